What follows belongs to an exercise in optimizing a design on an open flow for small area, a short achievable clock period and few clock cycles per item; a production flow would make more cautious choices.
Where RTL was checked, it was by simulation tests only, not by an equivalence proof against the original.
Runs are listed by start time; runs that overlapped did not see each other's results, and the first one shown may already differ from the original design.
Not every run is shown, and edits may drop behaviour that the tests do not exercise.
Function not checked in runs 1 to 5, 7, 13 and 21: the RTL went through the layout flow alone.
No activity file was given, so power comes from the tool's default toggle rates.

<file path="design/flow/run.sh">
#!/bin/bash
# synth_recipe.tcl (not shown) runs the flow's synth.tcl, then flattens the netlist and writes it again
# the make line also repeats each setting of config.mk as NAME=value (left out here)
make -C /OpenROAD-flow-scripts/flow DESIGN_CONFIG=/design/flow/config.mk WORK_HOME=/design/flow/orfs CLKGATE_MAP_FILE= SYNTH_SCRIPT=/design/flow/synth_recipe.tcl finish
</file>
<file path="design/flow/constraint.sdc">
create_clock -name core_clock -period 6.5 [get_ports {clk_i}]
set_input_delay 1.3000 -clock core_clock [delete_from_list [all_inputs] [get_ports {clk_i}]]
set_output_delay 1.3000 -clock core_clock [all_outputs]
set_load 0.01 [all_outputs]
</file>
<file path="design/flow/config.mk">
export PLATFORM = sky130hd
export DESIGN_NAME = cave_automaton_generation_unit
export DESIGN_NICKNAME = cave_automaton_generation_unit
export VERILOG_FILES = /design/flow/design.v
export SDC_FILE = /design/flow/constraint.sdc
export NUM_CORES = 4
export LEC_CHECK = 0
export CAP_MARGIN = 20
export CORE_MARGIN = 2
export CORE_UTILIZATION = 40
export PLACE_DENSITY = 0.6
export SLEW_MARGIN = 20
</file>
<file path="design/flow/design.v">
package cag_pkg;
  localparam int unsigned LINE_W    = 64;
  localparam int unsigned CNT_REG_W = 13;
  localparam int unsigned LEN_REG_W = 7;
  localparam int unsigned NUM_W     = 12;
  localparam int unsigned ADDR_W    = 3;
  localparam int unsigned DATA_W    = 32;
  localparam int unsigned MIN_LINES = 6;
  localparam int unsigned MAX_LINES = 4096;
  localparam int unsigned MIN_LEN   = 6;
endpackage
module cag_cell (
  input  logic [2:0] col_s_i,    
  input  logic [2:0] col_c_i,    
  output logic       maj_o
);
  logic [3:0] total;
  assign total = 4'(col_s_i[0]) + 4'(col_s_i[1]) + 4'(col_s_i[2])
               + {3'(col_c_i[0]) + 3'(col_c_i[1]) + 3'(col_c_i[2]), 1'b0};
  assign maj_o = (total >= 4'd5);
endmodule
module cag_row (
  input  logic [cag_pkg::LINE_W-1:0] above_i,
  input  logic [cag_pkg::LINE_W-1:0] cur_i,
  input  logic [cag_pkg::LINE_W-1:0] below_i,
  output logic [cag_pkg::LINE_W-1:0] maj_o
);
  logic [cag_pkg::LINE_W-1:0] col_s, col_c;
  assign col_s = above_i ^ cur_i ^ below_i;
  assign col_c = (above_i & cur_i) | (above_i & below_i) | (cur_i & below_i);
  for (genvar y = 0; y < cag_pkg::LINE_W; y++) begin : g_lane
    if (y >= 3 && y <= cag_pkg::LINE_W - 3) begin : g_cell
      cag_cell u_cell (
        .col_s_i (col_s[y+1:y-1]),
        .col_c_i (col_c[y+1:y-1]),
        .maj_o   (maj_o[y])
      );
    end else begin : g_none
      assign maj_o[y] = 1'b0;
    end
  end
endmodule
module cave_automaton_generation_unit (
  input  logic                          clk_i,
  input  logic                          rst_ni,
  input  logic                          psel,
  input  logic                          penable,
  input  logic                          pwrite,
  input  logic [cag_pkg::ADDR_W-1:0]    paddr,
  input  logic [cag_pkg::DATA_W-1:0]    pwdata,
  output logic [cag_pkg::DATA_W-1:0]    prdata,
  output logic                          pready,
  input  logic                          in_valid_i,
  output logic                          in_ready_o,
  input  logic [cag_pkg::LINE_W-1:0]    line_cells_i,
  output logic                          out_valid_o,
  input  logic                          out_ready_i,
  output logic [cag_pkg::LINE_W-1:0]    new_line_cells_o,
  output logic [cag_pkg::NUM_W-1:0]     line_number_o,
  output logic                          run_last_o,
  output logic                          grid_done_o
);
  localparam int unsigned W  = cag_pkg::LINE_W;
  localparam int unsigned CW = cag_pkg::CNT_REG_W;
  localparam int unsigned LW = cag_pkg::LEN_REG_W;
  localparam int unsigned NW = cag_pkg::NUM_W;
  logic [CW-1:0] line_count_q;
  logic [LW-1:0] line_length_q;
  logic [CW-1:0] rdata_q;
  logic [W-1:0]  a_q, b_q, c_q;
  logic          b_pend_q;       
  logic          b_first_q;      
  logic [NW-1:0] rem_q;          
  logic          rdy_q;          
  logic [W-1:0]  out_cells_q;
  logic [NW-1:0] out_num_q;
  logic          out_last_q, out_done_q, out_valid_q;
  assign pready = 1'b1;
  always_ff @(posedge clk_i or negedge rst_ni) begin
    if (!rst_ni) begin
      line_count_q  <= CW'(64);
      line_length_q <= LW'(64);
    end else if (psel && penable && pwrite) begin
      if (paddr[2]) line_length_q <= pwdata[LW-1:0];
      else          line_count_q  <= pwdata[CW-1:0];
    end
  end
  always_ff @(posedge clk_i) begin
    rdata_q <= paddr[2] ? CW'(line_length_q) : line_count_q;
  end
  assign prdata = cag_pkg::DATA_W'(rdata_q);
  logic [NW-1:0] last_row;
  logic [LW-1:0] len_eff;
  logic [W-1:0]  len_mask, col_in;
  always_comb begin
    if (line_count_q < CW'(cag_pkg::MIN_LINES))      last_row = NW'(cag_pkg::MIN_LINES - 1);
    else if (line_count_q > CW'(cag_pkg::MAX_LINES)) last_row = NW'(cag_pkg::MAX_LINES - 1);
    else                                             last_row = NW'(line_count_q - CW'(1));
    if (line_length_q < LW'(cag_pkg::MIN_LEN))       len_eff = LW'(cag_pkg::MIN_LEN);
    else if (line_length_q > LW'(W))                 len_eff = LW'(W);
    else                                             len_eff = line_length_q;
    for (int y = 0; y < W; y++) begin
      len_mask[y] = (LW'(y) < len_eff);
      col_in[y]   = (y >= 3) && (LW'(y + 3) <= len_eff);
    end
  end
  logic [W-1:0] new_line, maj;
  logic         line_av, out_free, consume, flush, emit, row_in;
  assign line_av  = !rdy_q || in_valid_i;
  assign new_line = rdy_q ? line_cells_i : c_q;
  cag_row u_row (
    .above_i (a_q),
    .cur_i   (b_q),
    .below_i (new_line),
    .maj_o   (maj)
  );
  assign row_in = !b_first_q && (out_num_q >= NW'(2)) && (rem_q >= NW'(2));
  assign out_free = !out_valid_q || out_ready_i;
  assign consume  = line_av && (!b_pend_q || out_free);
  assign flush    = b_pend_q && (rem_q == '0) && !line_av && out_free;
  assign emit     = (consume && b_pend_q) || flush;
  always_ff @(posedge clk_i or negedge rst_ni) begin
    if (!rst_ni) begin
      b_pend_q    <= 1'b0;
      b_first_q   <= 1'b0;
      rem_q       <= '0;
      rdy_q       <= 1'b1;
      out_valid_q <= 1'b0;
    end else begin
      if (consume) begin
        b_pend_q <= 1'b1;
        if (!b_pend_q || rem_q == '0) begin
          b_first_q <= 1'b1;
          rem_q     <= last_row;
        end else begin
          b_first_q <= 1'b0;
          rem_q     <= rem_q - NW'(1);
        end
      end else if (flush) begin
        b_pend_q <= 1'b0;
      end
      rdy_q <= rdy_q ? !(in_valid_i && !consume) : consume;
      if (emit)             out_valid_q <= 1'b1;
      else if (out_ready_i) out_valid_q <= 1'b0;
    end
  end
  always_ff @(posedge clk_i) begin
    if (rdy_q) c_q <= line_cells_i;
    if (consume) begin
      a_q <= b_q;
      b_q <= new_line;
    end
    if (emit) begin
      for (int y = 0; y < W; y++)
        out_cells_q[y] <= (row_in && col_in[y]) ? maj[y] : (b_q[y] && len_mask[y]);
      out_num_q  <= b_first_q ? '0 : out_num_q + NW'(1);
      out_last_q <= (rem_q != NW'(1));
      out_done_q <= (rem_q == '0);
    end
  end
  assign in_ready_o       = rdy_q;
  assign out_valid_o      = out_valid_q;
  assign new_line_cells_o = out_cells_q;
  assign line_number_o    = out_num_q;
  assign run_last_o       = out_last_q;
  assign grid_done_o      = out_done_q;
endmodule
</file>
==> impl_results.md, run 1 <==
* Total GRT Usage at 0.192
* Die Height at approximately 230 um
* Post-DRT Antenna Nets at 0
* Worst vdd ir at 0.210 mV
* Die ar. at 54800 um2
* Multi-input gate area at 11600 um2
* Leak pwr at roughly 10 nW
* Pin count of the biggest net entering global routing at 84
* Final Power at 0.00934 W
* # hold bufs at CTS at 0
* 1st-pass router iterations at 5
* Setup tns final at 0 ns
* Worst setup SP type: flop
* RSZ-0062 raised after global routing: false
* DP HPWL at 38200 um
* First-pass GRT wire length at just over 80000 um
* Max clock buf depth at 3
* Starting DRT DRC Count at 777
* Worst Path Required at 6.81 ns
* Port bufs at around 180
* Fin. Hold Viols at 0
* Clock transition at path regs at 0.06 ns
* Worst-path cell chain: buf_4, mux2_2, fa_1, ha_1, ha_1, inv_1, fa_1, nor2b_1, o22ai_1, and3_1, a31o_2
* FMAX at between 200 and 250 MHz
* Clk root buf: clkbuf_16
* Final Max Slew Viols at 0
* Initial Util at 0.403
* Layout net count at 2491
* Final wirelength at just over 50000 um
* Total number of yosys warnings at 1
* Kind of critical path: reg -> reg
* Clock Sinks at 316
* Yosys cell types at 64
* Register Area at 8550 um2
* Post-synth EDFFs at 203
* Minimum clock period at 4.43 ns
* Global route overflow at 0
* Sequential area share after synthesis at 0.404
* TritonCTS clock tree: done
* Gpl congestion at around 0.83
* PD cells at 376 nW/um2
* Die Wd at 234 um
* Setup repair bufs after CTS at 0
* Share of layout cells above drive strength 1 at 0.0985
* Main synth FF type: edfxtp_1
* Crit-path max cell delay at 1.09 ns
* Top Ports at between 200 and 250
* DR WL/cell at 18.8 um
* Mapped Area at roughly 21000 um2
* Largest area contributor in the netlist: edfxtp_1
* Mean Syn Cell Area at roughly 11 um2
* Fillers at 4662
* Via count at 14300
* Floorplan row count at 84
* Core ar. at between 50000 and 60000 um2
* Worst Hold Class: reg -> reg
* Slew headroom at 0.270
* CTS Buf Count at 37
* Synth top area cells: edfxtp_1 (29%), ha_1 (14%), fa_1 (12%)
* Crit share post-route at 0.682
* Residual DRC count at 0
* Critical path arrival at 4.75 ns
* R2R setup slack at 2.07 ns
* DR vias/cell at 5.21
* Most frequent cell after synthesis: ha_1
* Critical Path End Type: flop
* Register bit count reported by yosys at about 320
* Number of global-route vias before repair at 15100
* PostCTS Resize Cnt at 0
* Worst-Margin Slew at ~1.1 ns
* Clk_skew at 0.0129 ns
* MaxCap Viol Count at 0
* Area share of the largest cell type after synthesis at 0.288
* Top post-synthesis cells by count: ha_1 (240), edfxtp_1 (203), inv_1 (193), a21oi_1 (169), fa_1 (122)
* Status: finished clean
* Slowest stage cell, crit path: dfstp_4
* Post-synth ARST share at 0.114
* Worst-skew pair later-pin latency at approximately 0.56 ns
* Layout area overhead at 17.4%
* Final setup fails at 0
* Gate Count Post-Synth at 1852
* Antenna violations before repair at 2
* Max H-tree Level at 2
* CP max FO at 47
power by group:
group	internal, W	total (W)	switching [W]	leakage (nW)
clock	0.00123	0.00210	0.000863	0.594
sequential	0.00256	0.00280	0.000241	3.04
combinational	0.00210	0.00445	0.00235	6.34
total	0.00589	0.00934	0.00346	9.97
routing by layer:
layer,track usage,part of all wire,vias up
met3,0.0455,0.056,108
met2,0.314,0.47,329
li1,-,-,6846
met5,0,0.00051,-
met4,0.0690,0.034,4
met1,0.249,0.44,6988
cells in the final DEF, fill, tap and decap left out, types with 27 or more instances in the layout:
master	instances
mux2_2	94
ha_1	240
o21ai_0	55
a21oi_1	169
nand2_1	74
edfxtp_1	203
nor2_1	57
dfxtp_1	77
clkdlybuf4s50_1	177
xor2_1	29
nand2b_1	27
dfrtp_1	33
nor2b_1	55
clkbuf_16	39
inv_1	192
fa_1	122
o22ai_1	40
xnor2_1	106
cell families after synthesis:
group	synth area share
compound gates	0.100
xor+xnor	0.0559
fa+ha+maj	0.257
buf+inv	0.0520
flops	0.404
mux	0.0533
other cells	0.000355
simple gates	0.0770
layout make-up:
cell class / count / share of cell area
Tap cell: 688 / 0.0346
Inverter: 194 / 0.0295
Antenna cell: 1 / 0.000101
Multi-Input combinational cell: 1285 / 0.467
Clock inverter: 15 / 0.00640
Timing Repair Buffer: 189 / 0.0754
Sequential cell: 316 / 0.344
Clock buffer: 52 / 0.0429
stage by stage:
step	instance area [um2]	utilization	hold WS [ns]	setup WS, ns	cells
4_1_cts	24800	0.474	0.423	2.00	2739
5_1_grt	24800	0.474	0.441	1.85	2739
2_1_floorplan	21200	-	0.447	0.230	1870
3_3_place_gp	23600	0.450	0.402	1.76	2672
6_report	24800	0.474	0.420	2.07	2740
3_5_place_dp	23600	0.450	0.405	1.73	2672
worst paths after layout:
path                            startpoint                to  cells past startpoint
worst max-delay path                 rdy_q   out_cells_q[34]                     11
max in group asynchronous           rst_ni  line_length_q[6]                      2
worst max register to register       rdy_q   out_cells_q[34]                     11
worst min-delay path                b_q[0]    out_cells_q[0]                      0
min in group asynchronous           rst_ni         rem_q[10]                      2
worst min register to register      b_q[0]    out_cells_q[0]                      0
registers in the layout, indices dropped and copies added, names as in the netlist, 7 cells and up:
name,flops
out_num_q,12
rem_q,12
line_length_q,7
c_q,64
rdata_q,13
line_count_q,13
a_q,61
b_q,64
out_cells_q,64
worst max-delay path, delay by kind of cell (launching register included):
family,cells,cell delay (ns)
AND/OR/NAND/NOR,2,0.32
flip-flops,1,1.09
adder cells (fa/ha/maj),4,1.50
buffers and inverters,2,0.50
multiplexers,1,0.42
AO/OA/AOI/OAI,2,0.31
==> inputs of run 2 (changes only) <==
--- a/design/flow/design.v
+++ b/design/flow/design.v
@@ -14,10 +14,11 @@
   input  logic [2:0] col_c_i,    
   output logic       maj_o
 );
-  logic [3:0] total;
-  assign total = 4'(col_s_i[0]) + 4'(col_s_i[1]) + 4'(col_s_i[2])
-               + {3'(col_c_i[0]) + 3'(col_c_i[1]) + 3'(col_c_i[2]), 1'b0};
-  assign maj_o = (total >= 4'd5);
+  logic k_ge2, k_all, k_any;
+  assign k_ge2 = (col_c_i[0] & col_c_i[1]) | (col_c_i[0] & col_c_i[2]) | (col_c_i[1] & col_c_i[2]);
+  assign k_all = &col_c_i;
+  assign k_any = |col_c_i;
+  assign maj_o = (k_ge2 & (|col_s_i)) | k_all | (k_any & (&col_s_i));
 endmodule
 module cag_row (
   input  logic [cag_pkg::LINE_W-1:0] above_i,
--- a/design/flow/config.mk
+++ b/design/flow/config.mk
@@ -9,4 +9,5 @@
 export CORE_MARGIN = 2
 export CORE_UTILIZATION = 40
 export PLACE_DENSITY = 0.6
+export SETUP_SLACK_MARGIN = 4.2
 export SLEW_MARGIN = 20
==> run 2 against run 1 <==
Sequential cell count is the same. Non-clock buffer count grew 260. Die area shrank 15%. Wire length grew 5.7%. First-iteration DRC count grew 37%. Sequential power shrank 3%. Critical path type unchanged. Highest routed layer unchanged.
==> impl_results.md, run 2 <==
* Status: finished clean
* Worst Path Required at 6.87 ns
* Most frequent cells in the layout: inv_1 (213), edfxtp_1 (203), buf_4 (168), nand2_1 (122), a21oi_1 (88)
* Clk_skew at roughly 0.017 ns
* Register bit count reported by yosys at 316
* Top post-synthesis cells by count: inv_1 (217), edfxtp_1 (203), nand2_1 (128), a21oi_1 (110)
* Post-route cell area at 25000 um2
* Die Wd at 215 um
* Largest area contributor in the netlist: edfxtp_1
* Area share of the largest cell type after synthesis at 0.342
* Worst Hold Class: reg -> reg
* TritonCTS clock tree: done
* Max H-tree Level at 2
* Antenna violations before repair at 5
* Total GRT Usage at 0.221
* Worst-path cell chain: buf_12, buf_16, mux2i_4, fa_2, or2_4, maj3_2, a21o_1, a2111o_1, o31ai_2
* Setup tns final at 0 ns
* Post-synth EDFFs at 203
* Post-synth ARST share at 0.114
* Max clock buf depth at 3
* DR vias/cell at 5.48
* Critical Path End Type: flop
* Starting DRT DRC Count at 1064
* Worst-skew pair later-pin latency at 0.55 ns
* Fin. Hold Viols at 0
* Gate Count Post-Synth at 1748
* Critical path arrival at about 3.4 ns
* Die ar. at roughly 46000 um2
* Die Height at 215 um
* Commonest non-fill, non-tap cell in the layout: inv_1
* Final setup fails at 0
* Clk root buf: clkbuf_16
* Crit share post-route at 0.462
* Top Layer Used: met5
* Hold path start: b_q[1]
* Post-DP Area at 20800 um2
* M1 wire length at 22800 um
* Place WS at approximately 2.6 ns
* DP HPWL at 31900 um
* Via count at 15000
* Top Ports at between 200 and 250
* Routed met3 length at 3440 um
* Mapped Area at 17800 um2
* Mean Syn Cell Area at 10.2 um2
* Post-route setup slack at 3.50 ns
* Slowest stage cell, crit path: dfstp_4
* CP top delay family: adder cells
* Layout net count at 2290
* Kind of critical path: reg -> reg
* Total number of yosys warnings at 1
* Reg-to-Reg Start: rdy_q
* WL met2 at 26500 um
* Port bufs at 177
* Slew headroom at 0.385
* Worst-Margin Slew at 0.923 ns
* Global route overflow at 0
* Yosys cell types at ~80
* Initial Util at 0.404
* CTS Buf Count at 37
* First-pass GRT wire length at 79900 um
* 1st-pass router iterations at 5
* Most frequent cell after synthesis: inv_1
* PD cells at 324 nW/um2
* Largest registers: b_q x64, c_q x64, out_cells_q x64
* DR WL/cell at ~20 um
* Crit-path max cell delay at 0.63 ns
* Leak pwr at 10.3 nW
* Residual DRC count at 0
* Final wirelength at 54400 um
* Main synth FF type: edfxtp_1
* Share of layout cells above drive strength 1 at 0.340
* Floorplan row count at 77
* Worst setup SP type: flop
* Gpl congestion at 0.827
* Post-DRT Antenna Nets at 0
* RSZ-0062 raised after global routing: true
* Minimum clock period at 3.00 ns
* Worst setup path startpoint: rdy_q
* Clock transition at path regs at 0.06 ns
* FMAX at 333 MHz
* Synth top area cells: edfxtp_1 (34%), dfxtp_1 (8.6%), fa_1 (6.8%)
* Buf+Inv Stages, Crit Path at 2
* Number of global-route vias before repair at 14200
* Core ar. at 44100 um2
* Clock Sinks at 316
* Sequential area share after synthesis at 0.479
* Layout area overhead at 40.4%
* MaxCap Viol Count at 0
* Worst vdd ir at 0.237 mV
* Pin count of the biggest net entering global routing at 67
* Final Max Slew Viols at 0
* CP max FO at 7
run 2: cell types whose count changed in the layout (fill, tap and decap cells not counted), moves of 101 or more:
cell | previous run | this run
buf_4 | 11 | 168
fa_1 | 122 | 1
ha_1 | 240 | 5
clkdlybuf4s50_1 | 177 | 38
xnor2_1 | 106 | 5
run 2: power by group:
group | internal [W] | switching (W) | total [W]
clock network | 0.00133 | 0.000842 | 0.00217
registers | 0.00252 | 0.000189 | 0.00271
logic | 0.00152 | 0.00172 | 0.00323
run 2: layout make-up:
cell class                      count  area, um2
Antenna cell                        4       10.0
Multi-Input combinational cell   1091       9300
Sequential cell                   316       8560
Clock inverter                     14        159
Fill cell                        3769      19100
Inverter                          218        847
Clock buffer                       54       1120
Tap cell                          592        741
Timing Repair inverter              4       73.8
Timing Repair Buffer              449       4220
run 2: cells by family after synthesis:
| kind of cell | share of synthesized area |
|---|---|
| other | 0.000421 |
| AND/OR/NAND/NOR | 0.103 |
| buffers and inverters | 0.0835 |
| AO/OA/AOI/OAI | 0.180 |
| XOR/XNOR | 0.00786 |
| adder cells (fa/ha/maj) | 0.0800 |
| flip-flops | 0.479 |
| multiplexers | 0.0658 |
run 2: path summary, 6_finish.rpt:
check	to	depth (start not counted)	slack, ns
setup reg to reg	out_cells_q[43]	9	3.50
setup / recovery	out_cells_q[43]	9	3.50
max in group asynchronous	line_count_q[6]	2	4.96
hold / removal	out_cells_q[1]	0	0.42
min in group asynchronous	b_pend_q	2	1.18
hold reg to reg	out_cells_q[1]	0	0.42
run 2: through the flow:
step                hold slack [ns]  total power, W   util  cells
floorplan                     0.426         0.00455      -   1766
global placement              0.404         0.00516  0.471   2408
detailed placement            0.411         0.00524  0.471   2408
CTS                           0.421         0.00781  0.538   2647
global route                  0.450         0.00852  0.567   2739
finish                        0.423         0.00811  0.567   2742
run 2: routing by layer:
metal / vias up / track usage
met1: 7401 / 0.288
met2: 501 / 0.362
li1: 7026 / -
met3: 106 / 0.0456
met5: - / 0
met4: 4 / 0.0825
run 2: timing repair:
item                                    4_1_cts  5_1_grt
pin swaps                                    88       92
hold buffers                                  0        0
gates cloned                                 15        3
gates resized for setup                     603      132
setup buffers                               156       88
endpoints found under the setup margin      415      315
==> inputs of run 3 (changes only) <==
--- a/design/flow/config.mk
+++ b/design/flow/config.mk
@@ -9,5 +9,5 @@
 export CORE_MARGIN = 2
 export CORE_UTILIZATION = 40
 export PLACE_DENSITY = 0.6
-export SETUP_SLACK_MARGIN = 4.2
+export SETUP_SLACK_MARGIN = 3.5
 export SLEW_MARGIN = 20
==> run 3 against run 2 <==
Still clean on timing, DRC and antenna. First-iteration DRC count is 9.6% lower. Wire length decreased by 11%. Sequential power barely moved. Final cell count is 5.1% lower. Maximum frequency fell by 4.5%. Synthesized area did not move. Register-to-register slack lost 0.09 ns. Die area did not move. Sequential cell count is the same. Largest power group unchanged.
==> impl_results.md, run 3 <==
* Status: finished clean
* Layout net count at 2155
* Reg-to-Reg Start: rdy_q
* Worst-Margin Slew at around 0.8 ns
* Most frequent cell after synthesis: inv_1
* Die Wd at 215 um
* Placed Instances at between 2000 and 2500
* DP HPWL at 31000 um
* Area share of the largest cell type after synthesis at 0.342
* Total GRT Usage at 0.203
* DR vias/cell at 5.45
* MaxCap Viol Count at 0
* Slew headroom at 0.451
* PD cells at about 330 nW/um2
* Number of global-route vias before repair at 13500
* Final Power at 0.00759 W
* Pin count of the biggest net entering global routing at 68
* Setup tns final at 0 ns
* Layout area overhead at 30.8%
* Finished Layout Cells at 2603
* Worst Path Required at ~6.9 ns
* # hold bufs at CTS at 0
* Largest registers: b_q x64, c_q x64, out_cells_q x64
* Port bufs at 177
* First-pass GRT wire length at 74700 um
* Worst-skew pair later-pin latency at around 0.56 ns
* RSZ-0062 raised after global routing: true
* Die ar. at 46300 um2
* Largest area contributor in the netlist: edfxtp_1
* Starting DRT DRC Count at just under 1000
* Crit Reg-Reg Endpoint: out_cells_q[33]
* Met1 Use GR at 0.277
* Share of layout cells above drive strength 1 at 0.204
* DR WL/cell at 18.5 um
* FMAX at approximately 320 MHz
* Mapped Area at about 18000 um2
* Met2 Use GR at 0.318
* Met3 Usage GRT at 0.0408
* Initial Util at 0.404
* Core ar. at 44100 um2
* Post-route cell area at 23300 um2
* Max clock buf depth at 3
* Most frequent cells in the layout: inv_1 (216), edfxtp_1 (203), clkdlybuf4s50_1 (150), nand2_1 (126), a21oi_1 (104)
* Antenna violations before repair at 0
* Via count at 14200
* Post-DRT Antenna Nets at 0
* Clock Sinks at ~320
* 1st-pass router iterations at 5
* Total number of yosys warnings at 1
* CP max FO at 6
* TritonCTS clock tree: done
* Crit share post-route at 0.484
* Hold EP: out_cells_q[0]
* Max H-tree Level at 2
* Global route overflow at 0
* Kind of critical path: in -> reg
* Commonest non-fill, non-tap cell in the layout: inv_1
* Sequential area share after synthesis at 0.479
* Synth top area cells: edfxtp_1 (34%), dfxtp_1 (8.6%), fa_1 (6.8%)
* Fin. Hold Viols at 0
* Yosys cell types at 81
* Minimum clock period at 3.14 ns
* Hold path start: b_q[0]
* Worst vdd ir at 0.198 mV
* Floorplan row count at 77
* CTS Buf Count at 37
* Hold Crit Depth at 0
* Top post-synthesis cells by count: inv_1 (217), edfxtp_1 (203), nand2_1 (128), a21oi_1 (110)
* Ant diodes at 0
* Top Ports at 219
* Main synth FF type: edfxtp_1
* R2R depth at 11
* GRT Max-Usage Layer: met2
* Final setup fails at 0
* Critical Path End Type: flop
* Clk_skew at around 0.015 ns
* Gate Count Post-Synth at 1748
* R2R setup slack at ~3.4 ns
* Worst Hold Class: reg -> reg
* Post-synth ARST share at 0.114
* Register bit count reported by yosys at 316
* Residual DRC count at 0
* Post-synth EDFFs at 203
* Die Height at around 220 um
* Final Max Slew Viols at 0
* Post-DP Area at 20100 um2
* Critical path arrival at roughly 3.5 ns
* Clk root buf: clkbuf_16
* Leak pwr at 9.36 nW
* Clock transition at path regs at 0.06 ns
* Final wirelength at 48200 um
* Worst setup SP type: input port
* Gpl congestion at 0.831
* Mean Syn Cell Area at 10.2 um2
run 3: cell counts after synthesis:
No cell type changed its count.
run 3: cells by family after synthesis:
kind of cell             after synthesis  share of synthesized area
AO/OA/AOI/OAI                        480                      0.180
multiplexers                         113                     0.0658
buffers and inverters                361                     0.0835
flip-flops                           316                      0.479
AND/OR/NAND/NOR                      380                      0.103
adder cells (fa/ha/maj)               80                     0.0800
XOR/XNOR                              16                    0.00786
other                                  2                   0.000421
run 3: layer usage:
layer	wire (um)	share of wire
met1	21500	0.45
met2	22400	0.46
met3	2740	0.057
met4	1520	0.032
met5	0	0
run 3: power by group:
group          switching, W  internal, W
Combinational       0.00149      0.00132
Sequential         0.000216      0.00252
Clock              0.000863      0.00119
run 3: cell type report:
cell class | instances | area, um2
multi-input combinational | 1090 | 8740
clock inverter | 22 | 198
timing repair buffer | 318 | 3240
fill | 3967 | 20800
timing repair inverter | 1 | 16.3
sequential | 316 | 8550
clock buffer | 46 | 1000
inverter | 218 | 845
tap | 592 | 741
run 3: worst max-delay path by stage:
stage,startpoint,endpoint,cells past startpoint
CTS,line_cells_i[24],out_cells_q[23],8
global placement,in_valid_i,rem_q[7],7
global route,rdy_q,out_cells_q[36],11
floorplan,line_cells_i[44],out_cells_q[43],7
detailed placement,in_valid_i,rem_q[7],7
finish,line_cells_i[24],out_cells_q[23],8
run 3: critical path: stages:
cell,delay (ns)
clkdlybuf4s50_1,0.45
mux2i_4,0.18
fa_2,0.52
o21a_1,0.21
o22ai_1,0.10
a221oi_1,0.10
or4_1,0.43
a22oi_2,0.23
run 3: stage by stage:
step                worst slack [ns]  hold WS (ns)  utilization
finish                          3.36         0.418        0.529
global route                    3.27         0.429        0.529
CTS                             3.37         0.420        0.505
detailed placement              2.37         0.417        0.457
global placement                2.40         0.403        0.457
floorplan                       3.29         0.426            -
run 3: timing repair:
item,4_1_cts,5_1_grt
gates cloned,3,1
setup buffers,73,55
resized for setup,87,160
setup endpoints to repair,122,115
pin swaps,35,96
==> inputs of run 4 (changes only) <==
--- a/design/flow/design.v
+++ b/design/flow/design.v
@@ -27,8 +27,9 @@
   output logic [cag_pkg::LINE_W-1:0] maj_o
 );
   logic [cag_pkg::LINE_W-1:0] col_s, col_c;
-  assign col_s = above_i ^ cur_i ^ below_i;
-  assign col_c = (above_i & cur_i) | (above_i & below_i) | (cur_i & below_i);
+  for (genvar y = 0; y < cag_pkg::LINE_W; y++) begin : g_col
+    assign {col_c[y], col_s[y]} = 2'(above_i[y]) + 2'(cur_i[y]) + 2'(below_i[y]);
+  end
   for (genvar y = 0; y < cag_pkg::LINE_W; y++) begin : g_lane
     if (y >= 3 && y <= cag_pkg::LINE_W - 3) begin : g_cell
       cag_cell u_cell (
@@ -68,10 +69,11 @@
   logic [CW-1:0] line_count_q;
   logic [LW-1:0] line_length_q;
   logic [CW-1:0] rdata_q;
-  logic [W-1:0]  a_q, b_q, c_q;
+  logic [W-1:0]  a_q, b_q;
   logic          b_pend_q;       
-  logic          b_first_q;      
   logic [NW-1:0] rem_q;          
+  logic [W-1:0]  p_cells_q;
+  logic          p_last_q, p_done_q;
   logic          rdy_q;          
   logic [W-1:0]  out_cells_q;
   logic [NW-1:0] out_num_q;
@@ -105,58 +107,65 @@
       col_in[y]   = (y >= 3) && (LW'(y + 3) <= len_eff);
     end
   end
-  logic [W-1:0] new_line, maj;
-  logic         line_av, out_free, consume, flush, emit, row_in;
-  assign line_av  = !rdy_q || in_valid_i;
-  assign new_line = rdy_q ? line_cells_i : c_q;
+  logic [W-1:0] maj, beat_cells;
+  logic         row_in, beat_last, beat_done;
   cag_row u_row (
     .above_i (a_q),
     .cur_i   (b_q),
-    .below_i (new_line),
+    .below_i (line_cells_i),
     .maj_o   (maj)
   );
-  assign row_in = !b_first_q && (out_num_q >= NW'(2)) && (rem_q >= NW'(2));
+  assign row_in    = !out_done_q && (out_num_q >= NW'(2)) && (rem_q >= NW'(2));
+  assign beat_last = (rem_q != NW'(1));
+  assign beat_done = (rem_q == '0);
+  always_comb begin
+    for (int y = 0; y < W; y++)
+      beat_cells[y] = (row_in && col_in[y]) ? maj[y] : (b_q[y] && len_mask[y]);
+  end
+  logic in_fire, flush, emit, out_free, to_out, to_skid, skid_out, out_load;
+  assign in_fire  = in_valid_i && rdy_q;
+  assign flush    = rdy_q && !in_valid_i && b_pend_q && beat_done;
+  assign emit     = (in_fire && b_pend_q) || flush;
   assign out_free = !out_valid_q || out_ready_i;
-  assign consume  = line_av && (!b_pend_q || out_free);
-  assign flush    = b_pend_q && (rem_q == '0) && !line_av && out_free;
-  assign emit     = (consume && b_pend_q) || flush;
+  assign to_out   = emit && out_free;
+  assign to_skid  = emit && !out_free;
+  assign skid_out = !rdy_q && out_ready_i;
+  assign out_load = to_out || skid_out;
   always_ff @(posedge clk_i or negedge rst_ni) begin
     if (!rst_ni) begin
       b_pend_q    <= 1'b0;
-      b_first_q   <= 1'b0;
       rem_q       <= '0;
       rdy_q       <= 1'b1;
       out_valid_q <= 1'b0;
+      out_done_q  <= 1'b1;
     end else begin
-      if (consume) begin
+      if (in_fire) begin
         b_pend_q <= 1'b1;
-        if (!b_pend_q || rem_q == '0) begin
-          b_first_q <= 1'b1;
-          rem_q     <= last_row;
-        end else begin
-          b_first_q <= 1'b0;
-          rem_q     <= rem_q - NW'(1);
-        end
+        rem_q    <= (!b_pend_q || beat_done) ? last_row : rem_q - NW'(1);
       end else if (flush) begin
         b_pend_q <= 1'b0;
       end
-      rdy_q <= rdy_q ? !(in_valid_i && !consume) : consume;
-      if (emit)             out_valid_q <= 1'b1;
+      if (!rdy_q) rdy_q <= out_ready_i;
+      else        rdy_q <= !to_skid;
+      if (out_load)         out_valid_q <= 1'b1;
       else if (out_ready_i) out_valid_q <= 1'b0;
+      if (out_load)         out_done_q  <= rdy_q ? beat_done : p_done_q;
     end
   end
   always_ff @(posedge clk_i) begin
-    if (rdy_q) c_q <= line_cells_i;
-    if (consume) begin
+    if (in_fire) begin
       a_q <= b_q;
-      b_q <= new_line;
+      b_q <= line_cells_i;
     end
-    if (emit) begin
-      for (int y = 0; y < W; y++)
-        out_cells_q[y] <= (row_in && col_in[y]) ? maj[y] : (b_q[y] && len_mask[y]);
-      out_num_q  <= b_first_q ? '0 : out_num_q + NW'(1);
-      out_last_q <= (rem_q != NW'(1));
-      out_done_q <= (rem_q == '0);
+    if (rdy_q) begin
+      p_cells_q <= beat_cells;
+      p_last_q  <= beat_last;
+      p_done_q  <= beat_done;
+    end
+    if (out_load) begin
+      out_cells_q <= rdy_q ? beat_cells : p_cells_q;
+      out_last_q  <= rdy_q ? beat_last : p_last_q;
+      out_num_q   <= out_done_q ? '0 : out_num_q + NW'(1);
     end
   end
   assign in_ready_o       = rdy_q;
--- a/design/flow/config.mk
+++ b/design/flow/config.mk
@@ -9,5 +9,5 @@
 export CORE_MARGIN = 2
 export CORE_UTILIZATION = 40
 export PLACE_DENSITY = 0.6
-export SETUP_SLACK_MARGIN = 3.5
+export SETUP_SLACK_MARGIN = 4.0
 export SLEW_MARGIN = 20
==> run 4 against run 3 <==
Die area fell by 2.0%. Power rose by 5.3%. Wire length rose by 15%. Global-route usage rose by 2.9 points.
==> impl_results.md, run 4 <==
* Top post-synthesis cells by count: edfxtp_1 (202), nand2_1 (137), o21ai_0 (129), inv_1 (125), a21oi_1 (109)
* Residual DRC count at 0
* Post-DRT Antenna Nets at 0
* Max clock buf depth at 3
* Post-synth EDFFs at 202
* Worst setup SP type: input port
* First-pass GRT wire length at 81100 um
* Slew headroom at 0.331
* Multi-input gate area at around 9200 um2
* Crit Reg-Reg Endpoint: out_cells_q[61]
* Main synth FF type: edfxtp_1
* PD cells at between 300 and 400 nW/um2
* Hold path start: b_q[38]
* Die ar. at 45300 um2
* Critical Path End Type: flop
* Gpl congestion at 0.861
* Fillers at 3674
* DR vias/cell at approximately 5.7
* Post-synth ARST share at 0.114
* Crit share post-route at 0.412
* Critical path arrival at 3.04 ns
* Core ar. at 43100 um2
* Register bit count reported by yosys at between 300 and 400
* Mapped Area at 17500 um2
* Max H-tree Level at 2
* Gate Count Post-Synth at roughly 1700
* Die Wd at around 210 um
* Hold Crit Depth at 0
* Worst vdd ir at approximately 0.19 mV
* Leak pwr at 9.31 nW
* Global route overflow at 0
* Area share of the largest cell type after synthesis at 0.347
* Number of global-route vias before repair at approximately 14000
* Total number of yosys warnings at 1
* Post-route setup slack at 3.82 ns
* Largest area contributor in the netlist: edfxtp_1
* Register Area at between 8000 and 9000 um2
* Total GRT Usage at 0.232
* Reg-to-Reg Start: out_num_q[1]
* Clock transition at path regs at around 0.060 ns
* Mean Syn Cell Area at 10.3 um2
* # hold bufs at CTS at 0
* Largest registers: b_q x64, out_cells_q x64, p_cells_q x64
* Final setup fails at 0
* Die Height at 213 um
* Most frequent cells in the layout: edfxtp_1 (202), buf_4 (129), nand2_1 (125), inv_1 (91), o21ai_0 (82)
* Clk root buf: clkbuf_16
* FMAX at 373 MHz
* TritonCTS clock tree: done
* Minimum clock period at 2.68 ns
* Sequential area share after synthesis at 0.490
* R2R setup slack at 3.99 ns
* Final Power at 0.00799 W
* Clk_skew at 0.0205 ns
* RSZ-0062 raised after global routing: true
* Setup tns final at 0 ns
* Port bufs at 177
* Worst Hold Class: reg -> reg
* DR WL/cell at 21.1 um
* Worst-skew pair later-pin latency at approximately 0.57 ns
* Yosys cell types at 85
* Kind of critical path: in -> reg
* Initial Util at 0.405
* MaxCap Viol Count at 0
* DP HPWL at between 30000 and 40000 um
* Share of layout cells above drive strength 1 at 0.358
* Worst Path Required at 6.86 ns
* CTS Buf Count at 39
* Antenna violations before repair at 2
* Most frequent cell after synthesis: edfxtp_1
* Commonest non-fill, non-tap cell in the layout: edfxtp_1
* Final core occ at 0.558
* Floorplan row count at 76
* R2R depth at 9
* CP max FO at 6
* Pin count of the biggest net entering global routing at 68
* Final wirelength at 55300 um
* Layout net count at around 2200
* Fin. Hold Viols at 0
* Layout area overhead at 37.7%
* Place WS at 2.56 ns
* Final Max Slew Viols at 0
* Via count at roughly 15000
* Starting DRT DRC Count at 1073
* Hold EP: a_q[38]
* Synth top area cells: edfxtp_1 (35%), dfxtp_1 (9.1%), fa_1 (7.0%)
* 1st-pass router iterations at 5
* Hold Slack at 0.449 ns
* Top Ports at 219
* Clock Sinks at 317
* Status: finished clean
* Worst-Margin Slew at about 0.99 ns
## run 4: layout make-up
type | instances | area share
Antenna cell | 3 | 0.000312
Clock buffer | 49 | 0.0447
Clock inverter | 23 | 0.0119
Inverter | 127 | 0.0263
Multi-Input combinational cell | 1145 | 0.384
Sequential cell | 317 | 0.356
Tap cell | 585 | 0.0304
Timing Repair Buffer | 374 | 0.145
Timing Repair inverter | 1 | 0.000676
## run 4: kinds of logic (layout without fill, tap and decap cells)
logic type                 after synthesis  count (layout)  share of synthesized area
xor gates and xnor gates                17              17                    0.00853
and+or+nand+nor                        484             484                      0.139
muxes                                   42              42                     0.0264
other                                    2              23                   0.000430
AOI/OAI and AO/OA                      503             503                      0.194
buffers and inverters                  258             574                     0.0604
DFF                                    317             317                      0.490
adders and majority gates               79              79                     0.0811
## run 4: worst max-delay path by stage
stage / startpoint / end / slack (ns)
2_1_floorplan: in_valid_i / out_cells_q[0] / 3.36
6_report: line_cells_i[60] / out_cells_q[59] / 3.82
3_5_place_dp: rem_q[0] / out_cells_q[53] / 2.56
4_1_cts: line_cells_i[60] / out_cells_q[59] / 3.86
3_3_place_gp: rem_q[0] / out_cells_q[21] / 2.55
5_1_grt: line_cells_i[16] / out_cells_q[17] / 3.80
## run 4: through the flow
step / instances / instance area [um2]
6_report: 2624 / 24100
5_1_grt: 2621 / 24000
4_1_cts: 2570 / 23000
3_5_place_dp: 2365 / 20200
3_3_place_gp: 2365 / 20200
2_1_floorplan: 1720 / 18500
## run 4: worst max-delay path, stage by stage
cell      delay, ns
buf_8          0.11
clkinv_8       0.03
fa_2           0.51
or4_1          0.52
o211ai_1       0.12
nand4_1        0.15
o211ai_1       0.30
## run 4: where the power goes
group | internal (W) | total [W] | switching (W) | leakage (nW)
clock | 0.00142 | 0.00233 | 0.000913 | 0.665
combinational | 0.00125 | 0.00282 | 0.00156 | 5.62
sequential | 0.00261 | 0.00285 | 0.000236 | 3.02
## run 4: routing by layer
layer	GRT usage	vias to the layer above	routed length (um)
met3	0.0487	91	3990
met2	0.371	511	26000
met4	0.0895	0	1470
met1	0.310	7481	23800
met5	0	-	0
li1	-	6909	-
## run 4: what timing repair did
item | CTS | global route
resized for setup | 664 | 188
pin swaps | 185 | 166
cloned | 1 | 7
setup buffers | 132 | 44
setup endpoints to repair | 315 | 248
==> inputs of run 5 (changes only) <==
--- a/design/flow/config.mk
+++ b/design/flow/config.mk
@@ -9,5 +9,5 @@
 export CORE_MARGIN = 2
 export CORE_UTILIZATION = 40
 export PLACE_DENSITY = 0.6
-export SETUP_SLACK_MARGIN = 4.0
+export SETUP_SLACK_MARGIN = 3.0
 export SLEW_MARGIN = 20
==> run 5 against run 4 <==
Still clean on timing, DRC and antenna. Sequential cell count did not move. Sequential share of layout area increased by 5.3 points. Combinational power down 26%. Non-clock buffer count fell by 182. Worst setup slack lost 0.72 ns. Power is 11% lower. Via count decreased by 6.4%. Maximum frequency fell by 21%. Synthesized area unchanged. Hold slack worse by 0.0013 ns. First-iteration DRC count is 4.7% lower. Clock power fell by 8.6%. Critical path type unchanged. Critical endpoint is now out_cells_q[21]. Largest cell class is now flip-flops and latches. Largest power group unchanged. Highest routed layer is now met5.
==> impl_results.md, run 5 <==
* Worst-skew pair later-pin latency at 0.56 ns
* # hold bufs at CTS at 0
* Yosys cell types at 85
* Die Wd at 213 um
* Core ar. at 43100 um2
* Clk pwr share at 0.300
* Max H-tree Level at 2
* Residual DRC count at 0
* Post-synth ARST share at 0.114
* PD cells at 340 nW/um2
* Kind of critical path: in -> reg
* TritonCTS clock tree: done
* Clk_skew at 0.0163 ns
* Crit share post-route at 0.522
* Port bufs at ~180
* Commonest non-fill, non-tap cell in the layout: edfxtp_1
* Combinational share of power at 0.296
* Die ar. at ~45000 um2
* Total GRT Usage at 0.216
* Finished Layout Cells at 2436
* Place WS at around 2.5 ns
* Status: finished clean
* FMAX at 295 MHz
* Share of layout cells above drive strength 1 at 0.0703
* Main synth FF type: edfxtp_1
* Area share of the largest cell type after synthesis at 0.347
* Largest registers: b_q x64, out_cells_q x64, p_cells_q x64
* Initial Util at 0.405
* Placed Instances at 2365
* Fillers at 3912
* Starting DRT DRC Count at 1023
* Final wirelength at between 40000 and 50000 um
* Flop pwr share at 0.404
* Worst setup SP type: input port
* Slowest stage cell, crit path: fa_1
* 1st-pass router iterations at 8
* R2R setup slack at 3.16 ns
* Setup tns final at 0 ns
* Post-synth EDFFs at a little over 200
* DR vias/cell at 5.76
* Critical Path End Type: flop
* Post-route setup slack at 3.10 ns
* Final core occ at 0.485
* Slew headroom at 0.328
* R2R depth at 5
* Gate Count Post-Synth at around 1700
* Antenna violations before repair at 2
* Clock transition at path regs at 0.07 ns
* CP max FO at 8
* Number of global-route vias before repair at 13400
* Reg-to-Reg Start: rdy_q
* Switching pwr at 0.00234 W
* Worst setup path startpoint: line_cells_i[20]
* Worst vdd ir at 0.234 mV
* Sw frac at 0.330
* Mean Syn Cell Area at 10.3 um2
* CTS Buf Count at 38
* Global route overflow at 0
* Max clock buf depth at 3
* Final setup fails at 0
* Layout net count at between 1500 and 2000
* Via count at 14000
* MaxCap Viol Count at 0
* Fin. Hold Viols at 0
* Die Height at roughly 210 um
* RSZ-0062 raised after global routing: false
* Top Ports at 219
* Crit Reg-Reg Endpoint: out_cells_q[9]
* Hold Crit Depth at 0
* Most frequent cell after synthesis: edfxtp_1
* Critical path arrival at 3.82 ns
* Total number of yosys warnings at 1
* Worst Path Required at 6.92 ns
* Most frequent cells in the layout: edfxtp_1 (202), clkdlybuf4s50_1 (177), nand2_1 (136), o21ai_0 (129), inv_1 (125)
* Minimum clock period at 3.40 ns
* Worst-path cell chain: clkdlybuf4s50_1, fa_1, a21o_1, o21ai_0, a221o_1, o31ai_1, mux2_2
* Register bit count reported by yosys at 317
* Gpl congestion at 0.844
* Synth top area cells: edfxtp_1 (35%), dfxtp_1 (9.1%), fa_1 (7.0%)
* Layout area overhead at 19.6%
* Leak pwr at 7.75 nW
* Post-DRT Antenna Nets at 0
* Floorplan row count at 76
* DR WL/cell at 20.1 um
* DP HPWL at 33800 um
* Worst Hold Class: reg -> reg
* Top post-synthesis cells by count: edfxtp_1 (202), nand2_1 (137), o21ai_0 (129), inv_1 (125), a21oi_1 (109)
* CP endpoint: out_cells_q[21]
* Pint at 0.00476 W
* Final Max Slew Viols at 0
* Final Power at ~0.0071 W
* Crit-path max cell delay at between 0.7 and 0.8 ns
* Pin count of the biggest net entering global routing at 76
* First-pass GRT wire length at 75600 um
* Clock Sinks at around 320
* Worst-Margin Slew at 0.998 ns
* Mapped Area at about 17000 um2
* Sequential area share after synthesis at 0.490
* Largest area contributor in the netlist: edfxtp_1
* Clk root buf: clkbuf_16
[run 5: final cells by class]
cell class / instances / area [um2] / share of cell area
inverters: 127 / 483 / 0.0231
clock buffers: 56 / 1120 / 0.0538
repair buffers: 192 / 1910 / 0.0914
clock inverters: 13 / 111 / 0.00533
diodes: 1 / 2.50 / 0.000120
multi-input cells: 1145 / 7960 / 0.381
flip-flops and latches: 317 / 8560 / 0.410
well taps: 585 / 732 / 0.0351
[run 5: worst max-delay path, delay by kind of cell]
family                   cells  cell delay, ns
AO/OA/AOI/OAI                4            0.94
adder cells (fa/ha/maj)      1            0.78
multiplexers                 1            0.25
buffers and inverters        1            0.54
[run 5: cells by family (layout without fill, tap and decap cells)]
kind of cell,after synthesis,after routing,synth area share
XOR/XNOR,17,17,0.00853
flip-flops,317,317,0.490
buffers and inverters,258,388,0.0604
other,2,21,0.000430
AO/OA/AOI/OAI,503,503,0.194
adder cells (fa/ha/maj),79,79,0.0811
AND/OR/NAND/NOR,484,484,0.139
multiplexers,42,42,0.0264
[run 5: power by group through the flow]
stage	clock, W	combinational (W)	sequential, W
final	0.00213	0.00210	0.00287
after global routing	0.00225	0.00230	0.00291
after detailed placement	0	0.00207	0.00291
after floorplan	0	0.00129	0.00286
after CTS	0.00218	0.00209	0.00287
after global placement	0	0.00202	0.00290
[run 5: repair_timing]
item	4_1_cts	5_1_grt
hold endpoints to repair	0	0
setup buffers	1	0
gates resized for setup	4	2
endpoints found under the setup margin	53	3
[run 5: layer usage]
| metal | routed length [um] | vias to the layer above | GRT usage |
|---|---|---|---|
| li1 | - | 6520 | - |
| met1 | 21500 | 6916 | 0.290 |
| met2 | 22800 | 493 | 0.342 |
| met4 | 1590 | 4 | 0.0868 |
| met5 | 20 | - | 0 |
| met3 | 3150 | 106 | 0.0429 |
[run 5: how the worst min path moves through the flow]
stage | startpoint | end
final | b_q[37] | a_q[37]
after global routing | b_q[38] | a_q[38]
after CTS | b_q[38] | a_q[38]
after detailed placement | b_q[38] | a_q[38]
after global placement | p_cells_q[44] | p_cells_q[44]
after floorplan | p_cells_q[23] | p_cells_q[23]
[run 5: per-stage QoR]
stage               hold slack [ns]  instance area, um2
finish                        0.448               20900
global route                  0.466               20900
CTS                           0.450               20900
detailed placement            0.437               19600
global placement              0.434               19600
floorplan                     0.423               17500
==> inputs of run 6 (changes only) <==
--- a/design/flow/design.v
+++ b/design/flow/design.v
@@ -74,10 +74,12 @@
   logic [NW-1:0] rem_q;          
   logic [W-1:0]  p_cells_q;
   logic          p_last_q, p_done_q;
+  logic          p_full_q;       
   logic          rdy_q;          
   logic [W-1:0]  out_cells_q;
   logic [NW-1:0] out_num_q;
   logic          out_last_q, out_done_q, out_valid_q;
+  logic          out_fresh_q;    
   assign pready = 1'b1;
   always_ff @(posedge clk_i or negedge rst_ni) begin
     if (!rst_ni) begin
@@ -115,7 +117,9 @@
     .below_i (line_cells_i),
     .maj_o   (maj)
   );
-  assign row_in    = !out_done_q && (out_num_q >= NW'(2)) && (rem_q >= NW'(2));
+  logic num_restart;
+  assign num_restart = out_done_q || out_fresh_q;
+  assign row_in    = !num_restart && (out_num_q >= NW'(2)) && (rem_q >= NW'(2));
   assign beat_last = (rem_q != NW'(1));
   assign beat_done = (rem_q == '0);
   always_comb begin
@@ -123,21 +127,22 @@
       beat_cells[y] = (row_in && col_in[y]) ? maj[y] : (b_q[y] && len_mask[y]);
   end
   logic in_fire, flush, emit, out_free, to_out, to_skid, skid_out, out_load;
-  assign in_fire  = in_valid_i && rdy_q;
-  assign flush    = rdy_q && !in_valid_i && b_pend_q && beat_done;
+  assign in_fire  = in_valid_i && !p_full_q;
+  assign flush    = !p_full_q && !in_valid_i && b_pend_q && beat_done;
   assign emit     = (in_fire && b_pend_q) || flush;
   assign out_free = !out_valid_q || out_ready_i;
   assign to_out   = emit && out_free;
   assign to_skid  = emit && !out_free;
-  assign skid_out = !rdy_q && out_ready_i;
+  assign skid_out = p_full_q && out_ready_i;
   assign out_load = to_out || skid_out;
   always_ff @(posedge clk_i or negedge rst_ni) begin
     if (!rst_ni) begin
       b_pend_q    <= 1'b0;
       rem_q       <= '0;
+      p_full_q    <= 1'b0;
       rdy_q       <= 1'b1;
       out_valid_q <= 1'b0;
-      out_done_q  <= 1'b1;
+      out_fresh_q <= 1'b1;
     end else begin
       if (in_fire) begin
         b_pend_q <= 1'b1;
@@ -145,11 +150,16 @@
       end else if (flush) begin
         b_pend_q <= 1'b0;
       end
-      if (!rdy_q) rdy_q <= out_ready_i;
-      else        rdy_q <= !to_skid;
+      if (p_full_q) begin
+        p_full_q <= !out_ready_i;
+        rdy_q    <= out_ready_i;
+      end else begin
+        p_full_q <= to_skid;
+        rdy_q    <= !to_skid;
+      end
       if (out_load)         out_valid_q <= 1'b1;
       else if (out_ready_i) out_valid_q <= 1'b0;
-      if (out_load)         out_done_q  <= rdy_q ? beat_done : p_done_q;
+      if (out_load)         out_fresh_q <= 1'b0;
     end
   end
   always_ff @(posedge clk_i) begin
@@ -157,15 +167,16 @@
       a_q <= b_q;
       b_q <= line_cells_i;
     end
-    if (rdy_q) begin
+    if (!p_full_q) begin
       p_cells_q <= beat_cells;
       p_last_q  <= beat_last;
       p_done_q  <= beat_done;
     end
     if (out_load) begin
-      out_cells_q <= rdy_q ? beat_cells : p_cells_q;
-      out_last_q  <= rdy_q ? beat_last : p_last_q;
-      out_num_q   <= out_done_q ? '0 : out_num_q + NW'(1);
+      out_cells_q <= p_full_q ? p_cells_q : beat_cells;
+      out_last_q  <= p_full_q ? p_last_q : beat_last;
+      out_done_q  <= p_full_q ? p_done_q : beat_done;
+      out_num_q   <= num_restart ? '0 : out_num_q + NW'(1);
     end
   end
   assign in_ready_o       = rdy_q;
--- a/design/flow/config.mk
+++ b/design/flow/config.mk
@@ -9,5 +9,5 @@
 export CORE_MARGIN = 2
 export CORE_UTILIZATION = 40
 export PLACE_DENSITY = 0.6
-export SETUP_SLACK_MARGIN = 3.0
+export SETUP_SLACK_MARGIN = 4.0
 export SLEW_MARGIN = 20
==> run 6 against run 5 <==
Combinational power is 15% higher. Largest power group unchanged. Die area is 0.25% higher. Register-to-register slack better by 0.81 ns.
==> impl_results.md, run 6 <==
* Slowest stage cell, crit path: fa_2
* Worst Hold Class: reg -> reg
* Max clock buf depth at 3
* Yosys cell types at 88
* Leak pwr at 9.17 nW
* Gate Count Post-Synth at 1698
* Layout area overhead at 35.7%
* Commonest non-fill, non-tap cell in the layout: edfxtp_1
* Number of global-route vias before repair at 14700
* Top Ports at 219
* Die ar. at 45500 um2
* Register bit count reported by yosys at 319
* Largest registers: b_q x64, out_cells_q x64, p_cells_q x64
* Worst-skew pair later-pin latency at 0.55 ns
* First-pass GRT wire length at around 83000 um
* Met1 Use GR at 0.320
* Clock transition at path regs at 0.06 ns
* RSZ-0062 raised after global routing: true
* Port bufs at 177
* DR WL/cell at between 20 and 25 um
* Worst Path Required at a little under 7 ns
* Final Max Slew Viols at 0
* CTS Buf Count at 38
* Layout net count at 2179
* Place WS at 2.72 ns
* Ant diodes at 0
* DP HPWL at 33600 um
* TritonCTS clock tree: done
* Sequential area share after synthesis at 0.492
* Mean Syn Cell Area at about 10 um2
* GRT Max-Usage Layer: met2
* Final core occ at 0.551
* FMAX at approximately 360 MHz
* Worst vdd ir at 0.205 mV
* Setup tns final at 0 ns
* Clk_skew at between 0.01 and 0.015 ns
* Initial Util at 0.406
* Post-synth EDFFs at ~200
* Total number of yosys warnings at 1
* 1st-pass router iterations at 5
* Mapped Area at between 15000 and 20000 um2
* Fin. Hold Viols at 0
* Post-DP Area at 20200 um2
* Main synth FF type: edfxtp_1
* Post-DRT Antenna Nets at 0
* Area share of the largest cell type after synthesis at 0.348
* Antenna violations before repair at 1
* Critical Path End Type: flop
* Pin count of the biggest net entering global routing at slightly below 70
* Synth top area cells: edfxtp_1 (35%), dfxtp_1 (9.0%), fa_1 (7.0%)
* Met3 Usage GRT at 0.0425
* Post-route cell area at 23800 um2
* Clock Sinks at 319
* Post-synth ARST share at 0.116
* Slew headroom at 0.492
* Final setup fails at 0
* Share of layout cells above drive strength 1 at 0.351
* Met2 Use GR at 0.381
* MaxCap Viol Count at 0
* Most frequent cell after synthesis: edfxtp_1
* Worst setup SP type: input port
* Die Height at 213 um
* Worst-Margin Slew at between 0.7 and 0.8 ns
* Top post-synthesis cells by count: edfxtp_1 (203), nand2_1 (153), a21oi_1 (119), o21ai_0 (112), nor2_1 (110)
* Worst-path cell chain: buf_8, fa_2, o21ai_4, o22a_1, o311a_1, or4_4, o211ai_1
* Clk root buf: clkbuf_16
* Minimum clock period at 2.76 ns
* Via count at approximately 15000
* CP max FO at 5
* Max H-tree Level at 2
* Crit share post-route at 0.424
* Final wirelength at 54200 um
* Gpl congestion at 0.834
* PD cells at 309 nW/um2
* Most frequent cells in the layout: edfxtp_1 (203), nand2_1 (139), buf_4 (138), a21oi_1 (90), nor2_1 (86)
* DR vias/cell at approximately 5.7
* Floorplan row count at 76
* Kind of critical path: in -> reg
* Residual DRC count at 0
* Largest area contributor in the netlist: edfxtp_1
* Post-route setup slack at 3.74 ns
* Starting DRT DRC Count at 1135
* Total GRT Usage at 0.235
* Status: finished clean
* Die Wd at around 210 um
* Global route overflow at 0
* Core ar. at 43200 um2
* Crit-path max cell delay at 0.62 ns
* Critical path arrival at 3.14 ns
[run 6: critical path, delay by kind of cell]
kind                       cells  cell delay, ns
AOI/OAI and AO/OA              4            0.62
adders and majority gates      1            0.62
buffers and inverters          1            0.11
and+or+nand+nor                1            0.48
[run 6: cells by family (layout without fill, tap and decap cells)]
logic type	count (synthesis)	after routing	share of synthesized area
buf+inv	233	548	0.0547
mux	34	34	0.0214
xor+xnor	14	14	0.00700
other cells	2	20	0.000429
fa+ha+maj	83	83	0.0832
compound gates	507	510	0.197
flops	319	319	0.492
simple gates	506	507	0.144
[run 6: repair_timing]
item / CTS / global route
cloned: 6 / 1
hold buffers: 0 / 0
setup buffers: 136 / 44
gates resized for setup: 670 / 188
endpoints found under the setup margin: 321 / 222
pin swaps: 184 / 157
[run 6: per-layer routing]
metal	vias to the layer above	wire length [um]
li1	6947	-
met1	7480	23700
met2	471	25700
met3	101	3310
met4	2	1490
met5	-	11
[run 6: final timing paths]
| path | endpoint | slack (ns) | depth (start not counted) | from |
|---|---|---|---|---|
| hold / removal | a_q[51] | 0.45 | 0 | b_q[51] |
| setup reg to reg | out_cells_q[7] | 3.97 | 5 | line_length_q[1] |
| min in group asynchronous | out_valid_q | 1.16 | 1 | rst_ni |
| setup / recovery | out_cells_q[49] | 3.74 | 7 | line_cells_i[48] |
| hold reg to reg | a_q[51] | 0.45 | 0 | b_q[51] |
| max in group asynchronous | line_count_q[6] | 4.51 | 2 | rst_ni |
[run 6: where the power goes]
group / switching (W) / internal [W] / leakage [nW] / total, W
combinational: 0.00131 / 0.00111 / 5.52 / 0.00242
clock: 0.000855 / 0.00124 / 0.600 / 0.00210
sequential: 0.000256 / 0.00257 / 3.04 / 0.00282
total: 0.00242 / 0.00492 / 9.17 / 0.00734
[run 6: cell type report]
type	count	area, um2
Clock buffer	50	1040
Clock inverter	19	171
Fill cell	3838	19400
Inverter	107	542
Multi-Input combinational cell	1168	9290
Sequential cell	319	8620
Tap cell	585	732
Timing Repair Buffer	370	3340
Timing Repair inverter	2	36.3
[run 6: through the flow]
stage | power [W] | hold WS [ns] | std cells
after floorplan | 0.00414 | 0.420 | 1716
after global placement | 0.00476 | 0.433 | 2364
after detailed placement | 0.00481 | 0.436 | 2364
after CTS | 0.00718 | 0.449 | 2575
after global routing | 0.00770 | 0.467 | 2620
final | 0.00734 | 0.450 | 2620
Testbench counts for the RTL of run 6, summed over its fixed seeds: cycles 5,576, lines 5,552.
==> inputs of run 7 (changes only) <==
--- a/design/flow/design.v
+++ b/design/flow/design.v
@@ -69,7 +69,8 @@
   logic [CW-1:0] line_count_q;
   logic [LW-1:0] line_length_q;
   logic [CW-1:0] rdata_q;
-  logic [W-1:0]  a_q, b_q;
+  logic [W-1:0]  c_q, a_q, b_q;
+  logic          c_valid_q;      
   logic          b_pend_q;       
   logic [NW-1:0] rem_q;          
   logic [W-1:0]  p_cells_q;
@@ -114,7 +115,7 @@
   cag_row u_row (
     .above_i (a_q),
     .cur_i   (b_q),
-    .below_i (line_cells_i),
+    .below_i (c_q),
     .maj_o   (maj)
   );
   logic num_restart;
@@ -126,10 +127,10 @@
     for (int y = 0; y < W; y++)
       beat_cells[y] = (row_in && col_in[y]) ? maj[y] : (b_q[y] && len_mask[y]);
   end
-  logic in_fire, flush, emit, out_free, to_out, to_skid, skid_out, out_load;
-  assign in_fire  = in_valid_i && !p_full_q;
-  assign flush    = !p_full_q && !in_valid_i && b_pend_q && beat_done;
-  assign emit     = (in_fire && b_pend_q) || flush;
+  logic take, flush, emit, out_free, to_out, to_skid, skid_out, out_load;
+  assign take     = c_valid_q && !p_full_q;
+  assign flush    = !p_full_q && !c_valid_q && b_pend_q && beat_done;
+  assign emit     = (take && b_pend_q) || flush;
   assign out_free = !out_valid_q || out_ready_i;
   assign to_out   = emit && out_free;
   assign to_skid  = emit && !out_free;
@@ -137,6 +138,7 @@
   assign out_load = to_out || skid_out;
   always_ff @(posedge clk_i or negedge rst_ni) begin
     if (!rst_ni) begin
+      c_valid_q   <= 1'b0;
       b_pend_q    <= 1'b0;
       rem_q       <= '0;
       p_full_q    <= 1'b0;
@@ -144,7 +146,8 @@
       out_valid_q <= 1'b0;
       out_fresh_q <= 1'b1;
     end else begin
-      if (in_fire) begin
+      if (rdy_q) c_valid_q <= in_valid_i;
+      if (take) begin
         b_pend_q <= 1'b1;
         rem_q    <= (!b_pend_q || beat_done) ? last_row : rem_q - NW'(1);
       end else if (flush) begin
@@ -163,9 +166,10 @@
     end
   end
   always_ff @(posedge clk_i) begin
-    if (in_fire) begin
+    if (rdy_q) c_q <= line_cells_i;
+    if (take) begin
       a_q <= b_q;
-      b_q <= line_cells_i;
+      b_q <= c_q;
     end
     if (!p_full_q) begin
       p_cells_q <= beat_cells;
--- a/design/flow/config.mk
+++ b/design/flow/config.mk
@@ -7,7 +7,7 @@
 export LEC_CHECK = 0
 export CAP_MARGIN = 20
 export CORE_MARGIN = 2
-export CORE_UTILIZATION = 40
-export PLACE_DENSITY = 0.6
-export SETUP_SLACK_MARGIN = 4.0
+export CORE_UTILIZATION = 60
+export PLACE_DENSITY = 0.7
+export SETUP_SLACK_MARGIN = 4.2
 export SLEW_MARGIN = 20
==> run 7 against run 6 <==
Synthesized cell count increased by 3.7%. Largest cell class is now flip-flops and latches. Clock skew is 0.011 ns higher. First-iteration DRC count grew 60%. Still clean. Global-route usage grew 7.7 points. Highest routed layer is now met4. Via count grew 6.5%.
==> impl_results.md, run 7 <==
* R2R depth at 7
* Port bufs at approximately 180
* Die ar. at 33600 um2
* Top Ports at between 200 and 250
* Combinational share of power at 0.397
* Synth top area cells: edfxtp_1 (42%), dfxtp_1 (8.2%), fa_1 (6.3%)
* Sequential area share after synthesis at 0.548
* CP top delay family: flip-flops
* Post-DRT Antenna Nets at 0
* Area share of the largest cell type after synthesis at 0.416
* Starting DRT DRC Count at 1819
* Antenna violations before repair at 0
* RSZ-0062 raised after global routing: true
* Clock transition at path regs at 0.06 ns
* Setup tns final at 0 ns
* Flop pwr share at 0.362
* Reg-to-Reg Start: b_q[53]
* Worst Path Required at between 5 and 6 ns
* Global route overflow at 0
* DP HPWL at 31600 um
* Buf+Inv Stages, Crit Path at 1
* Slew headroom at 0.409
* Worst Hold Class: reg -> reg
* Clock Sinks at roughly 380
* Die Wd at 183 um
* Final setup fails at 0
* Layout net count at 2222
* Register bit count reported by yosys at 384
* Clk root buf: clkbuf_16
* Xor-xnor portion of the synthesized cell area at 0.00682
* Core ar. at about 32000 um2
* Main synth FF type: edfxtp_1
* # hold bufs at CTS at 0
* Fin. Hold Viols at 0
* Total number of yosys warnings at 1
* Hold EP: b_q[1]
* Crit Reg-Reg Endpoint: out_cells_q[52]
* Worst-skew pair later-pin latency at about 0.56 ns
* Gate Count Post-Synth at approximately 1800
* Max clock buf depth at 3
* Worst-Margin Slew at around 0.89 ns
* FMAX at a little under 400 MHz
* Via count at 16000
* Pint at 0.00679 W
* Most frequent cell after synthesis: edfxtp_1
* Post-synth ARST share at 0.0990
* MaxCap Viol Count at 0
* Status: finished clean
* Total GRT Usage at 0.312
* Minimum clock period at ~2.6 ns
* Critical Path End Type: primary output
* Hold path start: c_q[1]
* Routed met3 length at 5730 um
* Sw frac at 0.356
* Commonest non-fill, non-tap cell in the layout: edfxtp_1
* Post-synthesis mux area share at 0.0201
* Mapped Area at 19300 um2
* Ant diodes at 0
* Number of global-route vias before repair at 15000
* Slowest stage cell, crit path: dfstp_4
* Max H-tree Level at 2
* Layout area overhead at 30.1%
* DR WL/cell at 22.6 um
* DR vias/cell at roughly 6.4
* Hold Crit Depth at 0
* Crit share post-route at 0.400
* 1st-pass router iterations at 10
* Crit-path max cell delay at 0.64 ns
* Residual DRC count at 0
* Share of layout cells above drive strength 1 at 0.278
* Pin count of the biggest net entering global routing at 80
* Critical path arrival at roughly 1.3 ns
* Kind of critical path: reg -> out
* Area share of fa/ha/maj cells after synthesis at 0.0714
* Leak pwr at about 9.6 nW
* Largest area contributor in the netlist: edfxtp_1
* Top Layer Used: met4
* Mean Syn Cell Area at 10.9 um2
* Simple-gate area share of the yosys netlist at 0.133
* Worst-path cell chain: buf_6
* First-pass GRT wire length at 81700 um
* Worst setup path startpoint: rdy_q
* M1 wire length at ~22000 um
* Most frequent cells in the layout: edfxtp_1 (267), nand2_1 (144), a21oi_1 (117), buf_4 (115), o21ai_0 (111)
* Top post-synthesis cells by count: edfxtp_1 (267), nand2_1 (150), o21ai_0 (139), a21oi_1 (128), nor2_1 (111)
* Gpl congestion at 0.845
* CTS Buf Count at 42
* Initial Util at 0.611
* TritonCTS clock tree: done
* Final Max Slew Viols at 0
* Hold Slack at approximately 0.41 ns
* Yosys cell types at 79
* Die Height at approximately 180 um
* PD cells at 421 nW/um2
* WL met2 at 26200 um
* Worst vdd ir at approximately 0.23 mV
* Post-synth EDFFs at ~270
* R2R setup slack at 4.06 ns
* Switching pwr at 0.00375 W
* Post-synthesis compound-gate area fraction at 0.173
* Final wirelength at 56200 um
* CP max FO at 2
* Floorplan row count at 65
* Clk pwr share at 0.241
* Clk_skew at 0.0245 ns
* Largest family of logic cells by synthesized area: compound AO/OA/AOI/OAI gates
* Worst setup SP type: flop
## run 7: cell types whose count changed after synthesis, sizes merged, moves of 9 or more
cell / previous run / this run
a21oi: 119 / 128
edfxtp: 203 / 267
inv: 105 / 88
o21ai: 112 / 139
o221ai: 14 / 3
## run 7: logic make-up after synthesis
logic type	count (synthesis)
AND/OR/NAND/NOR	515
AO/OA/AOI/OAI	513
adder cells (fa/ha/maj)	75
flip-flops	384
multiplexers	35
XOR/XNOR	15
other	2
buffers and inverters	221
## run 7: timing repair
action	CTS	global route
setup buffers	66	85
resized for setup	492	200
pin swaps	32	95
endpoints found under the setup margin	416	250
gates cloned	5	12
## run 7: cell type report
| type | instances | area, um2 |
|---|---|---|
| inverter | 89 | 352 |
| fill | 1942 | 6490 |
| multi-input combinational | 1177 | 8820 |
| clock buffer | 60 | 1250 |
| tap | 402 | 503 |
| sequential | 384 | 10600 |
| timing repair buffer | 355 | 3320 |
| clock inverter | 17 | 223 |
## run 7: power by group through the flow
stage	combinational, W	sequential (W)	clock (W)
2_1_floorplan	0.00213	0.00380	0
3_3_place_gp	0.00304	0.00388	0
3_5_place_dp	0.00315	0.00390	0
4_1_cts	0.00345	0.00380	0.00256
5_1_grt	0.00451	0.00388	0.00265
6_report	0.00419	0.00382	0.00254
## run 7: per-stage QoR
stage / setup slack [ns] / std cells / power [W] / area (um2) / util
5_1_grt: 3.88 / 2484 / 0.0110 / 25100 / 0.794
3_3_place_gp: 3.02 / 2239 / 0.00692 / 21200 / 0.672
3_5_place_dp: 3.01 / 2239 / 0.00705 / 21200 / 0.672
2_1_floorplan: 4.04 / 1778 / 0.00593 / 19400 / -
4_1_cts: 3.89 / 2387 / 0.00981 / 23300 / 0.739
6_report: 3.90 / 2484 / 0.0105 / 25100 / 0.794
## run 7: how the worst max path moves through the flow
stage,end,depth (start not counted)
global route,in_ready_o,1
global placement,line_count_q[8],3
finish,in_ready_o,1
detailed placement,line_count_q[4],3
CTS,in_ready_o,1
floorplan,out_cells_q[0],7
## run 7: metal layers
metal	global-route usage	vias up
li1	-	7131
met1	0.426	7721
met2	0.502	934
met3	0.0612	183
met4	0.116	0
met5	0	-
==> inputs of run 8 (changes only) <==
--- a/design/flow/design.v
+++ b/design/flow/design.v
@@ -69,8 +69,7 @@
   logic [CW-1:0] line_count_q;
   logic [LW-1:0] line_length_q;
   logic [CW-1:0] rdata_q;
-  logic [W-1:0]  c_q, a_q, b_q;
-  logic          c_valid_q;      
+  logic [W-1:0]  a_q, b_q;
   logic          b_pend_q;       
   logic [NW-1:0] rem_q;          
   logic [W-1:0]  p_cells_q;
@@ -115,7 +114,7 @@
   cag_row u_row (
     .above_i (a_q),
     .cur_i   (b_q),
-    .below_i (c_q),
+    .below_i (line_cells_i),
     .maj_o   (maj)
   );
   logic num_restart;
@@ -127,10 +126,10 @@
     for (int y = 0; y < W; y++)
       beat_cells[y] = (row_in && col_in[y]) ? maj[y] : (b_q[y] && len_mask[y]);
   end
-  logic take, flush, emit, out_free, to_out, to_skid, skid_out, out_load;
-  assign take     = c_valid_q && !p_full_q;
-  assign flush    = !p_full_q && !c_valid_q && b_pend_q && beat_done;
-  assign emit     = (take && b_pend_q) || flush;
+  logic in_fire, flush, emit, out_free, to_out, to_skid, skid_out, out_load;
+  assign in_fire  = in_valid_i && !p_full_q;
+  assign flush    = !p_full_q && !in_valid_i && b_pend_q && beat_done;
+  assign emit     = (in_fire && b_pend_q) || flush;
   assign out_free = !out_valid_q || out_ready_i;
   assign to_out   = emit && out_free;
   assign to_skid  = emit && !out_free;
@@ -138,7 +137,6 @@
   assign out_load = to_out || skid_out;
   always_ff @(posedge clk_i or negedge rst_ni) begin
     if (!rst_ni) begin
-      c_valid_q   <= 1'b0;
       b_pend_q    <= 1'b0;
       rem_q       <= '0;
       p_full_q    <= 1'b0;
@@ -146,8 +144,7 @@
       out_valid_q <= 1'b0;
       out_fresh_q <= 1'b1;
     end else begin
-      if (rdy_q) c_valid_q <= in_valid_i;
-      if (take) begin
+      if (in_fire) begin
         b_pend_q <= 1'b1;
         rem_q    <= (!b_pend_q || beat_done) ? last_row : rem_q - NW'(1);
       end else if (flush) begin
@@ -166,10 +163,9 @@
     end
   end
   always_ff @(posedge clk_i) begin
-    if (rdy_q) c_q <= line_cells_i;
-    if (take) begin
+    if (in_fire) begin
       a_q <= b_q;
-      b_q <= c_q;
+      b_q <= line_cells_i;
     end
     if (!p_full_q) begin
       p_cells_q <= beat_cells;
--- a/design/flow/config.mk
+++ b/design/flow/config.mk
@@ -8,6 +8,9 @@
 export CAP_MARGIN = 20
 export CORE_MARGIN = 2
 export CORE_UTILIZATION = 60
+export CTS_BUF_LIST = sky130_fd_sc_hd__clkbuf_16
+export CTS_CLUSTER_DIAMETER = 60
+export CTS_CLUSTER_SIZE = 30
 export PLACE_DENSITY = 0.7
-export SETUP_SLACK_MARGIN = 4.2
+export SETUP_SLACK_MARGIN = 4.0
 export SLEW_MARGIN = 20
==> run 8 against run 7 <==
Clock power shrank 21%. Sequential share of layout area shrank 4.7 points. Final area shrank 8.5%. Final cell count shrank 4.7%. Sequential cell count shrank 65. Critical path depth grew 6. Highest routed layer unchanged. Hold slack gained 0.046 ns. Utilization grew 0.46 points. Worst setup slack lost 0.075 ns. Still clean.
==> impl_results.md, run 8 <==
* Status: finished clean
* DP HPWL at approximately 31000 um
* Top Ports at 219
* Area share of the largest cell type after synthesis at 0.348
* Global route overflow at 0
* Ant diodes at 0
* Gate Count Post-Synth at around 1700
* FMAX at 374 MHz
* Antenna violations before repair at 0
* Clk root buf: clkbuf_16
* Crit share post-route at 0.411
* Worst Path Required at 6.91 ns
* Placed Instances at between 2000 and 2500
* Kind of critical path: in -> reg
* Yosys cell types at 88
* Die Wd at roughly 170 um
* Worst Hold Class: reg -> reg
* Residual DRC count at 0
* Most frequent cells in the layout: edfxtp_1 (203), nand2_1 (137), buf_4 (116), a21oi_1 (87), nor2_1 (86)
* Worst-skew pair later-pin latency at 0.60 ns
* Clock Sinks at 319
* Main synth FF type: edfxtp_1
* Commonest non-fill, non-tap cell in the layout: edfxtp_1
* Mapped Area at 17500 um2
* Worst-Margin Slew at between 0.8 and 0.9 ns
* Via count at around 15000
* Core ar. at 28700 um2
* Die Height at 175 um
* PD cells at between 300 and 400 nW/um2
* Layout area overhead at 31.0%
* Total GRT Usage at 0.323
* Finished Layout Cells at 2368
* First-pass GRT wire length at between 70000 and 80000 um
* Total number of yosys warnings at 1
* Clk_skew at 0.0357 ns
* CTS Buf Count at 30
* Port bufs at between 150 and 200
* Final wirelength at between 50000 and 60000 um
* Worst setup SP type: input port
* Post-synth EDFFs at between 200 and 250
* Most frequent cell after synthesis: edfxtp_1
* Pin count of the biggest net entering global routing at 69
* 1st-pass router iterations at 6
* MaxCap Viol Count at 0
* Share of layout cells above drive strength 1 at 0.355
* Synth top area cells: edfxtp_1 (35%), dfxtp_1 (9.0%), fa_1 (7.0%)
* Setup tns final at 0 ns
* Mean Syn Cell Area at 10.3 um2
* Post-DRT Antenna Nets at 0
* RSZ-0062 raised after global routing: true
* Initial Util at 0.610
* Largest area contributor in the netlist: edfxtp_1
* Starting DRT DRC Count at 1870
* Minimum clock period at 2.67 ns
* Slew headroom at 0.424
* Register bit count reported by yosys at around 320
* Worst setup path startpoint: line_cells_i[48]
* Final Max Slew Viols at 0
* Leak pwr at 8.91 nW
* Die ar. at a little over 30000 um2
* Floorplan row count at 62
* Clock transition at path regs at 0.09 ns
* Sequential area share after synthesis at 0.492
* DR vias/cell at around 6.5
* Max clock buf depth at 3
* R2R depth at 5
* Final setup fails at 0
* Max H-tree Level at 1
* Worst vdd ir at 0.297 mV
* Number of global-route vias before repair at 14600
* # hold bufs at CTS at 0
* CP max FO at 5
* Crit Reg-Reg Endpoint: out_cells_q[6]
* Fin. Hold Viols at 0
* CP endpoint: out_cells_q[49]
* Critical path arrival at 3.08 ns
* DR WL/cell at ~22 um
* Layout net count at 2133
* TritonCTS clock tree: done
* Post-synth ARST share at 0.116
* Gpl congestion at slightly below 0.9
* Reg-to-Reg Start: line_length_q[3]
* Critical Path End Type: flop
* Largest registers: b_q x64, out_cells_q x64, p_cells_q x64
* Top post-synthesis cells by count: edfxtp_1 (203), nand2_1 (153), a21oi_1 (119), o21ai_0 (112), nor2_1 (110)
* R2R setup slack at 3.98 ns
[run 8: changes by cell type after synthesis, sizes merged, moves of 6 or more]
cell	previous run	this run
a21oi	128	119
nor3	29	22
a221o	7	15
inv	88	105
nor4	24	18
o21ai	139	112
clkbuf	99	91
edfxtp	267	203
maj3	8	16
a2111oi	6	12
a2bb2oi	1	7
a41o	8	2
o221ai	3	14
[run 8: power breakdown]
| part | internal [W] | leakage (nW) | switching, W | total, W |
|---|---|---|---|---|
| clock network | 0.000983 | 0.561 | 0.00102 | 0.00200 |
| registers | 0.00256 | 3.04 | 0.000252 | 0.00281 |
| logic | 0.00105 | 5.31 | 0.00133 | 0.00238 |
[run 8: area by class of cell]
class | count | area (um2)
inverters | 107 | 532
repair inverters | 2 | 27.5
well taps | 384 | 480
repair buffers | 334 | 2830
flip-flops and latches | 319 | 8620
clock buffers | 31 | 776
multi-input cells | 1166 | 9290
fillers | 1841 | 5770
clock inverters | 25 | 383
[run 8: per-stage QoR]
step / instance area, um2 / hold WS (ns) / power (W) / worst slack [ns] / utilization
4_1_cts: 22300 / 0.460 / 0.00696 / 3.82 / 0.776
2_1_floorplan: 18500 / 0.420 / 0.00414 / 3.38 / -
6_report: 22900 / 0.458 / 0.00720 / 3.83 / 0.799
3_5_place_dp: 20000 / 0.445 / 0.00477 / 2.73 / 0.695
3_3_place_gp: 20000 / 0.430 / 0.00470 / 2.75 / 0.695
5_1_grt: 22900 / 0.469 / 0.00748 / 3.79 / 0.799
[run 8: worst max-delay path: stages]
cell      delay [ns]
buf_8           0.11
fa_2            0.62
o21ai_2         0.11
o22a_1          0.20
o311a_1         0.11
or4_1           0.41
o211ai_1        0.22
[run 8: timing repair]
action,in CTS,in global routing
setup endpoints to repair,322,198
pin swaps,183,154
setup buffers,109,34
resized for setup,686,190
gates cloned,4,2
[run 8: logic make-up after synthesis]
| kind of cell | synth area share |
|---|---|
| and+or+nand+nor | 0.144 |
| muxes | 0.0214 |
| adders and majority gates | 0.0832 |
| buffers and inverters | 0.0547 |
| xor gates and xnor gates | 0.00700 |
| DFF | 0.492 |
| other | 0.000429 |
| AOI/OAI and AO/OA | 0.197 |
[run 8: worst min-delay path by stage]
stage                   from       end  slack, ns  cells past startpoint
CTS                   b_q[2]    a_q[2]       0.46                      0
finish                b_q[2]    a_q[2]       0.46                      0
detailed placement   b_q[46]   a_q[46]       0.44                      0
floorplan           p_done_q  p_done_q       0.42                      2
global route         b_q[46]   a_q[46]       0.47                      0
global placement    p_done_q  p_done_q       0.43                      2
[run 8: per-layer routing]
metal  track usage  routed length (um)  up-vias  part of all wire
li1              -                   -     6841                 -
met1         0.434               20600     7498              0.39
met2         0.522               24700      914              0.47
met3        0.0603                4840      204             0.092
met4         0.131                2430        0             0.046
met5             0                   0        -                 0
Testbench counts for the RTL of run 8, summed over its fixed seeds: cycles 5,576, lines 5,552.
==> inputs of run 9 (changes only) <==
--- a/design/flow/config.mk
+++ b/design/flow/config.mk
@@ -7,10 +7,10 @@
 export LEC_CHECK = 0
 export CAP_MARGIN = 20
 export CORE_MARGIN = 2
-export CORE_UTILIZATION = 60
+export CORE_UTILIZATION = 75
 export CTS_BUF_LIST = sky130_fd_sc_hd__clkbuf_16
 export CTS_CLUSTER_DIAMETER = 60
 export CTS_CLUSTER_SIZE = 30
-export PLACE_DENSITY = 0.7
-export SETUP_SLACK_MARGIN = 4.0
+export PLACE_DENSITY = 0.8
+export SETUP_SLACK_MARGIN = 3.9
 export SLEW_MARGIN = 20
==> run 9 against run 8 <==
The run now fails in 4_1_cts. Synthesized cell count is the same. Synthesized area did not move.
==> impl_results.md, run 9 <==
* Status: stopped before the end
* Last stage: 4_1_cts
* Tool Error: [ERROR DPL-0033] detailed placement checks failed during check placement.
* Main synth FF type: edfxtp_1
* Clk root buf: clkbuf_16
* Total number of yosys warnings at 1
* Largest area contributor in the netlist: edfxtp_1
* Top Ports at 219
* Gate Count Post-Synth at 1698
* CTS Buf Count at 24
* Synth top area cells: edfxtp_1 (35%), dfxtp_1 (9.0%), fa_1 (7.0%)
* Most frequent cell after synthesis: edfxtp_1
* Die Height at 157 um
* Initial Util at 0.769
* DP HPWL at ~33000 um
* Register bit count reported by yosys at 319
* Gpl congestion at 0.950
* # hold bufs at CTS at 0
* Placed Instances at ~2100
* Floorplan row count at 55
* Port bufs at 177
* Max clock buf depth at 3
* Die Wd at between 150 and 200 um
* Sequential area share after synthesis at 0.492
* Post-synth ARST share at 0.116
* Setup repair bufs after CTS at 139
* Max H-tree Level at 1
* Post-synth EDFFs at roughly 200
* Area share of the largest cell type after synthesis at 0.348
* Top post-synthesis cells by count: edfxtp_1 (203), nand2_1 (153), a21oi_1 (119), o21ai_0 (112), nor2_1 (110)
* Mean Syn Cell Area at 10.3 um2
* Mapped Area at 17500 um2
* PostCTS Resize Cnt at roughly 530
* Clock Sinks at around 320
* Post-DP Area at 19800 um2
* Yosys cell types at 88
==> run 9: cell counts after synthesis <==
Identical to the previous run, type by type.
==> run 9: how the worst max path moves through the flow <==
stage | startpoint | end | slack, ns
3_3_place_gp | rem_q[7] | out_cells_q[41] | 2.47
3_5_place_dp | rem_q[7] | out_cells_q[41] | 2.38
2_1_floorplan | line_cells_i[15] | out_cells_q[15] | 3.38
==> run 9: through the flow <==
step	worst slack, ns	util
floorplan	3.38	-
global placement	2.47	0.870
detailed placement	2.38	0.870
==> run 9: power groups by stage <==
stage	Combinational, W	Sequential (W)	Clock, W
after global placement	0.00181	0.00285	0
after detailed placement	0.00192	0.00287	0
after floorplan	0.00135	0.00279	0
==> run 9: kinds of logic after synthesis <==
logic type / Yosys count / synth area share
other: 2 / 0.000429
AOI/OAI and AO/OA: 507 / 0.197
DFF: 319 / 0.492
muxes: 34 / 0.0214
adders and majority gates: 83 / 0.0832
and+or+nand+nor: 506 / 0.144
xor gates and xnor gates: 14 / 0.00700
buffers and inverters: 233 / 0.0547
==> inputs of run 10 (changes only) <==
==> design/flow/config.mk (replaced) <==
export PLATFORM = sky130hd
export DESIGN_NAME = cave_automaton_generation_unit
export DESIGN_NICKNAME = cave_automaton_generation_unit
export VERILOG_FILES = /design/flow/design.v
export SDC_FILE = /design/flow/constraint.sdc
export NUM_CORES = 4
export LEC_CHECK = 0
export CAP_MARGIN = 20
export CORE_MARGIN = 2
export CORE_UTILIZATION = 60
export CTS_BUF_LIST = sky130_fd_sc_hd__clkbuf_8
export CTS_CLUSTER_DIAMETER = 40
export CTS_CLUSTER_SIZE = 12
export PLACE_DENSITY = 0.7
export SETUP_SLACK_MARGIN = 4.0
export SLEW_MARGIN = 20
==> run 10 against run 9 <==
The run now finishes clean. Synthesized area unchanged. Synthesized cell count unchanged.
==> impl_results.md, run 10 <==
* Max clock buf depth at 3
* Share of layout cells above drive strength 1 at 0.362
* Mean Syn Cell Area at 10.3 um2
* Post-synth ARST share at 0.116
* Main synth FF type: edfxtp_1
* Switching pwr at approximately 0.0025 W
* Register bit count reported by yosys at 319
* Layout net count at 2144
* Fillers at between 1500 and 2000
* Commonest non-fill, non-tap cell in the layout: edfxtp_1
* Clk pwr share at 0.270
* Critical Path End Type: flop
* Reg-to-Reg Start: out_num_q[0]
* GRT Max-Usage Layer: met2
* Worst setup path startpoint: line_cells_i[11]
* Residual DRC count at 0
* Combinational share of power at 0.333
* Post-DRT Antenna Nets at 0
* Die Height at 175 um
* Leak pwr at 8.87 nW
* Met2 Use GR at 0.507
* Clock transition at path regs at roughly 0.07 ns
* Minimum clock period at 2.73 ns
* Yosys cell types at 88
* 1st-pass router iterations at 6
* DR vias/cell at 6.43
* Hold path start: b_q[50]
* Critical path arrival at 3.05 ns
* Total GRT Usage at 0.320
* Mapped Area at 17500 um2
* Antenna violations before repair at 0
* Status: finished clean
* Sequential area share after synthesis at 0.492
* Die Wd at 175 um
* Post-route cell area at between 20000 and 25000 um2
* Slew headroom at 0.417
* Total number of yosys warnings at 1
* Crit share post-route at 0.420
* Met3 Usage GRT at 0.0611
* Worst setup SP type: input port
* Synth top area cells: edfxtp_1 (35%), dfxtp_1 (9.0%), fa_1 (7.0%)
* Flop pwr share at 0.397
* Largest area contributor in the netlist: edfxtp_1
* DR WL/cell at 22.1 um
* Post-synth EDFFs at between 200 and 250
* Worst-skew pair later-pin latency at around 0.6 ns
* DP HPWL at 30800 um
* Worst vdd ir at just under 0.2 mV
* Gpl congestion at just under 0.9
* Register Area at 8620 um2
* Kind of critical path: in -> reg
* FMAX at 366 MHz
* Most frequent cell after synthesis: edfxtp_1
* Layout area overhead at 29.9%
* Die ar. at slightly above 30000 um2
* Area share of the largest cell type after synthesis at 0.348
* Post-DP Area at 20000 um2
* Floorplan row count at 62
* Initial Util at 0.610
* TritonCTS clock tree: done
* Worst Path Required at 6.82 ns
* Clk_skew at 0.0388 ns
* Number of global-route vias before repair at 14600
* Pin count of the biggest net entering global routing at 69
* Clk root buf: clkbuf_8
* Via count at 15400
* Final Max Slew Viols at 0
* Top Ports at 219
* Pint at 0.00459 W
* First-pass GRT wire length at around 80000 um
* Hold Slack at between 0.4 and 0.5 ns
* MaxCap Viol Count at 0
* Final wirelength at 52800 um
* Most frequent cells in the layout: edfxtp_1 (203), nand2_1 (139), buf_4 (109), buf_2 (89)
* Starting DRT DRC Count at 1671
* CP max FO at 3
* Worst-Margin Slew at 0.875 ns
* Max H-tree Level at 2
* Multi-input gate area at 9280 um2
* Global route overflow at 0
* Sw frac at 0.352
* Largest registers: b_q x64, out_cells_q x64, p_cells_q x64
* Final setup fails at 0
* Core ar. at about 29000 um2
* Worst Hold Class: reg -> reg
* PD cells at between 300 and 400 nW/um2
* Ant diodes at 0
* Clock Sinks at 319
* CTS Buf Count at 48
* Gate Count Post-Synth at ~1700
* RSZ-0062 raised after global routing: true
* Fin. Hold Viols at 0
* Met1 Use GR at 0.435
* Setup tns final at 0 ns
* Port bufs at 177
* Top post-synthesis cells by count: edfxtp_1 (203), nand2_1 (153), a21oi_1 (119), o21ai_0 (112), nor2_1 (110)
[run 10: layout make-up]
type,count,share of cell area
Clock buffer,49,0.0296
Inverter,107,0.0234
Tap cell,384,0.0211
Timing Repair inverter,2,0.00121
Clock inverter,38,0.0182
Timing Repair Buffer,327,0.120
Sequential cell,319,0.379
Multi-Input combinational cell,1166,0.408
[run 10: final timing paths]
check	cells past startpoint	slack [ns]	endpoint
min in group asynchronous	1	0.85	line_count_q[9]
min	0	0.46	a_q[50]
max reg2reg	10	3.93	out_cells_q[49]
min reg2reg	0	0.46	a_q[50]
max	9	3.77	out_cells_q[11]
max in group asynchronous	1	5.01	p_full_q
[run 10: per-stage QoR]
stage | total power [W] | util | worst slack (ns) | std cells
after floorplan | 0.00414 | - | 3.38 | 1716
after global placement | 0.00470 | 0.695 | 2.75 | 2163
after detailed placement | 0.00477 | 0.695 | 2.73 | 2163
after CTS | 0.00682 | 0.767 | 3.81 | 2362
after global routing | 0.00737 | 0.793 | 3.74 | 2392
final | 0.00708 | 0.793 | 3.77 | 2392
[run 10: worst max-delay path, cell delays in order]
cell and delay, ns:
buf_8 0.10, fa_2 0.49, buf_6 0.14, buf_4 0.13
a211oi_2 0.21, o221ai_1 0.15, a21oi_1 0.19, nor4b_2 0.07
a211o_1 0.27
[run 10: cells by family after synthesis]
| group | count (synthesis) | synth area share |
|---|---|---|
| other | 2 | 0.000429 |
| and+or+nand+nor | 506 | 0.144 |
| adders and majority gates | 83 | 0.0832 |
| AOI/OAI and AO/OA | 507 | 0.197 |
| muxes | 34 | 0.0214 |
| xor gates and xnor gates | 14 | 0.00700 |
| DFF | 319 | 0.492 |
| buffers and inverters | 233 | 0.0547 |
[run 10: metal layers]
metal  vias to the layer above  wire (um)
li1                       6855          -
met1                      7487      20800
met2                       873      24700
met3                       165       5160
met4                         0       2120
met5                         -          0
[run 10: what timing repair did]
| item | in CTS | in global routing |
|---|---|---|
| resized for setup | 655 | 232 |
| hold buffers | 0 | 0 |
| endpoints found under the setup margin | 322 | 210 |
| pin swaps | 178 | 143 |
| cloned | 3 | 4 |
| setup buffers | 109 | 26 |
[run 10: power groups by stage]
stage | Sequential (W) | Combinational (W) | Clock [W]
floorplan | 0.00279 | 0.00135 | 0
global placement | 0.00284 | 0.00186 | 0
detailed placement | 0.00285 | 0.00192 | 0
CTS | 0.00281 | 0.00210 | 0.00192
global route | 0.00285 | 0.00252 | 0.00200
finish | 0.00281 | 0.00236 | 0.00191
==> inputs of run 11 (changes only) <==
--- a/design/flow/config.mk
+++ b/design/flow/config.mk
@@ -8,9 +8,10 @@
 export CAP_MARGIN = 20
 export CORE_MARGIN = 2
 export CORE_UTILIZATION = 60
-export CTS_BUF_LIST = sky130_fd_sc_hd__clkbuf_8
-export CTS_CLUSTER_DIAMETER = 40
-export CTS_CLUSTER_SIZE = 12
+export CTS_BUF_LIST = sky130_fd_sc_hd__clkbuf_16
+export CTS_CLUSTER_DIAMETER = 60
+export CTS_CLUSTER_SIZE = 30
 export PLACE_DENSITY = 0.7
 export SETUP_SLACK_MARGIN = 4.0
 export SLEW_MARGIN = 20
+export TNS_END_PERCENT = 5
==> run 11 against run 10 <==
Clock-buffer cell count decreased by 22. Sequential power is essentially flat. Clock skew decreased by 0.020 ns. Sequential cell count unchanged. Worst setup slack got worse by 0.12 ns. Register-to-register slack worse by 0.18 ns. Largest power group unchanged. Via count decreased by 3.6%. Sequential share of layout area grew 1.3 points. Highest routed layer unchanged. Final area shrank 3.3%. Global-route usage decreased by 2.6 points. Still clean on timing, DRC and antenna. Clock power decreased by 9.9%. Critical path depth fell by 2.
==> impl_results.md, run 11 <==
* Leak pwr at 8.52 nW
* Worst setup SP type: input port
* PD cells at 305 nW/um2
* Worst Hold Class: reg -> reg
* Hold path start: b_q[5]
* Via count at 14800
* Place WS at 2.63 ns
* Worst-skew pair later-pin latency at 0.56 ns
* R2R setup slack at 3.75 ns
* Clk root buf: clkbuf_16
* Final setup fails at 0
* Reg-to-Reg Start: line_length_q[4]
* Hold EP: a_q[5]
* Mean Syn Cell Area at 10.3 um2
* Yosys cell types at 88
* Die Height at 175 um
* FMAX at 351 MHz
* Port bufs at 177
* Commonest non-fill, non-tap cell in the layout: edfxtp_1
* Register bit count reported by yosys at 319
* Max H-tree Level at 1
* Number of global-route vias before repair at 13700
* Floorplan row count at 62
* Total number of yosys warnings at 1
* DP HPWL at 29800 um
* Synth top area cells: edfxtp_1 (35%), dfxtp_1 (9.0%), fa_1 (7.0%)
* Gpl congestion at 0.891
* Crit share post-route at 0.439
* Total GRT Usage at 0.294
* Top post-synthesis cells by count: edfxtp_1 (203), nand2_1 (153), a21oi_1 (119), o21ai_0 (112), nor2_1 (110)
* Top Ports at 219
* Final Max Slew Viols at 0
* Core ar. at 28700 um2
* Post-synth EDFFs at a little over 200
* MaxCap Viol Count at 0
* Crit Reg-Reg Endpoint: out_cells_q[42]
* First-pass GRT wire length at 72500 um
* Final core occ at 0.766
* Largest area contributor in the netlist: edfxtp_1
* Most frequent cell after synthesis: edfxtp_1
* Largest registers: b_q x64, out_cells_q x64, p_cells_q x64
* Starting DRT DRC Count at 1649
* Initial Util at 0.610
* Worst Path Required at approximately 7 ns
* Final wirelength at 47900 um
* Layout area overhead at 25.6%
* Clock transition at path regs at about 0.080 ns
* Critical path arrival at 3.16 ns
* CTS Buf Count at 26
* Worst-Margin Slew at 0.883 ns
* Clock Sinks at approximately 320
* Layout net count at 2093
* Area share of the largest cell type after synthesis at 0.348
* Share of layout cells above drive strength 1 at 0.220
* Max clock buf depth at 3
* TritonCTS clock tree: done
* Most frequent cells in the layout: edfxtp_1 (203), nand2_1 (146), clkdlybuf4s50_1 (109), a21oi_1 (106)
* Post-route setup slack at 3.65 ns
* 1st-pass router iterations at 5
* Fin. Hold Viols at 0
* Residual DRC count at 0
* RSZ-0062 raised after global routing: true
* Main synth FF type: edfxtp_1
* Sequential area share after synthesis at 0.492
* # hold bufs at CTS at 0
* DR WL/cell at between 20 and 25 um
* Kind of critical path: in -> reg
* Critical Path End Type: flop
* CP max FO at 5
* Clk_skew at ~0.018 ns
* Antenna violations before repair at 2
* Die Wd at 175 um
* Hold Crit Depth at 0
* Die ar. at 30600 um2
* Post-synth ARST share at 0.116
* Minimum clock period at around 2.9 ns
* Worst vdd ir at 0.266 mV
* DR vias/cell at 6.37
* Setup tns final at 0 ns
* Pin count of the biggest net entering global routing at 135
* Mapped Area at 17500 um2
* Global route overflow at 0
* R2R depth at 5
* Gate Count Post-Synth at roughly 1700
* Status: finished clean
* Slew headroom at 0.411
* Post-DRT Antenna Nets at 0
run 11: changes by cell type in the layout (fill, tap and decap cells not counted), moves of 24 or more:
cell             delta
clkbuf_16          +24
dlymetal6s2s_1     +24
buf_2              -79
o21ai_0            +29
clkbuf_8           -49
clkdlybuf4s50_1    +88
run 11: per-stage QoR:
stage / std cells / instance area [um2] / power [W] / hold slack [ns]
after CTS: 2281 / 21200 / 0.00653 / 0.464
final: 2326 / 22000 / 0.00672 / 0.458
after detailed placement: 2163 / 19400 / 0.00464 / 0.434
after global routing: 2325 / 22000 / 0.00701 / 0.475
after floorplan: 1716 / 17600 / 0.00397 / 0.420
after global placement: 2163 / 19400 / 0.00459 / 0.430
run 11: worst max path at each step:
stage                startpoint              end  cells past startpoint
5_1_grt        line_cells_i[16]  out_cells_q[15]                      7
3_3_place_gp   line_cells_i[49]  out_cells_q[49]                      7
3_5_place_dp   line_cells_i[11]  out_cells_q[10]                      7
4_1_cts         line_cells_i[5]   out_cells_q[6]                      8
2_1_floorplan  line_cells_i[15]  out_cells_q[15]                      7
6_report       line_cells_i[16]  out_cells_q[15]                      7
run 11: layer usage:
layer	global-route usage	up-vias	wire length, um
met5	0.00962	-	0
met3	0.0463	121	3980
met4	0.109	0	1720
li1	-	6731	-
met2	0.466	747	22400
met1	0.412	7226	19900
run 11: critical path, cell delays in order:
cell,delay [ns]
clkdlybuf4s15_1,0.21
fa_2,0.51
o21a_1,0.24
maj3_2,0.31
o2111ai_2,0.20
nor3_2,0.08
a211o_1,0.30
run 11: timing repair:
action	4_1_cts	5_1_grt
gates cloned	1	2
gates resized for setup	232	167
endpoints found under the setup margin	322	423
pin swaps	99	83
setup buffers	69	41
run 11: cells by family (layout without fill, tap and decap cells):
logic type	count (synthesis)	in the layout	share of synthesized area
AOI/OAI and AO/OA	507	509	0.197
xor gates and xnor gates	14	14	0.00700
adders and majority gates	83	83	0.0832
buffers and inverters	233	455	0.0547
DFF	319	319	0.492
muxes	34	34	0.0214
other	2	22	0.000429
and+or+nand+nor	506	506	0.144
run 11: report_power, final:
| group | leakage, nW | total [W] | internal (W) | switching (W) |
|---|---|---|---|---|
| sequential | 3.05 | 0.00280 | 0.00256 | 0.000244 |
| combinational | 5.01 | 0.00219 | 0.000992 | 0.00120 |
| clock | 0.466 | 0.00172 | 0.000859 | 0.000864 |
run 11: cell type report:
type                    count  area [um2]
multi-input cells        1166        8770
flip-flops and latches    319        8620
fillers                  1959        6710
repair buffers            299        2740
clock buffers              27         676
well taps                 384         480
inverters                 107         428
clock inverters            21         265
repair inverters            1        11.3
diodes                      2        5.00
==> inputs of run 12 (changes only) <==
--- a/design/flow/config.mk
+++ b/design/flow/config.mk
@@ -12,6 +12,5 @@
 export CTS_CLUSTER_DIAMETER = 60
 export CTS_CLUSTER_SIZE = 30
 export PLACE_DENSITY = 0.7
-export SETUP_SLACK_MARGIN = 4.0
+export SETUP_SLACK_MARGIN = 4.3
 export SLEW_MARGIN = 20
-export TNS_END_PERCENT = 5
==> run 12 against run 11 <==
Clock power grew 3%. Still clean. Non-clock buffer count is 117 higher. First-iteration DRC count up 13%. Highest routed layer unchanged. Sequential power is essentially flat. Largest cell class unchanged. Via count up 6.9%. Clock-buffer cell count increased by 2. Critical endpoint is now out_cells_q[25]. Worst setup slack got worse by 0.015 ns.
==> impl_results.md, run 12 <==
* Initial Util at 0.610
* Commonest non-fill, non-tap cell in the layout: edfxtp_1
* Slew headroom at 0.536
* Worst Path Required at 6.93 ns
* Final setup fails at 0
* Clk pwr share at 0.245
* Crit share post-route at 0.441
* Core ar. at 28700 um2
* Synth top area cells: edfxtp_1 (35%), dfxtp_1 (9.0%), fa_1 (7.0%)
* Pint at 0.00466 W
* Fillers at ~1600
* Combinational share of power at 0.364
* Flop pwr share at 0.391
* Total number of yosys warnings at 1
* Starting DRT DRC Count at 1867
* Hold path start: b_q[2]
* Residual DRC count at 0
* Leak pwr at around 9.5 nW
* Most frequent cells in the layout: edfxtp_1 (203), buf_4 (137), nand2_1 (134), buf_6 (110), buf_2 (88)
* Share of layout cells above drive strength 1 at 0.422
* Worst-Margin Slew at 0.697 ns
* Total GRT Usage at 0.335
* Place WS at ~2.5 ns
* Most frequent cell after synthesis: edfxtp_1
* Port bufs at 177
* Final wirelength at 54700 um
* Area share of the largest cell type after synthesis at 0.348
* PD cells at between 200 and 300 nW/um2
* Status: finished clean
* Main synth FF type: edfxtp_1
* First-pass GRT wire length at around 82000 um
* Number of global-route vias before repair at 15400
* Register bit count reported by yosys at between 300 and 400
* Clock Sinks at 319
* FMAX at 349 MHz
* DR vias/cell at 6.48
* 1st-pass router iterations at 7
* Worst setup SP type: input port
* Via count at 15800
* Post-synth EDFFs at 203
* Global route overflow at 0
* CTS Buf Count at 28
* Worst Hold Class: reg -> reg
* Post-route setup slack at 3.63 ns
* Die ar. at 30600 um2
* Kind of critical path: in -> reg
* Max clock buf depth at 3
* Layout area overhead at 38.4%
* Largest area contributor in the netlist: edfxtp_1
* Setup tns final at 0 ns
* CP max FO at 5
* Clock transition at path regs at about 0.080 ns
* Post-DRT Antenna Nets at 0
* Gpl congestion at 0.890
* Top post-synthesis cells by count: edfxtp_1 (203), nand2_1 (153), a21oi_1 (119), o21ai_0 (112), nor2_1 (110)
* Worst setup path startpoint: line_cells_i[24]
* Gate Count Post-Synth at 1698
* Layout net count at 2213
* # hold bufs at CTS at 0
* RSZ-0062 raised after global routing: true
* Final Max Slew Viols at 0
* Critical path arrival at roughly 3.3 ns
* Clk root buf: clkbuf_16
* Mean Syn Cell Area at 10.3 um2
* Ant diodes at 0
* Max H-tree Level at 1
* Pin count of the biggest net entering global routing at 69
* Reg-to-Reg Start: line_length_q[2]
* Fin. Hold Viols at 0
* DR WL/cell at 22.4 um
* Antenna violations before repair at 0
* Sw frac at 0.356
* Switching pwr at 0.00258 W
* Worst vdd ir at 0.288 mV
* DP HPWL at 30500 um
* Critical Path End Type: flop
* Worst-skew pair later-pin latency at 0.57 ns
* Die Wd at 175 um
* Top Ports at 219
* Minimum clock period at 2.87 ns
* Sequential area share after synthesis at 0.492
* Die Height at 175 um
* Clk_skew at around 0.022 ns
* TritonCTS clock tree: done
* MaxCap Viol Count at 0
* Mapped Area at between 15000 and 20000 um2
* Yosys cell types at between 80 and 90
* Floorplan row count at between 60 and 70
* Post-synth ARST share at 0.116
* Largest registers: b_q x64, out_cells_q x64, p_cells_q x64
[run 12: area by class of cell]
type | instances | area (um2) | share of cell area
timing repair buffer | 416 | 3970 | 0.164
clock buffer | 29 | 726 | 0.0299
inverter | 107 | 547 | 0.0226
timing repair inverter | 2 | 32.5 | 0.00134
clock inverter | 23 | 240 | 0.00991
tap | 384 | 480 | 0.0198
multi-input combinational | 1166 | 9600 | 0.396
sequential | 319 | 8640 | 0.357
[run 12: repair_timing]
item	CTS	global route
setup buffers	173	45
endpoints found under the setup margin	448	298
gates cloned	7	8
pin swaps	251	178
resized for setup	989	154
[run 12: metrics by stage]
stage	util	total power (W)	cell area, um2	hold slack, ns	instances
after global placement	0.697	0.00471	20000	0.431	2161
after CTS	0.803	0.00689	23000	0.453	2393
after detailed placement	0.697	0.00478	20000	0.434	2161
final	0.844	0.00724	24200	0.452	2446
after global routing	0.844	0.00753	24200	0.471	2446
after floorplan	-	0.00416	18600	0.420	1716
[run 12: worst max-delay path, cell delays in order]
cell      delay, ns
buf_8          0.11
fa_2           0.63
o211ai_1       0.18
a221oi_2       0.33
o22ai_1        0.11
or4_1          0.55
nand3_2        0.09
[run 12: cell families after synthesis]
kind of cell	share of synthesized area
adders and majority gates	0.0832
xor gates and xnor gates	0.00700
DFF	0.492
and+or+nand+nor	0.144
buffers and inverters	0.0547
muxes	0.0214
other	0.000429
AOI/OAI and AO/OA	0.197
[run 12: worst paths after layout]
check | to | slack (ns) | cells after the start
max in group asynchronous | p_full_q | 4.97 | 2
max | out_cells_q[25] | 3.63 | 7
max reg2reg | out_cells_q[50] | 3.93 | 5
min reg2reg | a_q[2] | 0.45 | 0
min in group asynchronous | line_count_q[7] | 1.16 | 2
min | a_q[2] | 0.45 | 0
[run 12: metal layers]
layer	vias up	wire (um)	track usage
met4	0	2600	0.155
met1	7750	21200	0.454
met2	909	25800	0.539
met5	-	0	0
li1	7010	-	-
met3	179	5040	0.0505
[run 12: power groups by stage]
stage          clock network (W)  logic [W]  registers, W
3_3_place_gp                   0    0.00187       0.00284
5_1_grt                  0.00186    0.00280       0.00286
3_5_place_dp                   0    0.00192       0.00286
4_1_cts                  0.00178    0.00230       0.00281
2_1_floorplan                  0    0.00137       0.00279
6_report                 0.00177    0.00263       0.00283
==> inputs of run 13 (changes only) <==
--- a/design/flow/design.v
+++ b/design/flow/design.v
@@ -10,15 +10,16 @@
   localparam int unsigned MIN_LEN   = 6;
 endpackage
 module cag_cell (
-  input  logic [2:0] col_s_i,    
-  input  logic [2:0] col_c_i,    
+  input  logic [2:0] lo_i,    
+  input  logic [2:0] md_i,    
+  input  logic [2:0] hi_i,    
   output logic       maj_o
 );
-  logic k_ge2, k_all, k_any;
-  assign k_ge2 = (col_c_i[0] & col_c_i[1]) | (col_c_i[0] & col_c_i[2]) | (col_c_i[1] & col_c_i[2]);
-  assign k_all = &col_c_i;
-  assign k_any = |col_c_i;
-  assign maj_o = (k_ge2 & (|col_s_i)) | k_all | (k_any & (&col_s_i));
+  logic lo, md, hi;
+  assign lo    = |lo_i;
+  assign md    = (md_i[0] & md_i[1]) | (md_i[2] & (md_i[0] | md_i[1]));
+  assign hi    = &hi_i;
+  assign maj_o = (lo & md) | (hi & (lo | md));
 endmodule
 module cag_row (
   input  logic [cag_pkg::LINE_W-1:0] above_i,
@@ -26,16 +27,17 @@
   input  logic [cag_pkg::LINE_W-1:0] below_i,
   output logic [cag_pkg::LINE_W-1:0] maj_o
 );
-  logic [cag_pkg::LINE_W-1:0] col_s, col_c;
-  for (genvar y = 0; y < cag_pkg::LINE_W; y++) begin : g_col
-    assign {col_c[y], col_s[y]} = 2'(above_i[y]) + 2'(cur_i[y]) + 2'(below_i[y]);
-  end
+  logic [cag_pkg::LINE_W-1:0] col_lo, col_md, col_hi;
+  assign col_lo = above_i & cur_i & below_i;
+  assign col_md = (above_i & cur_i) | (below_i & (above_i | cur_i));
+  assign col_hi = above_i | cur_i | below_i;
   for (genvar y = 0; y < cag_pkg::LINE_W; y++) begin : g_lane
     if (y >= 3 && y <= cag_pkg::LINE_W - 3) begin : g_cell
       cag_cell u_cell (
-        .col_s_i (col_s[y+1:y-1]),
-        .col_c_i (col_c[y+1:y-1]),
-        .maj_o   (maj_o[y])
+        .lo_i  (col_lo[y+1:y-1]),
+        .md_i  (col_md[y+1:y-1]),
+        .hi_i  (col_hi[y+1:y-1]),
+        .maj_o (maj_o[y])
       );
     end else begin : g_none
       assign maj_o[y] = 1'b0;
@@ -109,7 +111,7 @@
       col_in[y]   = (y >= 3) && (LW'(y + 3) <= len_eff);
     end
   end
-  logic [W-1:0] maj, beat_cells;
+  logic [W-1:0] maj, use_maj, cell_base, cell_next;
   logic         row_in, beat_last, beat_done;
   cag_row u_row (
     .above_i (a_q),
@@ -123,8 +125,12 @@
   assign beat_last = (rem_q != NW'(1));
   assign beat_done = (rem_q == '0);
   always_comb begin
-    for (int y = 0; y < W; y++)
-      beat_cells[y] = (row_in && col_in[y]) ? maj[y] : (b_q[y] && len_mask[y]);
+    for (int y = 0; y < W; y++) begin
+      use_maj[y]   = !p_full_q && row_in && col_in[y];
+      cell_base[y] = p_full_q ? p_cells_q[y]
+                              : (b_q[y] && len_mask[y] && !(row_in && col_in[y]));
+      cell_next[y] = (maj[y] && use_maj[y]) || cell_base[y];
+    end
   end
   logic in_fire, flush, emit, out_free, to_out, to_skid, skid_out, out_load;
   assign in_fire  = in_valid_i && !p_full_q;
@@ -167,13 +173,13 @@
       a_q <= b_q;
       b_q <= line_cells_i;
     end
+    p_cells_q <= cell_next;
     if (!p_full_q) begin
-      p_cells_q <= beat_cells;
       p_last_q  <= beat_last;
       p_done_q  <= beat_done;
     end
     if (out_load) begin
-      out_cells_q <= p_full_q ? p_cells_q : beat_cells;
+      out_cells_q <= cell_next;
       out_last_q  <= p_full_q ? p_last_q : beat_last;
       out_done_q  <= p_full_q ? p_done_q : beat_done;
       out_num_q   <= num_restart ? '0 : out_num_q + NW'(1);
--- a/design/flow/config.mk
+++ b/design/flow/config.mk
@@ -12,5 +12,5 @@
 export CTS_CLUSTER_DIAMETER = 60
 export CTS_CLUSTER_SIZE = 30
 export PLACE_DENSITY = 0.7
-export SETUP_SLACK_MARGIN = 4.3
+export SETUP_SLACK_MARGIN = 4.0
 export SLEW_MARGIN = 20
==> run 13 against run 12 <==
Worst setup slack better by 0.31 ns. Clock power is 7% lower. Final cell count hardly changed. Maximum frequency is 12% higher. Utilization is 7.9 points lower. Sequential share of layout area is 3.6 points higher. Hold slack better by 0.0069 ns. Register-to-register slack better by 0.02 ns. Global-route usage is 0.23 points lower. Non-clock buffer count is 124 lower.
==> impl_results.md, run 13 <==
* DR WL/cell at 22.0 um
* GRT Max-Usage Layer: met2
* Synth top area cells: edfxtp_1 (35%), dfxtp_1 (9.1%), maj3_1 (4.9%)
* CP max FO at 2
* Final Max Slew Viols at 0
* Via count at 16300
* DP HPWL at 33000 um
* Max clock buf depth at 3
* Crit share post-route at 0.393
* Status: finished clean
* Worst setup SP type: flop
* MaxCap Viol Count at 0
* Main synth FF type: edfxtp_1
* Crit Reg-Reg Endpoint: out_cells_q[58]
* Total number of yosys warnings at 1
* Kind of critical path: reg -> out
* Worst-path cell chain: buf_6, buf_6
* Post-synth EDFFs at between 200 and 250
* Register bit count reported by yosys at 319
* Sequential area share after synthesis at 0.493
* Post-DRT Antenna Nets at 0
* Clock transition at path regs at ~0.080 ns
* Share of layout cells above drive strength 1 at 0.286
* CP top delay family: flip-flops
* R2R setup slack at 3.95 ns
* # hold bufs at CTS at 0
* Met1 Use GR at 0.447
* Global route overflow at 0
* Hold Crit Depth at 2
* Slew headroom at 0.391
* Worst-Margin Slew at roughly 0.9 ns
* Die Height at 175 um
* FMAX at 391 MHz
* Final setup fails at 0
* Max H-tree Level at 1
* Crit-path max cell delay at 0.43 ns
* Starting DRT DRC Count at 1773
* Clock Sinks at between 300 and 400
* Buf+Inv Stages, Crit Path at 2
* R2R depth at 6
* Initial Util at 0.608
* Area share of the largest cell type after synthesis at 0.349
* Cell count along the critical path at 2
* Register Area at 8620 um2
* Fillers at 1997
* Setup tns final at 0 ns
* Pin count of the biggest net entering global routing at 59
* Mean Syn Cell Area at 9.81 um2
* Post-DP Area at 19900 um2
* TritonCTS clock tree: done
* Die Wd at 175 um
* Gate Count Post-Synth at 1778
* Final wirelength at between 50000 and 60000 um
* Hold EP: p_cells_q[59]
* Clk root buf: clkbuf_16
* DR vias/cell at between 6 and 7
* Reg-to-Reg Start: line_length_q[5]
* Die ar. at 30500 um2
* Gpl congestion at 0.933
* Slowest stage cell, crit path: edfxtp_1
* PD cells at roughly 320 nW/um2
* Worst-skew pair later-pin latency at 0.59 ns
* Top Ports at ~220
* First-pass GRT wire length at between 80000 and 90000 um
* Clk_skew at 0.0195 ns
* Post-synth ARST share at 0.116
* Fin. Hold Viols at 0
* Layout area overhead at 25.9%
* Residual DRC count at 0
* Multi-input gate area at ~9600 um2
* Port bufs at 177
* Met2 Use GR at 0.542
* Minimum clock period at 2.55 ns
* Worst Path Required at 5.20 ns
* Core ar. at 28700 um2
* Met3 Usage GRT at 0.0676
* Mapped Area at 17400 um2
* RSZ-0062 raised after global routing: true
* Most frequent cell after synthesis: edfxtp_1
* Layout net count at 2156
* Critical path arrival at 1.25 ns
* Leak pwr at 8.36 nW
* Critical Path End Type: primary output
* Total GRT Usage at 0.333
* Hold path start: p_cells_q[59]
* Most frequent cells in the layout: edfxtp_1 (203), nand2_1 (188), nor2_1 (138), a21oi_1 (124), buf_4 (101)
* Number of global-route vias before repair at 15100
* Post-route cell area at 22000 um2
* Yosys cell types at 83
* Largest area contributor in the netlist: edfxtp_1
* Commonest non-fill, non-tap cell in the layout: edfxtp_1
* Worst Hold Class: reg -> reg
* Antenna violations before repair at 1
* Largest registers: b_q x64, out_cells_q x64, p_cells_q x64
* CTS Buf Count at 26
* Worst vdd ir at 0.254 mV
* Top post-synthesis cells by count: edfxtp_1 (203), nand2_1 (194), nor2_1 (159), a21oi_1 (135), o21ai_0 (110)
* Critical Path Most Common Cell: buf_6
* 1st-pass router iterations at 7
* Floorplan row count at between 60 and 70
-- run 13: cell types whose count changed after synthesis, sizes merged, moves of 14 or more --
cell | before | now
a21oi | 119 | 135
a22o | 2 | 16
clkbuf | 91 | 56
fa | 61 | 0
inv | 105 | 22
maj3 | 16 | 86
nand2 | 153 | 194
nand3 | 44 | 83
nor2 | 110 | 159
nor3 | 22 | 49
o22ai | 8 | 24
or2 | 7 | 38
-- run 13: kinds of logic after synthesis --
group / count (synthesis) / synth area share
AND/OR/NAND/NOR: 651 / 0.176
XOR/XNOR: 17 / 0.00853
buffers and inverters: 104 / 0.0269
flip-flops: 319 / 0.493
multiplexers: 32 / 0.0206
AO/OA/AOI/OAI: 560 / 0.219
other: 2 / 0.000430
adder cells (fa/ha/maj): 93 / 0.0544
-- run 13: routing by layer --
| layer | wire length [um] | part of all wire | up-vias |
|---|---|---|---|
| li1 | - | - | 7413 |
| met1 | 21300 | 0.39 | 7810 |
| met2 | 25100 | 0.47 | 944 |
| met3 | 5380 | 0.10 | 156 |
| met4 | 2110 | 0.039 | 2 |
| met5 | 10 | 0.00019 | - |
-- run 13: final cells by class --
type / instances / share of cell area
repair buffers: 292 / 0.105
flip-flops and latches: 319 / 0.392
inverters: 23 / 0.00495
clock inverters: 21 / 0.0103
well taps: 384 / 0.0219
diodes: 1 / 0.000114
multi-input cells: 1380 / 0.435
clock buffers: 26 / 0.0296
repair inverters: 1 / 0.000399
-- run 13: through the flow --
stage / power [W] / instances / setup slack, ns / hold slack [ns] / utilization
4_1_cts: 0.00694 / 2415 / 3.86 / 0.461 / 0.754
5_1_grt: 0.00743 / 2446 / 3.91 / 0.482 / 0.765
3_3_place_gp: 0.00510 / 2284 / 2.76 / 0.426 / 0.694
6_report: 0.00714 / 2447 / 3.95 / 0.459 / 0.766
2_1_floorplan: 0.00433 / 1796 / 3.57 / 0.419 / -
3_5_place_dp: 0.00517 / 2284 / 2.73 / 0.442 / 0.694
-- run 13: timing repair --
item / CTS / global route
cloned: 8 / 2
endpoints found under the setup margin: 446 / 274
pin swaps: 94 / 80
gates resized for setup: 502 / 170
setup buffers: 76 / 29
-- run 13: power by group --
group          leakage, nW  internal (W)  switching (W)
clock                0.434      0.000811       0.000833
sequential            3.06       0.00270       0.000359
combinational         4.87       0.00103        0.00140
-- run 13: worst reg2reg max path, cell delays in order (launching register included) --
cell	delay, ns
dfrtp_1	0.37
buf_4	0.29
and2_1	0.36
nand2_1	0.13
o31ai_1	0.59
a2111oi_0	0.25
a221o_1	0.31
-- run 13: worst max path at each step --
stage	endpoint	from	slack, ns
floorplan	out_cells_q[60]	line_cells_i[59]	3.57
global placement	b_q[1]	in_valid_i	2.76
detailed placement	b_q[58]	in_valid_i	2.73
CTS	out_cells_q[46]	out_num_q[4]	3.86
global route	out_cells_q[7]	line_length_q[3]	3.91
finish	line_number_o[0]	out_num_q[0]	3.95
==> inputs of run 14 (changes only) <==
--- a/design/flow/design.v
+++ b/design/flow/design.v
@@ -111,7 +111,7 @@
       col_in[y]   = (y >= 3) && (LW'(y + 3) <= len_eff);
     end
   end
-  logic [W-1:0] maj, use_maj, cell_base, cell_next;
+  logic [W-1:0] maj, beat_cells;
   logic         row_in, beat_last, beat_done;
   cag_row u_row (
     .above_i (a_q),
@@ -125,12 +125,8 @@
   assign beat_last = (rem_q != NW'(1));
   assign beat_done = (rem_q == '0);
   always_comb begin
-    for (int y = 0; y < W; y++) begin
-      use_maj[y]   = !p_full_q && row_in && col_in[y];
-      cell_base[y] = p_full_q ? p_cells_q[y]
-                              : (b_q[y] && len_mask[y] && !(row_in && col_in[y]));
-      cell_next[y] = (maj[y] && use_maj[y]) || cell_base[y];
-    end
+    for (int y = 0; y < W; y++)
+      beat_cells[y] = (row_in && col_in[y]) ? maj[y] : (b_q[y] && len_mask[y]);
   end
   logic in_fire, flush, emit, out_free, to_out, to_skid, skid_out, out_load;
   assign in_fire  = in_valid_i && !p_full_q;
@@ -173,13 +169,13 @@
       a_q <= b_q;
       b_q <= line_cells_i;
     end
-    p_cells_q <= cell_next;
     if (!p_full_q) begin
+      p_cells_q <= beat_cells;
       p_last_q  <= beat_last;
       p_done_q  <= beat_done;
     end
     if (out_load) begin
-      out_cells_q <= cell_next;
+      out_cells_q <= p_full_q ? p_cells_q : beat_cells;
       out_last_q  <= p_full_q ? p_last_q : beat_last;
       out_done_q  <= p_full_q ? p_done_q : beat_done;
       out_num_q   <= num_restart ? '0 : out_num_q + NW'(1);
==> run 14 against run 13 <==
Combinational power is essentially flat. First-iteration DRC count shrank 12%. Utilization grew 1.0 points. Worst setup slack lost 0.060 ns. Global-route usage shrank 1.8 points. Sequential cell count is the same. Sequential share of layout area shrank 0.30 points. Via count shrank 4.8%. Die area shrank 0.85%. Highest routed layer is now met4.
==> impl_results.md, run 14 <==
* Most frequent cells in the layout: edfxtp_1 (203), nand2_1 (180), nor2_1 (119), maj3_2 (118), buf_4 (116)
* Initial Util at 0.606
* Final Max Slew Viols at 0
* Post-synth ARST share at 0.116
* Slowest stage cell, crit path: maj3_2
* Minimum clock period at 2.62 ns
* CP endpoint: out_cells_q[26]
* Mean Syn Cell Area at 10.1 um2
* Share of layout cells above drive strength 1 at 0.312
* Largest area contributor in the netlist: edfxtp_1
* Antenna violations before repair at 1
* Layout net count at 2102
* Synth top area cells: edfxtp_1 (35%), dfxtp_1 (9.1%), maj3_1 (6.2%)
* GRT Max-Usage Layer: met2
* Pin count of the biggest net entering global routing at 78
* R2R setup slack at 4.03 ns
* Status: finished clean
* Via count at 15500
* Gpl congestion at 0.897
* Area share of the largest cell type after synthesis at 0.352
* Post-DRT Antenna Nets at 0
* Most frequent cell after synthesis: edfxtp_1
* Xor-xnor portion of the synthesized cell area at 0.00962
* Mapped Area at 17300 um2
* Clock transition at path regs at 0.08 ns
* Port bufs at between 150 and 200
* Gate Count Post-Synth at 1706
* R2R depth at 9
* Worst setup SP type: input port
* Worst Hold Class: reg -> reg
* Crit Reg-Reg Endpoint: out_cells_q[54]
* Clk root buf: clkbuf_16
* Clock Sinks at 319
* Die Height at roughly 170 um
* Layout area overhead at 28.1%
* MaxCap Viol Count at 0
* Reg-to-Reg Start: rem_q[1]
* Worst-skew pair later-pin latency at 0.57 ns
* Post-synth EDFFs at 203
* Largest registers: b_q x64, out_cells_q x64, p_cells_q x64
* Post-DP Area at 19700 um2
* Number of global-route vias before repair at 14500
* Worst vdd ir at 0.254 mV
* RSZ-0062 raised after global routing: true
* Floorplan row count at 62
* Simple-gate area share of the yosys netlist at 0.174
* Worst-path cell chain: buf_8, maj3_2, maj3_2, maj3_2, a32oi_2, nor3_1, a221o_1
* Slew headroom at 0.416
* Final core occ at 0.776
* Commonest non-fill, non-tap cell in the layout: edfxtp_1
* First-pass GRT wire length at 76900 um
* Register bit count reported by yosys at 319
* Top post-synthesis cells by count: edfxtp_1 (203), nand2_1 (184), nor2_1 (137), maj3_1 (107), o21ai_0 (98)
* Met2 Use GR at 0.507
* Final wirelength at 50000 um
* Kind of critical path: in -> reg
* Critical path arrival at 2.92 ns
* Global route overflow at 0
* Post-route cell area at 22100 um2
* Setup tns final at 0 ns
* Worst Path Required at around 6.8 ns
* Total number of yosys warnings at 1
* Post-synthesis compound-gate area fraction at 0.189
* Largest family of logic cells by synthesized area: compound AO/OA/AOI/OAI gates
* Fin. Hold Viols at 0
* Die ar. at about 30000 um2
* DR vias/cell at around 6.5
* 1st-pass router iterations at 5
* Max H-tree Level at 1
* TritonCTS clock tree: done
* FMAX at 382 MHz
* Total GRT Usage at 0.315
* Leak pwr at ~8.5 nW
* Hold path start: p_cells_q[12]
* Crit share post-route at 0.402
* PD cells at approximately 330 nW/um2
* Starting DRT DRC Count at 1555
* Main synth FF type: edfxtp_1
* Worst setup path startpoint: line_cells_i[25]
* Crit-path max cell delay at ~0.33 ns
* CP max FO at 4
* Die Wd at 174 um
* Post-synthesis mux area share at 0.0189
* DP HPWL at 31600 um
* Met3 Usage GRT at 0.0476
* Yosys cell types at 90
* Critical Path End Type: flop
* Top Ports at 219
* Max clock buf depth at 3
* Met1 Use GR at 0.426
* Area share of fa/ha/maj cells after synthesis at 0.0799
* Clk_skew at around 0.015 ns
* Sequential area share after synthesis at 0.498
* CTS Buf Count at 29
* Residual DRC count at 0
* DR WL/cell at 20.9 um
* Final setup fails at 0
* Critical Path Most Common Cell: maj3_2
* Core ar. at 28500 um2
* Worst-Margin Slew at 0.876 ns
[run 14: changes by cell type in the layout (fill, tap and decap cells not counted), moves of 16 or more]
cell,change
a21oi_1,-41
maj3_2,+40
nor2_1,-19
clkbuf_2,-18
clkdlybuf4s15_1,+18
o22ai_1,-16
[run 14: layout make-up]
class,count,area [um2]
Antenna cell,1,2.50
Clock buffer,29,726
Clock inverter,24,270
Fill cell,1895,6400
Inverter,28,129
Multi-Input combinational cell,1298,9190
Sequential cell,319,8620
Tap cell,384,480
Timing Repair Buffer,313,2720
Timing Repair inverter,1,8.76
[run 14: metal layers]
layer	wire length [um]	vias to the layer above
li1	-	7142
met1	20000	7466
met2	23400	766
met3	4110	165
met4	2470	0
met5	0	-
[run 14: metrics by stage]
stage | worst slack (ns) | total power (W) | std cells | hold WS [ns]
final | 3.88 | 0.00735 | 2397 | 0.449
after global routing | 3.87 | 0.00766 | 2397 | 0.470
after CTS | 3.88 | 0.00717 | 2363 | 0.451
after detailed placement | 2.71 | 0.00521 | 2209 | 0.433
after global placement | 2.75 | 0.00514 | 2209 | 0.431
after floorplan | 3.53 | 0.00439 | 1724 | 0.417
[run 14: worst min path at each step]
stage / to / slack [ns] / cells after the start
2_1_floorplan: p_cells_q[23] / 0.42 / 2
3_3_place_gp: p_cells_q[32] / 0.43 / 2
3_5_place_dp: p_cells_q[32] / 0.43 / 2
4_1_cts: p_cells_q[32] / 0.45 / 2
5_1_grt: p_cells_q[12] / 0.47 / 2
6_report: p_cells_q[12] / 0.45 / 2
[run 14: kinds of logic after synthesis]
| kind of cell | count (synthesis) |
|---|---|
| and+or+nand+nor | 620 |
| AOI/OAI and AO/OA | 473 |
| DFF | 319 |
| adders and majority gates | 134 |
| buffers and inverters | 110 |
| muxes | 29 |
| xor gates and xnor gates | 19 |
| other | 2 |
[run 14: power breakdown]
group | leakage [nW] | total (W) | internal (W) | switching, W
combinational | 4.92 | 0.00246 | 0.00107 | 0.00138
clock | 0.488 | 0.00179 | 0.000911 | 0.000882
sequential | 3.06 | 0.00309 | 0.00272 | 0.000376
[run 14: timing repair]
| item | CTS | global route |
|---|---|---|
| resized for setup | 573 | 128 |
| pin swaps | 122 | 111 |
| setup endpoints to repair | 447 | 203 |
| setup buffers | 94 | 32 |
| hold buffers | 0 | 0 |
| gates cloned | 7 | 1 |
[run 14: worst max-delay path: cells and delay by family]
kind                       cells  cell delay [ns]
AOI/OAI and AO/OA              2             0.50
adders and majority gates      3             0.95
and+or+nand+nor                1             0.06
buffers and inverters          1             0.10
Testbench counts for the RTL of run 14, summed over its fixed seeds: cycles 5,576, lines 5,552.
==> inputs of run 15 (changes only) <==
--- a/design/flow/design.v
+++ b/design/flow/design.v
@@ -97,21 +97,21 @@
   end
   assign prdata = cag_pkg::DATA_W'(rdata_q);
   logic [NW-1:0] last_row;
-  logic [LW-1:0] len_eff;
+  logic [W+1:0]  len_therm;      
   logic [W-1:0]  len_mask, col_in;
   always_comb begin
     if (line_count_q < CW'(cag_pkg::MIN_LINES))      last_row = NW'(cag_pkg::MIN_LINES - 1);
     else if (line_count_q > CW'(cag_pkg::MAX_LINES)) last_row = NW'(cag_pkg::MAX_LINES - 1);
     else                                             last_row = NW'(line_count_q - CW'(1));
-    if (line_length_q < LW'(cag_pkg::MIN_LEN))       len_eff = LW'(cag_pkg::MIN_LEN);
-    else if (line_length_q > LW'(W))                 len_eff = LW'(W);
-    else                                             len_eff = line_length_q;
+    for (int k = 0; k < W + 2; k++)
+      len_therm[k] = (k < cag_pkg::MIN_LEN) ? 1'b1
+                   : (k < W) ? (line_length_q > LW'(k)) : 1'b0;
     for (int y = 0; y < W; y++) begin
-      len_mask[y] = (LW'(y) < len_eff);
-      col_in[y]   = (y >= 3) && (LW'(y + 3) <= len_eff);
+      len_mask[y] = len_therm[y];
+      col_in[y]   = (y >= 3) && len_therm[y + 2];
     end
   end
-  logic [W-1:0] maj, beat_cells;
+  logic [W-1:0] maj, use_maj, cell_base, cell_next;
   logic         row_in, beat_last, beat_done;
   cag_row u_row (
     .above_i (a_q),
@@ -125,8 +125,12 @@
   assign beat_last = (rem_q != NW'(1));
   assign beat_done = (rem_q == '0);
   always_comb begin
-    for (int y = 0; y < W; y++)
-      beat_cells[y] = (row_in && col_in[y]) ? maj[y] : (b_q[y] && len_mask[y]);
+    for (int y = 0; y < W; y++) begin
+      use_maj[y]   = !p_full_q && row_in && col_in[y];
+      cell_base[y] = p_full_q ? p_cells_q[y]
+                              : (b_q[y] && len_mask[y] && !(row_in && col_in[y]));
+      cell_next[y] = (maj[y] && use_maj[y]) || cell_base[y];
+    end
   end
   logic in_fire, flush, emit, out_free, to_out, to_skid, skid_out, out_load;
   assign in_fire  = in_valid_i && !p_full_q;
@@ -169,13 +173,13 @@
       a_q <= b_q;
       b_q <= line_cells_i;
     end
+    p_cells_q <= cell_next;
     if (!p_full_q) begin
-      p_cells_q <= beat_cells;
       p_last_q  <= beat_last;
       p_done_q  <= beat_done;
     end
     if (out_load) begin
-      out_cells_q <= p_full_q ? p_cells_q : beat_cells;
+      out_cells_q <= cell_next;
       out_last_q  <= p_full_q ? p_last_q : beat_last;
       out_done_q  <= p_full_q ? p_done_q : beat_done;
       out_num_q   <= num_restart ? '0 : out_num_q + NW'(1);
==> run 15 against run 14 <==
First-iteration DRC count is 2.8% higher. Maximum frequency is 1.3% higher. Power is 10% lower. Final cell count is 0.25% lower. Via count is 1.4% lower. Wire length is 2.6% lower. Non-clock buffer count is 31 lower. Utilization is 2.0 points lower. Synthesized cell count is 1.5% higher. Global-route usage is 0.60 points lower. Sequential cell count stayed put. Critical path type unchanged. Critical endpoint is now out_cells_q[51]. Largest cell class unchanged.
==> impl_results.md, run 15 <==
* RSZ-0062 raised after global routing: true
* Commonest non-fill, non-tap cell in the layout: edfxtp_1
* R2R depth at 9
* Crit share post-route at 0.397
* Clock transition at path regs at approximately 0.080 ns
* Final setup fails at 0
* Max clock buf depth at 3
* Die Height at 173 um
* Total number of yosys warnings at 1
* Yosys cell types at 84
* Via count at 15300
* Pin count of the biggest net entering global routing at 77
* Clk root buf: clkbuf_16
* Worst Hold Class: reg -> reg
* Residual DRC count at 0
* CP max FO at 7
* Status: finished clean
* Mapped Area at 17200 um2
* Slew headroom at 0.409
* Die Wd at 173 um
* Reg-to-Reg Start: out_done_q
* CTS Buf Count at 31
* Initial Util at 0.605
* First-pass GRT wire length at roughly 76000 um
* DP HPWL at between 30000 and 40000 um
* Floorplan row count at 62
* Layout area overhead at 24.9%
* Final wirelength at 48700 um
* Fin. Hold Viols at 0
* Gate Count Post-Synth at 1732
* Worst setup path startpoint: line_cells_i[50]
* Global route overflow at 0
* TritonCTS clock tree: done
* FMAX at 388 MHz
* Top Ports at 219
* Worst-Margin Slew at 0.887 ns
* Clk_skew at between 0.015 and 0.02 ns
* 1st-pass router iterations at 8
* CP endpoint: out_cells_q[51]
* Largest registers: b_q x64, out_cells_q x64, p_cells_q x64
* Layout net count at between 2000 and 2500
* PD cells at 306 nW/um2
* Worst-skew pair later-pin latency at ~0.58 ns
* Sequential area share after synthesis at 0.500
* Fillers at ~2000
* Share of layout cells above drive strength 1 at 0.295
* Ant diodes at 0
* Crit Reg-Reg Endpoint: out_cells_q[58]
* Gpl congestion at 0.893
* Max H-tree Level at 1
* Mean Syn Cell Area at slightly below 10 um2
* Die ar. at 30100 um2
* Most frequent cell after synthesis: edfxtp_1
* Setup tns final at 0 ns
* Final Max Slew Viols at 0
* Top post-synthesis cells by count: edfxtp_1 (203), nand2_1 (194), nor2_1 (150), o21ai_0 (125), maj3_1 (116)
* Leak pwr at slightly above 8 nW
* Worst Path Required at 6.83 ns
* Post-synth EDFFs at ~200
* Post-DRT Antenna Nets at 0
* Antenna violations before repair at 1
* Number of global-route vias before repair at 14400
* Total GRT Usage at 0.309
* Critical path arrival at 2.91 ns
* Area share of the largest cell type after synthesis at 0.354
* # hold bufs at CTS at 0
* Starting DRT DRC Count at between 1500 and 2000
* Minimum clock period at 2.58 ns
* Register bit count reported by yosys at 319
* Worst vdd ir at 0.232 mV
* Worst setup SP type: input port
* MaxCap Viol Count at 0
* Port bufs at 177
* DR vias/cell at between 6 and 7
* Largest area contributor in the netlist: edfxtp_1
* Core ar. at 28500 um2
* Multi-input gate area at 8910 um2
* Synth top area cells: edfxtp_1 (35%), dfxtp_1 (9.2%), maj3_1 (6.7%)
* Post-synth ARST share at 0.116
* Critical Path End Type: flop
* Most frequent cells in the layout: edfxtp_1 (203), nand2_1 (192), nor2_1 (138), maj3_2 (120), o21ai_0 (97)
* Hold Slack at roughly 0.45 ns
* Register Area at ~8600 um2
* DR WL/cell at 20.4 um
* Clock Sinks at 319
* Kind of critical path: in -> reg
* Main synth FF type: edfxtp_1
* R2R setup slack at 3.96 ns
## run 15: cell count changes after synthesis, moves of 12 or more
| cell | before | now |
|---|---|---|
| nor3_1 | 55 | 69 |
| o21ai_0 | 98 | 125 |
| o21bai_1 | 17 | 5 |
| nor2_1 | 137 | 150 |
| or2_2 | 30 | 16 |
## run 15: how the worst min path moves through the flow
stage                     slack (ns)       endpoint  cells after the start          start
after detailed placement        0.44       p_done_q                      2       p_done_q
after global placement          0.43  p_cells_q[19]                      1  p_cells_q[19]
after CTS                       0.45  p_cells_q[46]                      2  p_cells_q[46]
after floorplan                 0.41  p_cells_q[55]                      2  p_cells_q[55]
final                           0.45  p_cells_q[46]                      2  p_cells_q[46]
after global routing            0.48  p_cells_q[19]                      1  p_cells_q[19]
## run 15: final cells by class
cell class / count / area share
Timing Repair Buffer: 282 / 0.103
Clock inverter: 26 / 0.0169
Inverter: 32 / 0.00668
Timing Repair inverter: 1 / 0.000407
Clock buffer: 31 / 0.0360
Sequential cell: 319 / 0.401
Multi-Input combinational cell: 1316 / 0.414
Tap cell: 384 / 0.0223
## run 15: cells by family after synthesis
family / Yosys count / share of synthesized area
compound gates: 466 / 0.178
other cells: 2 / 0.000436
xor+xnor: 20 / 0.0102
fa+ha+maj: 134 / 0.0797
flops: 319 / 0.500
buf+inv: 116 / 0.0322
simple gates: 640 / 0.177
mux: 35 / 0.0225
## run 15: worst max-delay path, cell delays in order
cell and delay, ns:
buf_2 0.15, maj3_2 0.33, maj3_2 0.32, maj3_2 0.33, o31ai_2 0.06, mux2i_1 0.13
mux2_4 0.29
## run 15: routing by layer
layer  part of all wire  GRT usage  vias to the layer above  wire (um)
li1                   -          -                     7098          -
met1               0.41      0.425                     7388      20100
met2               0.46      0.498                      694      22600
met3              0.085     0.0522                      134       4130
met4              0.039      0.111                        2       1910
met5            0.00014          0                        -          7
## run 15: report_power, final
part	total (W)	leakage, nW	switching, W	internal [W]
Combinational	0.00174	4.68	0.000999	0.000745
Clock	0.00197	0.542	0.000993	0.000973
Sequential	0.00287	3.06	0.000303	0.00256
## run 15: metrics by stage
step	util	worst slack, ns	cells	power [W]	instance area [um2]
floorplan	-	3.58	1750	0.00386	17600
global placement	0.684	2.54	2236	0.00442	19500
detailed placement	0.684	2.46	2236	0.00447	19500
CTS	0.749	3.90	2373	0.00649	21300
global route	0.756	3.91	2391	0.00685	21500
finish	0.756	3.92	2391	0.00658	21500
## run 15: what timing repair did
item	4_1_cts	5_1_grt
pin swaps	87	92
gates cloned	4	1
setup buffers	76	17
setup endpoints to repair	415	222
resized for setup	499	192
Testbench counts for the RTL of run 15, summed over its fixed seeds: cycles 5,576, lines 5,552.
==> inputs of run 16 (changes only) <==
--- a/design/flow/config.mk
+++ b/design/flow/config.mk
@@ -9,8 +9,8 @@
 export CORE_MARGIN = 2
 export CORE_UTILIZATION = 60
 export CTS_BUF_LIST = sky130_fd_sc_hd__clkbuf_16
-export CTS_CLUSTER_DIAMETER = 60
-export CTS_CLUSTER_SIZE = 30
+export CTS_CLUSTER_DIAMETER = 150
+export CTS_CLUSTER_SIZE = 22
 export PLACE_DENSITY = 0.7
 export SETUP_SLACK_MARGIN = 4.0
 export SLEW_MARGIN = 20
==> run 16 against run 15 <==
Global-route usage shrank 0.27 points. Clock-buffer cell count is 12 lower. Via count shrank 1.2%. First-iteration DRC count fell by 3.1%. Register-to-register slack about the same. Highest routed layer is now met4.
==> impl_results.md, run 16 <==
* Layout area overhead at 24.2%
* Die ar. at 30100 um2
* Layout net count at ~2100
* Mean Syn Cell Area at 9.95 um2
* Max clock buf depth at 3
* Final Max Slew Viols at 0
* Total GRT Usage at 0.306
* TritonCTS clock tree: done
* Sequential area share after synthesis at 0.500
* Post-DRT Antenna Nets at 0
* Final setup fails at 0
* Area share of the largest cell type after synthesis at 0.354
* Post-synth EDFFs at 203
* Worst setup SP type: input port
* Most frequent cells in the layout: edfxtp_1 (203), nand2_1 (191), nor2_1 (142), maj3_2 (121), buf_4 (113)
* Max H-tree Level at 1
* Fin. Hold Viols at 0
* Gate Count Post-Synth at approximately 1700
* Die Height at 173 um
* Worst vdd ir at 0.215 mV
* Critical path arrival at 2.89 ns
* Flop pwr share at 0.489
* Leak pwr at a little over 8 nW
* Initial Util at 0.605
* Ant diodes at 0
* Kind of critical path: in -> reg
* Gpl congestion at between 0.8 and 0.9
* Worst Path Required at around 6.8 ns
* Mapped Area at 17200 um2
* Commonest non-fill, non-tap cell in the layout: edfxtp_1
* Register bit count reported by yosys at 319
* Number of global-route vias before repair at 14400
* Slowest stage cell, crit path: maj3_2
* MaxCap Viol Count at 0
* Most frequent cell after synthesis: edfxtp_1
* Crit-path max cell delay at 0.33 ns
* PD cells at 274 nW/um2
* CP top delay family: adder cells
* Largest area contributor in the netlist: edfxtp_1
* Clk_skew at 0.0234 ns
* Top Ports at 219
* Critical Path End Type: flop
* Slew headroom at 0.409
* Minimum clock period at ~2.6 ns
* Finished Layout Cells at 2396
* Port bufs at 177
* Post-synth ARST share at 0.116
* RSZ-0062 raised after global routing: true
* CP max FO at 7
* Floorplan row count at 62
* Die Wd at around 170 um
* CTS Buf Count at 18
* First-pass GRT wire length at 75100 um
* Clk root buf: clkbuf_16
* Worst-path cell chain: buf_4, maj3_2, maj3_2, maj3_2, o31ai_2, mux2i_1, mux2_4
* Global route overflow at 0
* Yosys cell types at 84
* Critical Path Most Common Cell: maj3_2
* Starting DRT DRC Count at 1549
* Setup tns final at 0 ns
* Crit share post-route at 0.401
* Clock Sinks at 319
* DP HPWL at a little over 30000 um
* Clock transition at path regs at roughly 0.090 ns
* FMAX at ~380 MHz
* Buf+Inv Stages, Crit Path at 1
* R2R setup slack at 3.97 ns
* DR vias/cell at 6.31
* Top post-synthesis cells by count: edfxtp_1 (203), nand2_1 (194), nor2_1 (150), o21ai_0 (125), maj3_1 (116)
* Pint at between 0.003 and 0.004 W
* Worst Hold Class: reg -> reg
* Worst-skew pair later-pin latency at 0.54 ns
* Via count at 15100
* Status: finished clean
* Share of layout cells above drive strength 1 at 0.262
* Placed Instances at 2236
* Worst-Margin Slew at 0.887 ns
* 1st-pass router iterations at 8
* Sw frac at 0.337
* Core ar. at 28500 um2
* DR WL/cell at 20.2 um
* Final wirelength at 48300 um
* Pin count of the biggest net entering global routing at 77
* Clk pwr share at 0.208
* Residual DRC count at 0
* Largest registers: b_q x64, out_cells_q x64, p_cells_q x64
* Synth top area cells: edfxtp_1 (35%), dfxtp_1 (9.2%), maj3_1 (6.7%)
* Main synth FF type: edfxtp_1
* Combinational share of power at 0.303
* Switching pwr at 0.00197 W
* Antenna violations before repair at 0
* Total number of yosys warnings at 1
[run 16: cell counts after synthesis]
No cell type changed its count.
[run 16: path summary, 6_finish.rpt]
| check | start | cells after the start | end |
|---|---|---|---|
| max | line_cells_i[50] | 7 | out_cells_q[51] |
| max reg2reg | out_num_q[3] | 8 | out_cells_q[58] |
| min reg2reg | p_cells_q[46] | 2 | p_cells_q[46] |
| min | p_cells_q[46] | 2 | p_cells_q[46] |
| max in group asynchronous | rst_ni | 1 | line_length_q[3] |
| min in group asynchronous | rst_ni | 1 | rem_q[7] |
[run 16: per-stage QoR]
step	total power, W	hold slack [ns]	utilization	worst slack, ns	area, um2
6_report	0.00586	0.457	0.752	3.90	21400
2_1_floorplan	0.00386	0.415	-	3.58	17600
4_1_cts	0.00574	0.456	0.733	3.90	20900
3_5_place_dp	0.00447	0.441	0.684	2.46	19500
3_3_place_gp	0.00442	0.434	0.684	2.54	19500
5_1_grt	0.00612	0.484	0.752	3.88	21400
[run 16: metal layers]
| layer | up-vias | wire length (um) | global-route usage | share of wire |
|---|---|---|---|---|
| li1 | 7091 | - | - | - |
| met4 | 0 | 1750 | 0.102 | 0.036 |
| met1 | 7243 | 19700 | 0.416 | 0.41 |
| met5 | - | 0 | 0 | 0 |
| met2 | 683 | 23000 | 0.510 | 0.48 |
| met3 | 112 | 3780 | 0.0423 | 0.078 |
[run 16: logic make-up (layout without fill, tap and decap cells)]
logic type               Yosys count  in the layout  share of synthesized area
flip-flops                       319            319                      0.500
other                              2             20                   0.000436
AND/OR/NAND/NOR                  640            640                      0.177
XOR/XNOR                          20             20                     0.0102
adder cells (fa/ha/maj)          134            134                     0.0797
multiplexers                      35             35                     0.0225
AO/OA/AOI/OAI                    466            467                      0.178
buffers and inverters            116            377                     0.0322
[run 16: area by class of cell]
class                   count  area [um2]
fillers                  2037        7060
well taps                 384         480
repair buffers            312        2730
multi-input cells        1316        8880
repair inverters            1        8.76
inverters                  32         144
clock inverters            13        61.3
flip-flops and latches    319        8630
clock buffers              19         475
[run 16: worst min-delay path, cell delays in order (launching register included)]
cell     delay, ns
dfxtp_1       0.32
nand2_1       0.06
o21ai_2       0.05
[run 16: what timing repair did]
| action | CTS | global route |
|---|---|---|
| setup buffers | 89 | 35 |
| gates cloned | 3 | 1 |
| hold buffers | 0 | 0 |
| gates resized for setup | 449 | 170 |
| setup endpoints to repair | 416 | 197 |
| pin swaps | 106 | 109 |
| endpoints found under the hold margin | 0 | 0 |
[run 16: power by group through the flow]
stage | registers (W) | logic [W] | clock network (W)
6_report | 0.00287 | 0.00178 | 0.00122
5_1_grt | 0.00291 | 0.00192 | 0.00129
4_1_cts | 0.00285 | 0.00166 | 0.00123
3_5_place_dp | 0.00290 | 0.00157 | 0
3_3_place_gp | 0.00289 | 0.00154 | 0
2_1_floorplan | 0.00282 | 0.00104 | 0
==> inputs of run 17 (changes only) <==
--- a/design/flow/config.mk
+++ b/design/flow/config.mk
@@ -9,8 +9,8 @@
 export CORE_MARGIN = 2
 export CORE_UTILIZATION = 60
 export CTS_BUF_LIST = sky130_fd_sc_hd__clkbuf_16
-export CTS_CLUSTER_DIAMETER = 150
-export CTS_CLUSTER_SIZE = 22
+export CTS_CLUSTER_DIAMETER = 60
+export CTS_CLUSTER_SIZE = 30
 export PLACE_DENSITY = 0.7
-export SETUP_SLACK_MARGIN = 4.0
+export SETUP_SLACK_MARGIN = 3.8
 export SLEW_MARGIN = 20
==> run 17 against run 16 <==
Still clean on timing, DRC and antenna. Sequential share of layout area is 1.3 points higher. Combinational power is 11% lower. Final cell count is 2.8% lower. Via count is 2.8% lower. Clock-buffer cell count is 10 higher. Clock power is 45% higher. Sequential power hardly changed. Synthesized cell count stayed put. Worst setup slack worse by 0.086 ns. Utilization is 2.4 points lower. First-iteration DRC count is 6.8% lower. Largest power group unchanged.
==> impl_results.md, run 17 <==
* RSZ-0062 raised after global routing: false
* Worst-skew pair later-pin latency at 0.56 ns
* Leak pwr at 7.98 nW
* Worst vdd ir at 0.237 mV
* TritonCTS clock tree: done
* MaxCap Viol Count at 0
* Final setup fails at 0
* Post-route setup slack at around 3.8 ns
* Clk root buf: clkbuf_16
* DR vias/cell at 6.31
* WL met2 at between 20000 and 25000 um
* Synth top area cells: edfxtp_1 (35%), dfxtp_1 (9.2%), maj3_1 (6.7%)
* Clk pwr share at 0.284
* Register bit count reported by yosys at 319
* Top post-synthesis cells by count: edfxtp_1 (203), nand2_1 (194), nor2_1 (150), o21ai_0 (125), maj3_1 (116)
* Clock Sinks at ~320
* Switching pwr at 0.00211 W
* Register Area at 8620 um2
* Pint at 0.00411 W
* Gpl congestion at 0.884
* Worst setup path startpoint: line_cells_i[54]
* Critical Path End Type: flop
* Clk_skew at 0.0151 ns
* First-pass GRT wire length at a little over 70000 um
* Kind of critical path: in -> reg
* Gate Count Post-Synth at 1732
* Largest area contributor in the netlist: edfxtp_1
* CP top delay family: adder cells
* Commonest non-fill, non-tap cell in the layout: edfxtp_1
* Slowest stage cell, crit path: maj3_2
* Multi-input gate area at 8490 um2
* Final Max Slew Viols at 0
* Die Height at 173 um
* 1st-pass router iterations at 7
* Routed met3 length at approximately 3500 um
* Flop pwr share at 0.459
* # hold bufs at CTS at 0
* Core ar. at 28500 um2
* Floorplan row count at 62
* Most frequent cells in the layout: edfxtp_1 (203), nand2_1 (194), nor2_1 (147), dlygate4sd2_1 (135), o21ai_0 (109)
* Buf+Inv Stages, Crit Path at 1
* Worst setup SP type: input port
* Status: finished clean
* Yosys cell types at 84
* Mean Syn Cell Area at around 9.9 um2
* Combinational share of power at 0.256
* Slew headroom at 0.428
* DP HPWL at 30700 um
* Hold path start: p_cells_q[23]
* Place WS at 2.53 ns
* PD cells at 300 nW/um2
* FMAX at 372 MHz
* Hold Slack at 0.455 ns
* Layout net count at 2035
* Die ar. at around 30000 um2
* Global route overflow at 0
* Sequential area share after synthesis at 0.500
* Critical Path Most Common Cell: maj3_2
* Clock transition at path regs at 0.08 ns
* Main synth FF type: edfxtp_1
* Initial Util at 0.605
* Pin count of the biggest net entering global routing at 81
* Total number of yosys warnings at 1
* Setup tns final at 0 ns
* Share of layout cells above drive strength 1 at 0.165
* Crit share post-route at 0.414
* Worst Hold Class: reg -> reg
* DR WL/cell at 19.6 um
* Worst Path Required at slightly below 7 ns
* Worst-Margin Slew at approximately 0.86 ns
* Residual DRC count at 0
* CP max FO at 6
* Via count at 14700
* Die Wd at 173 um
* Worst-path cell chain: dlygate4sd2_1, maj3_2, maj3_2, o211a_1, o221a_2, a21oi_2, mux2i_2
* Mapped Area at 17200 um2
* Critical path arrival at 2.99 ns
* Fillers at ~2200
* Antenna violations before repair at 2
* Area share of the largest cell type after synthesis at 0.354
* Final wirelength at 45600 um
* Max clock buf depth at 3
* Port bufs at approximately 180
* Layout area overhead at 20.2%
* Most frequent cell after synthesis: edfxtp_1
* CTS Buf Count at 29
* Fin. Hold Viols at 0
* Post-synth ARST share at 0.116
* Post-synth EDFFs at a little over 200
* Post-DRT Antenna Nets at 0
* Crit-path max cell delay at 0.35 ns
* Total GRT Usage at 0.292
* Final core occ at 0.728
* M1 wire length at 19500 um
* Sw frac at 0.339
* Number of global-route vias before repair at 13400
* Minimum clock period at 2.69 ns
* Reg-to-Reg Start: out_num_q[0]
* Max H-tree Level at 1
* Top Layer Used: met5
* Starting DRT DRC Count at 1444
* Largest registers: b_q x64, out_cells_q x64, p_cells_q x64
* Top Ports at 219
## run 17: cell counts after synthesis
Identical to the previous run, type by type.
## run 17: cell families after synthesis
logic type      Yosys count  share of synthesized area
simple gates            640                      0.177
compound gates          466                      0.178
flops                   319                      0.500
fa+ha+maj               134                     0.0797
buf+inv                 116                     0.0322
mux                      35                     0.0225
xor+xnor                 20                     0.0102
other cells               2                   0.000436
## run 17: worst paths after layout
check | to | slack [ns] | cells after the start
worst min-delay path | p_cells_q[23] | 0.46 | 1
worst min register to register | p_cells_q[23] | 0.46 | 1
max in group asynchronous | p_full_q | 5.03 | 1
worst max register to register | out_cells_q[27] | 3.89 | 10
min in group asynchronous | line_count_q[11] | 0.84 | 1
worst max-delay path | out_cells_q[53] | 3.81 | 7
## run 17: area by class of cell
cell class / instances / share of cell area
Timing Repair inverter: 1 / 0.000423
Clock inverter: 24 / 0.0129
Tap cell: 384 / 0.0232
Sequential cell: 319 / 0.416
Clock buffer: 29 / 0.0350
Inverter: 32 / 0.00707
Timing Repair Buffer: 223 / 0.0948
Antenna cell: 2 / 0.000242
Multi-Input combinational cell: 1316 / 0.410
## run 17: repair_timing
action / 4_1_cts / 5_1_grt
setup buffers: 35 / 3
cloned: 2 / 0
endpoints found under the setup margin: 373 / 163
pin swaps: 38 / 24
resized for setup: 195 / 59
hold endpoints to repair: 0 / 0
## run 17: power by group through the flow
stage          clock network [W]  registers, W  logic [W]
2_1_floorplan                  0       0.00282    0.00102
3_3_place_gp                   0       0.00288    0.00151
3_5_place_dp                   0       0.00290    0.00155
4_1_cts                  0.00179       0.00284    0.00156
5_1_grt                  0.00187       0.00290    0.00173
6_report                 0.00177       0.00286    0.00159
## run 17: metrics by stage
| step | total power, W | cells | instance area (um2) |
|---|---|---|---|
| 5_1_grt | 0.00651 | 2328 | 20700 |
| 6_report | 0.00622 | 2330 | 20700 |
| 4_1_cts | 0.00619 | 2325 | 20600 |
| 2_1_floorplan | 0.00383 | 1750 | 17500 |
| 3_3_place_gp | 0.00440 | 2235 | 19300 |
| 3_5_place_dp | 0.00445 | 2235 | 19300 |
## run 17: metal layers
layer	up-vias	GRT usage
met3	87	0.0434
met4	4	0.0893
met2	606	0.471
met5	-	0
met1	7055	0.412
li1	6956	-
==> inputs of run 18 (changes only) <==
==> design/flow/flow/run.sh (new file) <==
#!/bin/bash
# The standard layout, with the ports buffered by buf_2 cells instead of the default choice.
# ORFS's own logs stay under orfs/logs; make's output goes to standard.log here.
set -euo pipefail
bash standard.sh 'BUFFER_PORTS_ARGS=-buffer_cell sky130_fd_sc_hd__buf_2' finish > standard.log 2>&1
==> design/flow/standard.sh (new file) <==
#!/bin/bash
# synth_recipe.tcl (not shown) runs the flow's synth.tcl, then flattens the netlist and writes it again
# the make line also repeats each setting of config.mk as NAME=value (left out here)
make -C /OpenROAD-flow-scripts/flow DESIGN_CONFIG=/design/flow/config.mk WORK_HOME=/design/flow/orfs CLKGATE_MAP_FILE= SYNTH_SCRIPT=/design/flow/synth_recipe.tcl "${@:-finish}"
--- a/design/flow/config.mk
+++ b/design/flow/config.mk
@@ -12,5 +12,5 @@
 export CTS_CLUSTER_DIAMETER = 60
 export CTS_CLUSTER_SIZE = 30
 export PLACE_DENSITY = 0.7
-export SETUP_SLACK_MARGIN = 3.8
+export SETUP_SLACK_MARGIN = 4.0
 export SLEW_MARGIN = 20
removed: design/flow/run.sh
==> run 18 against run 17 <==
Clock-buffer cell count rose by 2. Clock skew rose by 0.0046 ns. Synthesized area did not move. Final area fell by 0.97%. Sequential cell count did not move. Critical path type unchanged. Largest cell class unchanged.
==> impl_results.md, run 18 <==
* Hold path start: p_cells_q[30]
* Top post-synthesis cells by count: edfxtp_1 (203), nand2_1 (194), nor2_1 (150), o21ai_0 (125), maj3_1 (116)
* CP max FO at 5
* Clock Sinks at roughly 320
* First-pass GRT wire length at slightly above 70000 um
* Most frequent cell after synthesis: edfxtp_1
* Buf+Inv Stages, Crit Path at 1
* Die ar. at 30100 um2
* Number of global-route vias before repair at 13400
* Die Height at around 170 um
* Antenna violations before repair at 1
* Die Wd at 173 um
* Gate Count Post-Synth at ~1700
* Reg-to-Reg Start: out_num_q[0]
* Largest area contributor in the netlist: edfxtp_1
* CP top delay family: adder cells
* Main synth FF type: edfxtp_1
* Sequential area share after synthesis at 0.500
* Hold EP: p_cells_q[30]
* Post-DP Area at 18600 um2
* Starting DRT DRC Count at 1310
* Final Max Slew Viols at 0
* Layout area overhead at 19.0%
* Total GRT Usage at 0.291
* Max clock buf depth at 3
* WL met2 at 20600 um
* Crit Reg-Reg Endpoint: out_cells_q[59]
* Critical Path Most Common Cell: maj3_2
* Initial Util at 0.605
* Synth top area cells: edfxtp_1 (35%), dfxtp_1 (9.2%), maj3_1 (6.7%)
* Worst setup SP type: input port
* Post-route cell area at roughly 21000 um2
* Clk root buf: clkbuf_16
* Worst-skew pair later-pin latency at 0.58 ns
* Final setup fails at 0
* Mapped Area at 17200 um2
* Kind of critical path: in -> reg
* DR vias/cell at 6.22
* Share of layout cells above drive strength 1 at 0.276
* Crit share post-route at 0.395
* Fin. Hold Viols at 0
* Clock transition at path regs at 0.07 ns
* Floorplan row count at 62
* # hold bufs at CTS at 0
* MaxCap Viol Count at 0
* Register bit count reported by yosys at about 320
* Routed met3 length at 3140 um
* RSZ-0062 raised after global routing: true
* Clk_skew at 0.0198 ns
* Hold Crit Depth at 2
* Worst vdd ir at around 0.28 mV
* Mean Syn Cell Area at 9.95 um2
* FMAX at ~390 MHz
* Post-DRT Antenna Nets at 0
* Core ar. at 28500 um2
* Slowest stage cell, crit path: maj3_2
* Largest registers: b_q x64, out_cells_q x64, p_cells_q x64
* Commonest non-fill, non-tap cell in the layout: edfxtp_1
* PD cells at 309 nW/um2
* Slew headroom at 0.402
* Worst-Margin Slew at 0.896 ns
* Critical Path End Type: flop
* Residual DRC count at 0
* Post-synth ARST share at 0.116
* Setup tns final at 0 ns
* Global route overflow at 0
* Max H-tree Level at 1
* Yosys cell types at 84
* Crit-path max cell delay at ~0.34 ns
* R2R setup slack at between 3 and 4 ns
* TritonCTS clock tree: done
* Minimum clock period at 2.57 ns
* CTS Buf Count at 30
* Port bufs at 177
* Post-synth EDFFs at about 200
* Area share of the largest cell type after synthesis at 0.354
* Top Layer Used: met5
* Pin count of the biggest net entering global routing at 79
* Most frequent cells in the layout: edfxtp_1 (203), nand2_1 (192), buf_2 (163), nor2_1 (145), maj3_2 (120)
* Placed Instances at 2235
* Hold Slack at 0.449 ns
* Worst Hold Class: reg -> reg
* Worst-path cell chain: buf_8, maj3_2, maj3_2, maj3_2, o31ai_1, mux2i_1, mux2_4
* Final wirelength at approximately 45000 um
* 1st-pass router iterations at 6
* Via count at between 10000 and 15000
* Total number of yosys warnings at 1
* DP HPWL at 30100 um
* Top Ports at between 200 and 250
* Gpl congestion at roughly 0.89
* M1 wire length at 20100 um
* Critical path arrival at 2.90 ns
* Status: finished clean
* Worst Path Required at 6.83 ns
* Finished Layout Cells at roughly 2300
* Leak pwr at 7.94 nW
* Layout net count at 2052
* R2R depth at 9
* DR WL/cell at 19.3 um
-- run 18: cells by family after synthesis --
logic type                 Yosys count  share of synthesized area
and+or+nand+nor                    640                      0.177
AOI/OAI and AO/OA                  466                      0.178
buffers and inverters              116                     0.0322
adders and majority gates          134                     0.0797
DFF                                319                      0.500
other                                2                   0.000436
muxes                               35                     0.0225
xor gates and xnor gates            20                     0.0102
-- run 18: through the flow --
step,utilization,setup WS (ns),power [W]
after floorplan,-,3.58,0.00386
after global placement,0.653,2.98,0.00430
after detailed placement,0.653,2.91,0.00434
after CTS,0.706,3.93,0.00627
after global routing,0.720,3.86,0.00663
final,0.720,3.93,0.00634
-- run 18: power breakdown --
part / total (W) / switching [W] / internal, W
Clock: 0.00187 / 0.000904 / 0.000969
Combinational: 0.00161 / 0.000941 / 0.000674
Sequential: 0.00285 / 0.000291 / 0.00256
-- run 18: final cells by class --
class | count | area, um2
well taps | 384 | 480
flip-flops and latches | 319 | 8630
multi-input cells | 1316 | 8600
repair buffers | 240 | 1570
clock inverters | 25 | 298
diodes | 1 | 2.50
inverters | 32 | 158
clock buffers | 31 | 776
fillers | 2094 | 7960
-- run 18: what timing repair did --
action,CTS,global route
gates resized for setup,42,61
pin swaps,15,32
gates cloned,3,0
setup endpoints to repair,200,218
setup buffers,26,27
-- run 18: how the worst max path moves through the flow --
stage	from	to	slack, ns	cells past startpoint
6_report	line_cells_i[52]	out_cells_q[51]	3.93	7
5_1_grt	out_num_q[0]	out_cells_q[21]	3.86	10
4_1_cts	line_cells_i[52]	out_cells_q[51]	3.93	7
3_5_place_dp	in_valid_i	a_q[18]	2.91	4
3_3_place_gp	in_valid_i	a_q[18]	2.98	4
2_1_floorplan	line_cells_i[49]	out_cells_q[48]	3.58	5
-- run 18: tightest hold or removal path, stage by stage, from the launching register on --
cell and delay (ns):
dfxtp_1 0.31, nand2_1 0.06, o21ai_2 0.06
-- run 18: per-layer routing --
layer / vias up / GRT usage
met2: 532 / 0.464
met5: - / 0
li1: 7001 / -
met1: 6983 / 0.415
met3: 91 / 0.0428
met4: 2 / 0.0883
==> inputs of run 19 (changes only) <==
--- a/design/flow/design.v
+++ b/design/flow/design.v
@@ -10,15 +10,15 @@
   localparam int unsigned MIN_LEN   = 6;
 endpackage
 module cag_cell (
-  input  logic [2:0] lo_i,    
-  input  logic [2:0] md_i,    
-  input  logic [2:0] hi_i,    
+  input  logic [2:0] lo_n_i,    
+  input  logic [2:0] md_i,      
+  input  logic [2:0] hi_n_i,    
   output logic       maj_o
 );
   logic lo, md, hi;
-  assign lo    = |lo_i;
+  assign lo    = !(&lo_n_i);    
   assign md    = (md_i[0] & md_i[1]) | (md_i[2] & (md_i[0] | md_i[1]));
-  assign hi    = &hi_i;
+  assign hi    = !(|hi_n_i);    
   assign maj_o = (lo & md) | (hi & (lo | md));
 endmodule
 module cag_row (
@@ -27,22 +27,47 @@
   input  logic [cag_pkg::LINE_W-1:0] below_i,
   output logic [cag_pkg::LINE_W-1:0] maj_o
 );
-  logic [cag_pkg::LINE_W-1:0] col_lo, col_md, col_hi;
-  assign col_lo = above_i & cur_i & below_i;
-  assign col_md = (above_i & cur_i) | (below_i & (above_i | cur_i));
-  assign col_hi = above_i | cur_i | below_i;
+  logic [cag_pkg::LINE_W-1:0] col_lo_n, col_md, col_hi_n;
+  for (genvar y = 0; y < cag_pkg::LINE_W; y++) begin : g_col
+    if (y >= 2 && y <= cag_pkg::LINE_W - 2) begin : g_sort
+      cag_col u_col (
+        .a_i    (above_i[y]),
+        .b_i    (cur_i[y]),
+        .c_i    (below_i[y]),
+        .lo_n_o (col_lo_n[y]),
+        .md_o   (col_md[y]),
+        .hi_n_o (col_hi_n[y])
+      );
+    end else begin : g_none
+      assign col_lo_n[y] = 1'b1;
+      assign col_md[y]   = 1'b0;
+      assign col_hi_n[y] = 1'b1;
+    end
+  end
   for (genvar y = 0; y < cag_pkg::LINE_W; y++) begin : g_lane
     if (y >= 3 && y <= cag_pkg::LINE_W - 3) begin : g_cell
       cag_cell u_cell (
-        .lo_i  (col_lo[y+1:y-1]),
-        .md_i  (col_md[y+1:y-1]),
-        .hi_i  (col_hi[y+1:y-1]),
-        .maj_o (maj_o[y])
+        .lo_n_i (col_lo_n[y+1:y-1]),
+        .md_i   (col_md[y+1:y-1]),
+        .hi_n_i (col_hi_n[y+1:y-1]),
+        .maj_o  (maj_o[y])
       );
     end else begin : g_none
       assign maj_o[y] = 1'b0;
     end
   end
+endmodule
+module cag_col (
+  input  logic a_i,
+  input  logic b_i,
+  input  logic c_i,
+  output logic lo_n_o,
+  output logic md_o,
+  output logic hi_n_o
+);
+  assign lo_n_o = !(a_i & b_i & c_i);
+  assign md_o   = (a_i & b_i) | (c_i & (a_i | b_i));
+  assign hi_n_o = !(a_i | b_i | c_i);
 endmodule
 module cave_automaton_generation_unit (
   input  logic                          clk_i,
--- a/design/flow/config.mk
+++ b/design/flow/config.mk
@@ -7,10 +7,11 @@
 export LEC_CHECK = 0
 export CAP_MARGIN = 20
 export CORE_MARGIN = 2
-export CORE_UTILIZATION = 60
+export CORE_UTILIZATION = 56
 export CTS_BUF_LIST = sky130_fd_sc_hd__clkbuf_16
 export CTS_CLUSTER_DIAMETER = 60
 export CTS_CLUSTER_SIZE = 30
 export PLACE_DENSITY = 0.7
 export SETUP_SLACK_MARGIN = 4.0
 export SLEW_MARGIN = 20
+export SYNTH_HIERARCHICAL = 1
==> run 19 against run 18 <==
Hold slack gained 0.0094 ns. Power down 1.7%. Non-clock buffer count up 3. Combinational power rose by 3%. Global-route usage fell by 1.3 points. Utilization fell by 3.1 points. Critical path type is now reg -> reg. Largest cell class unchanged.
==> impl_results.md, run 19 <==
* Status: finished clean
* Final Max Slew Viols at 0
* Setup tns final at 0 ns
* Total GRT Usage at 0.278
* Final setup fails at 0
* DR vias/cell at between 6 and 7
* CP top delay family: simple AND/OR/NAND/NOR gates
* Via count at ~13000
* Starting DRT DRC Count at 1557
* Residual DRC count at 0
* Number of global-route vias before repair at about 12000
* CP max FO at 7
* Post-DP Area at roughly 17000 um2
* Post-route setup slack at around 4 ns
* Final wirelength at 44900 um
* Global route overflow at 0
* Buf+Inv Stages, Crit Path at 0
* Core ar. at 28000 um2
* DR WL/cell at 21.8 um
* Die Wd at 173 um
* Layout net count at 1772
* Final core occ at 0.690
* Slew headroom at 0.432
* 1st-pass router iterations at 5
* CTS Buf Count at 27
* Clk root buf: clkbuf_16
* Worst Path Required at 6.85 ns
* Total number of yosys warnings at 7
* Worst setup SP type: flop
* Worst-skew pair later-pin latency at about 0.56 ns
* Commonest non-fill, non-tap cell in the layout: edfxtp_1
* Mean Syn Cell Area at between 10 and 15 um2
* Antenna violations before repair at 2
* Flop pwr share at 0.458
* Die ar. at 30000 um2
* Switching pwr at 0.00211 W
* MaxCap Viol Count at 0
* Worst-path cell chain: ha_2, or4_4, or3_4, and2_4, a2111o_1, o211ai_1
* Fillers at 2116
* Most frequent cells in the layout: edfxtp_1 (203), nand3_1 (199), maj3_2 (179), buf_2 (172), nor3_1 (130)
* # hold bufs at CTS at 0
* Slowest stage cell, crit path: or4_4
* Layout area overhead at 20.5%
* Max H-tree Level at 1
* Share of layout cells above drive strength 1 at 0.347
* Worst Hold Class: reg -> reg
* Pint at 0.00413 W
* Max clock buf depth at 3
* Critical Path End Type: flop
* Pin count of the biggest net entering global routing at 68
* Post-DRT Antenna Nets at 0
* Clock transition at path regs at 0.08 ns
* Clk_skew at around 0.014 ns
* Kind of critical path: reg -> reg
* Clock Sinks at 319
* First-pass GRT wire length at 66700 um
* Critical path arrival at 2.94 ns
* Mapped Area at 16000 um2
* Clk pwr share at 0.276
* Die Height at 173 um
* Minimum clock period at roughly 2.6 ns
* Gpl congestion at slightly below 0.9
* Leak pwr at 7.31 nW
* Place WS at 3.01 ns
* Worst-Margin Slew at 0.852 ns
* Post-route cell area at 19300 um2
* DP HPWL at 26900 um
* Combinational share of power at 0.266
* Largest registers: b_q x64, out_cells_q x64, p_cells_q x64
* Crit share post-route at 0.399
* PD cells at 323 nW/um2
* Sw frac at 0.338
* Worst vdd ir at 0.228 mV
* Top Ports at around 220
* RSZ-0062 raised after global routing: true
* Gate Count Post-Synth at 1446
* Crit-path max cell delay at 0.45 ns
* Port bufs at 177
* TritonCTS clock tree: done
* FMAX at about 390 MHz
* Initial Util at 0.572
* Floorplan row count at 61
* Fin. Hold Viols at 0
==> run 19: worst register-to-register path, stage by stage, from the launching register on <==
cell      delay, ns
dfrtp_1        0.44
ha_2           0.19
or4_4          0.45
or3_4          0.44
and2_4         0.25
a2111o_1       0.43
o211ai_1       0.18
==> run 19: area by class of cell <==
type / instances / area [um2] / share of cell area
Sequential cell: 319 / 8620 / 0.446
Multi-Input combinational cell: 1044 / 7430 / 0.385
Timing Repair Buffer: 243 / 1710 / 0.0883
Clock buffer: 27 / 676 / 0.0350
Tap cell: 378 / 473 / 0.0245
Clock inverter: 22 / 267 / 0.0138
Inverter: 24 / 116 / 0.00602
Timing Repair inverter: 1 / 16.3 / 0.000842
Antenna cell: 2 / 5.00 / 0.000259
==> run 19: per-layer routing <==
layer	vias up	track usage	routed length, um
li1	6020	-	-
met3	93	0.0411	3440
met4	0	0.0847	1410
met5	-	0	0
met1	6339	0.398	19500
met2	622	0.441	20600
==> run 19: path summary, 6_finish.rpt <==
kind                            startpoint  cells after the start               to  slack (ns)
worst min-delay path              p_done_q                      2         p_done_q        0.46
min in group asynchronous           rst_ni                      1  line_count_q[4]        0.84
worst min register to register    p_done_q                      2         p_done_q        0.46
worst max register to register    rem_q[1]                      6   out_cells_q[7]        3.91
max in group asynchronous           rst_ni                      1         p_full_q        5.03
worst max-delay path              rem_q[1]                      6   out_cells_q[7]        3.91
==> run 19: repair_timing <==
action	CTS	global route
gates cloned	8	12
gates resized for setup	39	57
setup buffers	23	27
pin swaps	9	32
setup endpoints to repair	346	149
==> run 19: through the flow <==
step | std cells | total power [W] | hold WS [ns]
floorplan | 1464 | 0.00381 | 0.419
global placement | 1939 | 0.00424 | 0.435
detailed placement | 1939 | 0.00428 | 0.437
CTS | 2019 | 0.00608 | 0.456
global route | 2059 | 0.00650 | 0.492
finish | 2060 | 0.00624 | 0.459
==> run 19: power by group through the flow <==
stage / Clock [W] / Combinational [W] / Sequential, W
4_1_cts: 0.00174 / 0.00150 / 0.00285
5_1_grt: 0.00181 / 0.00179 / 0.00290
6_report: 0.00172 / 0.00166 / 0.00286
2_1_floorplan: 0 / 0.000976 / 0.00283
3_5_place_dp: 0 / 0.00139 / 0.00290
3_3_place_gp: 0 / 0.00136 / 0.00288
Testbench counts for the RTL of run 19, summed over its fixed seeds: cycles 5,576, lines 5,552.
==> inputs of run 20 (changes only) <==
==> design/flow/flow/run.sh (replaced) <==
#!/bin/bash
# The standard layout, with the ports buffered by buf_1 cells instead of the default choice.
# ORFS's own logs stay under orfs/logs; make's output goes to standard.log here.
set -euo pipefail
bash standard.sh 'BUFFER_PORTS_ARGS=-buffer_cell sky130_fd_sc_hd__buf_1' finish > standard.log 2>&1
==> run 20 against run 19 <==
Final cell count is 0.29% higher. Still clean on timing, DRC and antenna. Register-to-register slack better by 0.03 ns. Wire length is 2.4% higher. Synthesized cell count stayed put. Via count is 2.3% higher. Critical path type unchanged. Highest routed layer unchanged. Hold slack better by 0.0083 ns. Critical endpoint unchanged. Utilization is 0.75 points lower.
==> impl_results.md, run 20 <==
* Status: finished clean
* DR vias/cell at 6.48
* Mapped Area at about 16000 um2
* Final wirelength at 46000 um
* Number of global-route vias before repair at 12500
* Critical path arrival at a little under 3 ns
* Crit-path max cell delay at approximately 0.60 ns
* Post-route cell area at 19100 um2
* DP HPWL at 27000 um
* Kind of critical path: reg -> reg
* Share of layout cells above drive strength 1 at 0.250
* MaxCap Viol Count at 0
* Total number of yosys warnings at 7
* Worst setup path startpoint: rem_q[10]
* Fillers at 2163
* Setup tns final at 0 ns
* Gpl congestion at approximately 0.85
* Antenna violations before repair at 1
* Critical Path End Type: flop
* Worst Path Required at 6.83 ns
* Total GRT Usage at 0.296
* Mean Syn Cell Area at 11.1 um2
* Die ar. at 30000 um2
* Max clock buf depth at 3
* Leak pwr at 6.81 nW
* RSZ-0062 raised after global routing: true
* Clock transition at path regs at 0.08 ns
* TritonCTS clock tree: done
* Worst-Margin Slew at between 0.9 and 1 ns
* FMAX at roughly 390 MHz
* CP max FO at 7
* Fin. Hold Viols at 0
* Pin count of the biggest net entering global routing at 68
* Most frequent cells in the layout: nand3_1 (204), edfxtp_1 (203), maj3_2 (179), buf_1 (160), nor3_1 (130)
* Die Height at ~170 um
* Max H-tree Level at 1
* Residual DRC count at 0
* Worst Hold Class: reg -> reg
* First-pass GRT wire length at 70700 um
* CP endpoint: out_cells_q[7]
* Via count at 13400
* Top Ports at 219
* Largest registers: b_q x64, out_cells_q x64, p_cells_q x64
* Post-DP Area at 17000 um2
* Final Max Slew Viols at 0
* PD cells at 322 nW/um2
* Floorplan row count at 61
* Slowest stage cell, crit path: or4_4
* Cell count along the critical path at 5
* Port bufs at around 180
* Hold Slack at 0.467 ns
* Commonest non-fill, non-tap cell in the layout: nand3_1
* Starting DRT DRC Count at 1490
* Clk_skew at roughly 0.017 ns
* Global route overflow at 0
* DR WL/cell at 22.3 um
* Minimum clock period at approximately 2.6 ns
* Layout area overhead at 19.2%
* CTS Buf Count at 26
* Clk root buf: clkbuf_16
* CP top delay family: simple AND/OR/NAND/NOR gates
* Buf+Inv Stages, Crit Path at 0
* Layout net count at approximately 1800
* Clock Sinks at 319
* R2R depth at 5
* Reg-to-Reg Start: rem_q[10]
* Worst setup SP type: flop
* Crit share post-route at 0.395
* Worst vdd ir at 0.238 mV
* Post-DRT Antenna Nets at 0
* Final setup fails at 0
* Gate Count Post-Synth at 1446
* Worst-path cell chain: or4_4, or3_4, and2_4, a2111o_1, o211ai_1
* Worst-skew pair later-pin latency at 0.56 ns
* Core ar. at 28000 um2
* R2R setup slack at 3.93 ns
* Crit Reg-Reg Endpoint: out_cells_q[7]
* Die Wd at 173 um
* Ant diodes at 0
* 1st-pass router iterations at 6
* Initial Util at 0.572
* Slew headroom at 0.367
## run 20: cell type report
cell class | instances | area (um2) | area share
multi-input combinational | 1055 | 7560 | 0.396
tap | 378 | 473 | 0.0248
clock buffer | 27 | 676 | 0.0354
sequential | 319 | 8630 | 0.452
timing repair buffer | 241 | 1410 | 0.0735
timing repair inverter | 1 | 16.3 | 0.000851
clock inverter | 21 | 234 | 0.0122
inverter | 24 | 116 | 0.00609
## run 20: power breakdown
group	leakage, nW	switching, W	internal [W]
combinational	3.32	0.000935	0.000654
sequential	3.05	0.000296	0.00258
clock	0.437	0.000833	0.000846
## run 20: worst min path at each step
stage / startpoint / end / slack, ns / cells past startpoint
floorplan: p_done_q / p_done_q / 0.42 / 2
global placement: p_done_q / p_done_q / 0.44 / 2
global route: out_fresh_q / out_fresh_q / 0.49 / 1
finish: p_done_q / p_done_q / 0.47 / 2
detailed placement: p_done_q / p_done_q / 0.44 / 2
CTS: p_done_q / p_done_q / 0.47 / 2
## run 20: through the flow
stage,setup WS (ns),std cells,power (W),util
2_1_floorplan,3.64,1464,0.00381,-
3_3_place_gp,3.03,1937,0.00421,0.606
3_5_place_dp,3.04,1937,0.00425,0.606
4_1_cts,3.92,2038,0.00606,0.665
5_1_grt,3.90,2066,0.00641,0.682
6_report,3.93,2066,0.00615,0.682
## run 20: timing repair
item / in CTS / in global routing
setup buffers: 36 / 23
endpoints found under the setup margin: 291 / 186
pin swaps: 22 / 38
gates cloned: 17 / 5
endpoints found under the hold margin: 0 / 0
hold buffers: 0 / 0
resized for setup: 63 / 65
## run 20: tightest hold or removal path, delay by kind of cell (launching register included)
kind / cells / cell delay [ns]
flops: 1 / 0.31
simple gates: 2 / 0.12
## run 20: routing by layer
layer | track usage | vias up | share of wire
met5 | 0 | - | 0
met1 | 0.415 | 6562 | 0.42
met2 | 0.476 | 662 | 0.46
li1 | - | 6051 | -
met3 | 0.0475 | 104 | 0.081
met4 | 0.0858 | 0 | 0.032
==> inputs of run 21 (changes only) <==
--- a/design/flow/design.v
+++ b/design/flow/design.v
@@ -20,6 +20,17 @@
   assign md    = (md_i[0] & md_i[1]) | (md_i[2] & (md_i[0] | md_i[1]));
   assign hi    = !(|hi_n_i);    
   assign maj_o = (lo & md) | (hi & (lo | md));
+endmodule
+module cag_next (
+  input  logic maj_i,
+  input  logic rule_i,
+  input  logic cur_i,
+  input  logic pass_i,
+  input  logic hold_i,
+  input  logic skid_i,
+  output logic next_o
+);
+  assign next_o = hold_i ? skid_i : ((maj_i & rule_i) | (cur_i & pass_i));
 endmodule
 module cag_row (
   input  logic [cag_pkg::LINE_W-1:0] above_i,
@@ -136,7 +147,7 @@
       col_in[y]   = (y >= 3) && len_therm[y + 2];
     end
   end
-  logic [W-1:0] maj, use_maj, cell_base, cell_next;
+  logic [W-1:0] maj, cell_next;
   logic         row_in, beat_last, beat_done;
   cag_row u_row (
     .above_i (a_q),
@@ -149,13 +160,23 @@
   assign row_in    = !num_restart && (out_num_q >= NW'(2)) && (rem_q >= NW'(2));
   assign beat_last = (rem_q != NW'(1));
   assign beat_done = (rem_q == '0);
+  logic [W-1:0] rule_sel, pass_sel;
   always_comb begin
     for (int y = 0; y < W; y++) begin
-      use_maj[y]   = !p_full_q && row_in && col_in[y];
-      cell_base[y] = p_full_q ? p_cells_q[y]
-                              : (b_q[y] && len_mask[y] && !(row_in && col_in[y]));
-      cell_next[y] = (maj[y] && use_maj[y]) || cell_base[y];
-    end
+      rule_sel[y] = row_in && col_in[y];
+      pass_sel[y] = len_mask[y] && !rule_sel[y];
+    end
+  end
+  for (genvar y = 0; y < W; y++) begin : g_next
+    cag_next u_next (
+      .maj_i    (maj[y]),
+      .rule_i   (rule_sel[y]),
+      .cur_i    (b_q[y]),
+      .pass_i   (pass_sel[y]),
+      .hold_i   (p_full_q),
+      .skid_i   (p_cells_q[y]),
+      .next_o   (cell_next[y])
+    );
   end
   logic in_fire, flush, emit, out_free, to_out, to_skid, skid_out, out_load;
   assign in_fire  = in_valid_i && !p_full_q;
==> run 21 against run 20 <==
Still clean. Power increased by 4.2%. Sequential share of layout area down 0.48 points. Clock skew is 0.0019 ns higher. Sequential power rose by 1%. Hold slack worse by 0.022 ns. Wire length shrank 10%. First-iteration DRC count is 27% lower. Critical path type unchanged.
==> impl_results.md, run 21 <==
* RSZ-0062 raised after global routing: true
* FMAX at around 380 MHz
* Die Wd at 173 um
* R2R setup slack at 3.87 ns
* Clock transition at path regs at 0.08 ns
* Clock Sinks at between 300 and 400
* Worst-skew pair later-pin latency at between 0.5 and 0.6 ns
* Status: finished clean
* Antenna violations before repair at 0
* 1st-pass router iterations at 6
* Crit-path max cell delay at between 0.5 and 0.6 ns
* Critical path arrival at between 2 and 3 ns
* Starting DRT DRC Count at between 1000 and 1500
* Placed Instances at 2008
* CTS Buf Count at 25
* Max H-tree Level at 1
* # hold bufs at CTS at 0
* Minimum clock period at 2.63 ns
* Worst Hold Class: reg -> reg
* Worst setup SP type: flop
* R2R depth at 9
* Largest registers: b_q x64, out_cells_q x64, p_cells_q x64
* Buf+Inv Stages, Crit Path at 3
* Cell count along the critical path at 9
* CP max FO at 7
* Critical Path Most Common Cell: buf_12
* Number of global-route vias before repair at 11800
* Post-route cell area at 19300 um2
* Most frequent cells in the layout: edfxtp_1 (203), maj3_2 (179), buf_1 (172), nor3_1 (130), nand3_1 (128)
* First-pass GRT wire length at 63500 um
* Share of layout cells above drive strength 1 at 0.281
* Worst-path cell chain: or4_4, or3_4, o21ai_4, buf_12, buf_12, buf_12, nor2_1, a22oi_2, o21ai_1
* Mean Syn Cell Area at 10.8 um2
* Die Height at around 170 um
* Slowest stage cell, crit path: or4_4
* PD cells at about 330 nW/um2
* DR vias/cell at 6.10
* Final setup fails at 0
* DR WL/cell at 19.7 um
* Final wirelength at 41400 um
* Layout net count at 1810
* Finished Layout Cells at 2099
* Total number of yosys warnings at 7
* Reg-to-Reg Start: rem_q[7]
* CP endpoint: out_cells_q[54]
* Core ar. at 28500 um2
* Post-DP Area at 17000 um2
* Worst vdd ir at between 0.2 and 0.25 mV
* Worst setup path startpoint: rem_q[7]
* TritonCTS clock tree: done
* Setup tns final at 0 ns
* Clk_skew at 0.0186 ns
* Via count at around 13000
* Worst-Margin Slew at 0.963 ns
* Fin. Hold Viols at 0
* Critical Path End Type: flop
* Worst Path Required at about 6.8 ns
* Layout area overhead at 20.2%
* Port bufs at between 150 and 200
* Die ar. at roughly 30000 um2
* Mapped Area at 16100 um2
* Floorplan row count at 62
* Hold path start: p_cells_q[19]
* Ant diodes at 0
* Initial Util at 0.564
* Leak pwr at 6.74 nW
* MaxCap Viol Count at 0
* Crit share post-route at 0.405
* Clk root buf: clkbuf_16
* Max clock buf depth at 3
* Gpl congestion at approximately 0.90
* Fillers at 2215
* Slew headroom at 0.358
* Residual DRC count at 0
* Pin count of the biggest net entering global routing at 77
* DP HPWL at 27500 um
* Total GRT Usage at 0.262
* CP top delay family: simple AND/OR/NAND/NOR gates
* Global route overflow at 0
* Final core occ at 0.678
* Final Max Slew Viols at 0
* Post-DRT Antenna Nets at 0
* Top Ports at 219
* Crit Reg-Reg Endpoint: out_cells_q[54]
* Commonest non-fill, non-tap cell in the layout: edfxtp_1
* Kind of critical path: reg -> reg
* Gate Count Post-Synth at 1487
==> run 21: layout make-up <==
| type | count | area (um2) | area share |
|---|---|---|---|
| Inverter | 15 | 103 | 0.00531 |
| Clock inverter | 19 | 165 | 0.00855 |
| Timing Repair inverter | 1 | 8.76 | 0.000454 |
| Tap cell | 384 | 480 | 0.0249 |
| Timing Repair Buffer | 228 | 1350 | 0.0700 |
| Sequential cell | 319 | 8630 | 0.447 |
| Clock buffer | 26 | 651 | 0.0337 |
| Multi-Input combinational cell | 1107 | 7920 | 0.410 |
==> run 21: per-stage QoR <==
stage / power (W) / hold WS, ns / setup slack (ns)
2_1_floorplan: 0.00398 / 0.412 / 3.76
3_3_place_gp: 0.00443 / 0.429 / 2.93
3_5_place_dp: 0.00447 / 0.435 / 2.91
4_1_cts: 0.00623 / 0.456 / 3.86
5_1_grt: 0.00671 / 0.473 / 3.82
6_report: 0.00640 / 0.445 / 3.87
==> run 21: layer usage <==
| metal | share of wire | routed length (um) | up-vias | global-route usage |
|---|---|---|---|---|
| met3 | 0.072 | 2970 | 83 | 0.0428 |
| met1 | 0.43 | 17700 | 6200 | 0.374 |
| li1 | - | - | 6004 | - |
| met5 | 0 | 0 | - | 0 |
| met2 | 0.47 | 19500 | 515 | 0.418 |
| met4 | 0.030 | 1250 | 0 | 0.0727 |
==> run 21: what timing repair did <==
item	in CTS	in global routing
setup buffers	17	18
gates cloned	6	5
pin swaps	30	48
gates resized for setup	119	109
endpoints found under the setup margin	269	213
==> run 21: worst min-delay path: cells and delay by family (launching register included) <==
family	cells	cell delay, ns
and+or+nand+nor	1	0.05
AOI/OAI and AO/OA	1	0.05
DFF	1	0.31
==> run 21: worst min path at each step <==
stage	end	slack [ns]	cells past startpoint
global route	p_cells_q[37]	0.47	2
CTS	p_done_q	0.46	2
global placement	p_done_q	0.43	2
finish	p_cells_q[19]	0.44	2
detailed placement	p_done_q	0.43	2
floorplan	p_done_q	0.41	2
==> run 21: where the power goes <==
part / total [W] / switching (W) / leakage, nW / internal (W)
sequential: 0.00292 / 0.000302 / 3.06 / 0.00262
clock: 0.00154 / 0.000776 / 0.417 / 0.000766
combinational: 0.00194 / 0.00114 / 3.26 / 0.000801
total: 0.00640 / 0.00222 / 6.74 / 0.00418
==> inputs of run 22 (changes only) <==
--- a/design/flow/design.v
+++ b/design/flow/design.v
@@ -20,17 +20,6 @@
   assign md    = (md_i[0] & md_i[1]) | (md_i[2] & (md_i[0] | md_i[1]));
   assign hi    = !(|hi_n_i);    
   assign maj_o = (lo & md) | (hi & (lo | md));
-endmodule
-module cag_next (
-  input  logic maj_i,
-  input  logic rule_i,
-  input  logic cur_i,
-  input  logic pass_i,
-  input  logic hold_i,
-  input  logic skid_i,
-  output logic next_o
-);
-  assign next_o = hold_i ? skid_i : ((maj_i & rule_i) | (cur_i & pass_i));
 endmodule
 module cag_row (
   input  logic [cag_pkg::LINE_W-1:0] above_i,
@@ -147,7 +136,7 @@
       col_in[y]   = (y >= 3) && len_therm[y + 2];
     end
   end
-  logic [W-1:0] maj, cell_next;
+  logic [W-1:0] maj, use_maj, cell_base, cell_next;
   logic         row_in, beat_last, beat_done;
   cag_row u_row (
     .above_i (a_q),
@@ -160,23 +149,13 @@
   assign row_in    = !num_restart && (out_num_q >= NW'(2)) && (rem_q >= NW'(2));
   assign beat_last = (rem_q != NW'(1));
   assign beat_done = (rem_q == '0);
-  logic [W-1:0] rule_sel, pass_sel;
   always_comb begin
     for (int y = 0; y < W; y++) begin
-      rule_sel[y] = row_in && col_in[y];
-      pass_sel[y] = len_mask[y] && !rule_sel[y];
-    end
-  end
-  for (genvar y = 0; y < W; y++) begin : g_next
-    cag_next u_next (
-      .maj_i    (maj[y]),
-      .rule_i   (rule_sel[y]),
-      .cur_i    (b_q[y]),
-      .pass_i   (pass_sel[y]),
-      .hold_i   (p_full_q),
-      .skid_i   (p_cells_q[y]),
-      .next_o   (cell_next[y])
-    );
+      use_maj[y]   = !p_full_q && row_in && col_in[y];
+      cell_base[y] = p_full_q ? p_cells_q[y]
+                              : (b_q[y] && len_mask[y] && !(row_in && col_in[y]));
+      cell_next[y] = (maj[y] && use_maj[y]) || cell_base[y];
+    end
   end
   logic in_fire, flush, emit, out_free, to_out, to_skid, skid_out, out_load;
   assign in_fire  = in_valid_i && !p_full_q;
--- a/design/flow/config.mk
+++ b/design/flow/config.mk
@@ -9,8 +9,8 @@
 export CORE_MARGIN = 2
 export CORE_UTILIZATION = 56
 export CTS_BUF_LIST = sky130_fd_sc_hd__clkbuf_16
-export CTS_CLUSTER_DIAMETER = 60
-export CTS_CLUSTER_SIZE = 30
+export CTS_CLUSTER_DIAMETER = 150
+export CTS_CLUSTER_SIZE = 22
 export PLACE_DENSITY = 0.7
 export SETUP_SLACK_MARGIN = 4.0
 export SLEW_MARGIN = 20
==> run 22 against run 21 <==
Clock-buffer cell count fell by 7. Final area fell by 2.9%. Still clean on timing, DRC and antenna. Critical path type is now in -> reg. Power shrank 11%. Critical endpoint is now out_num_q[4]. Die area down 0.21%. Maximum frequency shrank 1.2%.
==> impl_results.md, run 22 <==
* Status: finished clean
* MaxCap Viol Count at 0
* Fin. Hold Viols at 0
* Pint at 0.00378 W
* DR vias/cell at approximately 6.5
* Total number of yosys warnings at 7
* Gpl congestion at about 0.85
* Setup tns final at 0 ns
* Slew headroom at 0.0297
* Via count at approximately 13000
* Fillers at 2194
* RSZ-0062 raised after global routing: true
* Layout net count at 1770
* TritonCTS clock tree: done
* Worst setup SP type: input port
* Largest registers: b_q x64, out_cells_q x64, p_cells_q x64
* Starting DRT DRC Count at 1603
* Initial Util at 0.572
* Mapped Area at roughly 16000 um2
* Crit-path max cell delay at around 1.0 ns
* Final wirelength at 46000 um
* CP top delay family: buffers and inverters
* Flop pwr share at 0.507
* Layout area overhead at 17.0%
* PD cells at 303 nW/um2
* DR WL/cell at 22.5 um
* Most frequent cells in the layout: edfxtp_1 (203), nand3_1 (202), maj3_2 (179), buf_1 (160), nor3_1 (130)
* Floorplan row count at 61
* Antenna violations before repair at 1
* Final setup fails at 0
* Mean Syn Cell Area at about 11 um2
* Kind of critical path: in -> reg
* Top Ports at 219
* FMAX at 375 MHz
* Max H-tree Level at 1
* Max clock buf depth at 3
* Share of layout cells above drive strength 1 at 0.238
* Crit share post-route at 0.410
* Clk pwr share at 0.212
* Worst vdd ir at ~0.20 mV
* Worst Path Required at 6.70 ns
* Pin count of the biggest net entering global routing at 135
* Slowest stage cell, crit path: buf_1
* Global route overflow at 0
* Clk root buf: clkbuf_16
* First-pass GRT wire length at 68600 um
* Core ar. at 28000 um2
* Final Max Slew Viols at 0
* Gate Count Post-Synth at 1446
* Sw frac at 0.334
* Ant diodes at 0
* Minimum clock period at 2.66 ns
* Total GRT Usage at 0.286
* Post-DRT Antenna Nets at 0
* Clk_skew at around 0.02 ns
* Critical Path End Type: flop
* Die Height at 173 um
* Placed Instances at 1937
* Critical path arrival at 2.87 ns
* Finished Layout Cells at 2047
* Clock Sinks at 319
* Clock transition at path regs at 0.10 ns
* Worst-path cell chain: buf_1, o22a_2
* Number of global-route vias before repair at 12300
* Leak pwr at 6.67 nW
* Die Wd at 173 um
* R2R setup slack at 3.88 ns
* Residual DRC count at 0
* Commonest non-fill, non-tap cell in the layout: edfxtp_1
* Port bufs at 177
* Buf+Inv Stages, Crit Path at 1
* Worst-skew pair later-pin latency at around 0.53 ns
* CTS Buf Count at 18
* # hold bufs at CTS at 0
* Combinational share of power at 0.281
* Switching pwr at 0.00190 W
* Worst-Margin Slew at 1.46 ns
* DP HPWL at 27000 um
* Die ar. at around 30000 um2
* CP max FO at 14
* 1st-pass router iterations at 6
* Worst Hold Class: reg -> reg
run 22: changes by cell type in the layout (fill, tap and decap cells not counted), moves of 17 or more:
cell,previous run,this run
a21oi_1,61,33
a22oi_2,50,0
buf_4,28,45
inv_1,14,31
nand3_1,128,202
nand4_1,6,36
nor2_1,86,40
o211ai_1,2,35
o21ai_0,17,38
o21ai_1,45,1
o21ai_2,24,0
run 22: worst register-to-register path: stages, from the launching register on:
cell and delay [ns]:
dfrtp_1 0.41, inv_2 0.08, buf_6 0.10, ha_4 0.14, or4b_4 0.50, nor4b_4 0.34
o21a_4 0.34, o22a_2 0.38
run 22: timing repair:
item,in CTS,in global routing
setup buffers,25,30
pin swaps,22,52
gates resized for setup,61,71
cloned,12,12
endpoints found under the setup margin,301,149
run 22: through the flow:
step                      worst slack [ns]   util  total power (W)  instance area [um2]  hold WS, ns
after CTS                             3.91  0.646          0.00555                18100        0.470
final                                 3.84  0.669          0.00568                18700        0.475
after global routing                  3.85  0.669          0.00594                18700        0.494
after floorplan                       3.64      -          0.00381                16200        0.419
after detailed placement              3.04  0.606          0.00425                17000        0.443
after global placement                3.03  0.606          0.00421                17000        0.435
run 22: area by class of cell:
type                            count  area [um2]  area share
Timing Repair inverter              1        11.3    0.000601
Timing Repair Buffer              237        1370      0.0730
Tap cell                          378         473      0.0252
Inverter                           24         116     0.00621
Sequential cell                   319        8630       0.460
Clock inverter                     12        57.6     0.00307
Multi-Input combinational cell   1057        7620       0.406
Clock buffer                       19         475      0.0254
run 22: routing by layer:
| metal | vias to the layer above | global-route usage | wire (um) |
|---|---|---|---|
| met5 | - | 0 | 12 |
| met4 | 2 | 0.0802 | 1700 |
| met3 | 106 | 0.0427 | 4100 |
| met2 | 682 | 0.465 | 21000 |
| met1 | 6450 | 0.403 | 19100 |
| li1 | 6026 | - | - |
run 22: worst paths after layout:
path,startpoint,end,cells after the start
max,out_ready_i,out_num_q[4],2
min,p_cells_q[32],p_cells_q[32],2
max reg2reg,rem_q[0],out_num_q[4],7
min reg2reg,p_cells_q[32],p_cells_q[32],2
max in group asynchronous,rst_ni,p_full_q,1
min in group asynchronous,rst_ni,line_length_q[3],1
run 22: power groups by stage:
stage | registers [W] | clock network (W) | logic [W]
CTS | 0.00286 | 0.00122 | 0.00146
global placement | 0.00290 | 0 | 0.00131
global route | 0.00292 | 0.00129 | 0.00173
floorplan | 0.00283 | 0 | 0.000976
detailed placement | 0.00291 | 0 | 0.00134
finish | 0.00288 | 0.00120 | 0.00160
Testbench counts for the RTL of run 22, summed over its fixed seeds: cycles 5,576, lines 5,552.
==> inputs of run 23 (changes only) <==
--- a/design/flow/config.mk
+++ b/design/flow/config.mk
@@ -9,9 +9,9 @@
 export CORE_MARGIN = 2
 export CORE_UTILIZATION = 56
 export CTS_BUF_LIST = sky130_fd_sc_hd__clkbuf_16
-export CTS_CLUSTER_DIAMETER = 150
-export CTS_CLUSTER_SIZE = 22
+export CTS_CLUSTER_DIAMETER = 60
+export CTS_CLUSTER_SIZE = 30
 export PLACE_DENSITY = 0.7
-export SETUP_SLACK_MARGIN = 4.0
+export SETUP_SLACK_MARGIN = 4.1
 export SLEW_MARGIN = 20
 export SYNTH_HIERARCHICAL = 1
==> run 23 against run 22 <==
Critical path depth increased by 6. First-iteration DRC count decreased by 19%. Maximum frequency increased by 0.90%. Sequential power about the same. Still clean. Clock-buffer cell count increased by 9. Via count increased by 0.64%. Synthesized cell count unchanged. Largest power group unchanged. Clock skew increased by 0.021 ns. Largest cell class unchanged. Global-route usage decreased by 0.080 points. Wire length decreased by 0.96%. Sequential share of layout area decreased by 2.2 points.
==> impl_results.md, run 23 <==
* TritonCTS clock tree: done
* Port bufs at 177
* Clock transition at path regs at 0.09 ns
* Total number of yosys warnings at 7
* Leak pwr at 7.24 nW
* RSZ-0062 raised after global routing: true
* Post-route cell area at 19700 um2
* CTS Buf Count at 27
* Kind of critical path: reg -> reg
* MaxCap Viol Count at 0
* Post-DRT Antenna Nets at 0
* Clock Sinks at 319
* Slew headroom at 0.357
* Die Wd at 173 um
* Crit Reg-Reg Endpoint: out_cells_q[18]
* CP endpoint: out_cells_q[18]
* Die Height at 173 um
* Minimum clock period at 2.64 ns
* FMAX at 379 MHz
* Layout net count at 1800
* Status: finished clean
* Critical path arrival at 2.97 ns
* Clk_skew at ~0.040 ns
* Fin. Hold Viols at 0
* Worst-skew pair later-pin latency at 0.58 ns
* Via count at 13400
* PD cells at about 320 nW/um2
* Share of layout cells above drive strength 1 at 0.297
* Global route overflow at 0
* Worst Hold Class: reg -> reg
* Final setup fails at 0
* Reg-to-Reg Start: rem_q[9]
* Max clock buf depth at 3
* DP HPWL at around 28000 um
* GRT Max-Usage Layer: met2
* Layout area overhead at 22.9%
* Worst setup path startpoint: rem_q[9]
* Critical Path End Type: flop
* Most frequent cells in the layout: edfxtp_1 (203), nand3_1 (185), maj3_2 (179), nor3_1 (129), buf_1 (128)
* Worst Path Required at 6.83 ns
* R2R setup slack at 3.86 ns
* Fillers at 2071
* Residual DRC count at 0
* Met1 Use GR at 0.403
* Max H-tree Level at 1
* R2R depth at 8
* Initial Util at 0.572
* Final wirelength at roughly 46000 um
* Worst-Margin Slew at about 0.96 ns
* Ant diodes at 0
* Met3 Usage GRT at 0.0413
* Mapped Area at 16000 um2
* Pin count of the biggest net entering global routing at between 70 and 80
* Clk root buf: clkbuf_16
* Antenna violations before repair at 1
* Gpl congestion at about 0.9
* First-pass GRT wire length at 68800 um
* Setup tns final at 0 ns
* Final core occ at 0.703
* Top Ports at between 200 and 250
* Gate Count Post-Synth at 1446
* Core ar. at approximately 28000 um2
* Floorplan row count at between 60 and 70
* Crit share post-route at 0.406
* Final Max Slew Viols at 0
* DR vias/cell at 6.40
* Worst vdd ir at 0.250 mV
* 1st-pass router iterations at 6
* Starting DRT DRC Count at 1293
* Post-DP Area at 17000 um2
* Commonest non-fill, non-tap cell in the layout: edfxtp_1
* Final Power at 0.00634 W
* Number of global-route vias before repair at 12400
* Met2 Use GR at 0.464
* Total GRT Usage at 0.286
* Worst setup SP type: flop
* Die ar. at roughly 30000 um2
* Largest registers: b_q x64, out_cells_q x64, p_cells_q x64
* Mean Syn Cell Area at 11.1 um2
* CP max FO at 5
* # hold bufs at CTS at 0
* DR WL/cell at 21.8 um
* Hold Slack at between 0.4 and 0.5 ns
==> run 23: routing by layer <==
metal,wire (um),vias to the layer above
met5,11,-
met4,1300,2
met3,3590,104
met2,21300,643
met1,19400,6529
li1,-,6073
==> run 23: report_power, final <==
part	switching, W	internal, W	total (W)
combinational	0.000967	0.000722	0.00169
sequential	0.000282	0.00258	0.00286
clock	0.000917	0.000872	0.00179
total	0.00217	0.00418	0.00634
==> run 23: worst min-delay path by stage <==
stage              from       end  slack (ns)  depth (start not counted)
2_1_floorplan  p_done_q  p_done_q        0.42                          2
3_5_place_dp   p_done_q  p_done_q        0.44                          2
6_report       p_done_q  p_done_q        0.46                          2
5_1_grt        p_done_q  p_done_q        0.48                          2
3_3_place_gp   p_done_q  p_done_q        0.44                          2
4_1_cts        p_done_q  p_done_q        0.46                          2
==> run 23: timing repair <==
item                                    in CTS  in global routing
pin swaps                                   39                 26
gates cloned                                17                  9
gates resized for setup                     93                 92
setup buffers                               45                 24
endpoints found under the setup margin     357                219
==> run 23: cell type report <==
type / count / area, um2 / share of cell area
multi-input cells: 1046 / 7570 / 0.384
repair buffers: 269 / 1910 / 0.0970
clock buffers: 28 / 701 / 0.0356
repair inverters: 1 / 16.3 / 0.000826
flip-flops and latches: 319 / 8630 / 0.438
clock inverters: 21 / 288 / 0.0146
well taps: 378 / 473 / 0.0240
inverters: 24 / 118 / 0.00597
==> run 23: worst max-delay path, cell delays in order (launching register included) <==
cell	delay, ns
dfrtp_1	0.43
or4_4	0.58
or3_4	0.44
buf_4	0.15
buf_6	0.12
bufbuf_16	0.27
nand3_2	0.07
nand4_1	0.11
o211ai_1	0.22
==> run 23: stage by stage <==
step | cells | worst slack [ns]
after floorplan | 1464 | 3.64
after global placement | 1942 | 3.28
after detailed placement | 1942 | 3.20
after CTS | 2053 | 3.93
after global routing | 2086 | 3.85
final | 2086 | 3.86
==> inputs of run 24 (changes only) <==
--- a/design/flow/config.mk
+++ b/design/flow/config.mk
@@ -12,6 +12,6 @@
 export CTS_CLUSTER_DIAMETER = 60
 export CTS_CLUSTER_SIZE = 30
 export PLACE_DENSITY = 0.7
-export SETUP_SLACK_MARGIN = 4.1
+export SETUP_SLACK_MARGIN = 3.9
 export SLEW_MARGIN = 20
 export SYNTH_HIERARCHICAL = 1
==> run 24 against run 23 <==
Utilization shrank 4.1 points. Synthesized cell count unchanged. Combinational power down 11%. Critical endpoint is now out_cells_q[59]. Critical path depth shrank 3. Critical path type is now in -> reg. Worst setup slack improved by 0.024 ns. Final area decreased by 5.8%. Sequential power hardly changed. Sequential share of layout area increased by 2.6 points. Wire length fell by 3.4%. Clock power about the same.
==> impl_results.md, run 24 <==
* Combinational share of power at 0.245
* Max H-tree Level at 1
* Sw frac at 0.340
* Gpl congestion at approximately 0.82
* Post-DRT Antenna Nets at 0
* Starting DRT DRC Count at roughly 1300
* # hold bufs at CTS at 0
* Most frequent cells in the layout: nand3_1 (204), edfxtp_1 (203), maj3_2 (179), buf_1 (171), nor3_1 (131)
* Critical Path End Type: flop
* Pint at between 0.004 and 0.005 W
* DR vias/cell at 6.37
* Die Height at 173 um
* 1st-pass router iterations at 5
* Minimum clock period at 2.62 ns
* Max clock buf depth at 3
* Worst Path Required at 6.78 ns
* Final setup fails at 0
* Hold Slack at between 0.4 and 0.5 ns
* Slew headroom at 0.0843
* R2R setup slack at 3.91 ns
* Die ar. at 30000 um2
* Final Max Slew Viols at 0
* DP HPWL at roughly 27000 um
* Commonest non-fill, non-tap cell in the layout: nand3_1
* Port bufs at 177
* Share of layout cells above drive strength 1 at 0.220
* Layout area overhead at 15.9%
* RSZ-0062 raised after global routing: true
* Crit share post-route at 0.403
* First-pass GRT wire length at 66700 um
* Fin. Hold Viols at 0
* MaxCap Viol Count at 0
* TritonCTS clock tree: done
* Residual DRC count at 0
* CP max FO at 4
* Clk root buf: clkbuf_16
* Global route overflow at 0
* Worst Hold Class: reg -> reg
* Finished Layout Cells at slightly above 2000
* Gate Count Post-Synth at 1446
* Layout net count at 1744
* Clock Sinks at 319
* Critical path arrival at 2.90 ns
* Worst-Margin Slew at about 1.4 ns
* Total number of yosys warnings at 7
* Leak pwr at 6.58 nW
* Final wirelength at 44000 um
* Die Wd at 173 um
* Worst vdd ir at 0.306 mV
* FMAX at 382 MHz
* Pin count of the biggest net entering global routing at 135
* Setup tns final at 0 ns
* Status: finished clean
* Top Ports at 219
* DR WL/cell at 21.7 um
* Antenna violations before repair at 2
* Via count at approximately 13000
* Ant diodes at 0
* Total GRT Usage at 0.281
* Placed Instances at 1939
* Mean Syn Cell Area at 11.1 um2
* Worst-skew pair later-pin latency at 0.56 ns
* Final Power at just over 0.006 W
* Clk_skew at ~0.020 ns
* Core ar. at 28000 um2
* Flop pwr share at 0.466
* PD cells at ~330 nW/um2
* CTS Buf Count at 27
* Clk pwr share at 0.289
* Floorplan row count at 61
* Mapped Area at 16000 um2
* Clock transition at path regs at 0.08 ns
* Worst setup SP type: input port
* Number of global-route vias before repair at 11900
* Kind of critical path: in -> reg
* Initial Util at 0.572
* Largest registers: b_q x64, out_cells_q x64, p_cells_q x64
* Switching pwr at between 0.002 and 0.0025 W
## run 24: stage by stage
step	area (um2)	util	setup slack, ns
6_report	18600	0.663	3.88
5_1_grt	18600	0.663	3.84
4_1_cts	18300	0.653	3.90
3_5_place_dp	17000	0.606	2.99
3_3_place_gp	17000	0.606	3.02
2_1_floorplan	16200	-	3.64
## run 24: routing by layer
| metal | vias to the layer above | wire length (um) | GRT usage |
|---|---|---|---|
| li1 | 5964 | - | - |
| met1 | 6269 | 19100 | 0.398 |
| met2 | 593 | 19600 | 0.429 |
| met3 | 96 | 3800 | 0.0638 |
| met4 | 4 | 1360 | 0.0900 |
| met5 | - | 29 | 0 |
## run 24: critical path, stage by stage
cell and delay [ns]:
buf_1 0.17, maj3_2 0.39, maj3_2 0.32, maj3_2 0.31, a311o_1 0.41
## run 24: what timing repair did
item	in CTS	in global routing
setup buffers	14	15
resized for setup	34	26
gates cloned	10	3
endpoints found under the setup margin	334	111
pin swaps	4	12
## run 24: path summary, 6_finish.rpt
kind                                   from  cells past startpoint          endpoint
setup reg to reg                   rem_q[1]                      7   out_cells_q[49]
max in group asynchronous            rst_ni                      1          p_full_q
min in group asynchronous            rst_ni                      1  line_length_q[4]
setup / recovery           line_cells_i[58]                      5   out_cells_q[59]
hold / removal                     p_done_q                      2          p_done_q
hold reg to reg                    p_done_q                      2          p_done_q
## run 24: power groups by stage
stage               logic, W  registers, W  clock network (W)
CTS                  0.00144       0.00286            0.00179
detailed placement   0.00135       0.00290                  0
global placement     0.00133       0.00289                  0
floorplan           0.000975       0.00283                  0
global route         0.00164       0.00291            0.00186
finish               0.00151       0.00286            0.00177
## run 24: final cells by class
| class | instances | area [um2] |
|---|---|---|
| Clock buffer | 28 | 701 |
| Clock inverter | 21 | 277 |
| Fill cell | 2237 | 9440 |
| Inverter | 24 | 116 |
| Multi-Input combinational cell | 1048 | 7350 |
| Sequential cell | 319 | 8630 |
| Tap cell | 378 | 473 |
| Timing Repair Buffer | 212 | 1030 |
==> inputs of run 25 (changes only) <==
--- a/design/flow/config.mk
+++ b/design/flow/config.mk
@@ -12,6 +12,6 @@
 export CTS_CLUSTER_DIAMETER = 60
 export CTS_CLUSTER_SIZE = 30
 export PLACE_DENSITY = 0.7
-export SETUP_SLACK_MARGIN = 3.9
+export SETUP_SLACK_MARGIN = 3.7
 export SLEW_MARGIN = 20
 export SYNTH_HIERARCHICAL = 1
==> run 25 against run 24 <==
Still clean. Die area unchanged. Non-clock buffer count down 19. Power up 0.28%. Sequential power about the same. Register-to-register slack lost 0.20 ns.
==> impl_results.md, run 25 <==
* Layout area overhead at 14.4%
* R2R depth at 6
* Setup tns final at 0 ns
* Die ar. at approximately 30000 um2
* Layout net count at 1724
* Most frequent cells in the layout: nand3_1 (209), edfxtp_1 (203), maj3_2 (179), buf_1 (175), nor3_1 (130)
* Worst Hold Class: reg -> reg
* Reg-to-Reg Start: rem_q[8]
* Post-route cell area at 18300 um2
* Port bufs at between 150 and 200
* First-pass GRT wire length at between 60000 and 70000 um
* DP HPWL at roughly 27000 um
* 1st-pass router iterations at 5
* Pin count of the biggest net entering global routing at 135
* Clk_skew at 0.0185 ns
* Floorplan row count at 61
* Top Ports at around 220
* Global route overflow at 0
* Starting DRT DRC Count at approximately 1300
* Ant diodes at 0
* Initial Util at 0.572
* PD cells at 336 nW/um2
* Antenna violations before repair at 0
* MaxCap Viol Count at 0
* Worst Path Required at about 6.8 ns
* Post-DRT Antenna Nets at 0
* Worst-skew pair later-pin latency at 0.57 ns
* Total number of yosys warnings at 7
* Crit share post-route at 0.430
* FMAX at 358 MHz
* Fillers at between 2000 and 2500
* Mean Syn Cell Area at 11.1 um2
* Clk root buf: clkbuf_16
* Residual DRC count at 0
* DR vias/cell at 6.37
* Final core occ at 0.654
* Number of global-route vias before repair at 12100
* RSZ-0062 raised after global routing: true
* Die Wd at 173 um
* Via count at 12800
* DR WL/cell at 21.3 um
* Register Area at 8620 um2
* Total GRT Usage at 0.280
* CTS Buf Count at 28
* Critical path arrival at 3.10 ns
* Mapped Area at 16000 um2
* R2R setup slack at around 3.7 ns
* Share of layout cells above drive strength 1 at 0.200
* Hold Crit Depth at 2
* Fin. Hold Viols at 0
* Minimum clock period at 2.79 ns
* Final Max Slew Viols at 0
* Gate Count Post-Synth at 1446
* TritonCTS clock tree: done
* Largest registers: b_q x64, out_cells_q x64, p_cells_q x64
* Kind of critical path: reg -> reg
* Max clock buf depth at 3
* Crit Reg-Reg Endpoint: out_cells_q[59]
* Final setup fails at 0
* Final wirelength at 42900 um
* Max H-tree Level at 1
* Slew headroom at 0.331
* Hold EP: p_cells_q[34]
* Die Height at ~170 um
* Commonest non-fill, non-tap cell in the layout: nand3_1
* Hold path start: p_cells_q[34]
* Critical Path End Type: flop
* Worst-Margin Slew at 1.00 ns
* Status: finished clean
* Multi-input gate area at 7210 um2
* Worst vdd ir at 0.254 mV
* Clock transition at path regs at 0.09 ns
* Core ar. at roughly 28000 um2
* CP max FO at 37
* Worst setup SP type: flop
* Gpl congestion at between 0.8 and 0.9
* Leak pwr at 6.43 nW
* Post-DP Area at 16900 um2
* Clock Sinks at 319
run 25: metal layers:
metal  routed length, um  global-route usage  up-vias
met5                   0                   0        -
met4                1290              0.0862        0
met3                3280              0.0510       98
met2               19400               0.433      547
met1               18900               0.402     6236
li1                    -                   -     5930
run 25: area by class of cell:
type | count | share of cell area
clock buffers | 30 | 0.0410
clock inverters | 22 | 0.0162
inverters | 24 | 0.00635
multi-input cells | 1045 | 0.393
flip-flops and latches | 319 | 0.470
well taps | 378 | 0.0258
repair buffers | 193 | 0.0468
repair inverters | 1 | 0.000614
run 25: metrics by stage:
| step | cells | worst slack (ns) | power, W | hold WS, ns |
|---|---|---|---|---|
| after floorplan | 1464 | 3.64 | 0.00379 | 0.415 |
| after global placement | 1938 | 2.95 | 0.00419 | 0.435 |
| after detailed placement | 1938 | 2.88 | 0.00423 | 0.445 |
| after CTS | 2009 | 3.70 | 0.00615 | 0.468 |
| after global routing | 2012 | 3.66 | 0.00643 | 0.491 |
| final | 2012 | 3.71 | 0.00616 | 0.472 |
run 25: worst max-delay path by stage:
stage / cells past startpoint / to / from
global placement: 6 / rem_q[4] / in_valid_i
floorplan: 5 / out_cells_q[61] / line_cells_i[61]
CTS: 6 / out_cells_q[41] / out_done_q
detailed placement: 6 / rem_q[4] / in_valid_i
global route: 8 / out_cells_q[60] / rem_q[0]
finish: 6 / out_cells_q[59] / rem_q[8]
run 25: timing repair:
action | CTS | global route
setup buffers | 10 | 1
hold buffers | 0 | 0
pin swaps | 3 | 3
endpoints found under the setup margin | 154 | 113
cloned | 9 | 2
resized for setup | 19 | 15
run 25: report_power, final:
part | total (W) | leakage, nW | switching (W) | internal [W]
Combinational | 0.00142 | 2.87 | 0.000858 | 0.000559
Sequential | 0.00288 | 3.05 | 0.000297 | 0.00258
Clock | 0.00187 | 0.509 | 0.000835 | 0.00103
run 25: worst max-delay path, stage by stage, from the launching register on:
cell	delay (ns)
dfrtp_1	0.44
or4_4	0.60
or3_1	0.40
buf_6	0.23
and2_4	0.29
and2_1	0.16
a311o_1	0.39
==> inputs of run 26 (changes only) <==
--- a/design/flow/config.mk
+++ b/design/flow/config.mk
@@ -11,7 +11,7 @@
 export CTS_BUF_LIST = sky130_fd_sc_hd__clkbuf_16
 export CTS_CLUSTER_DIAMETER = 60
 export CTS_CLUSTER_SIZE = 30
-export PLACE_DENSITY = 0.7
-export SETUP_SLACK_MARGIN = 3.7
+export PLACE_DENSITY = 0.65
+export SETUP_SLACK_MARGIN = 3.9
 export SLEW_MARGIN = 20
 export SYNTH_HIERARCHICAL = 1
==> run 26 against run 25 <==
Still clean on timing, DRC and antenna. Clock power fell by 6%. Maximum frequency rose by 7.8%. Non-clock buffer count rose by 18. Worst setup slack improved by 0.20 ns. Utilization rose by 0.59 points. Final area rose by 0.89%. Final cell count rose by 0.75%. Critical path type is now in -> reg. Largest power group unchanged.
==> impl_results.md, run 26 <==
* DR vias/cell at 6.23
* Port bufs at 177
* Worst setup SP type: input port
* Final setup fails at 0
* Layout net count at approximately 1700
* Final wirelength at 43200 um
* Slew headroom at 0.356
* Layout area overhead at 15.4%
* Antenna violations before repair at 2
* Initial Util at 0.572
* Most frequent cells in the layout: nand3_1 (205), edfxtp_1 (203), maj3_2 (179), buf_1 (175), nor3_1 (130)
* Mean Syn Cell Area at 11.1 um2
* Setup tns final at 0 ns
* Pin count of the biggest net entering global routing at 68
* Die Height at about 170 um
* Post-DRT Antenna Nets at 0
* TritonCTS clock tree: done
* Starting DRT DRC Count at approximately 1300
* Status: finished clean
* Leak pwr at 6.57 nW
* Total GRT Usage at 0.277
* Worst-skew pair later-pin latency at 0.56 ns
* Post-DP Area at between 15000 and 20000 um2
* Via count at 12600
* PD cells at 330 nW/um2
* Core ar. at 28000 um2
* Share of layout cells above drive strength 1 at 0.212
* Critical path arrival at ~2.9 ns
* Max H-tree Level at 1
* Worst Hold Class: reg -> reg
* Clock Sinks at 319
* Die Wd at 173 um
* Residual DRC count at 0
* Floorplan row count at 61
* CP max FO at 4
* Mapped Area at 16000 um2
* Number of global-route vias before repair at 11800
* Final Max Slew Viols at 0
* Crit share post-route at 0.399
* RSZ-0062 raised after global routing: true
* Worst vdd ir at 0.252 mV
* DR WL/cell at 21.3 um
* Clk_skew at ~0.013 ns
* Total number of yosys warnings at 7
* Max clock buf depth at 3
* Clock transition at path regs at ~0.080 ns
* Worst Path Required at 6.80 ns
* Global route overflow at 0
* Largest registers: b_q x64, out_cells_q x64, p_cells_q x64
* Commonest non-fill, non-tap cell in the layout: nand3_1
* 1st-pass router iterations at 6
* # hold bufs at CTS at 0
* Post-route cell area at 18500 um2
* Fillers at 2252
* Kind of critical path: in -> reg
* Gpl congestion at 0.849
* MaxCap Viol Count at 0
* First-pass GRT wire length at 66300 um
* CTS Buf Count at 29
* Minimum clock period at 2.59 ns
* Gate Count Post-Synth at 1446
* Fin. Hold Viols at 0
* Top Ports at 219
* Die ar. at 30000 um2
* Clk root buf: clkbuf_16
* Worst-Margin Slew at about 0.97 ns
* Critical Path End Type: flop
* FMAX at 386 MHz
* DP HPWL at 27300 um
-- run 26: critical path, cell delays in order --
cell	delay, ns
buf_1	0.13
maj3_2	0.36
maj3_2	0.32
maj3_2	0.32
and4_1	0.19
a211o_1	0.28
-- run 26: cell type report --
type / instances / area (um2) / area share
Timing Repair Buffer: 211 / 1060 / 0.0574
Multi-Input combinational cell: 1040 / 7230 / 0.391
Timing Repair inverter: 1 / 16.3 / 0.000879
Inverter: 24 / 116 / 0.00629
Antenna cell: 1 / 2.50 / 0.000135
Clock buffer: 31 / 776 / 0.0419
Sequential cell: 319 / 8620 / 0.466
Tap cell: 378 / 473 / 0.0256
Clock inverter: 22 / 203 / 0.0110
-- run 26: worst paths after layout --
kind / end / slack (ns) / from / cells after the start
worst max register to register: out_cells_q[43] / 3.96 / rem_q[1] / 6
max in group asynchronous: p_full_q / 4.90 / rst_ni / 1
worst max-delay path: out_cells_q[43] / 3.91 / line_cells_i[44] / 6
worst min-delay path: p_done_q / 0.46 / p_done_q / 2
min in group asynchronous: line_count_q[5] / 0.89 / rst_ni / 1
worst min register to register: p_done_q / 0.46 / p_done_q / 2
-- run 26: what timing repair did --
action / 4_1_cts / 5_1_grt
endpoints found under the setup margin: 226 / 124
gates cloned: 6 / 4
pin swaps: 5 / 10
setup buffers: 17 / 6
resized for setup: 30 / 19
-- run 26: stage by stage --
step | instances | hold WS (ns) | utilization | setup slack (ns) | total power (W)
6_report | 2027 | 0.460 | 0.660 | 3.91 | 0.00610
5_1_grt | 2026 | 0.490 | 0.660 | 3.88 | 0.00638
4_1_cts | 2016 | 0.460 | 0.653 | 3.90 | 0.00607
3_5_place_dp | 1940 | 0.439 | 0.606 | 2.94 | 0.00426
3_3_place_gp | 1940 | 0.437 | 0.606 | 2.98 | 0.00422
2_1_floorplan | 1464 | 0.419 | - | 3.64 | 0.00381
-- run 26: metal layers --
metal / wire length, um / share of wire / up-vias / GRT usage
li1: - / - / 5941 / -
met1: 18800 / 0.44 / 6143 / 0.390
met2: 20100 / 0.46 / 480 / 0.447
met3: 3290 / 0.076 / 71 / 0.0504
met4: 1030 / 0.024 / 2 / 0.0664
met5: 12 / 0.00028 / - / 0
-- run 26: where the power goes --
| part | internal (W) | switching (W) |
|---|---|---|
| Sequential | 0.00258 | 0.000277 |
| Combinational | 0.000594 | 0.000890 |
| Clock | 0.000934 | 0.000824 |
==> inputs of run 27 (changes only) <==
--- a/design/flow/config.mk
+++ b/design/flow/config.mk
@@ -9,9 +9,9 @@
 export CORE_MARGIN = 2
 export CORE_UTILIZATION = 56
 export CTS_BUF_LIST = sky130_fd_sc_hd__clkbuf_16
-export CTS_CLUSTER_DIAMETER = 60
-export CTS_CLUSTER_SIZE = 30
-export PLACE_DENSITY = 0.65
+export CTS_CLUSTER_DIAMETER = 80
+export CTS_CLUSTER_SIZE = 25
+export PLACE_DENSITY = 0.7
 export SETUP_SLACK_MARGIN = 3.9
 export SLEW_MARGIN = 20
 export SYNTH_HIERARCHICAL = 1
==> run 27 against run 26 <==
Still clean on timing, DRC and antenna. Largest power group unchanged. Die area stayed put. Synthesized area stayed put. Via count is 1.6% higher.
==> impl_results.md, run 27 <==
* FMAX at approximately 380 MHz
* Critical path arrival at 2.86 ns
* Hold Crit Depth at 2
* Post-route setup slack at between 3 and 4 ns
* Top Ports at 219
* Layout net count at 1734
* Worst Hold Class: reg -> reg
* R2R depth at 7
* Core ar. at 28000 um2
* Status: finished clean
* # hold bufs at CTS at 0
* Clock Sinks at approximately 320
* Crit Reg-Reg Endpoint: out_cells_q[5]
* DP HPWL at 27000 um
* Leak pwr at roughly 6.4 nW
* Clk root buf: clkbuf_16
* Via count at 12800
* Post-DRT Antenna Nets at 0
* Mean Syn Cell Area at 11.1 um2
* Minimum clock period at 2.61 ns
* Ant diodes at 0
* Clk_skew at 0.0214 ns
* RSZ-0062 raised after global routing: true
* CP max FO at 4
* DR WL/cell at ~22 um
* Hold EP: p_done_q
* Die Height at 173 um
* Place WS at 2.99 ns
* Max clock buf depth at 3
* Global route overflow at 0
* Total GRT Usage at 0.281
* Fillers at 2248
* Total number of yosys warnings at 7
* Die Wd at around 170 um
* Worst vdd ir at about 0.24 mV
* Floorplan row count at between 60 and 70
* Antenna violations before repair at 2
* Clock transition at path regs at 0.10 ns
* PD cells at 309 nW/um2
* Residual DRC count at 0
* Final wirelength at 43800 um
* Setup tns final at 0 ns
* MaxCap Viol Count at 0
* Slew headroom at 0.242
* Worst Path Required at 6.75 ns
* Hold path start: p_done_q
* Worst-Margin Slew at 1.14 ns
* Final Max Slew Viols at 0
* Mapped Area at ~16000 um2
* Most frequent cells in the layout: nand3_1 (205), edfxtp_1 (203), maj3_2 (179), buf_1 (168), nor3_1 (131)
* Final setup fails at 0
* Finished Layout Cells at 2010
* R2R setup slack at 3.94 ns
* First-pass GRT wire length at 67100 um
* Die ar. at 30000 um2
* Fin. Hold Viols at 0
* CTS Buf Count at 17
* Critical Path End Type: flop
* Crit share post-route at 0.402
* 1st-pass router iterations at 5
* Initial Util at 0.572
* Pin count of the biggest net entering global routing at 135
* Worst setup SP type: input port
* Kind of critical path: in -> reg
* Worst-skew pair later-pin latency at between 0.5 and 0.6 ns
* Max H-tree Level at 1
* Largest registers: b_q x64, out_cells_q x64, p_cells_q x64
* Port bufs at around 180
* Number of global-route vias before repair at 12000
* Reg-to-Reg Start: rem_q[1]
* Placed Instances at 1939
* Gpl congestion at 0.819
* Gate Count Post-Synth at 1446
* Share of layout cells above drive strength 1 at 0.210
* Layout area overhead at 13.3%
* Starting DRT DRC Count at 1203
* Commonest non-fill, non-tap cell in the layout: nand3_1
* DR vias/cell at 6.39
* TritonCTS clock tree: done
-- run 27: cell count changes in the layout (fill, tap and decap cells not counted), sizes merged --
cell and delta:
o22a +6, buf +3, inv -5, clkinvlp +2, bufinv +1, clkinv -8
clkbuf -15, diode -1
-- run 27: area by class of cell --
type / instances / area (um2) / area share
multi-input cells: 1046 / 7330 / 0.404
clock buffers: 17 / 425 / 0.0234
well taps: 378 / 473 / 0.0260
inverters: 24 / 116 / 0.00641
repair inverters: 1 / 11.3 / 0.000620
flip-flops and latches: 319 / 8620 / 0.475
clock inverters: 12 / 114 / 0.00627
repair buffers: 213 / 1060 / 0.0586
-- run 27: what timing repair did --
action                     4_1_cts  5_1_grt
resized for setup               32       42
setup buffers                   18       12
setup endpoints to repair      334       61
cloned                          11        1
pin swaps                        6       21
hold endpoints to repair         0        0
-- run 27: how the worst max path moves through the flow --
| stage | startpoint | end | depth (start not counted) |
|---|---|---|---|
| 3_5_place_dp | in_valid_i | rem_q[4] | 6 |
| 6_report | line_cells_i[58] | out_cells_q[59] | 5 |
| 3_3_place_gp | in_valid_i | rem_q[4] | 6 |
| 5_1_grt | line_length_q[4] | out_cells_q[7] | 4 |
| 2_1_floorplan | line_cells_i[60] | out_cells_q[61] | 5 |
| 4_1_cts | line_cells_i[58] | out_cells_q[59] | 5 |
-- run 27: critical path, cell delays in order --
cell and delay, ns:
clkbuf_2 0.14, maj3_2 0.37, maj3_2 0.32, maj3_2 0.32, a311o_1 0.41
-- run 27: metrics by stage --
step / hold WS, ns / instance area (um2) / util / total power [W]
global placement: 0.432 / 17000 / 0.606 / 0.00421
detailed placement: 0.443 / 17000 / 0.606 / 0.00425
finish: 0.468 / 18200 / 0.648 / 0.00560
global route: 0.492 / 18200 / 0.648 / 0.00586
CTS: 0.467 / 17900 / 0.640 / 0.00556
floorplan: 0.419 / 16200 / - / 0.00381
-- run 27: where the power goes --
group          leakage (nW)  switching [W]  internal, W
sequential             3.05       0.000286      0.00258
clock                 0.280       0.000661     0.000568
combinational          3.06       0.000903     0.000607
-- run 27: routing by layer --
metal / wire length [um] / track usage / vias up / share of wire
met5: 12 / 0 / - / 0.00027
met4: 1370 / 0.0826 / 2 / 0.031
met3: 3430 / 0.0495 / 83 / 0.078
met2: 20000 / 0.437 / 602 / 0.46
met1: 19000 / 0.405 / 6247 / 0.43
li1: - / - / 5901 / -
==> inputs of run 28 (changes only) <==
--- a/design/flow/config.mk
+++ b/design/flow/config.mk
@@ -11,7 +11,7 @@
 export CTS_BUF_LIST = sky130_fd_sc_hd__clkbuf_16
 export CTS_CLUSTER_DIAMETER = 80
 export CTS_CLUSTER_SIZE = 25
-export PLACE_DENSITY = 0.7
+export PLACE_DENSITY = 0.65
 export SETUP_SLACK_MARGIN = 3.9
 export SLEW_MARGIN = 20
 export SYNTH_HIERARCHICAL = 1
==> run 28 against run 27 <==
Clock skew about the same. Still clean. Sequential power about the same. Critical path type unchanged. Wire length decreased by 1.6%.
==> impl_results.md, run 28 <==
* Place WS at between 2 and 3 ns
* CTS Buf Count at 17
* Sw frac at 0.331
* Multi-input gate area at 7250 um2
* Die ar. at between 20000 and 30000 um2
* Post-DRT Antenna Nets at 0
* Total GRT Usage at 0.276
* TritonCTS clock tree: done
* Register Area at between 8000 and 9000 um2
* Largest registers: b_q x64, out_cells_q x64, p_cells_q x64
* Gpl congestion at 0.849
* Initial Util at 0.572
* Clk root buf: clkbuf_16
* Final Power at ~0.0056 W
* Setup tns final at 0 ns
* Final Max Slew Viols at 0
* Share of layout cells above drive strength 1 at 0.208
* 1st-pass router iterations at 7
* Buf+Inv Stages, Crit Path at 1
* Clock Sinks at ~320
* DP HPWL at 27300 um
* Status: finished clean
* Final wirelength at ~43000 um
* Worst vdd ir at between 0.2 and 0.3 mV
* CP top delay family: adder cells
* Antenna violations before repair at 1
* Total number of yosys warnings at 7
* Slowest stage cell, crit path: maj3_2
* MaxCap Viol Count at 0
* # hold bufs at CTS at 0
* Max clock buf depth at 3
* Mean Syn Cell Area at roughly 11 um2
* Floorplan row count at roughly 60
* Final setup fails at 0
* PD cells at 306 nW/um2
* Fillers at 2320
* FMAX at about 380 MHz
* Worst Hold Class: reg -> reg
* Die Height at 173 um
* Clk_skew at 0.0210 ns
* Layout area overhead at 13.1%
* Post-route setup slack at 3.89 ns
* Clk pwr share at 0.216
* Flop pwr share at 0.514
* Worst-skew pair later-pin latency at between 0.5 and 0.6 ns
* Fin. Hold Viols at 0
* Commonest non-fill, non-tap cell in the layout: nand3_1
* Ant diodes at 0
* Switching pwr at around 0.0018 W
* Slew headroom at 0.354
* Clock transition at path regs at around 0.10 ns
* Worst-path cell chain: buf_1, maj3_2, maj3_2, maj3_2, and4_1, a211o_1
* Critical Path Most Common Cell: maj3_2
* Number of global-route vias before repair at ~12000
* Residual DRC count at 0
* Gate Count Post-Synth at 1446
* Kind of critical path: in -> reg
* Hold Slack at 0.468 ns
* Leak pwr at between 6 and 7 nW
* RSZ-0062 raised after global routing: true
* Most frequent cells in the layout: nand3_1 (204), edfxtp_1 (203), maj3_2 (179), buf_1 (173), nor3_1 (130)
* Critical path arrival at 2.87 ns
* Mapped Area at 16000 um2
* Layout net count at 1734
* Worst setup SP type: input port
* Crit share post-route at 0.401
* Final core occ at 0.647
* Core ar. at 28000 um2
* Port bufs at roughly 180
* Pint at 0.00371 W
* DR vias/cell at 6.27
* Pin count of the biggest net entering global routing at 68
* DR WL/cell at 21.5 um
* Worst Path Required at approximately 6.8 ns
* Combinational share of power at 0.270
* Global route overflow at 0
* Die Wd at 173 um
* Starting DRT DRC Count at 1347
* R2R setup slack at 3.93 ns
* Crit-path max cell delay at 0.33 ns
* Cell count along the critical path at 6
* R2R depth at 6
* First-pass GRT wire length at approximately 66000 um
* Max H-tree Level at 1
* Minimum clock period at 2.61 ns
* Critical Path End Type: flop
* Top Ports at 219
* Worst-Margin Slew at 0.968 ns
* Via count at 12600
* Hold Crit Depth at 2
* CP max FO at 4
-- run 28: timing repair --
action / CTS / global route
setup endpoints to repair: 228 / 126
resized for setup: 35 / 24
gates cloned: 7 / 3
setup buffers: 21 / 10
pin swaps: 10 / 17
-- run 28: final timing paths --
kind / from / endpoint
min in group asynchronous: rst_ni / line_count_q[1]
hold / removal: p_done_q / p_done_q
setup / recovery: line_cells_i[61] / out_cells_q[60]
hold reg to reg: p_done_q / p_done_q
setup reg to reg: rem_q[1] / out_cells_q[60]
max in group asynchronous: rst_ni / p_full_q
-- run 28: per-layer routing --
metal	wire length [um]	global-route usage	vias up
met3	3040	0.0416	60
li1	-	-	5899
met4	1020	0.0703	2
met1	19100	0.399	6173
met5	12	0	-
met2	19900	0.439	461
-- run 28: power groups by stage --
stage / clock [W] / combinational [W] / sequential [W]
CTS: 0.00122 / 0.00144 / 0.00285
detailed placement: 0 / 0.00137 / 0.00289
global placement: 0 / 0.00134 / 0.00288
finish: 0.00120 / 0.00150 / 0.00286
global route: 0.00129 / 0.00163 / 0.00290
floorplan: 0 / 0.000975 / 0.00283
-- run 28: worst reg2reg max path: cells and delay by family (launching register included) --
kind	cells	cell delay [ns]
adders and majority gates	1	0.21
and+or+nand+nor	4	1.34
AOI/OAI and AO/OA	1	0.33
DFF	1	0.43
-- run 28: cell type report --
class | count | area share
sequential | 319 | 0.476
multi-input combinational | 1040 | 0.400
timing repair buffer | 219 | 0.0625
tap | 378 | 0.0261
clock buffer | 17 | 0.0235
inverter | 24 | 0.00642
clock inverter | 11 | 0.00504
timing repair inverter | 1 | 0.000897
-- run 28: per-stage QoR --
step                      instance area, um2  instances
final                                  18100       2009
after global placement                 17000       1940
after detailed placement               17000       1940
after CTS                              17900       1996
after global routing                   18100       2009
after floorplan                        16200       1464

[afterwards: timing with drivers on the ports]
The flow's constraints put no driver on any port. The routed layouts listed below were extracted and timed again, unchanged, in two steps.
Step 1 (the two cells are an assumption about what drives the block):
set clk [get_ports {clk_i}]
set_driving_cell -lib_cell sky130_fd_sc_hd__clkbuf_16 $clk
set_driving_cell -lib_cell sky130_fd_sc_hd__buf_2 [delete_from_list [all_inputs] $clk]
Step 2 also shifts input and output timing later by t, the mid clock arrival at the registers, as if the neighbouring blocks saw the same clock.
Three values: ideal, step 1, step 2; two values: the first two.
| run | t (ns) | setup slack, ns | slew at the worst register clock pin (ns) | worst slew at a driven data input, ns | pins driven straight from the clock port |
|---|---|---|---|---|---|
| run 1 | 0.609 | 2.065 / 2.065 / 1.726 | 0.06 / 0.06 | 0.10 | 1 |
| run 2 | 0.600 | 3.498 / 3.498 / 2.937 | 0.07 / 0.07 | 0.08 | 1 |
| run 3 | 0.615 | 3.356 / 3.393 / 2.778 | 0.07 / 0.07 | 0.08 | 1 |
| run 4 | 0.618 | 3.820 / 3.823 / 3.205 | 0.06 / 0.06 | 0.10 | 1 |
| run 5 | 0.610 | 3.105 / 3.084 / 2.525 | 0.07 / 0.07 | 0.09 | 1 |
| run 6 | 0.595 | 3.741 / 3.754 / 3.160 | 0.06 / 0.06 | 0.08 | 1 |
| run 7 | 0.605 | 3.902 / 3.847 / 3.646 | 0.07 / 0.07 | 0.06 | 1 |
| run 8 | 0.630 | 3.827 / 3.840 / 3.210 | 0.10 / 0.10 | 0.07 | 1 |
| run 10 | 0.631 | 3.769 / 3.764 / 3.134 | 0.08 / 0.08 | 0.07 | 1 |
| run 11 | 0.609 | 3.649 / 3.614 / 3.067 | 0.09 / 0.09 | 0.07 | 1 |
| run 12 | 0.620 | 3.634 / 3.649 / 3.029 | 0.08 / 0.08 | 0.07 | 1 |
| run 13 | 0.631 | 3.945 / 3.891 / 3.368 | 0.08 / 0.08 | 0.08 | 1 |
| run 14 | 0.613 | 3.885 / 3.882 / 3.269 | 0.08 / 0.08 | 0.07 | 1 |
| run 15 | 0.626 | 3.920 / 3.913 / 3.297 | 0.09 / 0.09 | 0.08 | 1 |
| run 16 | 0.575 | 3.896 / 3.891 / 3.316 | 0.10 / 0.10 | 0.08 | 1 |
| run 17 | 0.609 | 3.810 / 3.812 / 3.219 | 0.09 / 0.09 | 0.08 | 1 |
| run 18 | 0.621 | 3.931 / 3.896 / 3.307 | 0.08 / 0.08 | 0.08 | 1 |
| run 19 | 0.607 | 3.906 / 3.906 / 3.311 | 0.09 / 0.09 | 0.07 | 1 |
| run 20 | 0.605 | 3.935 / 3.935 / 3.349 | 0.08 / 0.08 | 0.06 | 1 |
| run 21 | 0.583 | 3.868 / 3.868 / 3.413 | 0.08 / 0.08 | 0.07 | 1 |
| run 22 | 0.571 | 3.836 / 3.847 / 3.276 | 0.10 / 0.10 | 0.08 | 1 |
| run 23 | 0.605 | 3.860 / 3.860 / 3.365 | 0.09 / 0.09 | 0.07 | 1 |
| run 24 | 0.600 | 3.883 / 3.901 / 3.314 | 0.09 / 0.09 | 0.08 | 1 |
| run 25 | 0.607 | 3.708 / 3.708 / 3.301 | 0.09 / 0.09 | 0.06 | 1 |
| run 26 | 0.603 | 3.909 / 3.928 / 3.337 | 0.08 / 0.08 | 0.06 | 1 |
| run 27 | 0.564 | 3.886 / 3.877 / 3.342 | 0.11 / 0.11 | 0.08 | 1 |
| run 28 | 0.574 | 3.894 / 3.910 / 3.336 | 0.10 / 0.10 | 0.07 | 1 |
After both steps setup and hold are still met in every run listed. The setup slack of run 10, which loses most, moves by -0.005 ns with the drivers and by -0.635 ns with both steps.
